From an optimization exercise on the open Yosys and OpenROAD flow, aimed at small area, a short achievable clock period and few clock cycles per item; shortcuts taken in it are not production practice.
RTL that was checked went through simulation tests only; none was proved equivalent to the original.
The runs stand in the order in which they began. Some may have run side by side, so a run need not build on the results above it, and the first need not be the original design.
Some runs may be left out. An edit can pass the tests and still lose a function that they never use.
Function not checked in runs 2, 3, 5, 6, 10 to 14, 19 and 21: the RTL went through the layout flow alone.

## run.sh

```bash
#!/bin/bash
# synth_recipe.tcl (not shown) runs the flow's synth.tcl, then flattens the netlist and writes it again
# the make line also repeats each setting of config.mk as NAME=value (left out here)
make -C /OpenROAD-flow-scripts/flow DESIGN_CONFIG=/design/flow/config.mk WORK_HOME=/design/flow/orfs CLKGATE_MAP_FILE= SYNTH_SCRIPT=/design/flow/synth_recipe.tcl finish
```

## config.mk

```make
export PLATFORM = sky130hd
export DESIGN_NAME = echo_distance_moving_average
export DESIGN_NICKNAME = echo_distance_moving_average
export VERILOG_FILES = /design/flow/design.v
export SDC_FILE = /design/flow/constraint.sdc
export NUM_CORES = 4
export LEC_CHECK = 0
export CAP_MARGIN = 20
export CORE_MARGIN = 2
export CORE_UTILIZATION = 40
export SLEW_MARGIN = 20
```

## constraint.sdc

```tcl
create_clock -name core_clock -period 5.5 [get_ports {clk}]
set_input_delay 1.1000 -clock core_clock [delete_from_list [all_inputs] [get_ports {clk}]]
set_output_delay 1.1000 -clock core_clock [all_outputs]
set_load 0.01 [all_outputs]
```

## design.v

```verilog
package edma_pkg;
	localparam int ECHO_W          = 16;
	localparam int DIST_W          = 19;
	localparam int CFG_W           = 5;
	localparam int MAX_SAMPLES_DEF = 16;
	localparam int DIST_MUL_W = 11;
	localparam int PROD_W     = ECHO_W + DIST_MUL_W;
	localparam logic [DIST_MUL_W-1:0] DIST_MUL = DIST_MUL_W'(1114);
	localparam int DIST_SHIFT = 8;
endpackage
module echo_distance_moving_average #(
	parameter int MAX_SAMPLES = edma_pkg::MAX_SAMPLES_DEF
) (
	input  logic                       clk,
	input  logic                       arst_n,
	input  logic                       echo_valid,
	output logic                       echo_ready,
	input  logic [edma_pkg::ECHO_W-1:0] echo_us,
	output logic                       result_valid,
	input  logic                       result_ready,
	output logic [edma_pkg::DIST_W-1:0] result_distance_q8,
	output logic                       result_valid_res,
	input  logic                       cfg_wr_en,
	input  logic [edma_pkg::CFG_W-1:0] cfg_wr_data
);
	localparam int SlotW = $clog2(MAX_SAMPLES);
	localparam int CntW  = $clog2(MAX_SAMPLES + 1);
	localparam int TotW  = edma_pkg::DIST_W + SlotW;
	localparam int DcW   = $clog2(TotW + 1);
	typedef enum logic [2:0] {
		S_IDLE,
		S_CONV,
		S_UPD,
		S_DIV,
		S_OUT
	} state_t;
	state_t              state_q;
	logic [edma_pkg::ECHO_W-1:0]   us_q;
	logic [edma_pkg::DIST_W-1:0]   dist_s1;
	logic [SlotW-1:0]    slot_s1;
	logic [edma_pkg::DIST_W-1:0]   rd_s2;
	logic [edma_pkg::CFG_W-1:0]    window_q;
	logic [SlotW-1:0]    write_slot_q;
	logic [CntW-1:0]     fill_q;
	logic [TotW-1:0]     total_q;
	logic [TotW-1:0]     dvd_q;
	logic [CntW-1:0]     rem_q;
	logic [CntW-1:0]     div_q;
	logic [DcW-1:0]      div_cnt_q;
	logic [edma_pkg::DIST_W-1:0]   pend_dist_q;
	logic                pend_vld_q;
	logic                out_valid_q;
	logic [edma_pkg::DIST_W-1:0]   out_dist_q;
	logic                out_vld_q;
	logic [edma_pkg::DIST_W-1:0]   ring [MAX_SAMPLES];
	logic [edma_pkg::PROD_W-1:0]   prod;
	logic [edma_pkg::DIST_W-1:0]   echo_dist;
	logic [SlotW-1:0]    slot_eff;
	logic [SlotW-1:0]    slot_nx;
	logic                full;
	logic [TotW-1:0]     total_nx;
	logic [CntW-1:0]     fill_nx;
	logic [CntW:0]       trial;
	logic                qbit;
	logic [TotW-1:0]     dvd_nx;
	logic [edma_pkg::CFG_W-1:0]    window_wr;
	logic                out_free;
	logic                tmo_clr;
	assign prod      = edma_pkg::PROD_W'(us_q) * edma_pkg::PROD_W'(edma_pkg::DIST_MUL);
	assign echo_dist = edma_pkg::DIST_W'(prod >> edma_pkg::DIST_SHIFT);
	assign slot_eff = (int'(write_slot_q) >= int'(window_q)) ? '0 : write_slot_q;
	assign slot_nx  = (int'(slot_s1) + 1 >= int'(window_q)) ? '0 : SlotW'(slot_s1 + 1'b1);
	assign full     = int'(fill_q) >= int'(window_q);
	assign total_nx = total_q - (full ? TotW'(rd_s2) : '0) + TotW'(dist_s1);
	assign fill_nx  = full ? fill_q : CntW'(fill_q + 1'b1);
	assign trial  = {rem_q, dvd_q[TotW-1]};
	assign qbit   = trial >= {1'b0, div_q};
	assign dvd_nx = {dvd_q[TotW-2:0], qbit};
	assign tmo_clr = (state_q == S_CONV) && (us_q == '0) && (int'(window_q) > 1);
	always_comb begin
		window_wr = cfg_wr_data;
		if (cfg_wr_data == '0) begin
			window_wr = edma_pkg::CFG_W'(1);
		end else if (int'(cfg_wr_data) > MAX_SAMPLES) begin
			window_wr = edma_pkg::CFG_W'(MAX_SAMPLES);
		end
	end
	assign out_free = !out_valid_q || result_ready;
	assign echo_ready         = state_q == S_IDLE;
	assign result_valid       = out_valid_q;
	assign result_distance_q8 = out_dist_q;
	assign result_valid_res   = out_vld_q;
	always_ff @(posedge clk) begin
		if (state_q == S_CONV) begin
			rd_s2 <= ring[slot_eff];
		end
		if (state_q == S_UPD) begin
			ring[slot_s1] <= dist_s1;
		end
	end
	always_ff @(posedge clk or negedge arst_n) begin
		if (!arst_n) begin
			state_q      <= S_IDLE;
			window_q     <= edma_pkg::CFG_W'(1);
			write_slot_q <= '0;
			fill_q       <= '0;
			total_q      <= '0;
			out_valid_q  <= 1'b0;
		end else begin
			if (state_q == S_OUT && out_free) begin
				out_valid_q <= 1'b1;
			end else if (out_valid_q && result_ready) begin
				out_valid_q <= 1'b0;
			end
			case (state_q)
				S_IDLE: begin
					if (echo_valid) begin
						us_q    <= echo_us;
						state_q <= S_CONV;
					end
				end
				S_CONV: begin
					dist_s1 <= echo_dist;
					slot_s1 <= slot_eff;
					if (us_q == '0) begin
						pend_dist_q <= '0;
						pend_vld_q  <= 1'b0;
						state_q     <= S_OUT;
					end else if (int'(window_q) <= 1) begin
						pend_dist_q <= echo_dist;
						pend_vld_q  <= 1'b1;
						state_q     <= S_OUT;
					end else begin
						state_q <= S_UPD;
					end
				end
				S_UPD: begin
					dvd_q     <= total_nx;
					div_q     <= fill_nx;
					rem_q     <= '0;
					div_cnt_q <= DcW'(TotW);
					state_q   <= S_DIV;
				end
				S_DIV: begin
					rem_q     <= qbit ? CntW'(trial - {1'b0, div_q}) : CntW'(trial);
					dvd_q     <= dvd_nx;
					div_cnt_q <= div_cnt_q - 1'b1;
					if (div_cnt_q == DcW'(1)) begin
						pend_dist_q <= dvd_nx[edma_pkg::DIST_W-1:0];
						pend_vld_q  <= 1'b1;
						state_q     <= S_OUT;
					end
				end
				S_OUT: begin
					if (out_free) begin
						out_dist_q  <= pend_dist_q;
						out_vld_q   <= pend_vld_q;
						state_q     <= S_IDLE;
					end
				end
				default: begin
					state_q <= S_IDLE;
				end
			endcase
			if (cfg_wr_en) begin
				window_q <= window_wr;
			end
			if (cfg_wr_en || tmo_clr) begin
				write_slot_q <= '0;
				fill_q       <= '0;
				total_q      <= '0;
			end else if (state_q == S_UPD) begin
				total_q      <= total_nx;
				fill_q       <= fill_nx;
				write_slot_q <= slot_nx;
			end
		end
	end
endmodule
```

==> results.cfg, run 1 <==
[yosys]
synth_top_cell_area_share_pct = 54.49
async_reset_ff_share_pct = 8.524
synth_xor_area_share_pct = 1.754
synth_area_leaders = edfxtp_1 54%, ha_1 7.4%, fa_1 4.4%, dfrtp_1 4.1%, mux4_2 3.5%
synth-seq-cells = 481
synth_fa_ha_area_share_pct = 11.75
synth.area.mux_share_pct = 4.644
synthesis.nets = 2044
synth_top_area_cell = edfxtp_1
syn-cell-area_um2 = 24250
synthFlopType = edfxtp_1
synth-simple-area-share_pct = 7.761
synth_comb_area_leader = adder cells
netlist_instances = 1822
avgSynthCellArea_um2 = 13.31
ys_warn_count = 1
synth_compound_area_share_pct = 11.12
synth_cell_types = 83
seq_area_frac_synth_pct = 58.73
synth_edf_count = 440

[hold_path]
hold_class = flip-flop to flip-flop

[setup_path]
path_class = flip-flop to flip-flop
cp.arrival_ns = 5.15
startpoint_type = flip-flop
crit_chain = ha_1 > nand2b_1 > a21o_1 > a21o_1 > a21oi_1 > o21bai_1 > buf_4 > and2_1 > fa_1 > inv_1 > ha_1 > a21oi_1 > o21ai_1 > a311o_1 > a31oi_1 > o21ai_0 > xnor2_1 > o21ai_0
crit_required_ns = 5.82
cp_num_buf_inv = 2
cpLargestDelayFamily = compound AO/OA/AOI/OAI gates
crit_path_end_kind = flip-flop
crit_path_max_fanout = 17
crit_slowest_cell = dfstp_2
max_stage_delay_ns = 0.55

[run_status]
status = timing/DRC/antenna clean

[route]
routed_via_density = 5.467
drt-initial-drc-count = 949
vias = 14700
drc = 0
totalWireLength_um = 55400
drt_pass1_iterations = 5
postRouteAntennaNets = 0
wl_per_cell_um = 20.60

[timing]
layout_min_cycle_time_ns = 4.830
tightest_slew_ns = 0.9828
slew_viol_final = 0
rsz0062_at_grt = no
tns_ns = 0
max_slew_margin_pct = 34.48
report.final.setup_viol = 0
fin_crit_sh_pct = 87.82
fin_worst_skew_ns = 0.02191
finalHoldViolations = 0
fmax_mhz = 207.0

[floorplanning]
die-area_um2 = 62610
die_x_um = 250.2
die_h_um = 250.2
io_pins = 48
placeableCoreArea_um2 = 60130
start_util_pct = 40.32
rows = 90

[grt]
grt_pass1_vias = 15310
use_met3_pct = 2.629
grt-busiest-layer = met2
grtUsageTotal_pct = 17.88
met1_usage_pct = 24.23
met2_usage_pct = 30.32
grt_antenna_before_repair = 1
grt_max_degree = 61
grt_pass1_wl_um = 87730
overflow = 0

[placement]
hpwl_um = 37630
port_buffers = 47
gp_congestion = 0.8759
placedCellCount = 2598

[clocking]
clkTransAtPathRegs_ns = 0.06
cts_tree = built
clock_sinks = 481
htree_num_levels = 2
cts_setup_buffers = 0
numCtsBuffers = 51
cts_hold_buf = 0
root_buffer = clkbuf_16
cts_resized = 0
clkLatencyLatePin_ns = 0.60
clockBufferDepth = 3

[finish]
nFillCells = 5390
fin_nets = 2091
seq_area_um2 = 14250
stdcell_count = 2689
area_delta_synth_final_pct = 12.80
antennaDiodeCount = 0
multi_input_area_um2 = 9064
drive_gt1_share_pct = 12.01

[job]
maxCapViolCount = 0
==> state kept, by name (all words and copies together), names as in the netlist, 3 cells and up <==
signal        cells
dist_s1          19
div_cnt_q         5
div_q             5
dvd_q            23
fill_q            5
out_dist_q       19
pend_dist_q      19
rd_s2            19
rem_q             5
ring            304
slot_s1           4
state_q           3
total_q          23
us_q             16
window_q          5
write_slot_q      4
==> stage by stage <==
step / cell area [um2] / utilization (%) / setup WS [ns] / hold WS (ns)
2_1_floorplan: 24250 / - / 1.038 / 0.4003
3_3_place_gp: 25640 / 42.64 / 0.7580 / 0.4039
3_5_place_dp: 25660 / 42.67 / 0.7364 / 0.4083
4_1_cts: 27350 / 45.48 / 0.7242 / 0.4177
5_1_grt: 27350 / 45.49 / 0.3375 / 0.4202
6_report: 27350 / 45.49 / 0.6696 / 0.4135
==> cells by family (layout without fill, tap and decap cells) <==
kind of cell	count (synthesis)	count (layout)
AOI/OAI and AO/OA	376	376
xor gates and xnor gates	47	47
adders and majority gates	196	196
buffers and inverters	260	345
DFF	481	481
muxes	62	62
and+or+nand+nor	400	400
==> path summary, 6_finish.rpt <==
path / depth (start not counted) / slack (ns) / to / start
max: 18 / 0.67 / dvd_q[15]$_DFFE_PP_ / window_q[0]$_DFFE_PN1P_
min: 0 / 0.41 / out_dist_q[18]$_DFFE_PP_ / pend_dist_q[18]$_DFFE_PP_
max reg2reg: 18 / 0.67 / dvd_q[15]$_DFFE_PP_ / window_q[0]$_DFFE_PN1P_
min reg2reg: 0 / 0.41 / out_dist_q[18]$_DFFE_PP_ / pend_dist_q[18]$_DFFE_PP_
max in group asynchronous: 2 / 4.22 / write_slot_q[1]$_DFFE_PN0P_ / arst_n
min in group asynchronous: 1 / 0.45 / state_q[0]$_DFFE_PN0P_ / arst_n
==> cell usage after synthesis, types with 3 or more instances <==
library cell,n
a2bb2oi_1,19
buf_1,5
a31oi_1,27
a32oi_1,4
fa_1,53
nor3_1,20
o21bai_1,3
clkbuf_1,56
nand3_1,11
xnor2_1,34
o21ai_1,5
ha_1,143
mux4_2,38
nand3b_1,6
or2_2,4
nor4_1,4
buf_2,22
o221a_2,16
o21a_1,6
nand4_1,11
dfrtp_1,40
a211oi_1,4
and3_1,7
edfxtp_1,440
nor2b_1,31
a22o_1,28
xor2_1,12
a21o_1,20
o21ai_0,72
nand2_1,155
mux2_2,24
and4_1,3
o221a_1,3
nand2b_1,15
o311ai_1,10
and2_1,27
a21oi_1,79
o311ai_0,9
nor2_1,94
a221o_1,19
o31ai_1,24
inv_1,172
==> cells in the final DEF, fill, tap and decap left out, types with 14 or more instances in the layout <==
| master | n |
|---|---|
| nor3_1 | 14 |
| xnor2_1 | 34 |
| inv_1 | 172 |
| nand2_1 | 155 |
| a21oi_1 | 79 |
| dfrtp_1 | 37 |
| fa_1 | 53 |
| nor2_1 | 87 |
| edfxtp_1 | 440 |
| o21ai_0 | 72 |
| o31ai_1 | 24 |
| a22o_1 | 28 |
| nand2b_1 | 15 |
| a2bb2oi_1 | 19 |
| clkdlybuf4s50_1 | 46 |
| mux4_2 | 38 |
| a31oi_1 | 27 |
| o221a_2 | 16 |
| mux2_2 | 24 |
| buf_4 | 34 |
| nor2b_1 | 31 |
| a221o_1 | 19 |
| clkbuf_16 | 52 |
| a21o_1 | 20 |
| ha_1 | 143 |
| and2_1 | 28 |
==> layer usage <==
layer | vias to the layer above | wire length [um]
met1 | 7538 | 24860
met3 | 55 | 2339
met4 | 0 | 960
met2 | 271 | 27240
met5 | - | 0
li1 | 6838 | -
==> area by class of cell <==
type / instances / area share (%)
clock inverters: 32 / 1.295
multi-input cells: 1081 / 33.14
clock buffers: 59 / 4.890
inverters: 173 / 2.374
well taps: 782 / 3.577
repair buffers: 81 / 2.635
flip-flops and latches: 481 / 52.09
Testbench counts, summed over its fixed seeds: cycles 129,573, items 5,207.
Power of run 1 is not shown: the default activity estimate is doubtful for this run.
==> inputs of run 2 (changes only) <==
==> design.v (replaced) <==
package edma_pkg;
	localparam int ECHO_W          = 16;
	localparam int DIST_W          = 19;
	localparam int CFG_W           = 5;
	localparam int MAX_SAMPLES_DEF = 16;
	localparam int DIST_MUL_W = 11;
	localparam int PROD_W     = ECHO_W + DIST_MUL_W;
	localparam logic [DIST_MUL_W-1:0] DIST_MUL = DIST_MUL_W'(1114);
	localparam int DIST_SHIFT = 8;
endpackage
module echo_distance_moving_average #(
	parameter int MAX_SAMPLES = edma_pkg::MAX_SAMPLES_DEF
) (
	input  logic                       clk,
	input  logic                       arst_n,
	input  logic                       echo_valid,
	output logic                       echo_ready,
	input  logic [edma_pkg::ECHO_W-1:0] echo_us,
	output logic                       result_valid,
	input  logic                       result_ready,
	output logic [edma_pkg::DIST_W-1:0] result_distance_q8,
	output logic                       result_valid_res,
	input  logic                       cfg_wr_en,
	input  logic [edma_pkg::CFG_W-1:0] cfg_wr_data
);
	localparam int EW   = edma_pkg::ECHO_W;
	localparam int DW   = edma_pkg::DIST_W;
	localparam int TW   = DW + 4;       
	localparam int NS   = 16;           
	logic          adv_q;
	logic          ov_q, sv_q;
	logic [DW-1:0] od_q, sd_q;
	logic          or_q, sr_q;
	logic          v0_q;
	logic [EW-1:0] us0_q;
	always_ff @(posedge clk or negedge arst_n) begin
		if (!arst_n) v0_q <= 1'b0;
		else if (adv_q) v0_q <= echo_valid;
	end
	always_ff @(posedge clk) begin
		if (adv_q) us0_q <= echo_us;
	end
	logic          v1_q, z1_q;
	logic [DW-1:0] d1_q;
	logic [EW+10:0] prod;
	assign prod = ({11'd0, us0_q} << 10) + ({11'd0, us0_q} << 6) + ({11'd0, us0_q} << 4)
	            + ({11'd0, us0_q} << 3) + ({11'd0, us0_q} << 1);
	always_ff @(posedge clk or negedge arst_n) begin
		if (!arst_n) v1_q <= 1'b0;
		else if (adv_q) v1_q <= v0_q;
	end
	always_ff @(posedge clk) begin
		if (adv_q) begin
			d1_q <= prod[EW+10:8];
			z1_q <= (us0_q == '0);
		end
	end
	logic [4:0]    win_q;       
	logic [4:0]    fill_q;      
	logic          full_q;      
	logic [DW-1:0] ring [NS];
	logic [NS-1:0] ins;         
	logic          v2_q, z2_q;
	logic [DW:0]   delta2_q;    
	logic [4:0]    n2_q;
	logic          push;
	logic [4:0]    fill_nx;
	logic [4:0]    cfg_w;
	always_comb begin
		cfg_w = cfg_wr_data;
		if (cfg_wr_data == '0) cfg_w = 5'd1;
		else if (cfg_wr_data > 5'd16) cfg_w = 5'd16;
	end
	always_comb begin
		for (int i = 0; i < NS; i++) ins[i] = (5'(i) == 5'(16) - win_q);
	end
	assign push    = adv_q && v1_q && !z1_q;
	assign fill_nx = full_q ? fill_q : fill_q + 5'd1;
	always_ff @(posedge clk) begin
		if (push) begin
			for (int i = 0; i < NS; i++) begin
				if (ins[i]) ring[i] <= d1_q;
				else if (i > 0) ring[i] <= ring[(i > 0) ? i - 1 : 0];
			end
		end
	end
	always_ff @(posedge clk or negedge arst_n) begin
		if (!arst_n) begin
			win_q  <= 5'd1;
			fill_q <= '0;
			full_q <= 1'b0;
			v2_q   <= 1'b0;
		end else begin
			if (adv_q) v2_q <= v1_q;
			if (cfg_wr_en) begin
				win_q  <= cfg_w;
				fill_q <= '0;
				full_q <= 1'b0;
			end else if (adv_q && v1_q) begin
				if (z1_q) begin
					fill_q <= '0;
					full_q <= 1'b0;
				end else begin
					fill_q <= fill_nx;
					full_q <= fill_nx == win_q;
				end
			end
		end
	end
	always_ff @(posedge clk) begin
		if (adv_q) begin
			z2_q     <= z1_q;
			delta2_q <= {1'b0, d1_q} - {1'b0, full_q ? ring[NS-1] : '0};
			n2_q     <= z1_q ? 5'd1 : fill_nx;
		end
	end
	logic          v3_q, z3_q;
	logic [TW-1:0] total_q;
	logic [4:0]    n3_q;
	always_ff @(posedge clk or negedge arst_n) begin
		if (!arst_n) begin
			total_q <= '0;
			v3_q    <= 1'b0;
		end else begin
			if (adv_q) v3_q <= v2_q;
			if (cfg_wr_en) begin
				total_q <= '0;
			end else if (adv_q && v2_q) begin
				total_q <= z2_q ? '0 : total_q + {{(TW-DW-1){delta2_q[DW]}}, delta2_q};
			end
		end
	end
	always_ff @(posedge clk) begin
		if (adv_q) begin
			z3_q <= z2_q;
			n3_q <= n2_q;
		end
	end
	localparam int NST = 5;
	function automatic int bps(input int k);
		bps = (k == NST - 1) ? DW - 4 * (NST - 1) : 4;
	endfunction
	logic [3:0]    rem_q [NST];
	logic [DW-1:0] dvd_q [NST];
	logic [4:0]    nd_q  [NST];
	logic          vd_q  [NST];
	logic          zd_q  [NST];
	function automatic logic [3+DW:0] div_steps(input logic [3:0] rem, input logic [DW-1:0] dvd,
	                                             input logic [4:0] n, input int steps);
		logic [4:0] trial;
		logic [3:0] r;
		logic [DW-1:0] x;
		r = rem;
		x = dvd;
		for (int s = 0; s < steps; s++) begin
			trial = {r, x[DW-1]};
			if (trial >= n) begin
				r = 4'(trial - n);
				x = {x[DW-2:0], 1'b1};
			end else begin
				r = trial[3:0];
				x = {x[DW-2:0], 1'b0};
			end
		end
		div_steps = {r, x};
	endfunction
	logic [3+DW:0] dstep [NST];
	always_comb begin
		dstep[0] = div_steps(total_q[TW-1:DW], total_q[DW-1:0], n3_q, bps(0));
		for (int k = 1; k < NST; k++)
			dstep[k] = div_steps(rem_q[k-1], dvd_q[k-1], nd_q[k-1], bps(k));
	end
	always_ff @(posedge clk or negedge arst_n) begin
		if (!arst_n) begin
			for (int k = 0; k < NST - 1; k++) vd_q[k] <= 1'b0;
		end else if (adv_q) begin
			vd_q[0] <= v3_q;
			for (int k = 1; k < NST - 1; k++) vd_q[k] <= vd_q[k-1];
		end
	end
	always_ff @(posedge clk) begin
		if (adv_q) begin
			{rem_q[0], dvd_q[0]} <= dstep[0];
			nd_q[0] <= n3_q;
			zd_q[0] <= z3_q;
			for (int k = 1; k < NST - 1; k++) begin
				{rem_q[k], dvd_q[k]} <= dstep[k];
				nd_q[k] <= nd_q[k-1];
				zd_q[k] <= zd_q[k-1];
			end
		end
	end
	logic          xv;
	logic [DW-1:0] xd;
	logic          xr;
	assign xv = vd_q[NST-2];
	assign xd = dstep[NST-1][DW-1:0];
	assign xr = !zd_q[NST-2];
	logic take, inc;
	logic ov_nx, sv_nx;
	assign take = ov_q && result_ready;
	assign inc  = adv_q && xv;
	always_comb begin
		ov_nx = ov_q;
		sv_nx = sv_q;
		if (take) begin
			if (sv_q) begin
				ov_nx = 1'b1;
				sv_nx = inc;
			end else begin
				ov_nx = inc;
				sv_nx = 1'b0;
			end
		end else if (inc) begin
			if (ov_q) sv_nx = 1'b1;
			else      ov_nx = 1'b1;
		end
	end
	always_ff @(posedge clk or negedge arst_n) begin
		if (!arst_n) begin
			ov_q  <= 1'b0;
			sv_q  <= 1'b0;
			adv_q <= 1'b1;
		end else begin
			ov_q  <= ov_nx;
			sv_q  <= sv_nx;
			adv_q <= !(ov_nx && sv_nx);
		end
	end
	always_ff @(posedge clk) begin
		if (take) begin
			if (sv_q) begin
				od_q <= sd_q;
				or_q <= sr_q;
			end else begin
				od_q <= xd;
				or_q <= xr;
			end
			sd_q <= xd;
			sr_q <= xr;
		end else if (ov_q) begin
			if (!sv_q) begin
				sd_q <= xd;
				sr_q <= xr;
			end
		end else begin
			od_q <= xd;
			or_q <= xr;
		end
	end
	assign echo_ready         = adv_q;
	assign result_valid       = ov_q;
	assign result_distance_q8 = od_q;
	assign result_valid_res   = or_q;
endmodule
--- a/config.mk
+++ b/config.mk
@@ -7,2 +7,3 @@
 export LEC_CHECK = 0
+export ABC_CLOCK_PERIOD_IN_PS = 2500
 export CAP_MARGIN = 20
@@ -10,2 +11,3 @@
 export CORE_UTILIZATION = 40
+export SETUP_SLACK_MARGIN = 2.8
 export SLEW_MARGIN = 20
==> results.cfg, run 2 <==
[finish]
drive_gt1_share_pct = 37.73
seq_area_um2 = 16990
nFillCells = 6106
largest_reg_flops = 304
fin_util_pct = 49.89
antennaDiodeCount = 0
multi_input_area_um2 = 13040
area_delta_synth_final_pct = 24.05
final_common_cell = edfxtp_1
layout_common_cells = 528 x edfxtp_1, 333 x mux2_2, 193 x buf_4
top_register = ring
fin_nets = 2579

[grt]
grt-busiest-layer = met2
overflow = 0
met2_usage_pct = 27.13
grt_pass1_vias = 17890
use_met3_pct = 2.172
met1_usage_pct = 18.30
grt_pass1_wl_um = 91520
grtUsageTotal_pct = 14.95
grt_max_degree = 180
grt_antenna_before_repair = 0

[setup_path]
cp-startpoint = dvd_q[2][18]$_DFFE_PP_
crit_slowest_cell = edfxtp_1
startpoint_type = flip-flop
reg2reg_depth = 32
crit_path_max_fanout = 5
worst_r2r_startpoint = dvd_q[2][18]$_DFFE_PP_
crit_path_end_kind = flip-flop
r2r-end = rem_q[3][1]$_DFFE_PP_
path_class = flip-flop to flip-flop
cp.arrival_ns = 6.14
max_stage_delay_ns = 0.38
rrSetupSlack_ns = -0.30
path_common_cell = a21o_1
crit_required_ns = 5.84

[floorplanning]
rows = 99
die-area_um2 = 75290
die_h_um = 274.4
io_pins = 48
placeableCoreArea_um2 = 72710
die_x_um = 274.4
start_util_pct = 40.22

[yosys]
seq_area_frac_synth_pct = 58.07
synth_xor_area_share_pct = 2.635
synth_cell_types = 73
syn-cell-area_um2 = 29250
synth_top_area_cell = edfxtp_1
avgSynthCellArea_um2 = 14.39
synthesis.nets = 2290
yosysMostFrequentCell = edfxtp_1
synth-seq-cells = 573
synth.area.mux_share_pct = 13.85
synth_comb_area_leader = multiplexers
synthFlopType = edfxtp_1
synth_commonest_cells = 528 x edfxtp_1, 346 x mux2_2, 175 x ha_1
ys_warn_count = 8
synth_area_leaders = edfxtp_1 54%, mux2_2 13%, ha_1 7.5%, fa_1 3.8%, dfrtp_1 3.7%
synth_fa_ha_area_share_pct = 11.32
synth_compound_area_share_pct = 6.926
synth_top_cell_area_share_pct = 54.21
netlist_instances = 2033
synth_edf_count = 528
async_reset_ff_share_pct = 7.853
synth-simple-area-share_pct = 5.010

[route]
routed_via_density = 5.114
drc = 0
drt-initial-drc-count = 965
drt_pass1_iterations = 5
vias = 17050
postRouteAntennaNets = 0
wl_per_cell_um = 16.83
totalWireLength_um = 56100

[run_status]
so.violations = setup timing
status = failed layout checks

[placement]
hpwl_um = 36740
port_buffers = 47
gp_congestion = 0.8031

[clocking]
root_buffer = clkbuf_16
numCtsBuffers = 61
clkTransAtPathRegs_ns = 0.06
clkLatencyLatePin_ns = 0.63
clockBufferDepth = 3
cts_tree = built
clock_sinks = 573
htree_num_levels = 2
cts_hold_buf = 0

[timing]
report.final.setup_viol = 20
fin_crit_sh_pct = 105.4
fin_worst_skew_ns = 0.04477
max_slew_margin_pct = 35.26
tightest_slew_ns = 0.9687
layout_setup_ws_ns = -0.2992
layout_min_cycle_time_ns = 5.799
slew_viol_final = 0
rsz0062_at_grt = yes
finalHoldViolations = 0
fmax_mhz = 172.4

[job]
maxCapViolCount = 0

[hold_path]
whs_endpoint = dvd_q[3][4]$_DFFE_PP_
hp-start = dvd_q[2][0]$_DFFE_PP_
hold_class = flip-flop to flip-flop
holdPathStages = 0
==> run 2: timing repair <==
item	in CTS	in global routing
resized for setup	124	107
setup endpoints to repair	448	157
hold endpoints to repair	0	0
gates cloned	1	1
pin swaps	105	96
setup buffers	102	24
==> run 2: how the worst max path moves through the flow <==
stage	depth (start not counted)	slack, ns	to
final	32	-0.30	rem_q[3][1]$_DFFE_PP_
after global routing	32	-0.58	rem_q[3][2]$_DFFE_PP_
after CTS	32	-0.31	rem_q[0][2]$_DFFE_PP_
after detailed placement	32	-0.51	rem_q[0][3]$_DFFE_PP_
after global placement	33	-0.29	rem_q[0][0]$_DFFE_PP_
after floorplan	3	-2.04	ring[0][0]$_DFFE_PP_
==> run 2: logic make-up after synthesis <==
| logic type | after synthesis |
|---|---|
| adder cells (fa/ha/maj) | 231 |
| buffers and inverters | 166 |
| AO/OA/AOI/OAI | 316 |
| multiplexers | 361 |
| AND/OR/NAND/NOR | 298 |
| flip-flops | 573 |
| XOR/XNOR | 88 |
==> run 2: layout make-up <==
| class | count | area share, % |
|---|---|---|
| clock inverters | 37 | 1.117 |
| flip-flops and latches | 573 | 46.84 |
| inverters | 95 | 1.017 |
| clock buffers | 79 | 4.566 |
| well taps | 959 | 3.307 |
| repair buffers | 296 | 7.215 |
| multi-input cells | 1295 | 35.94 |
==> run 2: stage by stage <==
step                      cell area [um2]  TNS [ns]  cells  setup slack (ns)  hold WS, ns
after floorplan                     29860   -397.93   2033            -2.038       0.4003
after global placement              32070    -3.290   3090           -0.2934       0.4008
after detailed placement            32080    -6.481   3090           -0.5067       0.4045
after CTS                           35530    -5.201   3309           -0.3131       0.3922
after global routing                36280    -9.242   3334           -0.5829       0.4185
final                               36280    -4.071   3334           -0.2992       0.4047
==> run 2: critical path, delay by kind of cell (launching register included) <==
kind,cells,cell delay [ns]
AOI/OAI and AO/OA,15,2.29
adders and majority gates,4,0.95
and+or+nand+nor,6,0.85
muxes,2,0.63
buffers and inverters,5,0.43
DFF,1,0.38
==> run 2: per-layer routing <==
layer  vias up  routed length (um)
met3        99                1714
met5         -                   0
met4         0                1415
li1       8214                   -
met1      8497               23840
met2       239               29120
Power of run 2 is not shown: default switching activity piles up to over one toggle a cycle in this logic, so the estimate is an artifact.
==> inputs of run 3 (changes only) <==
--- a/config.mk
+++ b/config.mk
@@ -7,3 +7,2 @@
 export LEC_CHECK = 0
-export ABC_CLOCK_PERIOD_IN_PS = 2500
 export CAP_MARGIN = 20
@@ -11,3 +10,2 @@
 export CORE_UTILIZATION = 40
-export SETUP_SLACK_MARGIN = 2.8
 export SLEW_MARGIN = 20
==> results.cfg, run 3 <==
[hold_path]
holdPathStages = 0
hold_class = flip-flop to flip-flop
whs_endpoint = dvd_q[1][17]$_DFFE_PP_
hp-start = dvd_q[0][13]$_DFFE_PP_

[finish]
top_register = ring
nFillCells = 6299
antennaDiodeCount = 0
largest_reg_flops = 304
final_common_cell = edfxtp_1
drive_gt1_share_pct = 29.91
area_delta_synth_final_pct = 17.30
fin_nets = 2490
layout_common_cells = 528 x edfxtp_1, 337 x mux2_2, 155 x ha_1

[setup_path]
r2r-end = rem_q[2][2]$_DFFE_PP_
rrSetupSlack_ns = -0.27
startpoint_type = flip-flop
path_class = flip-flop to flip-flop
crit_path_end_kind = flip-flop
max_stage_delay_ns = 0.43
cp.arrival_ns = 6.10
worst_r2r_startpoint = nd_q[1][0]$_DFFE_PP_
path_common_cell = a21o_1
crit_path_max_fanout = 7
crit_slowest_cell = edfxtp_1
crit_required_ns = 5.84
reg2reg_depth = 30

[route]
wl_per_cell_um = 16.27
vias = 16450
routed_via_density = 5.083
postRouteAntennaNets = 0
drt-initial-drc-count = 959
totalWireLength_um = 52640
drc = 0
drt_pass1_iterations = 5

[yosys]
synth_comb_area_leader = multiplexers
synth.area.mux_share_pct = 13.85
synth_commonest_cells = 528 x edfxtp_1, 346 x mux2_2, 175 x ha_1
synth-seq-cells = 573
synthesis.nets = 2290
netlist_instances = 2033
synth_top_area_cell = edfxtp_1
async_reset_ff_share_pct = 7.853
avgSynthCellArea_um2 = 14.39
seq_area_frac_synth_pct = 58.07
ys_warn_count = 8
synth_area_leaders = edfxtp_1 54%, mux2_2 13%, ha_1 7.5%, fa_1 3.8%, dfrtp_1 3.7%
synthFlopType = edfxtp_1
synth_edf_count = 528
synth-simple-area-share_pct = 5.010
synth_cell_types = 73
synth_xor_area_share_pct = 2.635
synth_top_cell_area_share_pct = 54.21
syn-cell-area_um2 = 29250
synth_fa_ha_area_share_pct = 11.32
yosysMostFrequentCell = edfxtp_1
synth_compound_area_share_pct = 6.926

[floorplanning]
placeableCoreArea_um2 = 72710
die-area_um2 = 75290
io_pins = 48
die_h_um = 274.4
rows = 99
start_util_pct = 40.22
die_x_um = 274.4

[clocking]
numCtsBuffers = 59
clkTransAtPathRegs_ns = 0.06
cts_tree = built
clkLatencyLatePin_ns = 0.63
clockBufferDepth = 3
htree_num_levels = 2
cts_hold_buf = 0
root_buffer = clkbuf_16
clock_sinks = 573

[timing]
report.final.setup_viol = 19
slew_viol_final = 0
max_slew_margin_pct = 21.88
fin_worst_skew_ns = 0.05461
layout_min_cycle_time_ns = 5.768
fin_crit_sh_pct = 104.9
rsz0062_at_grt = yes
fmax_mhz = 173.4
finalHoldViolations = 0
tns_ns = -2.963
layout_setup_ws_ns = -0.2681
tightest_slew_ns = 1.172

[grt]
grt_pass1_vias = 17180
grt_pass1_wl_um = 87060
overflow = 0
grt_max_degree = 183
grtUsageTotal_pct = 14.16
grt_antenna_before_repair = 0

[placement]
port_buffers = 47
gp_congestion = 0.8214
hpwl_um = 35710

[run_status]
status = failed layout checks
so.violations = setup timing

[job]
maxCapViolCount = 0
run 3: worst max-delay path by stage:
stage,startpoint,end
6_report,nd_q[1][0]$_DFFE_PP_,rem_q[2][2]$_DFFE_PP_
5_1_grt,dvd_q[2][18]$_DFFE_PP_,rem_q[3][3]$_DFFE_PP_
4_1_cts,nd_q[2][0]$_DFFE_PP_,rem_q[3][1]$_DFFE_PP_
3_5_place_dp,nd_q[1][0]$_DFFE_PP_,rem_q[2][3]$_DFFE_PP_
3_3_place_gp,n3_q[0]$_DFFE_PP_,rem_q[0][0]$_DFFE_PP_
2_1_floorplan,adv_q$_DFF_PN1_,ring[0][0]$_DFFE_PP_
run 3: stage by stage:
stage | setup WS (ns) | util [%] | cells | hold WS (ns) | cell area [um2]
global route | -0.5792 | 47.18 | 3236 | 0.3948 | 34310
finish | -0.2681 | 47.18 | 3236 | 0.3888 | 34310
floorplan | -2.038 | - | 2033 | 0.4003 | 29620
global placement | -0.2173 | 43.76 | 3080 | 0.4009 | 31820
CTS | -0.2777 | 46.75 | 3219 | 0.3826 | 34000
detailed placement | -0.3913 | 43.76 | 3080 | 0.4045 | 31820
run 3: kinds of logic after synthesis:
logic type | Yosys count
compound gates | 316
simple gates | 298
flops | 573
mux | 361
xor+xnor | 88
buf+inv | 166
fa+ha+maj | 231
run 3: layout make-up:
| cell class | count | area (um2) | share of cell area, % |
|---|---|---|---|
| repair buffers | 210 | 1740 | 5.073 |
| clock inverters | 21 | 215.2 | 0.6273 |
| flip-flops and latches | 573 | 16990 | 49.52 |
| well taps | 959 | 1200 | 3.498 |
| clock buffers | 84 | 1590 | 4.636 |
| inverters | 95 | 361.6 | 1.054 |
| multi-input cells | 1294 | 12210 | 35.59 |
run 3: layer usage:
layer	track usage [%]	wire, um	share of wire, %
met1	17.02	22720	43
met2	25.76	26790	51
met3	2.294	1692	3.2
met4	4.534	1446	2.7
met5	0	0	0
run 3: what timing repair did:
action                                 4_1_cts  5_1_grt
pin swaps                                   24       25
setup endpoints to repair                   20       20
endpoints found under the hold margin        0        0
setup buffers                               37       17
resized for setup                           22       30
cloned                                       0        0
run 3: worst max-delay path, delay by kind of cell, from the launching register on:
family / cells / cell delay [ns]
buffers and inverters: 2 / 0.22
DFF: 1 / 0.43
and+or+nand+nor: 6 / 0.68
AOI/OAI and AO/OA: 15 / 2.38
adders and majority gates: 4 / 0.94
muxes: 3 / 0.80
Power of run 3 is left out for the same reason.
==> inputs of run 4 (changes only) <==
--- a/design.v
+++ b/design.v
@@ -147,5 +147,25 @@
 	logic          zd_q  [NST];
+	function automatic logic [4:0] div_bit(input logic [3:0] r, input logic b, input logic [4:0] n);
+		logic [4:0] t, e, l;
+		logic [4:0] lt;
+		logic       ge, l10, l32, e32;
+		logic [3:0] ro;
+		t      = {r, b};
+		e      = ~(t ^ n);
+		l      = ~t & n;
+		lt[0]  = 1'b0;
+		lt[1]  = l[0];
+		l10    = l[1] | (e[1] & l[0]);
+		lt[2]  = l10;
+		lt[3]  = l[2] | (e[2] & l10);
+		l32    = l[3] | (e[3] & l[2]);
+		e32    = e[3] & e[2];
+		lt[4]  = l32 | (e32 & l10);
+		ge     = ~(l[4] | (e[4] & lt[4]));
+		for (int i = 0; i < 4; i++) ro[i] = ge ? (t[i] ^ n[i] ^ lt[i]) : t[i];
+		div_bit = {ge, ro};
+	endfunction
 	function automatic logic [3+DW:0] div_steps(input logic [3:0] rem, input logic [DW-1:0] dvd,
 	                                             input logic [4:0] n, input int steps);
-		logic [4:0] trial;
+		logic [4:0] o;
 		logic [3:0] r;
@@ -155,10 +175,5 @@
 		for (int s = 0; s < steps; s++) begin
-			trial = {r, x[DW-1]};
-			if (trial >= n) begin
-				r = 4'(trial - n);
-				x = {x[DW-2:0], 1'b1};
-			end else begin
-				r = trial[3:0];
-				x = {x[DW-2:0], 1'b0};
-			end
+			o = div_bit(r, x[DW-1], n);
+			r = o[3:0];
+			x = {x[DW-2:0], o[4]};
 		end
==> results.cfg, run 4 <==
[grt]
grt_pass1_wl_um = 82110
overflow = 0
grtUsageTotal_pct = 13.34
grt_antenna_before_repair = 1
grt_pass1_vias = 16440
grt_max_degree = 201

[yosys]
synth_top_cell_area_share_pct = 55.22
synthFlopType = edfxtp_1
seq_area_frac_synth_pct = 59.15
synth_cell_types = 66
synth_commonest_cells = 528 x edfxtp_1, 306 x mux2_2, 156 x ha_1
netlist_instances = 1981
synth_top_area_cell = edfxtp_1
yosysMostFrequentCell = edfxtp_1
avgSynthCellArea_um2 = 14.49
synthesis.nets = 2237
async_reset_ff_share_pct = 7.853
synth_edf_count = 528
syn-cell-area_um2 = 28710
ys_warn_count = 8
synth-seq-cells = 573
synth_area_leaders = edfxtp_1 55%, mux2_2 12%, ha_1 6.8%, fa_1 5.2%, dfrtp_1 3.7%

[finish]
final_common_cell = edfxtp_1
drive_gt1_share_pct = 27.61
area_delta_synth_final_pct = 16.43
antennaDiodeCount = 0
largest_reg_flops = 304
layout_common_cells = 528 x edfxtp_1, 298 x mux2_2, 152 x nand2_1
fin_nets = 2376
top_register = ring
finish.instance_area_um2 = 33430

[timing]
fin_worst_skew_ns = 0.05936
slew_viol_final = 0
tightest_slew_ns = 1.093
rsz0062_at_grt = yes
finalHoldViolations = 0
max_slew_margin_pct = 27.08
fmax_mhz = 184.8
tns_ns = 0
layout_min_cycle_time_ns = 5.411
report.final.setup_viol = 0
fin_crit_sh_pct = 98.38

[floorplanning]
die_h_um = 271.9
io_pins = 48
die_x_um = 271.9
start_util_pct = 40.31
die-area_um2 = 73940
placeableCoreArea_um2 = 71240
rows = 98

[placement]
port_buffers = 47
hpwl_um = 33170
gp_congestion = 0.8319
place_area_um2 = 30700

[setup_path]
crit_required_ns = 5.84
max_stage_delay_ns = 0.44
path_class = flip-flop to flip-flop
crit_chain = inv_1 > ha_2 > inv_2 > fa_2 > buf_4 > fa_1 > mux2i_2 > ha_1 > a21o_1 > a21oi_4 > buf_4 > mux2_2 > ha_4 > a21o_1 > a21oi_4 > mux2i_2 > fa_2 > inv_2 > a21o_1 > a21o_1 > a21oi_2 > mux2_4
startpoint_type = flip-flop
crit_path_max_fanout = 5
cp.arrival_ns = 5.75
crit_slowest_cell = fa_1
path_common_cell = a21o_1
crit_path_end_kind = flip-flop
cpLargestDelayFamily = adder cells
cp_num_buf_inv = 5

[clocking]
root_buffer = clkbuf_16
htree_num_levels = 2
clockBufferDepth = 3
numCtsBuffers = 61
clkTransAtPathRegs_ns = 0.06
cts_hold_buf = 0
clkLatencyLatePin_ns = 0.64
cts_tree = built
clock_sinks = 573

[route]
totalWireLength_um = 49240
postRouteAntennaNets = 0
drt_pass1_iterations = 4
drt-initial-drc-count = 849
drc = 0
routed_via_density = 5.033
wl_per_cell_um = 15.77
vias = 15720

[run_status]
status = timing/DRC/antenna clean

[hold_path]
hold_class = flip-flop to flip-flop

[job]
maxCapViolCount = 0
run 4: cell types whose count changed after synthesis, moves of 19 or more:
cell	change
nand2_1	+46
mux2_2	-40
xor2_1	-23
a21o_1	-22
o21ai_0	-21
ha_1	-19
run 4: cell families after synthesis:
logic type               Yosys count  share of synthesized area (%)
buffers and inverters            172                          2.292
multiplexers                     336                          13.05
XOR/XNOR                          70                          2.135
AO/OA/AOI/OAI                    270                          6.205
AND/OR/NAND/NOR                  330                          5.216
adder cells (fa/ha/maj)          230                          11.96
flip-flops                       573                          59.15
run 4: final cells by class:
type,instances,area (um2)
Inverter,107,401.6
Multi-Input combinational cell,1236,11600
Fill cell,6191,37810
Tap cell,950,1189
Clock buffer,83,1699
Timing Repair Buffer,141,1237
Clock inverter,33,315.3
Sequential cell,573,16990
run 4: path summary, 6_finish.rpt:
check | start | to | slack, ns | cells past startpoint
hold / removal | dvd_q[0][13]$_DFFE_PP_ | dvd_q[1][17]$_DFFE_PP_ | 0.39 | 0
hold reg to reg | dvd_q[0][13]$_DFFE_PP_ | dvd_q[1][17]$_DFFE_PP_ | 0.39 | 0
min in group asynchronous | arst_n | vd_q[3]$_DFFE_PN0P_ | 0.58 | 2
max in group asynchronous | arst_n | total_q[8]$_DFFE_PN0P_ | 4.39 | 2
setup / recovery | dvd_q[1][18]$_DFFE_PP_ | rem_q[2][1]$_DFFE_PP_ | 0.09 | 22
setup reg to reg | dvd_q[1][18]$_DFFE_PP_ | rem_q[2][1]$_DFFE_PP_ | 0.09 | 22
run 4: worst reg2reg max path: cells and delay by family, from the launching register on:
| family | cells | cell delay (ns) |
|---|---|---|
| buffers and inverters | 5 | 0.47 |
| DFF | 1 | 0.38 |
| AOI/OAI and AO/OA | 7 | 1.38 |
| adders and majority gates | 6 | 1.73 |
| muxes | 4 | 1.15 |
run 4: metrics by stage:
| step | util (%) | std cells | hold slack (ns) | setup slack, ns |
|---|---|---|---|---|
| after floorplan | - | 1981 | 0.4003 | -2.235 |
| after CTS | 46.08 | 3080 | 0.3955 | 0.004353 |
| after detailed placement | 43.09 | 2957 | 0.4045 | -0.1330 |
| final | 46.93 | 3123 | 0.3906 | 0.08903 |
| after global placement | 43.08 | 2957 | 0.4008 | 0.07759 |
| after global routing | 46.93 | 3123 | 0.3969 | -0.2044 |
run 4: repair_timing:
item                                    4_1_cts  5_1_grt
endpoints found under the setup margin       16       20
gates cloned                                  0        0
gates resized for setup                      11       72
pin swaps                                     6       60
setup buffers                                 7       42
run 4: layer usage:
metal	global-route usage (%)	wire length [um]	vias to the layer above	part of all wire [%]
met1	16.30	21200	7786	43
met2	24.27	25290	210	51
li1	-	-	7640	-
met5	0	0	-	0
met4	4.106	1140	0	2.3
met3	1.966	1613	81	3.3
Testbench counts for the RTL of run 4, summed over its fixed seeds: cycles 5,687, items 5,207.
Power of run 4 is left out for the same reason.
==> inputs of run 5 (changes only) <==
--- a/design.v
+++ b/design.v
@@ -25,10 +25,8 @@
 );
-	localparam int EW   = edma_pkg::ECHO_W;
-	localparam int DW   = edma_pkg::DIST_W;
-	localparam int TW   = DW + 4;       
-	localparam int NS   = 16;           
-	logic          adv_q;
-	logic          ov_q, sv_q;
-	logic [DW-1:0] od_q, sd_q;
-	logic          or_q, sr_q;
+	localparam int EW  = edma_pkg::ECHO_W;
+	localparam int DW  = edma_pkg::DIST_W;
+	localparam int TW  = DW + 4;       
+	localparam int NS  = 16;           
+	localparam int NST = 10;           
+	logic adv_q;
 	logic          v0_q;
@@ -42,17 +40,27 @@
 	end
+	logic          vm_q, zm_q;
+	logic [EW-1:0] usm_q;
+	logic [EW+3:0] a_q;
+	logic [EW+10:0] prod2;    
 	logic          v1_q, z1_q;
 	logic [DW-1:0] d1_q;
-	logic [EW+10:0] prod;
-	assign prod = ({11'd0, us0_q} << 10) + ({11'd0, us0_q} << 6) + ({11'd0, us0_q} << 4)
-	            + ({11'd0, us0_q} << 3) + ({11'd0, us0_q} << 1);
-	always_ff @(posedge clk or negedge arst_n) begin
-		if (!arst_n) v1_q <= 1'b0;
-		else if (adv_q) v1_q <= v0_q;
-	end
-	always_ff @(posedge clk) begin
-		if (adv_q) begin
-			d1_q <= prod[EW+10:8];
-			z1_q <= (us0_q == '0);
-		end
-	end
+	always_ff @(posedge clk or negedge arst_n) begin
+		if (!arst_n) begin
+			vm_q <= 1'b0;
+			v1_q <= 1'b0;
+		end else if (adv_q) begin
+			vm_q <= v0_q;
+			v1_q <= vm_q;
+		end
+	end
+	always_ff @(posedge clk) begin
+		if (adv_q) begin
+			usm_q <= us0_q;
+			a_q   <= {us0_q, 3'd0} + {3'd0, us0_q, 1'b0};
+			zm_q  <= (us0_q == '0);
+			d1_q  <= prod2[EW+10:8];
+			z1_q  <= zm_q;
+		end
+	end
+	assign prod2 = {usm_q, 10'd0} + {7'd0, a_q} + {4'd0, a_q, 3'd0};
 	logic [4:0]    win_q;       
@@ -61,3 +69,3 @@
 	logic [DW-1:0] ring [NS];
-	logic [NS-1:0] ins;         
+	logic [DW-1:0] oldest;
 	logic          v2_q, z2_q;
@@ -73,13 +81,9 @@
 	end
-	always_comb begin
-		for (int i = 0; i < NS; i++) ins[i] = (5'(i) == 5'(16) - win_q);
-	end
 	assign push    = adv_q && v1_q && !z1_q;
 	assign fill_nx = full_q ? fill_q : fill_q + 5'd1;
+	assign oldest  = ring[4'(win_q - 5'd1)];
 	always_ff @(posedge clk) begin
 		if (push) begin
-			for (int i = 0; i < NS; i++) begin
-				if (ins[i]) ring[i] <= d1_q;
-				else if (i > 0) ring[i] <= ring[(i > 0) ? i - 1 : 0];
-			end
+			ring[0] <= d1_q;
+			for (int i = 1; i < NS; i++) ring[i] <= ring[i-1];
 		end
@@ -112,3 +116,3 @@
 			z2_q     <= z1_q;
-			delta2_q <= {1'b0, d1_q} - {1'b0, full_q ? ring[NS-1] : '0};
+			delta2_q <= {1'b0, d1_q} - {1'b0, full_q ? oldest : '0};
 			n2_q     <= z1_q ? 5'd1 : fill_nx;
@@ -138,30 +142,4 @@
 	end
-	localparam int NST = 5;
 	function automatic int bps(input int k);
-		bps = (k == NST - 1) ? DW - 4 * (NST - 1) : 4;
-	endfunction
-	logic [3:0]    rem_q [NST];
-	logic [DW-1:0] dvd_q [NST];
-	logic [4:0]    nd_q  [NST];
-	logic          vd_q  [NST];
-	logic          zd_q  [NST];
-	function automatic logic [4:0] div_bit(input logic [3:0] r, input logic b, input logic [4:0] n);
-		logic [4:0] t, e, l;
-		logic [4:0] lt;
-		logic       ge, l10, l32, e32;
-		logic [3:0] ro;
-		t      = {r, b};
-		e      = ~(t ^ n);
-		l      = ~t & n;
-		lt[0]  = 1'b0;
-		lt[1]  = l[0];
-		l10    = l[1] | (e[1] & l[0]);
-		lt[2]  = l10;
-		lt[3]  = l[2] | (e[2] & l10);
-		l32    = l[3] | (e[3] & l[2]);
-		e32    = e[3] & e[2];
-		lt[4]  = l32 | (e32 & l10);
-		ge     = ~(l[4] | (e[4] & lt[4]));
-		for (int i = 0; i < 4; i++) ro[i] = ge ? (t[i] ^ n[i] ^ lt[i]) : t[i];
-		div_bit = {ge, ro};
+		bps = (k == NST - 1) ? DW - 2 * (NST - 1) : 2;
 	endfunction
@@ -169,3 +147,4 @@
 	                                             input logic [4:0] n, input int steps);
-		logic [4:0] o;
+		logic [4:0] trial;
+		logic [5:0] diff;
 		logic [3:0] r;
@@ -175,5 +154,11 @@
 		for (int s = 0; s < steps; s++) begin
-			o = div_bit(r, x[DW-1], n);
-			r = o[3:0];
-			x = {x[DW-2:0], o[4]};
+			trial = {r, x[DW-1]};
+			diff  = {1'b0, trial} - {1'b0, n};
+			if (!diff[5]) begin
+				r = diff[3:0];
+				x = {x[DW-2:0], 1'b1};
+			end else begin
+				r = trial[3:0];
+				x = {x[DW-2:0], 1'b0};
+			end
 		end
@@ -181,7 +166,12 @@
 	endfunction
-	logic [3+DW:0] dstep [NST];
+	logic [3:0]    rem_q [NST-1];
+	logic [DW-1:0] dvd_q [NST-1];
+	logic [4:0]    nd_q  [NST-1];
+	logic          vd_q  [NST-1];
+	logic          zd_q  [NST-1];
+	logic [3+DW:0] dres  [NST];
 	always_comb begin
-		dstep[0] = div_steps(total_q[TW-1:DW], total_q[DW-1:0], n3_q, bps(0));
+		dres[0] = div_steps(total_q[TW-1:DW], total_q[DW-1:0], n3_q, bps(0));
 		for (int k = 1; k < NST; k++)
-			dstep[k] = div_steps(rem_q[k-1], dvd_q[k-1], nd_q[k-1], bps(k));
+			dres[k] = div_steps(rem_q[k-1], dvd_q[k-1], nd_q[k-1], bps(k));
 	end
@@ -197,3 +187,3 @@
 		if (adv_q) begin
-			{rem_q[0], dvd_q[0]} <= dstep[0];
+			{rem_q[0], dvd_q[0]} <= dres[0];
 			nd_q[0] <= n3_q;
@@ -201,3 +191,3 @@
 			for (int k = 1; k < NST - 1; k++) begin
-				{rem_q[k], dvd_q[k]} <= dstep[k];
+				{rem_q[k], dvd_q[k]} <= dres[k];
 				nd_q[k] <= nd_q[k-1];
@@ -211,4 +201,7 @@
 	assign xv = vd_q[NST-2];
-	assign xd = dstep[NST-1][DW-1:0];
+	assign xd = dres[NST-1][DW-1:0];
 	assign xr = !zd_q[NST-2];
+	logic          ov_q, sv_q;
+	logic [DW-1:0] od_q, sd_q;
+	logic          or_q, sr_q;
 	logic take, inc;
==> results.cfg, run 5 <==
[floorplanning]
die_h_um = 289.4
start_util_pct = 40.46
io_pins = 48
placeableCoreArea_um2 = 80550
die-area_um2 = 83760
rows = 104
die_x_um = 289.4

[clocking]
numCtsBuffers = 81
cts_tree = built
cts_resized = 0
clkLatencyLatePin_ns = 0.64
clockBufferDepth = 3
htree_num_levels = 3
clock_sinks = 758
root_buffer = clkbuf_16
clkTransAtPathRegs_ns = 0.06
cts_hold_buf = 0
cts_setup_buffers = 0

[grt]
use_met3_pct = 2.937
grtUsageTotal_pct = 15.51
overflow = 0
grt_max_degree = 166
grt_pass1_vias = 18150
grt_antenna_before_repair = 0
grt-busiest-layer = met2
met1_usage_pct = 20.64
grt_pass1_wl_um = 101800
met2_usage_pct = 25.40

[run_status]
status = timing/DRC/antenna clean

[timing]
fin_crit_sh_pct = 86.82
layout_min_cycle_time_ns = 4.775
finalHoldViolations = 0
max_slew_margin_pct = 31.78
fin_worst_skew_ns = 0.02772
rsz0062_at_grt = no
tns_ns = 0
fmax_mhz = 209.4
report.final.setup_viol = 0
layout_setup_ws_ns = 0.7249
tightest_slew_ns = 1.023
slew_viol_final = 0

[yosys]
synth_edf_count = 707
syn-cell-area_um2 = 32590
synthFlopType = edfxtp_1
ys_warn_count = 8
seq_area_frac_synth_pct = 69.08
synth_commonest_cells = 707 x edfxtp_1, 177 x ha_1, 127 x nor2_1
avgSynthCellArea_um2 = 15.39
synth_top_area_cell = edfxtp_1
synth-seq-cells = 758
async_reset_ff_share_pct = 6.728
synthesis.nets = 2351
synth_top_cell_area_share_pct = 65.15
netlist_instances = 2117
yosysMostFrequentCell = edfxtp_1
synth_cell_types = 58
synth_area_leaders = edfxtp_1 65%, ha_1 6.8%, dfrtp_1 3.8%, mux2_2 2.3%, a22oi_1 2.1%

[setup_path]
cp_num_buf_inv = 1
cpLargestDelayFamily = compound AO/OA/AOI/OAI gates
crit_chain = nand2_1 > nor2_1 > buf_4 > a222oi_1 > and3_1 > a31oi_1 > ha_1 > fa_1 > nor2b_1 > o31a_1 > o21ai_1 > a31oi_1 > o41ai_2 > o21ai_1 > o41ai_1 > xnor2_1
max_stage_delay_ns = 0.70
crit_path_end_kind = flip-flop
path_class = flip-flop to flip-flop
crit_path_max_fanout = 16
cp.arrival_ns = 5.13
crit_required_ns = 5.85
startpoint_type = flip-flop
crit_slowest_cell = dfrtp_1

[placement]
gp_congestion = 0.8747
placedCellCount = 3201
port_buffers = 47
hpwl_um = 42690
place_ws_ns = 0.8097

[job]
maxCapViolCount = 0

[hold_path]
hold_class = flip-flop to flip-flop

[finish]
area_delta_synth_final_pct = 14.12
final_common_cell = edfxtp_1
multi_input_area_um2 = 9504
fin_nets = 2458
layout_common_cells = 707 x edfxtp_1, 177 x ha_1, 125 x nor2_1
fin_util_pct = 46.17
largest_reg_flops = 304
antennaDiodeCount = 0
nFillCells = 6895
top_register = ring
drive_gt1_share_pct = 10.48
stdcell_count = 3350
seq_area_um2 = 22510

[route]
routed_via_density = 5.381
wl_per_cell_um = 19.25
vias = 18030
drt-initial-drc-count = 1465
postRouteAntennaNets = 0
totalWireLength_um = 64500
drc = 0
drt_pass1_iterations = 6
-- run 5: cell types whose count changed after synthesis, moves of 21 or more --
cell / before / now
xor2_1: 14 / 36
mux2_2: 306 / 68
a222oi_1: 0 / 25
ha_1: 156 / 177
o221ai_1: 0 / 28
fa_1: 74 / 31
nand2_1: 152 / 65
a21o_1: 46 / 67
nor2_1: 80 / 127
a22oi_1: 2 / 90
edfxtp_1: 528 / 707
-- run 5: cell type report --
| cell class | count | share of cell area [%] |
|---|---|---|
| clock inverter | 49 | 1.390 |
| multi-input combinational | 1196 | 25.56 |
| tap | 1060 | 3.566 |
| timing repair buffer | 84 | 2.099 |
| clock buffer | 100 | 5.807 |
| sequential | 758 | 60.54 |
| inverter | 103 | 1.040 |
-- run 5: worst paths after layout --
path / startpoint / end / slack [ns] / depth (start not counted)
max: win_q[1]$_DFFE_PN0P_ / delta2_q[18]$_DFFE_PP_ / 0.72 / 16
min: dvd_q[3][11]$_DFFE_PP_ / dvd_q[4][13]$_DFFE_PP_ / 0.40 / 0
max reg2reg: win_q[1]$_DFFE_PN0P_ / delta2_q[18]$_DFFE_PP_ / 0.72 / 16
min reg2reg: dvd_q[3][11]$_DFFE_PP_ / dvd_q[4][13]$_DFFE_PP_ / 0.40 / 0
max in group asynchronous: arst_n / ov_q$_DFF_PN0_ / 4.36 / 2
min in group asynchronous: arst_n / win_q[1]$_DFFE_PN0P_ / 0.59 / 2
-- run 5: cells by family (layout without fill, tap and decap cells) --
group                      Yosys count  count (layout)  share of synthesized area [%]
and+or+nand+nor                    355             355                          5.180
muxes                               80              80                          2.718
xor gates and xnor gates            99              99                          2.661
AOI/OAI and AO/OA                  454             454                          9.787
buffers and inverters              163             336                          1.878
DFF                                758             758                          69.08
adders and majority gates          208             208                          8.701
-- run 5: metrics by stage --
stage | cell area [um2] | hold WS, ns
finish | 37190 | 0.4036
global route | 37190 | 0.4173
CTS | 37180 | 0.4067
detailed placement | 34510 | 0.4045
global placement | 34500 | 0.4011
floorplan | 32600 | 0.4003
-- run 5: worst reg2reg max path, cell delays in order, from the launching register on --
cell and delay (ns):
dfrtp_1 0.70, nand2_1 0.21, nor2_1 0.46, buf_4 0.39, a222oi_1 0.17, and3_1 0.18, a31oi_1 0.20, ha_1 0.23
fa_1 0.22, nor2b_1 0.08, o31a_1 0.27, o21ai_1 0.22, a31oi_1 0.16, o41ai_2 0.33, o21ai_1 0.16, o41ai_1 0.38
xnor2_1 0.14
-- run 5: per-layer routing --
metal | vias to the layer above | share of wire, %
li1 | 8425 | -
met5 | - | 0
met2 | 596 | 47
met3 | 127 | 6.2
met4 | 0 | 3.0
met1 | 8878 | 43
Power of run 5 is not shown: the default activity estimate is doubtful for this run.
==> inputs of run 6 (changes only) <==
--- a/config.mk
+++ b/config.mk
@@ -10,2 +10,3 @@
 export CORE_UTILIZATION = 40
+export SETUP_SLACK_MARGIN = 2.6
 export SLEW_MARGIN = 20
==> results.cfg, run 6 <==
[yosys]
synth_xor_area_share_pct = 2.661
avgSynthCellArea_um2 = 15.39
synth_edf_count = 707
synth_top_cell_area_share_pct = 65.15
synth_top_area_cell = edfxtp_1
yosysMostFrequentCell = edfxtp_1
synth-simple-area-share_pct = 5.180
synth_comb_area_leader = compound AO/OA/AOI/OAI gates
synth.area.mux_share_pct = 2.718
synthesis.nets = 2351
synthFlopType = edfxtp_1
netlist_instances = 2117
synth_cell_types = 58
seq_area_frac_synth_pct = 69.08
ys_warn_count = 8
async_reset_ff_share_pct = 6.728
synth_compound_area_share_pct = 9.787
synth_area_leaders = edfxtp_1 65%, ha_1 6.8%, dfrtp_1 3.8%, mux2_2 2.3%, a22oi_1 2.1%
synth-seq-cells = 758
syn-cell-area_um2 = 32590
synth_fa_ha_area_share_pct = 8.701
synth_commonest_cells = 707 x edfxtp_1, 177 x ha_1, 127 x nor2_1

[placement]
gp_congestion = 0.8899
place_ws_ns = 0.9439
place_area_um2 = 34690
port_buffers = 47
hpwl_um = 42020

[grt]
grtUsageTotal_pct = 16.52
grt_antenna_before_repair = 0
grt_pass1_wl_um = 108100
overflow = 0
grt_max_degree = 183
grt_pass1_vias = 19310

[timing]
layout_min_cycle_time_ns = 3.724
slew_viol_final = 0
fmax_mhz = 268.6
rsz0062_at_grt = yes
layout_setup_ws_ns = 1.776
tns_ns = 0
tightest_slew_ns = 1.048
fin_crit_sh_pct = 67.70
fin_worst_skew_ns = 0.02632
finalHoldViolations = 0
report.final.setup_viol = 0
max_slew_margin_pct = 29.96

[clocking]
clockBufferDepth = 3
htree_num_levels = 3
cts_tree = built
root_buffer = clkbuf_16
clock_sinks = 758
numCtsBuffers = 81
clkTransAtPathRegs_ns = 0.06
cts_hold_buf = 0
clkLatencyLatePin_ns = 0.64

[floorplanning]
die-area_um2 = 83760
start_util_pct = 40.46
placeableCoreArea_um2 = 80550
rows = 104
io_pins = 48
die_h_um = 289.4
die_x_um = 289.4

[route]
drc = 0
routed_via_density = 5.410
drt_pass1_iterations = 9
postRouteAntennaNets = 0
vias = 19130
drt-initial-drc-count = 1868
wl_per_cell_um = 19.82
totalWireLength_um = 70070

[setup_path]
cp.arrival_ns = 4.10
crit_path_end_kind = flip-flop
crit_path_max_fanout = 7
crit_required_ns = 5.88
startpoint_type = flip-flop
path_class = flip-flop to flip-flop

[finish]
antennaDiodeCount = 0
largest_reg_flops = 304
area_delta_synth_final_pct = 24.06
finish.instance_area_um2 = 40430
drive_gt1_share_pct = 26.98
final_common_cell = edfxtp_1
layout_common_cells = 707 x edfxtp_1, 191 x buf_4, 132 x ha_1
fin_nets = 2643
top_register = ring
fin_util_pct = 50.19

[run_status]
status = timing/DRC/antenna clean

[job]
maxCapViolCount = 0

[hold_path]
hold_class = flip-flop to flip-flop
==> run 6: cell counts after synthesis <==
Identical to the previous run, type by type.
==> run 6: path summary, 6_finish.rpt <==
path | startpoint | endpoint | slack (ns) | depth (start not counted)
min reg2reg | dvd_q[4][10]$_DFFE_PP_ | dvd_q[5][12]$_DFFE_PP_ | 0.40 | 0
max reg2reg | win_q[0]$_DFFE_PN1P_ | delta2_q[18]$_DFFE_PP_ | 1.78 | 17
min in group asynchronous | arst_n | v0_q$_DFFE_PN0P_ | 0.61 | 2
min | dvd_q[4][10]$_DFFE_PP_ | dvd_q[5][12]$_DFFE_PP_ | 0.40 | 0
max in group asynchronous | arst_n | win_q[1]$_DFFE_PN0P_ | 4.29 | 2
max | win_q[0]$_DFFE_PN1P_ | delta2_q[18]$_DFFE_PP_ | 1.78 | 17
==> run 6: per-stage QoR <==
stage               hold WS, ns  std cells
finish                   0.3978       3536
global route             0.4047       3536
CTS                      0.3939       3488
detailed placement       0.4045       3174
global placement         0.4002       3174
floorplan                0.4003       2117
==> run 6: logic make-up after synthesis <==
kind of cell / count (synthesis)
compound gates: 454
xor+xnor: 99
fa+ha+maj: 208
buf+inv: 163
flops: 758
mux: 80
simple gates: 355
==> run 6: per-layer routing <==
metal	wire, um	track usage (%)	up-vias	share of wire, %
met4	2217	6.147	0	3.2
met5	0	0	-	0
met3	4680	3.409	160	6.7
met2	34200	27.57	684	49
li1	-	-	8782	-
met1	28980	21.29	9502	41
==> run 6: critical path, cell delays in order (launching register included) <==
cell and delay [ns]:
dfstp_4 0.67, buf_6 0.14, nand2_8 0.08, nor2_4 0.16
buf_12 0.13, a222oi_1 0.05, and3_1 0.18, a31oi_1 0.18
ha_2 0.24, fa_2 0.23, nor2b_2 0.06, o31a_1 0.28
o21ai_2 0.19, a31oi_4 0.14, o41ai_4 0.28, o21ai_2 0.11
o41ai_2 0.25, xnor2_1 0.10
==> run 6: layout make-up <==
class | count | area [um2]
clock buffer | 100 | 2170
fill | 6528 | 40120
inverter | 103 | 390.4
multi-input combinational | 1198 | 11040
clock inverter | 50 | 605.6
timing repair buffer | 267 | 2362
tap | 1060 | 1326
sequential | 758 | 22530
==> run 6: timing repair <==
| action | CTS | global route |
|---|---|---|
| gates cloned | 1 | 1 |
| resized for setup | 142 | 123 |
| pin swaps | 78 | 79 |
| endpoints found under the setup margin | 93 | 75 |
| setup buffers | 163 | 47 |
Power of run 6 is not shown: the default activity estimate is doubtful for this run.
==> inputs of run 7 (changes only) <==
--- a/design.v
+++ b/design.v
@@ -41,7 +41,8 @@
 	logic          vm_q, zm_q;
-	logic [EW-1:0] usm_q;
-	logic [EW+3:0] a_q;
-	logic [EW+10:0] prod2;    
+	logic [20:0]   s1_q;        
+	logic [19:0]   s2_q;        
 	logic          v1_q, z1_q;
 	logic [DW-1:0] d1_q;
+	logic [26:0]   prod;
+	assign prod = {s1_q, 6'd0} + {6'd0, s2_q, 1'b0};
 	always_ff @(posedge clk or negedge arst_n) begin
@@ -57,10 +58,9 @@
 		if (adv_q) begin
-			usm_q <= us0_q;
-			a_q   <= {us0_q, 3'd0} + {3'd0, us0_q, 1'b0};
-			zm_q  <= (us0_q == '0);
-			d1_q  <= prod2[EW+10:8];
-			z1_q  <= zm_q;
-		end
-	end
-	assign prod2 = {usm_q, 10'd0} + {7'd0, a_q} + {4'd0, a_q, 3'd0};
+			s1_q <= {us0_q, 4'd0} + {5'd0, us0_q};
+			s2_q <= {1'b0, us0_q, 3'd0} + {2'b0, us0_q, 2'd0} + {4'd0, us0_q};
+			zm_q <= (us0_q == '0);
+			d1_q <= prod[26:8];
+			z1_q <= zm_q;
+		end
+	end
 	logic [4:0]    win_q;       
@@ -71,4 +71,7 @@
 	logic          v2_q, z2_q;
-	logic [DW:0]   delta2_q;    
+	logic [DW-1:0] d2_q;
+	logic [DW-1:0] old2_q;      
 	logic [4:0]    n2_q;
+	logic [5:0]    n32_q;       
+	logic [3:0]    sel_q;       
 	logic          push;
@@ -83,3 +86,3 @@
 	assign fill_nx = full_q ? fill_q : fill_q + 5'd1;
-	assign oldest  = ring[4'(win_q - 5'd1)];
+	assign oldest  = ring[sel_q];
 	always_ff @(posedge clk) begin
@@ -93,2 +96,3 @@
 			win_q  <= 5'd1;
+			sel_q  <= '0;
 			fill_q <= '0;
@@ -100,2 +104,3 @@
 				win_q  <= cfg_w;
+				sel_q  <= 4'(cfg_w - 5'd1);
 				fill_q <= '0;
@@ -115,5 +120,7 @@
 		if (adv_q) begin
-			z2_q     <= z1_q;
-			delta2_q <= {1'b0, d1_q} - {1'b0, full_q ? oldest : '0};
-			n2_q     <= z1_q ? 5'd1 : fill_nx;
+			z2_q   <= z1_q;
+			d2_q   <= d1_q;
+			old2_q <= full_q ? oldest : '0;
+			n2_q   <= z1_q ? 5'd1 : fill_nx;
+			n32_q  <= z1_q ? 6'd3 : {1'b0, fill_nx} + {fill_nx, 1'b0};
 		end
@@ -123,2 +130,3 @@
 	logic [4:0]    n3_q;
+	logic [5:0]    n33_q;
 	always_ff @(posedge clk or negedge arst_n) begin
@@ -132,35 +140,36 @@
 			end else if (adv_q && v2_q) begin
-				total_q <= z2_q ? '0 : total_q + {{(TW-DW-1){delta2_q[DW]}}, delta2_q};
-			end
-		end
-	end
-	always_ff @(posedge clk) begin
-		if (adv_q) begin
-			z3_q <= z2_q;
-			n3_q <= n2_q;
-		end
-	end
-	function automatic int bps(input int k);
-		bps = (k == NST - 1) ? DW - 2 * (NST - 1) : 2;
+				total_q <= z2_q ? '0 : total_q + TW'(d2_q) - TW'(old2_q);
+			end
+		end
+	end
+	always_ff @(posedge clk) begin
+		if (adv_q) begin
+			z3_q  <= z2_q;
+			n3_q  <= n2_q;
+			n33_q <= n32_q;
+		end
+	end
+	function automatic logic [3+DW:0] div_r4(input logic [3:0] r, input logic [DW-1:0] dvd,
+	                                         input logic [4:0] n, input logic [5:0] n3);
+		logic [5:0] x;
+		logic [6:0] d1, d2, d3;
+		logic       g1, g2, g3;
+		logic [3:0] ro;
+		x  = {r, dvd[DW-1 -: 2]};
+		d1 = {1'b0, x} - {2'b0, n};
+		d2 = {1'b0, x} - {1'b0, n, 1'b0};
+		d3 = {1'b0, x} - {1'b0, n3};
+		g1 = !d1[6];
+		g2 = !d2[6];
+		g3 = !d3[6];
+		ro = g3 ? d3[3:0] : g2 ? d2[3:0] : g1 ? d1[3:0] : x[3:0];
+		div_r4 = {ro, dvd[DW-3:0], g2, g3 | (g1 & !g2)};
 	endfunction
-	function automatic logic [3+DW:0] div_steps(input logic [3:0] rem, input logic [DW-1:0] dvd,
-	                                             input logic [4:0] n, input int steps);
-		logic [4:0] trial;
-		logic [5:0] diff;
-		logic [3:0] r;
-		logic [DW-1:0] x;
-		r = rem;
-		x = dvd;
-		for (int s = 0; s < steps; s++) begin
-			trial = {r, x[DW-1]};
-			diff  = {1'b0, trial} - {1'b0, n};
-			if (!diff[5]) begin
-				r = diff[3:0];
-				x = {x[DW-2:0], 1'b1};
-			end else begin
-				r = trial[3:0];
-				x = {x[DW-2:0], 1'b0};
-			end
-		end
-		div_steps = {r, x};
+	function automatic logic [3+DW:0] div_r2(input logic [3:0] r, input logic [DW-1:0] dvd,
+	                                         input logic [4:0] n);
+		logic [4:0] t;
+		logic [5:0] d;
+		t = {r, dvd[DW-1]};
+		d = {1'b0, t} - {1'b0, n};
+		div_r2 = d[5] ? {t[3:0], dvd[DW-2:0], 1'b0} : {d[3:0], dvd[DW-2:0], 1'b1};
 	endfunction
@@ -169,2 +178,3 @@
 	logic [4:0]    nd_q  [NST-1];
+	logic [5:0]    n3d_q [NST-1];
 	logic          vd_q  [NST-1];
@@ -173,5 +183,6 @@
 	always_comb begin
-		dres[0] = div_steps(total_q[TW-1:DW], total_q[DW-1:0], n3_q, bps(0));
-		for (int k = 1; k < NST; k++)
-			dres[k] = div_steps(rem_q[k-1], dvd_q[k-1], nd_q[k-1], bps(k));
+		dres[0] = div_r4(total_q[TW-1:DW], total_q[DW-1:0], n3_q, n33_q);
+		for (int k = 1; k < NST - 1; k++)
+			dres[k] = div_r4(rem_q[k-1], dvd_q[k-1], nd_q[k-1], n3d_q[k-1]);
+		dres[NST-1] = div_r2(rem_q[NST-2], dvd_q[NST-2], nd_q[NST-2]);
 	end
@@ -188,8 +199,10 @@
 			{rem_q[0], dvd_q[0]} <= dres[0];
-			nd_q[0] <= n3_q;
-			zd_q[0] <= z3_q;
+			nd_q[0]  <= n3_q;
+			n3d_q[0] <= n33_q;
+			zd_q[0]  <= z3_q;
 			for (int k = 1; k < NST - 1; k++) begin
 				{rem_q[k], dvd_q[k]} <= dres[k];
-				nd_q[k] <= nd_q[k-1];
-				zd_q[k] <= zd_q[k-1];
+				nd_q[k]  <= nd_q[k-1];
+				n3d_q[k] <= n3d_q[k-1];
+				zd_q[k]  <= zd_q[k-1];
 			end
--- a/config.mk
+++ b/config.mk
@@ -10,3 +10,3 @@
 export CORE_UTILIZATION = 40
-export SETUP_SLACK_MARGIN = 2.6
+export SETUP_SLACK_MARGIN = 2.9
 export SLEW_MARGIN = 20
==> results.cfg, run 7 <==
[setup_path]
crit_path_max_fanout = 4
crit_slowest_cell = fa_1
crit_chain = buf_4 > fa_1 > ha_4 > o21ai_4 > a221oi_4 > a311oi_4 > o21ai_2 > a211o_1 > o211a_4 > or4b_4 > nand3_2
startpoint_type = flip-flop
path_class = flip-flop to flip-flop
cp.arrival_ns = 3.66
cpLargestDelayFamily = compound AO/OA/AOI/OAI gates
max_stage_delay_ns = 0.55
crit_path_end_kind = flip-flop
crit_required_ns = 6.03
cp_num_buf_inv = 1

[timing]
fin_worst_skew_ns = 0.04018
layout_setup_ws_ns = 2.366
layout_min_cycle_time_ns = 3.134
finalHoldViolations = 0
fmax_mhz = 319.0
max_slew_margin_pct = 39.22
report.final.setup_viol = 0
rsz0062_at_grt = yes
holdWs_ns = 0.3918
fin_crit_sh_pct = 56.99
slew_viol_final = 0
tightest_slew_ns = 0.9084
tns_ns = 0

[grt]
grt_antenna_before_repair = 2
met1_usage_pct = 22.21
grt_max_degree = 147
use_met3_pct = 3.079
grt_pass1_wl_um = 126800
grt-busiest-layer = met2
grtUsageTotal_pct = 16.96
grt_pass1_vias = 22390
overflow = 0
met2_usage_pct = 27.88

[finish]
nFillCells = 7981
top_register = ring
area_delta_synth_final_pct = 19.53
stdcell_count = 4156
antennaDiodeCount = 0
final_common_cell = edfxtp_1
layout_common_cells = 778 x edfxtp_1, 244 x inv_1, 203 x ha_1
largest_reg_flops = 304
fin_nets = 3132
drive_gt1_share_pct = 17.47

[floorplanning]
die_x_um = 310.4
die_h_um = 310.4
io_pins = 48
rows = 112
placeableCoreArea_um2 = 93190
die-area_um2 = 96330
start_util_pct = 40.29

[route]
postRouteAntennaNets = 0
drt-initial-drc-count = 1855
vias = 21650
routed_via_density = 5.210
drt_pass1_iterations = 6
totalWireLength_um = 81500
drc = 0
wl_per_cell_um = 19.61

[clocking]
clkTransAtPathRegs_ns = 0.06
root_buffer = clkbuf_16
htree_num_levels = 3
numCtsBuffers = 90
clockBufferDepth = 3
clkLatencyLatePin_ns = 0.67
clock_sinks = 833
cts_hold_buf = 0
cts_tree = built

[yosys]
synth_top_cell_area_share_pct = 62.22
yosysMostFrequentCell = edfxtp_1
synth_commonest_cells = 778 x edfxtp_1, 252 x inv_1, 221 x ha_1
async_reset_ff_share_pct = 6.603
syn-cell-area_um2 = 37550
avgSynthCellArea_um2 = 14.53
synth-seq-cells = 833
synth_edf_count = 778
synth_cell_types = 66
ys_warn_count = 9
seq_area_frac_synth_pct = 65.90
synthesis.nets = 2892
netlist_instances = 2584
synth_area_leaders = edfxtp_1 62%, ha_1 7.4%, dfrtp_1 3.5%, fa_1 3.3%, inv_1 2.5%
synthFlopType = edfxtp_1
synth_top_area_cell = edfxtp_1

[placement]
hpwl_um = 52580
port_buffers = 47
place_ws_ns = 1.744
placedCellCount = 3864
gp_congestion = 0.8336

[hold_path]
hold_class = flip-flop to flip-flop

[job]
maxCapViolCount = 0

[run_status]
status = timing/DRC/antenna clean
-- run 7: cell types whose count changed in the layout (fill, tap and decap cells not counted), moves of 29 or more --
cell      before  now
ha_1         132  203
mux2i_1       12   48
a22oi_1       88   50
a21oi_1       71  103
buf_4        191  117
fa_1          29   58
o21ai_0       35   94
nor2_1        84  125
inv_1         75  244
o21a_1         8   55
edfxtp_1     707  778
-- run 7: area by class of cell --
cell class	instances	area (um2)	share of cell area (%)
clock buffers	108	2330	5.191
clock inverters	62	820.8	1.829
inverters	252	953.4	2.124
multi-input cells	1439	12510	27.88
flip-flops and latches	833	24750	55.15
well taps	1254	1569	3.496
repair buffers	208	1944	4.332
-- run 7: metal layers --
| layer | wire length, um | share of wire, % |
|---|---|---|
| met1 | 34820 | 43 |
| met2 | 38930 | 48 |
| met3 | 4768 | 5.9 |
| met4 | 2981 | 3.7 |
| met5 | 0 | 0 |
-- run 7: logic make-up after synthesis --
kind of cell / after synthesis / synth area share, %
xor+xnor: 108 / 2.519
fa+ha+maj: 282 / 10.62
simple gates: 415 / 5.315
buf+inv: 313 / 3.129
mux: 103 / 2.926
compound gates: 530 / 9.597
flops: 833 / 65.90
-- run 7: metrics by stage --
| stage | instance area [um2] | util, % |
|---|---|---|
| global route | 44880 | 48.16 |
| floorplan | 37610 | - |
| finish | 44880 | 48.16 |
| CTS | 44280 | 47.51 |
| detailed placement | 39840 | 42.75 |
| global placement | 39820 | 42.73 |
-- run 7: what timing repair did --
action                                  in CTS  in global routing
cloned                                       1                  1
pin swaps                                   59                 41
gates resized for setup                    157                 68
setup buffers                               89                 31
endpoints found under the setup margin     370                455
-- run 7: worst paths after layout --
kind / from / endpoint / slack [ns] / cells after the start
hold reg to reg: dvd_q[2][15]$_DFFE_PP_ / dvd_q[3][17]$_DFFE_PP_ / 0.39 / 0
setup reg to reg: us0_q[4]$_DFFE_PP_ / s2_q[18]$_DFFE_PP_ / 2.37 / 11
min in group asynchronous: arst_n / sv_q$_DFF_PN0_ / 0.51 / 1
hold / removal: dvd_q[2][15]$_DFFE_PP_ / dvd_q[3][17]$_DFFE_PP_ / 0.39 / 0
max in group asynchronous: arst_n / total_q[21]$_DFFE_PN0P_ / 3.83 / 2
setup / recovery: us0_q[4]$_DFFE_PP_ / s2_q[18]$_DFFE_PP_ / 2.37 / 11
-- run 7: worst reg2reg max path: cells and delay by family, from the launching register on --
| family | cells | cell delay, ns |
|---|---|---|
| buffers and inverters | 1 | 0.19 |
| flip-flops | 1 | 0.48 |
| AND/OR/NAND/NOR | 2 | 0.55 |
| adder cells (fa/ha/maj) | 2 | 0.77 |
| AO/OA/AOI/OAI | 6 | 1.01 |
Testbench counts for the RTL of run 7, summed over its fixed seeds: cycles 5,975, items 5,207.
Power of run 7 is not shown: the default activity estimate is doubtful for this run.
==> inputs of run 8 (changes only) <==
--- a/design.v
+++ b/design.v
@@ -33,2 +33,3 @@
 	logic [EW-1:0] us0_q;
+	logic [EW+2:0] a0_q;        
 	always_ff @(posedge clk or negedge arst_n) begin
@@ -38,11 +39,14 @@
 	always_ff @(posedge clk) begin
-		if (adv_q) us0_q <= echo_us;
+		if (adv_q) begin
+			us0_q <= echo_us;
+			a0_q  <= {echo_us, 2'd0} + {3'd0, echo_us};
+		end
 	end
 	logic          vm_q, zm_q;
-	logic [20:0]   s1_q;        
-	logic [19:0]   s2_q;        
+	logic [EW-1:0] usm_q;
+	logic [EW+7:0] b_q;         
 	logic          v1_q, z1_q;
 	logic [DW-1:0] d1_q;
-	logic [26:0]   prod;
-	assign prod = {s1_q, 6'd0} + {6'd0, s2_q, 1'b0};
+	logic [EW+10:0] prod;
+	assign prod = {usm_q, 10'd0} + {3'd0, b_q};
 	always_ff @(posedge clk or negedge arst_n) begin
@@ -58,7 +62,7 @@
 		if (adv_q) begin
-			s1_q <= {us0_q, 4'd0} + {5'd0, us0_q};
-			s2_q <= {1'b0, us0_q, 3'd0} + {2'b0, us0_q, 2'd0} + {4'd0, us0_q};
-			zm_q <= (us0_q == '0);
-			d1_q <= prod[26:8];
-			z1_q <= zm_q;
+			usm_q <= us0_q;
+			b_q   <= {1'b0, a0_q, 4'd0} + {4'd0, a0_q, 1'b0};
+			zm_q  <= (us0_q == '0);
+			d1_q  <= prod[EW+10:8];
+			z1_q  <= zm_q;
 		end
@@ -71,7 +75,6 @@
 	logic          v2_q, z2_q;
-	logic [DW-1:0] d2_q;
-	logic [DW-1:0] old2_q;      
+	logic [DW:0]   delta2_q;    
+	logic [NS-1:0] ins;         
 	logic [4:0]    n2_q;
 	logic [5:0]    n32_q;       
-	logic [3:0]    sel_q;       
 	logic          push;
@@ -86,3 +89,6 @@
 	assign fill_nx = full_q ? fill_q : fill_q + 5'd1;
-	assign oldest  = ring[sel_q];
+	assign oldest  = ring[NS-1];
+	always_comb begin
+		for (int i = 0; i < NS; i++) ins[i] = (5'(i) == 5'(16) - win_q);
+	end
 	always_ff @(posedge clk) begin
@@ -90,3 +96,3 @@
 			ring[0] <= d1_q;
-			for (int i = 1; i < NS; i++) ring[i] <= ring[i-1];
+			for (int i = 1; i < NS; i++) ring[i] <= ins[i] ? d1_q : ring[i-1];
 		end
@@ -96,3 +102,2 @@
 			win_q  <= 5'd1;
-			sel_q  <= '0;
 			fill_q <= '0;
@@ -104,3 +109,2 @@
 				win_q  <= cfg_w;
-				sel_q  <= 4'(cfg_w - 5'd1);
 				fill_q <= '0;
@@ -121,4 +125,3 @@
 			z2_q   <= z1_q;
-			d2_q   <= d1_q;
-			old2_q <= full_q ? oldest : '0;
+			delta2_q <= {1'b0, d1_q} - {1'b0, full_q ? oldest : '0};
 			n2_q   <= z1_q ? 5'd1 : fill_nx;
@@ -140,3 +143,3 @@
 			end else if (adv_q && v2_q) begin
-				total_q <= z2_q ? '0 : total_q + TW'(d2_q) - TW'(old2_q);
+				total_q <= z2_q ? '0 : total_q + {{(TW-DW-1){delta2_q[DW]}}, delta2_q};
 			end
--- a/config.mk
+++ b/config.mk
@@ -9,4 +9,4 @@
 export CORE_MARGIN = 2
-export CORE_UTILIZATION = 40
-export SETUP_SLACK_MARGIN = 2.9
+export CORE_UTILIZATION = 65
+export SETUP_SLACK_MARGIN = 2.8
 export SLEW_MARGIN = 20
==> results.cfg, run 8 <==
[setup_path]
max_stage_delay_ns = 0.47
crit_slowest_cell = dfrtp_2
worst_r2r_startpoint = full_q$_DFFE_PN0P_
cp-startpoint = full_q$_DFFE_PN0P_
crit_path_end_kind = flip-flop
crit_required_ns = 5.97
path_class = flip-flop to flip-flop
startpoint_type = flip-flop
crit_chain = buf_4 > nand2_2 > ha_1 > nor2b_1 > o21a_1 > o21ai_2 > a21oi_2 > o211ai_1 > o21ai_2 > or4_1 > nand4_1
path_common_cell = o21ai_2
rrSetupSlack_ns = 2.81
crit_path_max_fanout = 4
cp.arrival_ns = 3.17

[yosys]
synth_edf_count = 773
seq_area_frac_synth_pct = 63.71
syn-cell-area_um2 = 38440
yosysMostFrequentCell = edfxtp_1
synth_area_leaders = edfxtp_1 60%, mux2_2 9.5%, ha_1 7.4%, dfrtp_1 3.2%, xnor2_1 1.9%
async_reset_ff_share_pct = 6.189
synth_top_cell_area_share_pct = 60.38
synth-seq-cells = 824
synth_cell_types = 67
synth_commonest_cells = 773 x edfxtp_1, 323 x mux2_2, 228 x ha_1
ys_warn_count = 9
avgSynthCellArea_um2 = 14.95
synthesis.nets = 2858
netlist_instances = 2572
synthFlopType = edfxtp_1
synth_top_area_cell = edfxtp_1

[clocking]
root_buffer = clkbuf_16
htree_num_levels = 3
clkLatencyLatePin_ns = 0.62
cts_hold_buf = 0
clockBufferDepth = 3
clkTransAtPathRegs_ns = 0.06
numCtsBuffers = 83
clock_sinks = 824
cts_tree = built

[timing]
tns_ns = 0
holdWs_ns = 0.4148
slew_viol_final = 0
max_slew_margin_pct = 30.19
fin_worst_skew_ns = 0.01438
tightest_slew_ns = 1.045
finalHoldViolations = 0
layout_min_cycle_time_ns = 2.694
fmax_mhz = 371.2
fin_crit_sh_pct = 48.98
report.final.setup_viol = 0
rsz0062_at_grt = yes

[floorplanning]
placeableCoreArea_um2 = 58800
die-area_um2 = 61100
start_util_pct = 65.38
die_h_um = 247.2
rows = 89
io_pins = 48
die_x_um = 247.2

[finish]
nFillCells = 3684
multi_input_area_um2 = 13450
antennaDiodeCount = 0
layout_common_cells = 773 x edfxtp_1, 311 x mux2_2, 214 x ha_1
final_common_cell = edfxtp_1
fin_nets = 2967
area_delta_synth_final_pct = 12.39
stdcell_count = 3522
drive_gt1_share_pct = 21.54
finish.instance_area_um2 = 43210
top_register = ring
largest_reg_flops = 304
seq_area_um2 = 24500

[route]
totalWireLength_um = 66080
wl_per_cell_um = 18.76
postRouteAntennaNets = 0
drt_pass1_iterations = 4
drt-initial-drc-count = 1116
routed_via_density = 5.758
drc = 0
vias = 20280

[grt]
grt_antenna_before_repair = 0
grtUsageTotal_pct = 22.07
overflow = 0
grt_pass1_vias = 20690
grt_pass1_wl_um = 106400
grt_max_degree = 158

[run_status]
status = timing/DRC/antenna clean

[hold_path]
hold_class = flip-flop to flip-flop
hp-start = dvd_q[3][1]$_DFFE_PP_

[placement]
hpwl_um = 42890
gp_congestion = 0.8570
port_buffers = 47
place_area_um2 = 39950
placedCellCount = 3336

[job]
maxCapViolCount = 0
## run 8: changes by cell type in the layout (fill, tap and decap cells not counted), moves of 17 or more
cell           previous run  this run
a221oi_1                 17         0
a22o_1                   44        21
a22oi_1                  50         0
buf_4                   117        44
buf_6                    31         2
dlygate4sd2_1            21         4
fa_1                     58        29
inv_1                   244       164
mux2_2                   54       311
nand2_1                  76       107
nor2_1                  125        82
## run 8: metal layers
metal  vias up  track usage, %  part of all wire, %
li1       9811               -                    -
met1     10050           27.34                   42
met2       315           39.73                   53
met3       109           3.071                  3.1
met4         0           7.644                  2.4
met5         -               0                    0
## run 8: critical path: cells and delay by family, from the launching register on
family,cells,cell delay [ns]
simple gates,4,0.73
buf+inv,1,0.16
fa+ha+maj,1,0.22
flops,1,0.47
compound gates,5,0.96
## run 8: final timing paths
path,depth (start not counted),to
max in group asynchronous,2,full_q$_DFFE_PN0P_
worst min register to register,0,dvd_q[4][3]$_DFFE_PP_
min in group asynchronous,2,vd_q[2]$_DFFE_PN0P_
worst max register to register,11,delta2_q[17]$_DFFE_PP_
worst min-delay path,0,dvd_q[4][3]$_DFFE_PP_
worst max-delay path,11,delta2_q[17]$_DFFE_PP_
## run 8: repair_timing
item / CTS / global route
setup buffers: 15 / 15
pin swaps: 12 / 21
resized for setup: 41 / 44
gates cloned: 2 / 0
endpoints found under the setup margin: 556 / 22
## run 8: area by class of cell
| type | instances | area share [%] |
|---|---|---|
| clock inverters | 57 | 1.231 |
| well taps | 773 | 2.239 |
| multi-input cells | 1505 | 31.12 |
| clock buffers | 96 | 5.039 |
| flip-flops and latches | 824 | 56.70 |
| inverters | 167 | 1.462 |
| repair buffers | 100 | 2.207 |
## run 8: per-stage QoR
stage,setup slack [ns],util [%]
3_5_place_dp,1.809,67.95
4_1_cts,2.793,72.97
3_3_place_gp,1.848,67.94
6_report,2.806,73.48
2_1_floorplan,-3.081,-
5_1_grt,2.690,73.48
## run 8: cell families after synthesis
group	synth area share, %
XOR/XNOR	2.962
adder cells (fa/ha/maj)	9.087
AND/OR/NAND/NOR	4.404
flip-flops	63.71
multiplexers	10.57
AO/OA/AOI/OAI	6.760
buffers and inverters	2.509
Testbench counts for the RTL of run 8, summed over its fixed seeds: cycles 5,975, items 5,207.
Power of run 8 is not shown: the default activity estimate is doubtful for this run.
==> inputs of run 9 (changes only) <==
--- a/config.mk
+++ b/config.mk
@@ -9,4 +9,4 @@
 export CORE_MARGIN = 2
-export CORE_UTILIZATION = 65
-export SETUP_SLACK_MARGIN = 2.8
+export CORE_UTILIZATION = 55
+export SETUP_SLACK_MARGIN = 3.0
 export SLEW_MARGIN = 20
==> results.cfg, run 9 <==
[setup_path]
crit_chain = and2_4 > ha_4 > inv_2 > fa_2 > a211oi_4 > o21ai_2 > o2111ai_2 > a311oi_2 > o21ai_2 > nand2b_1 > a21oi_2 > xnor2_1
worst_r2r_startpoint = full_q$_DFFE_PN0P_
crit_required_ns = 5.87
path_class = flip-flop to flip-flop
crit_path_max_fanout = 6
startpoint_type = flip-flop
crit_slowest_cell = dfrtp_4
cpLargestDelayFamily = compound AO/OA/AOI/OAI gates
rrSetupSlack_ns = 2.86
r2r-end = delta2_q[16]$_DFFE_PP_
cp.arrival_ns = 3.01
cp_num_buf_inv = 1
cp-startpoint = full_q$_DFFE_PN0P_
path_common_cell = o21ai_2
reg2reg_depth = 12
crit_path_end_kind = flip-flop
max_stage_delay_ns = 0.51

[yosys]
synth_fa_ha_area_share_pct = 9.087
synth_comb_area_leader = multiplexers
syn-cell-area_um2 = 38440
synth_commonest_cells = 773 x edfxtp_1, 323 x mux2_2, 228 x ha_1
synth_top_cell_area_share_pct = 60.38
synth_area_leaders = edfxtp_1 60%, mux2_2 9.5%, ha_1 7.4%, dfrtp_1 3.2%, xnor2_1 1.9%
yosysMostFrequentCell = edfxtp_1
ys_warn_count = 9
synthFlopType = edfxtp_1
synthesis.nets = 2858
synth_xor_area_share_pct = 2.962
synth_top_area_cell = edfxtp_1
synth_compound_area_share_pct = 6.760
netlist_instances = 2572
seq_area_frac_synth_pct = 63.71
synth-simple-area-share_pct = 4.404
synth_edf_count = 773
avgSynthCellArea_um2 = 14.95
synth-seq-cells = 824
async_reset_ff_share_pct = 6.189
synth_cell_types = 67
synth.area.mux_share_pct = 10.57

[hold_path]
hp-start = b_q[9]$_DFFE_PP_
whs_endpoint = d1_q[1]$_DFFE_PP_
hold_class = flip-flop to flip-flop
holdPathStages = 0

[placement]
hpwl_um = 44010
gp_congestion = 0.8423
port_buffers = 47

[timing]
finalHoldViolations = 0
holdWs_ns = 0.4060
tightest_slew_ns = 0.9811
fmax_mhz = 378.9
fin_crit_sh_pct = 47.98
report.final.setup_viol = 0
fin_worst_skew_ns = 0.01936
layout_min_cycle_time_ns = 2.639
rsz0062_at_grt = yes
slew_viol_final = 0
max_slew_margin_pct = 34.44

[floorplanning]
start_util_pct = 55.76
io_pins = 48
die_h_um = 268.4
placeableCoreArea_um2 = 68950
die_x_um = 268.4
rows = 96
die-area_um2 = 72030

[grt]
grt_max_degree = 168
grt_pass1_wl_um = 109500
grt_antenna_before_repair = 1
grt_pass1_vias = 20730
overflow = 0
grtUsageTotal_pct = 19.35

[clocking]
cts_hold_buf = 0
clockBufferDepth = 3
clock_sinks = 824
clkTransAtPathRegs_ns = 0.06
htree_num_levels = 3
clkLatencyLatePin_ns = 0.63
root_buffer = clkbuf_16
cts_tree = built
numCtsBuffers = 86

[job]
maxCapViolCount = 0

[route]
vias = 20460
totalWireLength_um = 68970
drt-initial-drc-count = 1383
wl_per_cell_um = 18.37
routed_via_density = 5.450
postRouteAntennaNets = 0
drt_pass1_iterations = 5
drc = 0

[finish]
final_common_cell = edfxtp_1
layout_common_cells = 773 x edfxtp_1, 311 x mux2_2, 200 x ha_1
nFillCells = 5124
largest_reg_flops = 304
drive_gt1_share_pct = 25.60
fin_nets = 3041
area_delta_synth_final_pct = 15.44
antennaDiodeCount = 0
top_register = ring

[run_status]
status = timing/DRC/antenna clean
-- run 9: layout make-up --
type / count / area, um2 / share of cell area [%]
flip-flops and latches: 824 / 24500 / 55.21
repair buffers: 171 / 1515 / 3.414
clock buffers: 99 / 2201 / 4.959
multi-input cells: 1505 / 13780 / 31.05
well taps: 931 / 1165 / 2.625
inverters: 167 / 628.1 / 1.415
clock inverters: 58 / 588.1 / 1.325
-- run 9: worst reg2reg max path, stage by stage (launching register included) --
cell       delay [ns]
dfrtp_4          0.51
and2_4           0.18
ha_4             0.13
inv_2            0.04
fa_2             0.38
a211oi_4         0.26
o21ai_2          0.10
o2111ai_2        0.11
a311oi_2         0.18
o21ai_2          0.21
nand2b_1         0.09
a21oi_2          0.13
xnor2_1          0.07
-- run 9: cells by family (layout without fill, tap and decap cells) --
family / count (synthesis) / count (layout)
compound gates: 407 / 407
xor+xnor: 130 / 130
fa+ha+maj: 260 / 260
buf+inv: 244 / 495
flops: 824 / 824
mux: 364 / 364
simple gates: 343 / 344
-- run 9: timing repair --
action	4_1_cts	5_1_grt
endpoints found under the setup margin	662	245
setup buffers	44	56
resized for setup	114	89
pin swaps	26	49
gates cloned	2	1
-- run 9: through the flow --
| stage | worst slack [ns] | setup TNS (ns) | area, um2 | cells | utilization (%) |
|---|---|---|---|---|---|
| 2_1_floorplan | -3.081 | -936.67 | 38720 | 2572 | - |
| 3_3_place_gp | 1.822 | 0 | 40200 | 3495 | 58.31 |
| 3_5_place_dp | 1.783 | 0 | 40210 | 3495 | 58.33 |
| 4_1_cts | 2.846 | 0 | 43630 | 3698 | 63.28 |
| 5_1_grt | 2.751 | 0 | 44380 | 3755 | 64.37 |
| 6_report | 2.861 | 0 | 44380 | 3755 | 64.37 |
-- run 9: worst max path at each step --
stage / slack, ns / endpoint / cells past startpoint
6_report: 2.86 / delta2_q[16]$_DFFE_PP_ / 12
5_1_grt: 2.75 / delta2_q[16]$_DFFE_PP_ / 12
4_1_cts: 2.85 / echo_ready / 1
3_5_place_dp: 1.78 / a0_q[16]$_DFFE_PP_ / 11
3_3_place_gp: 1.82 / a0_q[16]$_DFFE_PP_ / 11
2_1_floorplan: -3.08 / ring[0][0]$_DFFE_PP_ / 2
-- run 9: layer usage --
| layer | track usage [%] | wire [um] | up-vias |
|---|---|---|---|
| met5 | 0 | 0 | - |
| met4 | 5.676 | 1394 | 0 |
| met3 | 3.253 | 2095 | 93 |
| met2 | 34.52 | 35730 | 242 |
| met1 | 24.25 | 29750 | 10160 |
| li1 | - | - | 9968 |
Power of run 9 is not shown: the default activity estimate is doubtful for this run.
==> inputs of run 10 (changes only) <==
--- a/design.v
+++ b/design.v
@@ -31,2 +31,3 @@
 	logic adv_q;
+	logic rdy_q;                
 	logic          v0_q;
@@ -36,3 +37,3 @@
 		if (!arst_n) v0_q <= 1'b0;
-		else if (adv_q) v0_q <= echo_valid;
+		else if (adv_q) v0_q <= echo_valid && rdy_q;
 	end
@@ -72,2 +73,4 @@
 	logic          full_q;      
+	logic [5:0]    fill3_q;     
+	logic [5:0]    fill3_nx;
 	logic [DW-1:0] ring [NS];
@@ -88,3 +91,4 @@
 	assign push    = adv_q && v1_q && !z1_q;
-	assign fill_nx = full_q ? fill_q : fill_q + 5'd1;
+	assign fill_nx  = full_q ? fill_q : fill_q + 5'd1;
+	assign fill3_nx = full_q ? fill3_q : fill3_q + 6'd3;
 	assign oldest  = ring[NS-1];
@@ -102,5 +106,6 @@
 			win_q  <= 5'd1;
-			fill_q <= '0;
-			full_q <= 1'b0;
-			v2_q   <= 1'b0;
+			fill_q  <= '0;
+			fill3_q <= '0;
+			full_q  <= 1'b0;
+			v2_q    <= 1'b0;
 		end else begin
@@ -109,11 +114,14 @@
 				win_q  <= cfg_w;
-				fill_q <= '0;
-				full_q <= 1'b0;
+				fill_q  <= '0;
+				fill3_q <= '0;
+				full_q  <= 1'b0;
 			end else if (adv_q && v1_q) begin
 				if (z1_q) begin
-					fill_q <= '0;
-					full_q <= 1'b0;
+					fill_q  <= '0;
+					fill3_q <= '0;
+					full_q  <= 1'b0;
 				end else begin
-					fill_q <= fill_nx;
-					full_q <= fill_nx == win_q;
+					fill_q  <= fill_nx;
+					fill3_q <= fill3_nx;
+					full_q  <= fill_nx == win_q;
 				end
@@ -127,3 +135,3 @@
 			n2_q   <= z1_q ? 5'd1 : fill_nx;
-			n32_q  <= z1_q ? 6'd3 : {1'b0, fill_nx} + {fill_nx, 1'b0};
+			n32_q  <= z1_q ? 6'd3 : fill3_nx;
 		end
@@ -247,2 +255,3 @@
 			adv_q <= 1'b1;
+			rdy_q <= 1'b0;
 		end else begin
@@ -251,2 +260,3 @@
 			adv_q <= !(ov_nx && sv_nx);
+			rdy_q <= !(ov_nx && sv_nx);
 		end
@@ -274,3 +284,3 @@
 	end
-	assign echo_ready         = adv_q;
+	assign echo_ready         = rdy_q;
 	assign result_valid       = ov_q;
--- a/config.mk
+++ b/config.mk
@@ -9,3 +9,5 @@
 export CORE_MARGIN = 2
-export CORE_UTILIZATION = 55
+export CORE_UTILIZATION = 60
+export CTS_CLUSTER_DIAMETER = 100
+export CTS_CLUSTER_SIZE = 30
 export SETUP_SLACK_MARGIN = 3.0
==> results.cfg, run 10 <==
[run_status]
status = timing/DRC/antenna clean

[placement]
gp_congestion = 0.8621
port_buffers = 47
hpwl_um = 45570

[timing]
fin_worst_skew_ns = 0.03541
rsz0062_at_grt = yes
fin_crit_sh_pct = 52.48
fmax_mhz = 346.5
finalHoldViolations = 0
tightest_slew_ns = 0.9964
layout_min_cycle_time_ns = 2.886
max_slew_margin_pct = 33.41
slew_viol_final = 0
report.final.setup_viol = 0

[yosys]
synth_fa_ha_area_share_pct = 9.047
synth-simple-area-share_pct = 5.378
syn-cell-area_um2 = 39220
synth_top_cell_area_share_pct = 59.94
netlist_instances = 2674
avgSynthCellArea_um2 = 14.67
synth-seq-cells = 841
ys_warn_count = 9
synth_area_leaders = edfxtp_1 60%, mux2_2 9.4%, ha_1 7.5%, dfrtp_1 3.6%, xnor2_1 1.7%
synthesis.nets = 2965
synth_compound_area_share_pct = 6.456
synth_top_area_cell = edfxtp_1
synth_cell_types = 68
yosysMostFrequentCell = edfxtp_1
synth_commonest_cells = 783 x edfxtp_1, 326 x mux2_2, 234 x ha_1
async_reset_ff_share_pct = 6.897
synthFlopType = edfxtp_1
seq_area_frac_synth_pct = 63.65
synth_edf_count = 783
synth_xor_area_share_pct = 2.702
synth.area.mux_share_pct = 10.35
synth_comb_area_leader = multiplexers

[route]
drt-initial-drc-count = 1298
wl_per_cell_um = 18.58
wl_met3_um = 1624
drc = 0
totalWireLength_um = 69610
routed_via_density = 5.663
drt_pass1_iterations = 5
dr_wl_met2_um = 36660
vias = 21220
postRouteAntennaNets = 0
topRoutingLayerUsed = met4
wl_met1_um = 29040

[floorplanning]
die-area_um2 = 67430
io_pins = 48
placeableCoreArea_um2 = 64580
rows = 93
start_util_pct = 60.74
die_x_um = 259.7
die_h_um = 259.7

[clocking]
root_buffer = clkbuf_16
clkLatencyLatePin_ns = 0.60
clkTransAtPathRegs_ns = 0.11
clockBufferDepth = 3
clock_sinks = 841
numCtsBuffers = 35
cts_tree = built
htree_num_levels = 2

[finish]
fin_util_pct = 68.50
final_common_cell = edfxtp_1
fin_nets = 3162
area_delta_synth_final_pct = 12.79
top_register = ring
drive_gt1_share_pct = 26.31
layout_common_cells = 783 x edfxtp_1, 314 x mux2_2, 200 x ha_1
antennaDiodeCount = 0
largest_reg_flops = 304

[grt]
grt_pass1_wl_um = 110500
grt_max_degree = 142
grt_pass1_vias = 21330
grtUsageTotal_pct = 20.52
grt_antenna_before_repair = 0
overflow = 0

[hold_path]
hold_class = flip-flop to flip-flop

[setup_path]
max_stage_delay_ns = 0.44
path_class = flip-flop to flip-flop
crit_chain = ha_4 > fa_2 > a211oi_4 > o21a_1 > o221ai_2 > a211oi_2 > o211ai_1 > buf_4 > buf_6 > buf_6 > a21oi_2 > or4_1 > o211ai_1
crit_slowest_cell = dfrtp_1
crit_path_max_fanout = 3
cp.arrival_ns = 3.37
crit_path_end_kind = flip-flop
crit_required_ns = 5.98
startpoint_type = flip-flop

[job]
maxCapViolCount = 0
==> run 10: worst paths after layout <==
path	startpoint	endpoint	slack (ns)	cells past startpoint
min in group asynchronous	arst_n	vd_q[1]$_DFFE_PN0P_	0.69	2
min reg2reg	dvd_q[0][12]$_DFFE_PP_	dvd_q[1][14]$_DFFE_PP_	0.42	0
max in group asynchronous	arst_n	total_q[4]$_DFFE_PN0P_	4.17	2
max reg2reg	total_q[0]$_DFFE_PN0P_	total_q[22]$_DFFE_PN0P_	2.61	13
max	total_q[0]$_DFFE_PN0P_	total_q[22]$_DFFE_PN0P_	2.61	13
min	dvd_q[0][12]$_DFFE_PP_	dvd_q[1][14]$_DFFE_PP_	0.42	0
==> run 10: cells by family after synthesis <==
kind of cell,after synthesis
flip-flops,841
buffers and inverters,250
adder cells (fa/ha/maj),265
AND/OR/NAND/NOR,431
AO/OA/AOI/OAI,401
XOR/XNOR,121
multiplexers,365
==> run 10: stage by stage <==
step	setup slack, ns	cells	hold slack [ns]	instance area (um2)	setup TNS [ns]
after floorplan	-3.651	2674	0.4003	39530	-1014.67
after global placement	1.747	3516	0.4003	40940	0
final	2.614	3747	0.4175	44240	0
after global routing	2.494	3747	0.4131	44240	0
after CTS	2.653	3667	0.4156	43270	0
after detailed placement	1.691	3517	0.4045	40960	0
==> run 10: area by class of cell <==
type	instances	area, um2
repair buffers	244	2203
clock buffers	52	982.2
fillers	4439	20340
multi-input cells	1584	14280
inverters	165	621.8
well taps	855	1070
flip-flops and latches	841	24980
clock inverters	6	96.34
==> run 10: worst max-delay path: cells and delay by family (launching register included) <==
kind	cells	cell delay [ns]
AOI/OAI and AO/OA	7	1.22
adders and majority gates	2	0.61
DFF	1	0.44
buffers and inverters	3	0.37
and+or+nand+nor	1	0.13
==> run 10: repair_timing <==
action | CTS | global route
setup endpoints to repair | 616 | 170
gates cloned | 2 | 1
resized for setup | 145 | 111
setup buffers | 90 | 79
pin swaps | 83 | 60
hold buffers | 0 | 0
hold endpoints to repair | 0 | 0
==> run 10: layer usage <==
| metal | track usage (%) | up-vias |
|---|---|---|
| li1 | - | 10290 |
| met1 | 25.24 | 10560 |
| met2 | 37.48 | 269 |
| met3 | 2.135 | 105 |
| met4 | 7.519 | 0 |
| met5 | 0 | - |
Power of run 10 is not shown: the default activity estimate is doubtful for this run.
==> inputs of run 11 (changes only) <==
--- a/config.mk
+++ b/config.mk
@@ -7,8 +7,7 @@
 export LEC_CHECK = 0
+export ABC_AREA = 1
 export CAP_MARGIN = 20
 export CORE_MARGIN = 2
-export CORE_UTILIZATION = 60
-export CTS_CLUSTER_DIAMETER = 100
-export CTS_CLUSTER_SIZE = 30
-export SETUP_SLACK_MARGIN = 3.0
+export CORE_UTILIZATION = 55
+export SETUP_SLACK_MARGIN = 2.85
 export SLEW_MARGIN = 20
==> results.cfg, run 11 <==
[floorplanning]
die_h_um = 275.2
start_util_pct = 55.46
placeableCoreArea_um2 = 72960
rows = 99
io_pins = 48
die-area_um2 = 75760
die_x_um = 275.2

[clocking]
cts_hold_buf = 0
clock_sinks = 841
root_buffer = clkbuf_16
clkLatencyLatePin_ns = 0.65
clockBufferDepth = 3
htree_num_levels = 3
cts_tree = built
numCtsBuffers = 88
clkTransAtPathRegs_ns = 0.06

[timing]
report.final.setup_viol = 0
fin_worst_skew_ns = 0.02963
fmax_mhz = 361.3
layout_setup_ws_ns = 2.732
finalHoldViolations = 0
rsz0062_at_grt = yes
tightest_slew_ns = 1.044
max_slew_margin_pct = 30.41
layout_min_cycle_time_ns = 2.768
slew_viol_final = 0
fin_crit_sh_pct = 50.32

[yosys]
avgSynthCellArea_um2 = 10.87
synth_commonest_cells = 886 x nand2_1, 783 x edfxtp_1, 410 x inv_1
ys_warn_count = 9
synthesis.nets = 4012
synth_top_area_cell = edfxtp_1
synth-seq-cells = 841
synthFlopType = edfxtp_1
synth_top_cell_area_share_pct = 58.11
yosysMostFrequentCell = nand2_1
seq_area_frac_synth_pct = 61.70
synth_cell_types = 45
synth_area_leaders = edfxtp_1 58%, nand2_1 8.2%, ha_1 7.2%, inv_1 3.8%, o21ai_0 3.7%
async_reset_ff_share_pct = 6.897
syn-cell-area_um2 = 40470
netlist_instances = 3721
synth_edf_count = 783

[finish]
nFillCells = 5913
seq_area_um2 = 24980
fin_nets = 4074
final_common_cell = nand2_1
multi_input_area_um2 = 13490
drive_gt1_share_pct = 5.859
antennaDiodeCount = 0
area_delta_synth_final_pct = 11.28
top_register = ring
layout_common_cells = 880 x nand2_1, 783 x edfxtp_1, 409 x inv_1
largest_reg_flops = 304
finish.instance_area_um2 = 45030

[route]
topRoutingLayerUsed = met4
drc = 0
drt_pass1_iterations = 5
dr_wl_met2_um = 37770
wl_per_cell_um = 17.40
wl_met3_um = 3944
postRouteAntennaNets = 0
totalWireLength_um = 83810
drt-initial-drc-count = 2299
vias = 26090
routed_via_density = 5.417
wl_met1_um = 40640

[grt]
overflow = 0
grtUsageTotal_pct = 22.35
grt_antenna_before_repair = 2
grt_pass1_wl_um = 134000
grt_pass1_vias = 24830
grt_max_degree = 96

[setup_path]
crit_required_ns = 5.94
path_class = flip-flop to flip-flop
crit_path_end_kind = flip-flop
cp.arrival_ns = 3.21
startpoint_type = flip-flop
crit_path_max_fanout = 38

[placement]
place_area_um2 = 41820
place_ws_ns = 2.216
hpwl_um = 57810
port_buffers = 47
gp_congestion = 0.8965

[run_status]
status = timing/DRC/antenna clean

[job]
maxCapViolCount = 0

[hold_path]
hold_class = flip-flop to flip-flop
-- run 11: critical path: stages, from the launching register on --
cell     delay [ns]
dfrtp_1        0.49
nor2_4         0.21
nand3_2        0.14
xor2_4         0.42
nand3_2        0.79
o21ai_0        0.49
-- run 11: logic make-up (layout without fill, tap and decap cells) --
family	Yosys count	in the layout	share of synthesized area, %
multiplexers	2	2	0.04947
flip-flops	841	841	61.70
AND/OR/NAND/NOR	1373	1374	14.12
XOR/XNOR	88	88	1.951
AO/OA/AOI/OAI	636	636	8.141
adder cells (fa/ha/maj)	265	265	8.769
buffers and inverters	516	651	5.272
-- run 11: timing repair --
action                                  4_1_cts  5_1_grt
setup buffers                                 3        2
endpoints found under the setup margin      462      313
cloned                                        3        0
resized for setup                            19       13
pin swaps                                     1        0
-- run 11: per-layer routing --
metal  vias up  GRT usage [%]
met3       103          2.766
li1      12970              -
met1     12390          34.23
met5         -              0
met4         0          5.249
met2       631          34.26
-- run 11: layout make-up --
type / count / share of cell area [%]
inverters: 413 / 3.457
repair buffers: 74 / 1.873
flip-flops and latches: 841 / 55.47
clock buffers: 110 / 5.207
clock inverters: 54 / 1.384
multi-input cells: 2365 / 29.95
well taps: 959 / 2.665
-- run 11: stage by stage --
stage / hold WS [ns] / utilization [%] / TNS, ns / std cells
finish: 0.3951 / 61.72 / 0 / 4816
global route: 0.4160 / 61.72 / 0 / 4816
CTS: 0.3960 / 61.56 / 0 / 4813
detailed placement: 0.4045 / 57.32 / 0 / 4643
global placement: 0.4004 / 57.30 / 0 / 4642
floorplan: 0.4003 / - / -934.88 / 3721
-- run 11: worst paths after layout --
path	from	to	slack, ns	cells after the start
worst max-delay path	win_q[1]$_DFFE_PN0P_	ring[13][5]$_DFFE_PP_	2.73	5
worst min register to register	dvd_q[1][14]$_DFFE_PP_	dvd_q[2][16]$_DFFE_PP_	0.40	0
max in group asynchronous	arst_n	full_q$_DFFE_PN0P_	4.26	2
worst max register to register	win_q[1]$_DFFE_PN0P_	ring[13][5]$_DFFE_PP_	2.73	5
min in group asynchronous	arst_n	sv_q$_DFF_PN0_	0.62	2
worst min-delay path	dvd_q[1][14]$_DFFE_PP_	dvd_q[2][16]$_DFFE_PP_	0.40	0
Power of run 11 is not shown: the default activity estimate is doubtful for this run.
==> inputs of run 12 (changes only) <==
--- a/config.mk
+++ b/config.mk
@@ -7,3 +7,2 @@
 export LEC_CHECK = 0
-export ABC_AREA = 1
 export CAP_MARGIN = 20
@@ -11,2 +10,4 @@
 export CORE_UTILIZATION = 55
+export CTS_CLUSTER_DIAMETER = 80
+export CTS_CLUSTER_SIZE = 20
 export SETUP_SLACK_MARGIN = 2.85
==> results.cfg, run 12 <==
[clocking]
clockBufferDepth = 3
clkLatencyLatePin_ns = 0.62
htree_num_levels = 2
root_buffer = clkbuf_16
cts_hold_buf = 0
numCtsBuffers = 49
cts_tree = built
clock_sinks = 841
clkTransAtPathRegs_ns = 0.08

[placement]
place_ws_ns = 1.710
place_area_um2 = 40990
hpwl_um = 44680
port_buffers = 47
gp_congestion = 0.7994

[finish]
antennaDiodeCount = 0
layout_common_cells = 783 x edfxtp_1, 315 x mux2_2, 215 x ha_1
largest_reg_flops = 304
area_delta_synth_final_pct = 11.70
final_common_cell = edfxtp_1
top_register = ring
finish.instance_area_um2 = 43810
drive_gt1_share_pct = 23.11
fin_nets = 3102

[setup_path]
rrSetupSlack_ns = 2.67
reg2reg_depth = 18
cp.arrival_ns = 3.33
cp_num_buf_inv = 11
crit_chain = ha_2 > fa_2 > a211oi_2 > buf_4 > buf_4 > buf_4 > buf_6 > buf_6 > buf_4 > buf_6 > buf_4 > buf_4 > buf_6 > buf_6 > o21bai_4 > a21oi_2 > xor2_1 > o21ai_1
crit_slowest_cell = edfxtp_1
max_stage_delay_ns = 0.38
startpoint_type = flip-flop
cpLargestDelayFamily = buffers and inverters
r2r-end = total_q[6]$_DFFE_PN0P_
crit_required_ns = 6.00
crit_path_end_kind = flip-flop
path_class = flip-flop to flip-flop
cp_num_cells = 18
worst_r2r_startpoint = delta2_q[0]$_DFFE_PP_
path_common_cell = buf_4
crit_path_max_fanout = 2

[floorplanning]
die_x_um = 271.1
placeableCoreArea_um2 = 70270
die-area_um2 = 73470
die_h_um = 271.1
rows = 97
io_pins = 48
start_util_pct = 55.82

[grt]
grt_pass1_vias = 21210
grt_pass1_wl_um = 110100
grtUsageTotal_pct = 18.46
overflow = 0
grt_antenna_before_repair = 1
grt_max_degree = 146

[route]
drt-initial-drc-count = 1233
totalWireLength_um = 67540
drc = 0
routed_via_density = 5.483
drt_pass1_iterations = 5
wl_per_cell_um = 17.85
vias = 20740
postRouteAntennaNets = 0

[timing]
max_slew_margin_pct = 27.76
fin_worst_skew_ns = 0.02594
tns_ns = 0
rsz0062_at_grt = yes
tightest_slew_ns = 1.084
slew_viol_final = 0
holdWs_ns = 0.4167
fin_crit_sh_pct = 51.37
layout_min_cycle_time_ns = 2.826
report.final.setup_viol = 0
layout_setup_ws_ns = 2.675
finalHoldViolations = 0
fmax_mhz = 353.9

[yosys]
synth_cell_types = 68
synth_top_area_cell = edfxtp_1
synth-seq-cells = 841
synth.area.mux_share_pct = 10.35
synth_compound_area_share_pct = 6.456
avgSynthCellArea_um2 = 14.67
synth_edf_count = 783
async_reset_ff_share_pct = 6.897
synth_area_leaders = edfxtp_1 60%, mux2_2 9.4%, ha_1 7.5%, dfrtp_1 3.6%, xnor2_1 1.7%
ys_warn_count = 9
synth_xor_area_share_pct = 2.702
synthesis.nets = 2965
synth-simple-area-share_pct = 5.378
synth_comb_area_leader = multiplexers
synth_top_cell_area_share_pct = 59.94
seq_area_frac_synth_pct = 63.65
netlist_instances = 2674
synth_commonest_cells = 783 x edfxtp_1, 326 x mux2_2, 234 x ha_1
synthFlopType = edfxtp_1
yosysMostFrequentCell = edfxtp_1
synth_fa_ha_area_share_pct = 9.047
syn-cell-area_um2 = 39220

[hold_path]
holdPathStages = 0
hold_class = flip-flop to flip-flop
whs_endpoint = dvd_q[8][3]$_DFFE_PP_
hp-start = dvd_q[7][1]$_DFFE_PP_

[run_status]
status = timing/DRC/antenna clean

[job]
maxCapViolCount = 0
==> run 12: cell count changes after synthesis, moves of 99 or more <==
cell     previous run  this run
inv_1             410       163
mux2_2              0       326
nand2_1           886       138
nand3_1           166        15
o21ai_0           298       110
o21ai_1           104         5
==> run 12: worst max-delay path by stage <==
stage,from,endpoint
detailed placement,echo_us[1],a0_q[17]$_DFFE_PP_
floorplan,adv_q$_DFF_PN1_,full_q$_DFFE_PN0P_
global placement,echo_us[3],a0_q[17]$_DFFE_PP_
global route,delta2_q[0]$_DFFE_PP_,total_q[22]$_DFFE_PN0P_
CTS,total_q[0]$_DFFE_PN0P_,total_q[22]$_DFFE_PN0P_
finish,delta2_q[0]$_DFFE_PP_,total_q[6]$_DFFE_PN0P_
==> run 12: worst reg2reg max path, stage by stage, from the launching register on <==
cell	delay, ns
edfxtp_1	0.38
ha_2	0.21
fa_2	0.36
a211oi_2	0.27
buf_4	0.16
buf_4	0.10
buf_4	0.09
buf_6	0.08
buf_6	0.08
buf_4	0.09
buf_6	0.08
buf_4	0.09
buf_4	0.09
buf_6	0.08
buf_6	0.08
o21bai_4	0.07
a21oi_2	0.17
xor2_1	0.16
o21ai_1	0.08
==> run 12: what timing repair did <==
| item | CTS | global route |
|---|---|---|
| setup buffers | 44 | 53 |
| pin swaps | 35 | 60 |
| endpoints found under the setup margin | 230 | 330 |
| gates cloned | 1 | 1 |
| resized for setup | 55 | 98 |
==> run 12: cells by family after synthesis <==
group	after synthesis
AOI/OAI and AO/OA	401
DFF	841
adders and majority gates	265
muxes	365
buffers and inverters	250
and+or+nand+nor	431
xor gates and xnor gates	121
==> run 12: cell type report <==
type	count	area (um2)
Tap cell	940	1176
Multi-Input combinational cell	1583	14010
Clock buffer	75	1388
Clock inverter	8	60.06
Timing Repair Buffer	171	1580
Sequential cell	841	24980
Fill cell	5231	26460
Inverter	165	621.8
==> run 12: routing by layer <==
| layer | up-vias | wire [um] | global-route usage, % |
|---|---|---|---|
| li1 | 10180 | - | - |
| met1 | 10250 | 29100 | 23.01 |
| met2 | 212 | 35300 | 33.89 |
| met3 | 101 | 1606 | 2.183 |
| met4 | 0 | 1542 | 4.929 |
| met5 | - | 0 | 0 |
==> run 12: through the flow <==
| step | util, % | cells |
|---|---|---|
| floorplan | - | 2674 |
| global placement | 58.33 | 3601 |
| detailed placement | 58.33 | 3601 |
| CTS | 61.19 | 3729 |
| global route | 62.35 | 3783 |
| finish | 62.35 | 3783 |
Power of run 12 is not shown: the default activity estimate is doubtful for this run.
==> inputs of run 13 (changes only) <==
--- a/design.v
+++ b/design.v
@@ -134,7 +134,7 @@
 			delta2_q <= {1'b0, d1_q} - {1'b0, full_q ? oldest : '0};
-			n2_q   <= z1_q ? 5'd1 : fill_nx;
-			n32_q  <= z1_q ? 6'd3 : fill3_nx;
-		end
-	end
-	logic          v3_q, z3_q;
+			n2_q   <= z1_q ? 5'd0 : fill_nx;
+			n32_q  <= z1_q ? 6'd0 : fill3_nx;
+		end
+	end
+	logic          v3_q;
 	logic [TW-1:0] total_q;
@@ -151,9 +151,8 @@
 			end else if (adv_q && v2_q) begin
-				total_q <= z2_q ? '0 : total_q + {{(TW-DW-1){delta2_q[DW]}}, delta2_q};
-			end
-		end
-	end
-	always_ff @(posedge clk) begin
-		if (adv_q) begin
-			z3_q  <= z2_q;
+				total_q <= (total_q & {TW{!z2_q}}) + ({{(TW-DW-1){delta2_q[DW]}}, delta2_q} & {TW{!z2_q}});
+			end
+		end
+	end
+	always_ff @(posedge clk) begin
+		if (adv_q) begin
 			n3_q  <= n2_q;
@@ -191,3 +190,2 @@
 	logic          vd_q  [NST-1];
-	logic          zd_q  [NST-1];
 	logic [3+DW:0] dres  [NST];
@@ -212,3 +210,2 @@
 			n3d_q[0] <= n33_q;
-			zd_q[0]  <= z3_q;
 			for (int k = 1; k < NST - 1; k++) begin
@@ -217,3 +214,2 @@
 				n3d_q[k] <= n3d_q[k-1];
-				zd_q[k]  <= zd_q[k-1];
 			end
@@ -225,4 +221,4 @@
 	assign xv = vd_q[NST-2];
-	assign xd = dres[NST-1][DW-1:0];
-	assign xr = !zd_q[NST-2];
+	assign xr = nd_q[NST-2] != '0;
+	assign xd = dres[NST-1][DW-1:0] & {DW{xr}};
 	logic          ov_q, sv_q;
--- a/config.mk
+++ b/config.mk
@@ -10,5 +10,3 @@
 export CORE_UTILIZATION = 55
-export CTS_CLUSTER_DIAMETER = 80
-export CTS_CLUSTER_SIZE = 20
-export SETUP_SLACK_MARGIN = 2.85
+export SETUP_SLACK_MARGIN = 3.0
 export SLEW_MARGIN = 20
==> results.cfg, run 13 <==
[placement]
port_buffers = 47
gp_congestion = 0.8406
place_area_um2 = 41230
place_ws_ns = 2.039
hpwl_um = 47110

[floorplanning]
die_x_um = 271.8
placeableCoreArea_um2 = 71240
start_util_pct = 55.35
io_pins = 48
rows = 98
die-area_um2 = 73850
die_h_um = 271.8

[grt]
grt_pass1_vias = 22150
grt_antenna_before_repair = 0
overflow = 0
grtUsageTotal_pct = 19.71
grt_max_degree = 78
grt_pass1_wl_um = 116400

[route]
drt_pass1_iterations = 5
totalWireLength_um = 72130
wl_per_cell_um = 18.25
routed_via_density = 5.475
postRouteAntennaNets = 0
vias = 21640
drt-initial-drc-count = 1260
drc = 0

[yosys]
synth_area_leaders = edfxtp_1 59%, mux2_2 8.9%, ha_1 7.4%, dfrtp_1 3.6%, xnor2_1 2.0%
synth-simple-area-share_pct = 5.944
avgSynthCellArea_um2 = 14.28
synth-seq-cells = 831
async_reset_ff_share_pct = 6.980
synth_commonest_cells = 773 x edfxtp_1, 310 x mux2_2, 234 x ha_1
seq_area_frac_synth_pct = 62.56
ys_warn_count = 8
synthFlopType = edfxtp_1
synth_top_cell_area_share_pct = 58.87
synth.area.mux_share_pct = 10.15
synth_top_area_cell = edfxtp_1
syn-cell-area_um2 = 39430
synth_comb_area_leader = multiplexers
synth_xor_area_share_pct = 2.910
yosysMostFrequentCell = edfxtp_1
synthesis.nets = 3053
synth_cell_types = 68
synth_edf_count = 773
synth_compound_area_share_pct = 6.943
synth_fa_ha_area_share_pct = 8.999
netlist_instances = 2762

[finish]
fin_nets = 3223
multi_input_area_um2 = 14800
finish.instance_area_um2 = 45690
seq_area_um2 = 24680
area_delta_synth_final_pct = 15.88
final_common_cell = edfxtp_1
largest_reg_flops = 304
layout_common_cells = 773 x edfxtp_1, 309 x mux2_2, 197 x ha_1
antennaDiodeCount = 0
top_register = ring
nFillCells = 5325
fin_util_pct = 64.14
drive_gt1_share_pct = 24.38

[setup_path]
path_class = flip-flop to flip-flop
crit_required_ns = 6.01
crit_path_end_kind = flip-flop
startpoint_type = flip-flop
cp.arrival_ns = 3.22
crit_path_max_fanout = 8

[hold_path]
hold_class = flip-flop to flip-flop

[clocking]
clock_sinks = 831
root_buffer = clkbuf_16
htree_num_levels = 3
cts_hold_buf = 0
clkLatencyLatePin_ns = 0.63
cts_tree = built
clockBufferDepth = 3
clkTransAtPathRegs_ns = 0.06
numCtsBuffers = 89

[timing]
tightest_slew_ns = 0.9763
fmax_mhz = 367.8
fin_crit_sh_pct = 49.44
report.final.setup_viol = 0
tns_ns = 0
finalHoldViolations = 0
slew_viol_final = 0
layout_setup_ws_ns = 2.781
fin_worst_skew_ns = 0.01730
rsz0062_at_grt = yes
layout_min_cycle_time_ns = 2.719
max_slew_margin_pct = 34.91

[run_status]
status = timing/DRC/antenna clean

[job]
maxCapViolCount = 0
run 13: cell count changes in the layout (fill, tap and decap cells not counted), moves of 15 or more:
cell	change
nand2_1	+52
ha_1	-18
a211oi_1	-15
o21ai_0	+41
clkbuf_16	+40
nor2_1	-27
clkdlybuf4s50_1	-21
dlygate4sd2_1	+21
nor2b_1	+30
run 13: cell families (layout without fill, tap and decap cells):
group,Yosys count,after routing
AOI/OAI and AO/OA,437,437
xor gates and xnor gates,131,131
adders and majority gates,265,265
buffers and inverters,259,498
DFF,831,831
muxes,361,361
and+or+nand+nor,478,479
run 13: critical path: stages (launching register included):
cell and delay [ns]:
edfxtp_1 0.38, buf_6 0.16, buf_8 0.14, nor2b_4 0.12, ha_4 0.21, a21o_1 0.19
a31oi_4 0.19, a21oi_4 0.09, o41ai_4 0.39, o31ai_1 0.15, mux2_1 0.32, a221o_1 0.25
run 13: worst paths after layout:
| check | cells past startpoint | start | slack [ns] | end |
|---|---|---|---|---|
| worst max-delay path | 11 | z2_q$_DFFE_PP_ | 2.78 | total_q[15]$_DFFE_PN0P_ |
| worst min-delay path | 0 | dvd_q[6][12]$_DFFE_PP_ | 0.41 | dvd_q[7][14]$_DFFE_PP_ |
| worst max register to register | 11 | z2_q$_DFFE_PP_ | 2.78 | total_q[15]$_DFFE_PN0P_ |
| worst min register to register | 0 | dvd_q[6][12]$_DFFE_PP_ | 0.41 | dvd_q[7][14]$_DFFE_PP_ |
| max in group asynchronous | 2 | arst_n | 4.17 | full_q$_DFFE_PN0P_ |
| min in group asynchronous | 2 | arst_n | 0.64 | vd_q[4]$_DFFE_PN0P_ |
run 13: per-layer routing:
metal  part of all wire, %  vias up  track usage, %
li1                      -    10560               -
met1                    43    10650           24.51
met2                    51      297           35.43
met3                   2.9      128           2.751
met4                   2.6        0           6.507
met5                     0        -               0
run 13: metrics by stage:
step                      hold WS (ns)  instances
final                           0.4106       3952
after global placement          0.4004       3691
after CTS                       0.4135       3901
after floorplan                 0.4003       2762
after detailed placement        0.4045       3691
after global routing            0.4177       3952
run 13: repair_timing:
item / 4_1_cts / 5_1_grt
cloned: 2 / 0
setup buffers: 47 / 51
endpoints found under the hold margin: 0 / 0
resized for setup: 126 / 98
pin swaps: 33 / 62
setup endpoints to repair: 577 / 289
run 13: area by class of cell:
| type | count | share of cell area [%] |
|---|---|---|
| Sequential cell | 831 | 54.01 |
| Inverter | 164 | 1.361 |
| Tap cell | 950 | 2.601 |
| Multi-Input combinational cell | 1673 | 32.39 |
| Timing Repair Buffer | 173 | 3.294 |
| Clock buffer | 121 | 5.389 |
| Clock inverter | 40 | 0.9502 |
Power of run 13 is not shown: the default activity estimate is doubtful for this run.
==> inputs of run 14 (changes only) <==
--- a/config.mk
+++ b/config.mk
@@ -10,2 +10,4 @@
 export CORE_UTILIZATION = 55
+export CTS_CLUSTER_DIAMETER = 80
+export CTS_CLUSTER_SIZE = 20
 export SETUP_SLACK_MARGIN = 3.0
==> results.cfg, run 14 <==
[grt]
grt_pass1_vias = 21760
grt_antenna_before_repair = 0
grt_max_degree = 78
overflow = 0
grt_pass1_wl_um = 114200
grtUsageTotal_pct = 19.20

[hold_path]
hold_class = flip-flop to flip-flop

[run_status]
status = timing/DRC/antenna clean

[route]
drt_pass1_iterations = 5
vias = 21370
drt-initial-drc-count = 1202
totalWireLength_um = 70650
wl_per_cell_um = 18.25
routed_via_density = 5.519
postRouteAntennaNets = 0
drc = 0

[finish]
largest_reg_flops = 304
stdcell_count = 3872
drive_gt1_share_pct = 22.86
antennaDiodeCount = 0
top_register = ring
area_delta_synth_final_pct = 12.08
fin_nets = 3190
fin_util_pct = 62.03
final_common_cell = edfxtp_1
nFillCells = 5455
layout_common_cells = 773 x edfxtp_1, 309 x mux2_2, 201 x ha_1
finish.instance_area_um2 = 44190

[placement]
place_ws_ns = 2.039
port_buffers = 47
placedCellCount = 3691
gp_congestion = 0.8406
hpwl_um = 47110
place_area_um2 = 41230

[clocking]
clock_sinks = 831
numCtsBuffers = 49
clockBufferDepth = 3
clkLatencyLatePin_ns = 0.61
cts_tree = built
root_buffer = clkbuf_16
clkTransAtPathRegs_ns = 0.08
htree_num_levels = 2
cts_hold_buf = 0

[yosys]
netlist_instances = 2762
synth_cell_types = 68
seq_area_frac_synth_pct = 62.56
synth_area_leaders = edfxtp_1 59%, mux2_2 8.9%, ha_1 7.4%, dfrtp_1 3.6%, xnor2_1 2.0%
synth_commonest_cells = 773 x edfxtp_1, 310 x mux2_2, 234 x ha_1
async_reset_ff_share_pct = 6.980
synthFlopType = edfxtp_1
avgSynthCellArea_um2 = 14.28
synth-seq-cells = 831
synth_top_cell_area_share_pct = 58.87
ys_warn_count = 8
syn-cell-area_um2 = 39430
synthesis.nets = 3053
synth_top_area_cell = edfxtp_1
synth_edf_count = 773
yosysMostFrequentCell = edfxtp_1

[setup_path]
crit_path_max_fanout = 8
crit_chain = buf_6 > buf_6 > nor2b_4 > ha_4 > a21o_1 > a31oi_4 > a21oi_4 > o41ai_4 > o31ai_1 > mux2_1 > a221o_1
startpoint_type = flip-flop
cp.arrival_ns = 3.20
crit_slowest_cell = edfxtp_1
max_stage_delay_ns = 0.39
crit_required_ns = 5.98
path_common_cell = buf_6
crit_path_end_kind = flip-flop
path_class = flip-flop to flip-flop

[timing]
layout_setup_ws_ns = 2.789
slew_viol_final = 0
rsz0062_at_grt = yes
layout_min_cycle_time_ns = 2.711
report.final.setup_viol = 0
finalHoldViolations = 0
fin_worst_skew_ns = 0.02496
tightest_slew_ns = 0.9589
fmax_mhz = 368.9
fin_crit_sh_pct = 49.28
max_slew_margin_pct = 36.07

[floorplanning]
placeableCoreArea_um2 = 71240
die-area_um2 = 73850
die_x_um = 271.8
start_util_pct = 55.35
die_h_um = 271.8
io_pins = 48
rows = 98

[job]
maxCapViolCount = 0
## run 14: area by class of cell
| cell class | count | area [um2] | share of cell area (%) |
|---|---|---|---|
| Inverter | 164 | 625.6 | 1.416 |
| Sequential cell | 831 | 24680 | 55.85 |
| Tap cell | 950 | 1189 | 2.690 |
| Timing Repair Buffer | 180 | 1562 | 3.534 |
| Clock inverter | 8 | 103.9 | 0.2350 |
| Multi-Input combinational cell | 1673 | 14710 | 33.29 |
| Clock buffer | 66 | 1321 | 2.990 |
## run 14: critical path: cells and delay by family (launching register included)
family,cells,cell delay (ns)
AOI/OAI and AO/OA,6,1.23
DFF,1,0.39
muxes,1,0.32
buffers and inverters,2,0.30
adders and majority gates,1,0.21
and+or+nand+nor,1,0.12
## run 14: cells by family (layout without fill, tap and decap cells)
group	count (synthesis)	count (layout)	share of synthesized area (%)
AO/OA/AOI/OAI	437	437	6.943
flip-flops	831	831	62.56
buffers and inverters	259	418	2.491
XOR/XNOR	131	131	2.910
AND/OR/NAND/NOR	478	479	5.944
multiplexers	361	361	10.15
adder cells (fa/ha/maj)	265	265	8.999
## run 14: what timing repair did
action,4_1_cts,5_1_grt
pin swaps,28,56
setup endpoints to repair,577,364
gates resized for setup,125,92
setup buffers,46,59
gates cloned,2,0
## run 14: layer usage
metal | vias to the layer above | global-route usage [%] | wire length, um
li1 | 10460 | - | -
met4 | 0 | 5.003 | 1675
met5 | - | 0 | 0
met1 | 10590 | 24.21 | 30730
met2 | 228 | 35.21 | 36660
met3 | 97 | 2.088 | 1588
## run 14: stage by stage
step / hold WS [ns] / TNS [ns]
finish: 0.4122 / 0
global route: 0.4206 / 0
CTS: 0.4128 / 0
detailed placement: 0.4045 / 0
global placement: 0.4004 / 0
floorplan: 0.4003 / -976.42
## run 14: worst paths after layout
kind                                    from                      end  slack [ns]  depth (start not counted)
min in group asynchronous             arst_n         v3_q$_DFFE_PN0P_        0.65                          2
min                        n2_q[1]$_DFFE_PP_        n3_q[1]$_DFFE_PP_        0.41                          0
max                           z2_q$_DFFE_PP_  total_q[15]$_DFFE_PN0P_        2.79                         11
min reg2reg                n2_q[1]$_DFFE_PP_        n3_q[1]$_DFFE_PP_        0.41                          0
max reg2reg                   z2_q$_DFFE_PP_  total_q[15]$_DFFE_PN0P_        2.79                         11
max in group asynchronous             arst_n       full_q$_DFFE_PN0P_        4.13                          2
Power of run 14 is not shown: the default activity estimate is doubtful for this run.
==> inputs of run 15 (changes only) <==
==> design.v: back to that of run 8 <==
--- a/config.mk
+++ b/config.mk
@@ -10,5 +10,3 @@
 export CORE_UTILIZATION = 55
-export CTS_CLUSTER_DIAMETER = 80
-export CTS_CLUSTER_SIZE = 20
-export SETUP_SLACK_MARGIN = 3.0
+export SETUP_SLACK_MARGIN = 3.2
 export SLEW_MARGIN = 20
==> results.cfg, run 15 <==
[route]
drc = 0
vias = 20830
drt-initial-drc-count = 1054
totalWireLength_um = 70510
wl_per_cell_um = 18.42
drt_pass1_iterations = 5
routed_via_density = 5.441
postRouteAntennaNets = 0

[clocking]
clkLatencyLatePin_ns = 0.64
root_buffer = clkbuf_16
cts_hold_buf = 0
clock_sinks = 824
numCtsBuffers = 86
clockBufferDepth = 3
cts_tree = built
clkTransAtPathRegs_ns = 0.06
htree_num_levels = 3

[finish]
top_register = ring
drive_gt1_share_pct = 32.06
antennaDiodeCount = 0
layout_common_cells = 773 x edfxtp_1, 311 x mux2_2, 175 x ha_1
area_delta_synth_final_pct = 19.04
largest_reg_flops = 304
stdcell_count = 3829
final_common_cell = edfxtp_1
fin_nets = 3115

[timing]
tightest_slew_ns = 0.8892
finalHoldViolations = 0
layout_setup_ws_ns = 2.886
fin_crit_sh_pct = 47.53
layout_min_cycle_time_ns = 2.614
slew_viol_final = 0
fin_worst_skew_ns = 0.01534
fmax_mhz = 382.5
max_slew_margin_pct = 40.57
report.final.setup_viol = 0
tns_ns = 0
rsz0062_at_grt = yes

[yosys]
synth_commonest_cells = 773 x edfxtp_1, 323 x mux2_2, 228 x ha_1
yosysMostFrequentCell = edfxtp_1
synth_cell_types = 67
seq_area_frac_synth_pct = 63.71
synth_top_area_cell = edfxtp_1
synth-seq-cells = 824
syn-cell-area_um2 = 38440
ys_warn_count = 9
netlist_instances = 2572
synth_area_leaders = edfxtp_1 60%, mux2_2 9.5%, ha_1 7.4%, dfrtp_1 3.2%, xnor2_1 1.9%
avgSynthCellArea_um2 = 14.95
async_reset_ff_share_pct = 6.189
synth_edf_count = 773
synthesis.nets = 2858
synth_top_cell_area_share_pct = 60.38
synthFlopType = edfxtp_1

[setup_path]
startpoint_type = flip-flop
crit_path_max_fanout = 4
crit_required_ns = 5.87
cp.arrival_ns = 2.99
crit_path_end_kind = flip-flop
path_class = flip-flop to flip-flop

[grt]
grtUsageTotal_pct = 19.58
grt_antenna_before_repair = 2
grt_max_degree = 84
grt_pass1_vias = 21170
overflow = 0
grt_pass1_wl_um = 111200

[placement]
port_buffers = 47
place_ws_ns = 1.773
placedCellCount = 3493
hpwl_um = 43300
gp_congestion = 0.8184

[floorplanning]
rows = 96
die_h_um = 268.4
die-area_um2 = 72030
placeableCoreArea_um2 = 68950
die_x_um = 268.4
io_pins = 48
start_util_pct = 55.76

[job]
maxCapViolCount = 0

[run_status]
status = timing/DRC/antenna clean

[hold_path]
hold_class = flip-flop to flip-flop
==> run 15: changes by cell type after synthesis, moves of 8 or more <==
| cell | previous run | this run |
|---|---|---|
| clkbuf_1 | 84 | 60 |
| mux2i_1 | 49 | 38 |
| nand2b_1 | 35 | 26 |
| mux2_2 | 310 | 323 |
| nor2_1 | 74 | 83 |
| o21ai_0 | 141 | 92 |
| o21bai_1 | 7 | 16 |
| nand2_1 | 190 | 109 |
| nor2b_1 | 81 | 38 |
| xnor2_1 | 92 | 84 |
==> run 15: cell type report <==
| class | instances | area, um2 |
|---|---|---|
| fill | 4966 | 23180 |
| clock inverter | 56 | 684.4 |
| inverter | 167 | 628.1 |
| clock buffer | 101 | 2250 |
| sequential | 824 | 24510 |
| timing repair buffer | 244 | 2100 |
| tap | 931 | 1165 |
| multi-input combinational | 1506 | 14430 |
==> run 15: worst max-delay path: stages (launching register included) <==
cell and delay (ns):
dfrtp_4 0.50, and2_4 0.18, ha_4 0.12, inv_2 0.04
fa_2 0.38, a211oi_4 0.25, o21ai_2 0.10, o2111ai_2 0.10
a311oi_2 0.17, o21ai_2 0.21, nand2b_1 0.09, a21oi_2 0.13
xnor2_1 0.07
==> run 15: worst paths after layout <==
path                                              from                endpoint  slack [ns]  depth (start not counted)
worst min-delay path            dvd_q[0][12]$_DFFE_PP_  dvd_q[1][14]$_DFFE_PP_        0.41                          0
max in group asynchronous                       arst_n      full_q$_DFFE_PN0P_        4.29                          2
worst max register to register      full_q$_DFFE_PN0P_  delta2_q[16]$_DFFE_PP_        2.89                         12
worst min register to register  dvd_q[0][12]$_DFFE_PP_  dvd_q[1][14]$_DFFE_PP_        0.41                          0
worst max-delay path                full_q$_DFFE_PN0P_  delta2_q[16]$_DFFE_PP_        2.89                         12
min in group asynchronous                       arst_n  total_q[0]$_DFFE_PN0P_        0.60                          2
==> run 15: repair_timing <==
| action | CTS | global route |
|---|---|---|
| pin swaps | 67 | 94 |
| gates cloned | 3 | 2 |
| hold endpoints to repair | 0 | 0 |
| endpoints found under the setup margin | 773 | 387 |
| setup buffers | 97 | 77 |
| resized for setup | 244 | 189 |
==> run 15: through the flow <==
step / hold slack, ns / utilization, % / cell area (um2)
after floorplan: 0.4003 / - / 38760
final: 0.4109 / 66.37 / 45760
after detailed placement: 0.4045 / 58.33 / 40220
after global routing: 0.4167 / 66.37 / 45760
after CTS: 0.4098 / 64.35 / 44370
after global placement: 0.4007 / 58.32 / 40210
==> run 15: kinds of logic after synthesis <==
kind of cell             Yosys count  synth area share (%)
AO/OA/AOI/OAI                    407                 6.760
buffers and inverters            244                 2.509
AND/OR/NAND/NOR                  343                 4.404
adder cells (fa/ha/maj)          260                 9.087
multiplexers                     364                 10.57
flip-flops                       824                 63.71
XOR/XNOR                         130                 2.962
==> run 15: per-layer routing <==
metal | global-route usage (%) | up-vias | part of all wire, %
li1 | - | 10110 | -
met1 | 24.59 | 10330 | 42
met2 | 35.14 | 267 | 52
met3 | 2.850 | 124 | 2.9
met4 | 5.916 | 0 | 2.4
met5 | 0 | - | 0
Testbench counts for the RTL of run 15, summed over its fixed seeds: cycles 5,975, items 5,207.
Power of run 15 is not shown: the default activity estimate is doubtful for this run.
==> inputs of run 16 (changes only) <==
--- a/config.mk
+++ b/config.mk
@@ -10,3 +10,5 @@
 export CORE_UTILIZATION = 55
-export SETUP_SLACK_MARGIN = 3.2
+export CTS_CLUSTER_DIAMETER = 80
+export CTS_CLUSTER_SIZE = 20
+export SETUP_SLACK_MARGIN = 3.0
 export SLEW_MARGIN = 20
==> results.cfg, run 16 <==
[timing]
max_slew_margin_pct = 32.66
layout_min_cycle_time_ns = 2.665
tightest_slew_ns = 1.008
finalHoldViolations = 0
report.final.setup_viol = 0
slew_viol_final = 0
fin_crit_sh_pct = 48.45
tns_ns = 0
fin_worst_skew_ns = 0.01863
fmax_mhz = 375.3
rsz0062_at_grt = yes
layout_setup_ws_ns = 2.835

[yosys]
synth-seq-cells = 824
async_reset_ff_share_pct = 6.189
synth_area_leaders = edfxtp_1 60%, mux2_2 9.5%, ha_1 7.4%, dfrtp_1 3.2%, xnor2_1 1.9%
syn-cell-area_um2 = 38440
synth_commonest_cells = 773 x edfxtp_1, 323 x mux2_2, 228 x ha_1
synth_top_cell_area_share_pct = 60.38
avgSynthCellArea_um2 = 14.95
synth_top_area_cell = edfxtp_1
synthesis.nets = 2858
netlist_instances = 2572
ys_warn_count = 9
seq_area_frac_synth_pct = 63.71
yosysMostFrequentCell = edfxtp_1
synthFlopType = edfxtp_1
synth_edf_count = 773
synth_cell_types = 67

[placement]
hpwl_um = 44010
place_ws_ns = 1.783
place_area_um2 = 40210
gp_congestion = 0.8423
port_buffers = 47
placedCellCount = 3495

[setup_path]
crit_required_ns = 5.85
path_class = flip-flop to flip-flop
r2r-end = delta2_q[16]$_DFFE_PP_
cp.arrival_ns = 3.02
reg2reg_depth = 12
crit_path_end_kind = flip-flop
crit_path_max_fanout = 7
worst_r2r_startpoint = full_q$_DFFE_PN0P_
startpoint_type = flip-flop
rrSetupSlack_ns = 2.84

[hold_path]
hold_class = flip-flop to flip-flop
holdPathStages = 0
hp-start = dvd_q[3][9]$_DFFE_PP_
whs_endpoint = dvd_q[4][11]$_DFFE_PP_

[route]
routed_via_density = 5.517
wl_per_cell_um = 18.56
totalWireLength_um = 68420
drt-initial-drc-count = 1456
vias = 20340
drc = 0
postRouteAntennaNets = 0
drt_pass1_iterations = 5

[floorplanning]
die_h_um = 268.4
rows = 96
die-area_um2 = 72030
io_pins = 48
die_x_um = 268.4
start_util_pct = 55.76
placeableCoreArea_um2 = 68950

[clocking]
clkTransAtPathRegs_ns = 0.08
root_buffer = clkbuf_16
clkLatencyLatePin_ns = 0.61
numCtsBuffers = 50
cts_tree = built
clockBufferDepth = 3
htree_num_levels = 2
clock_sinks = 824
cts_hold_buf = 0

[finish]
stdcell_count = 3687
drive_gt1_share_pct = 24.42
largest_reg_flops = 304
layout_common_cells = 773 x edfxtp_1, 311 x mux2_2, 196 x ha_1
fin_nets = 3007
final_common_cell = edfxtp_1
nFillCells = 5230
antennaDiodeCount = 0
area_delta_synth_final_pct = 12.36
top_register = ring
finish.instance_area_um2 = 43200

[grt]
grt_pass1_wl_um = 108300
grt_pass1_vias = 20340
overflow = 0
grt_max_degree = 168
grtUsageTotal_pct = 19.03
grt_antenna_before_repair = 1

[run_status]
status = timing/DRC/antenna clean

[job]
maxCapViolCount = 0
==> run 16: cell counts after synthesis <==
Identical to the previous run, type by type.
==> run 16: metal layers <==
| metal | vias up | wire [um] | track usage, % |
|---|---|---|---|
| li1 | 9848 | - | - |
| met2 | 227 | 35490 | 34.41 |
| met4 | 0 | 1514 | 4.565 |
| met3 | 94 | 1935 | 2.630 |
| met1 | 10170 | 29470 | 24.25 |
| met5 | - | 0 | 0 |
==> run 16: layout make-up <==
cell class	count	area (um2)	area share, %
clock buffers	78	1461	3.383
clock inverters	9	112.6	0.2607
inverters	167	628.1	1.454
multi-input cells	1505	13800	31.95
flip-flops and latches	824	24500	56.73
well taps	931	1165	2.697
repair buffers	173	1523	3.525
==> run 16: per-stage QoR <==
stage,hold WS [ns],utilization (%)
after floorplan,0.4003,-
after global placement,0.4010,58.31
after detailed placement,0.4045,58.33
after CTS,0.4140,61.53
after global routing,0.4217,62.65
final,0.4098,62.65
==> run 16: worst max-delay path, stage by stage, from the launching register on <==
cell	delay (ns)
dfrtp_4	0.53
and2_4	0.18
ha_4	0.13
inv_2	0.04
fa_2	0.38
a211oi_4	0.27
o21ai_2	0.10
o2111ai_2	0.11
a311oi_2	0.17
o21ai_2	0.20
nand2b_1	0.09
a21oi_2	0.13
xnor2_1	0.07
==> run 16: worst max path at each step <==
| stage | from | to | depth (start not counted) |
|---|---|---|---|
| after floorplan | adv_q$_DFF_PN1_ | ring[0][0]$_DFFE_PP_ | 2 |
| after CTS | full_q$_DFFE_PN0P_ | delta2_q[16]$_DFFE_PP_ | 12 |
| after global routing | full_q$_DFFE_PN0P_ | delta2_q[16]$_DFFE_PP_ | 12 |
| final | full_q$_DFFE_PN0P_ | delta2_q[16]$_DFFE_PP_ | 12 |
| after detailed placement | echo_us[2] | a0_q[16]$_DFFE_PP_ | 11 |
| after global placement | echo_us[2] | a0_q[16]$_DFFE_PP_ | 11 |
==> run 16: kinds of logic after synthesis <==
kind of cell               count (synthesis)  share of synthesized area [%]
xor gates and xnor gates                 130                          2.962
muxes                                    364                          10.57
buffers and inverters                    244                          2.509
adders and majority gates                260                          9.087
and+or+nand+nor                          343                          4.404
DFF                                      824                          63.71
AOI/OAI and AO/OA                        407                          6.760
==> run 16: what timing repair did <==
item,4_1_cts,5_1_grt
resized for setup,115,92
gates cloned,2,1
pin swaps,25,45
setup buffers,44,58
setup endpoints to repair,656,257
Power of run 16 is not shown: the default activity estimate is doubtful for this run.
==> inputs of run 17 (changes only) <==
--- a/config.mk
+++ b/config.mk
@@ -12,2 +12,3 @@
 export CTS_CLUSTER_SIZE = 20
+export PLACE_DENSITY = 0.72
 export SETUP_SLACK_MARGIN = 3.0
==> results.cfg, run 17 <==
[grt]
use_met3_pct = 2.117
grtUsageTotal_pct = 18.89
grt_pass1_wl_um = 108400
met2_usage_pct = 34.48
met1_usage_pct = 24.04
grt_max_degree = 83
grt-busiest-layer = met2
grt_pass1_vias = 20720
overflow = 0
grt_antenna_before_repair = 0

[floorplanning]
die_x_um = 268.4
placeableCoreArea_um2 = 68950
start_util_pct = 55.76
die-area_um2 = 72030
rows = 96
io_pins = 48
die_h_um = 268.4

[finish]
area_delta_synth_final_pct = 12.01
drive_gt1_share_pct = 23.42
largest_reg_flops = 304
layout_common_cells = 773 x edfxtp_1, 311 x mux2_2, 206 x ha_1
stdcell_count = 3677
final_common_cell = edfxtp_1
fin_nets = 2999
antennaDiodeCount = 0
top_register = ring

[yosys]
synth_top_cell_area_share_pct = 60.38
seq_area_frac_synth_pct = 63.71
synth_top_area_cell = edfxtp_1
async_reset_ff_share_pct = 6.189
netlist_instances = 2572
synth-seq-cells = 824
syn-cell-area_um2 = 38440
synthesis.nets = 2858
synth_edf_count = 773
synth_area_leaders = edfxtp_1 60%, mux2_2 9.5%, ha_1 7.4%, dfrtp_1 3.2%, xnor2_1 1.9%
synth_cell_types = 67
yosysMostFrequentCell = edfxtp_1
synthFlopType = edfxtp_1
synth_commonest_cells = 773 x edfxtp_1, 323 x mux2_2, 228 x ha_1
avgSynthCellArea_um2 = 14.95
ys_warn_count = 9

[timing]
fin_crit_sh_pct = 48.79
rsz0062_at_grt = yes
layout_min_cycle_time_ns = 2.684
fin_worst_skew_ns = 0.02897
layout_setup_ws_ns = 2.816
fmax_mhz = 372.6
max_slew_margin_pct = 31.85
report.final.setup_viol = 0
holdWs_ns = 0.4041
slew_viol_final = 0
tightest_slew_ns = 1.020
finalHoldViolations = 0

[setup_path]
cp-startpoint = full_q$_DFFE_PN0P_
worst_r2r_startpoint = full_q$_DFFE_PN0P_
reg2reg_depth = 12
path_class = flip-flop to flip-flop
crit_required_ns = 5.87
cp.arrival_ns = 3.05
crit_path_end_kind = flip-flop
startpoint_type = flip-flop
crit_path_max_fanout = 5

[route]
drt-initial-drc-count = 1385
routed_via_density = 5.577
wl_per_cell_um = 18.42
drt_pass1_iterations = 5
totalWireLength_um = 67730
vias = 20510
postRouteAntennaNets = 0
drc = 0

[placement]
gp_congestion = 0.8451
placedCellCount = 3494
hpwl_um = 43100
place_ws_ns = 1.759
port_buffers = 47

[clocking]
root_buffer = clkbuf_16
clkTransAtPathRegs_ns = 0.09
clockBufferDepth = 3
cts_hold_buf = 0
htree_num_levels = 2
clkLatencyLatePin_ns = 0.61
clock_sinks = 824
cts_tree = built
numCtsBuffers = 50

[hold_path]
hp-start = dvd_q[0][10]$_DFFE_PP_
holdPathStages = 0
hold_class = flip-flop to flip-flop

[run_status]
status = timing/DRC/antenna clean

[job]
maxCapViolCount = 0
[run 17: final cells by class]
class	count	area (um2)
fillers	5041	25890
flip-flops and latches	824	24500
multi-input cells	1505	13680
repair buffers	165	1562
clock buffers	73	1401
well taps	931	1165
inverters	167	628.1
clock inverters	12	127.6
[run 17: logic make-up after synthesis]
family,synth area share [%]
adders and majority gates,9.087
and+or+nand+nor,4.404
DFF,63.71
xor gates and xnor gates,2.962
AOI/OAI and AO/OA,6.760
muxes,10.57
buffers and inverters,2.509
[run 17: path summary, 6_finish.rpt]
check | to | slack [ns]
setup reg to reg | delta2_q[18]$_DFFE_PP_ | 2.82
max in group asynchronous | ov_q$_DFF_PN0_ | 4.26
min in group asynchronous | total_q[10]$_DFFE_PN0P_ | 0.65
hold reg to reg | dvd_q[1][12]$_DFFE_PP_ | 0.40
hold / removal | dvd_q[1][12]$_DFFE_PP_ | 0.40
setup / recovery | delta2_q[18]$_DFFE_PP_ | 2.82
[run 17: what timing repair did]
| item | 4_1_cts | 5_1_grt |
|---|---|---|
| resized for setup | 114 | 77 |
| setup endpoints to repair | 530 | 145 |
| pin swaps | 30 | 52 |
| setup buffers | 52 | 42 |
| cloned | 4 | 0 |
[run 17: layer usage]
layer  share of wire (%)  up-vias
li1                    -     9846
met1                  43    10290
met2                  52      285
met3                 2.7       86
met4                 2.2        0
met5                   0        -
[run 17: worst max-delay path, stage by stage, from the launching register on]
cell       delay (ns)
dfrtp_2          0.45
buf_12           0.15
and2_4           0.14
ha_4             0.15
inv_2            0.05
fa_2             0.23
a211oi_4         0.07
o21ai_2          0.22
o2111ai_4        0.17
a311oi_2         0.38
o21ai_2          0.11
o21ai_1          0.23
xor2_1           0.09
[run 17: through the flow]
stage                     utilization [%]  instance area [um2]  setup TNS, ns
final                               62.45                43060              0
after global routing                62.45                43060              0
after CTS                           61.67                42520              0
after detailed placement            58.26                40160              0
after global placement              58.24                40150              0
after floorplan                         -                38720        -936.67
Power of run 17 is not shown: the default activity estimate is doubtful for this run.
==> inputs of run 18 (changes only) <==
--- a/config.mk
+++ b/config.mk
@@ -9,6 +9,6 @@
 export CORE_MARGIN = 2
-export CORE_UTILIZATION = 55
+export CORE_UTILIZATION = 65
 export CTS_CLUSTER_DIAMETER = 80
 export CTS_CLUSTER_SIZE = 20
-export PLACE_DENSITY = 0.72
+export PLACE_DENSITY = 0.8
 export SETUP_SLACK_MARGIN = 3.0
==> results.cfg, run 18 <==
[run_status]
status = timing/DRC/antenna clean

[clocking]
numCtsBuffers = 48
cts_hold_buf = 0
clkTransAtPathRegs_ns = 0.09
clockBufferDepth = 3
clock_sinks = 824
cts_tree = built
root_buffer = clkbuf_16
clkLatencyLatePin_ns = 0.61
htree_num_levels = 2

[yosys]
async_reset_ff_share_pct = 6.189
yosysMostFrequentCell = edfxtp_1
synthesis.nets = 2858
synth_top_area_cell = edfxtp_1
avgSynthCellArea_um2 = 14.95
synth_top_cell_area_share_pct = 60.38
synth_cell_types = 67
synthFlopType = edfxtp_1
seq_area_frac_synth_pct = 63.71
netlist_instances = 2572
synth_commonest_cells = 773 x edfxtp_1, 323 x mux2_2, 228 x ha_1
synth_edf_count = 773
synth-seq-cells = 824
synth_area_leaders = edfxtp_1 60%, mux2_2 9.5%, ha_1 7.4%, dfrtp_1 3.2%, xnor2_1 1.9%
ys_warn_count = 9
syn-cell-area_um2 = 38440

[finish]
top_register = ring
finish.instance_area_um2 = 42700
final_common_cell = edfxtp_1
fin_util_pct = 72.62
nFillCells = 3645
largest_reg_flops = 304
fin_nets = 2984
antennaDiodeCount = 0
area_delta_synth_final_pct = 11.08
layout_common_cells = 773 x edfxtp_1, 311 x mux2_2, 202 x ha_1
drive_gt1_share_pct = 23.57

[route]
drt_pass1_iterations = 4
wl_met1_um = 27320
wl_per_cell_um = 19.07
drc = 0
routed_via_density = 5.836
postRouteAntennaNets = 0
dr_wl_met2_um = 35720
drt-initial-drc-count = 1250
topRoutingLayerUsed = met4
wl_met3_um = 1962
vias = 20430
totalWireLength_um = 66780

[grt]
grt_pass1_wl_um = 106200
overflow = 0
grt_pass1_vias = 21000
grt_max_degree = 149
grt_antenna_before_repair = 0
grtUsageTotal_pct = 21.82

[timing]
max_slew_margin_pct = 36.67
finalHoldViolations = 0
tightest_slew_ns = 0.9476
fin_crit_sh_pct = 49.28
layout_min_cycle_time_ns = 2.710
report.final.setup_viol = 0
rsz0062_at_grt = yes
fmax_mhz = 369.0
tns_ns = 0
layout_setup_ws_ns = 2.790
slew_viol_final = 0
fin_worst_skew_ns = 0.01352

[floorplanning]
io_pins = 48
start_util_pct = 65.38
rows = 89
placeableCoreArea_um2 = 58800
die_h_um = 247.2
die-area_um2 = 61100
die_x_um = 247.2

[placement]
hpwl_um = 43000
gp_congestion = 0.8555
place_area_um2 = 39970
place_ws_ns = 1.751
port_buffers = 47

[setup_path]
cp.arrival_ns = 3.19
crit_path_end_kind = flip-flop
crit_required_ns = 5.98
path_class = flip-flop to flip-flop
startpoint_type = flip-flop
crit_path_max_fanout = 5

[job]
maxCapViolCount = 0

[hold_path]
hold_class = flip-flop to flip-flop
[run 18: cell types whose count changed in the layout (fill, tap and decap cells not counted), sizes merged]
cell,change
clkinvlp,-1
buf,-12
bufbuf,-2
dlymetal6s2s,-1
clkinv,-1
clkbuf,-1
clkdlybuf4s15,+1
bufinv,-1
[run 18: per-stage QoR]
step                      hold WS (ns)  std cells
after detailed placement        0.4045       3333
after floorplan                 0.4003       2572
after global routing            0.4228       3501
after global placement          0.4011       3333
final                           0.4165       3501
after CTS                       0.4202       3455
[run 18: final timing paths]
kind | slack, ns | cells past startpoint | end | start
max in group asynchronous | 4.26 | 2 | fill_q[0]$_DFFE_PN0P_ | arst_n
hold / removal | 0.42 | 0 | dvd_q[3][9]$_DFFE_PP_ | dvd_q[2][7]$_DFFE_PP_
setup / recovery | 2.79 | 13 | delta2_q[17]$_DFFE_PP_ | full_q$_DFFE_PN0P_
min in group asynchronous | 0.63 | 2 | sv_q$_DFF_PN0_ | arst_n
hold reg to reg | 0.42 | 0 | dvd_q[3][9]$_DFFE_PP_ | dvd_q[2][7]$_DFFE_PP_
setup reg to reg | 2.79 | 13 | delta2_q[17]$_DFFE_PP_ | full_q$_DFFE_PN0P_
[run 18: repair_timing]
item	4_1_cts	5_1_grt
hold endpoints to repair	0	0
setup endpoints to repair	599	269
gates cloned	2	1
gates resized for setup	122	97
pin swaps	40	74
setup buffers	40	44
[run 18: area by class of cell]
cell class / instances / area, um2 / area share, %
Timing Repair Buffer: 152 / 1425 / 3.338
Tap cell: 773 / 967.2 / 2.265
Clock inverter: 9 / 68.82 / 0.1612
Clock buffer: 71 / 1309 / 3.065
Multi-Input combinational cell: 1505 / 13800 / 32.31
Sequential cell: 824 / 24500 / 57.38
Inverter: 167 / 630.6 / 1.477
[run 18: routing by layer]
layer  vias up  track usage, %
met1     10220           26.08
met3       110           3.039
met2       300           40.89
li1       9801               -
met4         0           6.358
met5         -               0
[run 18: critical path, stage by stage, from the launching register on]
cell	delay (ns)
dfrtp_2	0.44
buf_8	0.14
buf_12	0.13
nand2_8	0.05
ha_4	0.20
nor2b_4	0.13
o21a_1	0.20
o21ai_2	0.23
a21oi_2	0.09
o211ai_1	0.17
buf_4	0.16
o21ai_4	0.07
or4_1	0.48
nand4_1	0.08
[run 18: logic make-up (layout without fill, tap and decap cells)]
kind of cell             Yosys count  in the layout  synth area share (%)
flip-flops                       824            824                 63.71
AO/OA/AOI/OAI                    407            407                 6.760
multiplexers                     364            364                 10.57
AND/OR/NAND/NOR                  343            344                 4.404
adder cells (fa/ha/maj)          260            260                 9.087
buffers and inverters            244            399                 2.509
XOR/XNOR                         130            130                 2.962
Power of run 18 is not shown: the default activity estimate is doubtful for this run.
==> inputs of run 19 (changes only) <==
--- a/design.v
+++ b/design.v
@@ -31,2 +31,3 @@
 	logic adv_q;
+	logic rdy_q;                
 	logic          v0_q;
@@ -36,3 +37,3 @@
 		if (!arst_n) v0_q <= 1'b0;
-		else if (adv_q) v0_q <= echo_valid;
+		else if (adv_q) v0_q <= echo_valid && rdy_q;
 	end
@@ -72,2 +73,4 @@
 	logic          full_q;      
+	logic [5:0]    fill3_q;     
+	logic [5:0]    fill3_nx;
 	logic [DW-1:0] ring [NS];
@@ -88,3 +91,4 @@
 	assign push    = adv_q && v1_q && !z1_q;
-	assign fill_nx = full_q ? fill_q : fill_q + 5'd1;
+	assign fill_nx  = full_q ? fill_q : fill_q + 5'd1;
+	assign fill3_nx = full_q ? fill3_q : fill3_q + 6'd3;
 	assign oldest  = ring[NS-1];
@@ -102,5 +106,6 @@
 			win_q  <= 5'd1;
-			fill_q <= '0;
-			full_q <= 1'b0;
-			v2_q   <= 1'b0;
+			fill_q  <= '0;
+			fill3_q <= '0;
+			full_q  <= 1'b0;
+			v2_q    <= 1'b0;
 		end else begin
@@ -109,11 +114,14 @@
 				win_q  <= cfg_w;
-				fill_q <= '0;
-				full_q <= 1'b0;
+				fill_q  <= '0;
+				fill3_q <= '0;
+				full_q  <= 1'b0;
 			end else if (adv_q && v1_q) begin
 				if (z1_q) begin
-					fill_q <= '0;
-					full_q <= 1'b0;
+					fill_q  <= '0;
+					fill3_q <= '0;
+					full_q  <= 1'b0;
 				end else begin
-					fill_q <= fill_nx;
-					full_q <= fill_nx == win_q;
+					fill_q  <= fill_nx;
+					fill3_q <= fill3_nx;
+					full_q  <= fill_nx == win_q;
 				end
@@ -125,5 +133,5 @@
 			z2_q   <= z1_q;
-			delta2_q <= {1'b0, d1_q} - {1'b0, full_q ? oldest : '0};
+			delta2_q <= full_q ? {1'b0, d1_q} - {1'b0, oldest} : {1'b0, d1_q};
 			n2_q   <= z1_q ? 5'd1 : fill_nx;
-			n32_q  <= z1_q ? 6'd3 : {1'b0, fill_nx} + {fill_nx, 1'b0};
+			n32_q  <= z1_q ? 6'd3 : fill3_nx;
 		end
@@ -247,2 +255,3 @@
 			adv_q <= 1'b1;
+			rdy_q <= 1'b0;
 		end else begin
@@ -251,2 +260,3 @@
 			adv_q <= !(ov_nx && sv_nx);
+			rdy_q <= !(ov_nx && sv_nx);
 		end
@@ -274,3 +284,3 @@
 	end
-	assign echo_ready         = adv_q;
+	assign echo_ready         = rdy_q;
 	assign result_valid       = ov_q;
--- a/config.mk
+++ b/config.mk
@@ -9,6 +9,5 @@
 export CORE_MARGIN = 2
-export CORE_UTILIZATION = 65
+export CORE_UTILIZATION = 55
 export CTS_CLUSTER_DIAMETER = 80
 export CTS_CLUSTER_SIZE = 20
-export PLACE_DENSITY = 0.8
 export SETUP_SLACK_MARGIN = 3.0
==> results.cfg, run 19 <==
[placement]
placedCellCount = 3646
place_area_um2 = 41450
gp_congestion = 0.8539
hpwl_um = 46970
port_buffers = 47

[route]
totalWireLength_um = 72250
postRouteAntennaNets = 0
vias = 21300
drt-initial-drc-count = 1249
routed_via_density = 5.569
wl_per_cell_um = 18.89
drt_pass1_iterations = 5
drc = 0

[floorplanning]
die-area_um2 = 74340
die_h_um = 272.7
rows = 98
die_x_um = 272.7
io_pins = 48
start_util_pct = 55.53
placeableCoreArea_um2 = 71490

[setup_path]
path_class = input pin to flip-flop
cp.arrival_ns = 2.98
crit_path_end = a0_q[16]$_DFFE_PP_
crit_required_ns = 5.86
reg2reg_depth = 11
crit_path_end_kind = flip-flop
rrSetupSlack_ns = 2.99
startpoint_type = input pin
worst_r2r_startpoint = d1_q[0]$_DFFE_PP_
cp-startpoint = echo_us[2]
r2r-end = delta2_q[18]$_DFFE_PP_
crit_path_max_fanout = 2

[timing]
rsz0062_at_grt = yes
slew_viol_final = 0
tightest_slew_ns = 0.9806
report.final.setup_viol = 0
layout_min_cycle_time_ns = 2.619
fmax_mhz = 381.8
fin_worst_skew_ns = 0.02048
holdWs_ns = 0.3589
finalHoldViolations = 0
fin_crit_sh_pct = 47.62
max_slew_margin_pct = 34.47

[grt]
grt_pass1_wl_um = 115600
met2_usage_pct = 35.37
use_met3_pct = 2.926
grt-busiest-layer = met2
grt_pass1_vias = 21660
grt_antenna_before_repair = 0
grtUsageTotal_pct = 19.52
met1_usage_pct = 24.44
overflow = 0
grt_max_degree = 99

[yosys]
synthFlopType = edfxtp_1
synth_area_leaders = edfxtp_1 59%, mux2_2 10%, ha_1 7.4%, dfrtp_1 3.5%, xnor2_1 2.2%
synth-simple-area-share_pct = 4.696
netlist_instances = 2707
synth_cell_types = 68
async_reset_ff_share_pct = 6.897
synth_top_area_cell = edfxtp_1
avgSynthCellArea_um2 = 14.66
synth_compound_area_share_pct = 6.496
synthesis.nets = 2998
synth_xor_area_share_pct = 2.846
synth_top_cell_area_share_pct = 59.23
ys_warn_count = 9
syn-cell-area_um2 = 39700
synth_edf_count = 783
synth_comb_area_leader = multiplexers
synth_fa_ha_area_share_pct = 8.938
yosysMostFrequentCell = edfxtp_1
seq_area_frac_synth_pct = 62.89
synth-seq-cells = 841
synth_commonest_cells = 783 x edfxtp_1, 354 x mux2_2, 234 x ha_1
synth.area.mux_share_pct = 11.48

[run_status]
status = timing/DRC/antenna clean

[clocking]
numCtsBuffers = 50
htree_num_levels = 2
clkTransAtPathRegs_ns = 0.08
root_buffer = clkbuf_16
cts_tree = built
clock_sinks = 841
clockBufferDepth = 3
clkLatencyLatePin_ns = 0.62

[finish]
finish.instance_area_um2 = 44210
antennaDiodeCount = 0
stdcell_count = 3824
drive_gt1_share_pct = 22.93
final_common_cell = edfxtp_1
top_register = ring
layout_common_cells = 783 x edfxtp_1, 352 x mux2_2, 208 x ha_1
fin_nets = 3130
area_delta_synth_final_pct = 11.37
largest_reg_flops = 304

[job]
maxCapViolCount = 0

[hold_path]
hold_class = input pin to asynchronous set/reset pin
## run 19: cell types whose count changed after synthesis, sizes merged, moves of 8 or more
cell and delta:
a21oi -8, nand3b +10, xnor2 +15, inv +20, xor2 -16, mux2 +28, clkbuf +9, mux2i +19
nand2b +11, o21ai +15, a21o -12, edfxtp +10, nand2 +15
## run 19: metrics by stage
stage	worst slack [ns]	setup TNS [ns]	utilization (%)
4_1_cts	2.792	0	60.90
2_1_floorplan	-3.207	-977.91	-
6_report	2.881	0	61.85
3_3_place_gp	1.706	0	57.95
3_5_place_dp	1.681	0	57.98
5_1_grt	2.796	0	61.85
## run 19: cells by family (layout without fill, tap and decap cells)
group | count (synthesis) | after routing
flip-flops | 841 | 841
multiplexers | 411 | 411
AO/OA/AOI/OAI | 409 | 410
AND/OR/NAND/NOR | 379 | 381
buffers and inverters | 273 | 437
adder cells (fa/ha/maj) | 265 | 265
XOR/XNOR | 129 | 129
## run 19: worst min path at each step
stage	from	slack [ns]	cells after the start	to
floorplan	b_q[8]$_DFFE_PP_	0.40	0	d1_q[0]$_DFFE_PP_
global placement	dvd_q[2][5]$_DFFE_PP_	0.40	0	dvd_q[3][7]$_DFFE_PP_
detailed placement	dvd_q[0][14]$_DFFE_PP_	0.40	0	dvd_q[1][16]$_DFFE_PP_
CTS	arst_n	0.33	1	vm_q$_DFFE_PN0P_
global route	arst_n	0.34	1	vm_q$_DFFE_PN0P_
finish	arst_n	0.36	1	vm_q$_DFFE_PN0P_
## run 19: cell type report
type / count / area, um2
fill: 5349 / 27270
clock inverter: 9 / 95.09
clock buffer: 78 / 1420
sequential: 841 / 24980
timing repair buffer: 164 / 1513
inverter: 186 / 709.4
tap: 950 / 1189
multi-input combinational: 1596 / 14310
## run 19: timing repair
item,in CTS,in global routing
setup buffers,31,56
hold buffers,0,0
pin swaps,22,34
endpoints found under the setup margin,735,189
gates resized for setup,103,70
gates cloned,4,0
## run 19: routing by layer
layer | routed length, um | part of all wire (%)
met1 | 30850 | 43
met2 | 37440 | 52
met3 | 2270 | 3.1
met4 | 1691 | 2.3
met5 | 0 | 0
## run 19: worst max-delay path, stage by stage
cell      delay (ns)
buf_8           0.10
ha_4            0.16
fa_2            0.41
a21oi_4         0.15
o21a_1          0.18
o31ai_4         0.10
nor3_2          0.16
o21bai_1        0.12
a221o_1         0.33
xor2_1          0.15
Power of run 19 is not shown: the default activity estimate is doubtful for this run.
==> inputs of run 20 (changes only) <==
--- a/design.v
+++ b/design.v
@@ -31,3 +31,2 @@
 	logic adv_q;
-	logic rdy_q;                
 	logic          v0_q;
@@ -37,3 +36,3 @@
 		if (!arst_n) v0_q <= 1'b0;
-		else if (adv_q) v0_q <= echo_valid && rdy_q;
+		else if (adv_q) v0_q <= echo_valid;
 	end
@@ -73,4 +72,2 @@
 	logic          full_q;      
-	logic [5:0]    fill3_q;     
-	logic [5:0]    fill3_nx;
 	logic [DW-1:0] ring [NS];
@@ -91,4 +88,3 @@
 	assign push    = adv_q && v1_q && !z1_q;
-	assign fill_nx  = full_q ? fill_q : fill_q + 5'd1;
-	assign fill3_nx = full_q ? fill3_q : fill3_q + 6'd3;
+	assign fill_nx = full_q ? fill_q : fill_q + 5'd1;
 	assign oldest  = ring[NS-1];
@@ -106,6 +102,5 @@
 			win_q  <= 5'd1;
-			fill_q  <= '0;
-			fill3_q <= '0;
-			full_q  <= 1'b0;
-			v2_q    <= 1'b0;
+			fill_q <= '0;
+			full_q <= 1'b0;
+			v2_q   <= 1'b0;
 		end else begin
@@ -114,14 +109,11 @@
 				win_q  <= cfg_w;
-				fill_q  <= '0;
-				fill3_q <= '0;
-				full_q  <= 1'b0;
+				fill_q <= '0;
+				full_q <= 1'b0;
 			end else if (adv_q && v1_q) begin
 				if (z1_q) begin
-					fill_q  <= '0;
-					fill3_q <= '0;
-					full_q  <= 1'b0;
+					fill_q <= '0;
+					full_q <= 1'b0;
 				end else begin
-					fill_q  <= fill_nx;
-					fill3_q <= fill3_nx;
-					full_q  <= fill_nx == win_q;
+					fill_q <= fill_nx;
+					full_q <= fill_nx == win_q;
 				end
@@ -133,5 +125,5 @@
 			z2_q   <= z1_q;
-			delta2_q <= full_q ? {1'b0, d1_q} - {1'b0, oldest} : {1'b0, d1_q};
+			delta2_q <= {1'b0, d1_q} - {1'b0, full_q ? oldest : '0};
 			n2_q   <= z1_q ? 5'd1 : fill_nx;
-			n32_q  <= z1_q ? 6'd3 : fill3_nx;
+			n32_q  <= z1_q ? 6'd3 : {1'b0, fill_nx} + {fill_nx, 1'b0};
 		end
@@ -255,3 +247,2 @@
 			adv_q <= 1'b1;
-			rdy_q <= 1'b0;
 		end else begin
@@ -260,3 +251,2 @@
 			adv_q <= !(ov_nx && sv_nx);
-			rdy_q <= !(ov_nx && sv_nx);
 		end
@@ -284,3 +274,3 @@
 	end
-	assign echo_ready         = rdy_q;
+	assign echo_ready         = adv_q;
 	assign result_valid       = ov_q;
--- a/config.mk
+++ b/config.mk
@@ -14 +14,2 @@
 export SLEW_MARGIN = 20
+export TNS_END_PERCENT = 5
==> results.cfg, run 20 <==
[yosys]
synthFlopType = edfxtp_1
synth-seq-cells = 824
synth_cell_types = 67
synthesis.nets = 2858
synth_top_area_cell = edfxtp_1
yosysMostFrequentCell = edfxtp_1
avgSynthCellArea_um2 = 14.95
synth_area_leaders = edfxtp_1 60%, mux2_2 9.5%, ha_1 7.4%, dfrtp_1 3.2%, xnor2_1 1.9%
synth_commonest_cells = 773 x edfxtp_1, 323 x mux2_2, 228 x ha_1
netlist_instances = 2572
seq_area_frac_synth_pct = 63.71
syn-cell-area_um2 = 38440
synth_top_cell_area_share_pct = 60.38
ys_warn_count = 9
async_reset_ff_share_pct = 6.189
synth_edf_count = 773

[grt]
grt_max_degree = 162
overflow = 0
grt_antenna_before_repair = 0
grtUsageTotal_pct = 19.07
grt_pass1_wl_um = 108400
grt_pass1_vias = 20600

[floorplanning]
die_h_um = 268.4
start_util_pct = 55.76
die-area_um2 = 72030
placeableCoreArea_um2 = 68950
die_x_um = 268.4
io_pins = 48
rows = 96

[route]
vias = 20020
topRoutingLayerUsed = met4
dr_wl_met2_um = 34800
wl_met1_um = 29230
wl_met3_um = 1729
postRouteAntennaNets = 0
drt_pass1_iterations = 4
drt-initial-drc-count = 1237
wl_per_cell_um = 18.48
totalWireLength_um = 67220
routed_via_density = 5.502
drc = 0

[setup_path]
crit_required_ns = 5.96
path_common_cell = o21ai_2
startpoint_type = flip-flop
crit_path_end_kind = flip-flop
crit_chain = buf_12 > nand2_8 > ha_4 > nor2b_2 > o21a_1 > o21ai_2 > a21oi_2 > o211ai_1 > o21ai_2 > or4_1 > nand4_1
crit_path_max_fanout = 5
path_class = flip-flop to flip-flop
rrSetupSlack_ns = 2.79
cpLargestDelayFamily = compound AO/OA/AOI/OAI gates
cp_num_buf_inv = 1
max_stage_delay_ns = 0.48
crit_slowest_cell = or4_1
cp.arrival_ns = 3.17

[finish]
top_register = ring
finish.instance_area_um2 = 42440
area_delta_synth_final_pct = 10.40
fin_nets = 2963
final_common_cell = edfxtp_1
nFillCells = 5289
antennaDiodeCount = 0
layout_common_cells = 773 x edfxtp_1, 323 x mux2_2, 212 x ha_1
largest_reg_flops = 304
drive_gt1_share_pct = 21.57
fin_util_pct = 61.56

[timing]
fin_crit_sh_pct = 49.28
tightest_slew_ns = 1.086
fin_worst_skew_ns = 0.02450
fmax_mhz = 368.9
slew_viol_final = 0
layout_min_cycle_time_ns = 2.711
report.final.setup_viol = 0
rsz0062_at_grt = yes
max_slew_margin_pct = 27.44
layout_setup_ws_ns = 2.789
finalHoldViolations = 0

[job]
maxCapViolCount = 0

[clocking]
cts_hold_buf = 0
clock_sinks = 824
numCtsBuffers = 48
htree_num_levels = 2
clkLatencyLatePin_ns = 0.61
cts_tree = built
clkTransAtPathRegs_ns = 0.09
clockBufferDepth = 3
root_buffer = clkbuf_16

[placement]
gp_congestion = 0.7967
hpwl_um = 44070
port_buffers = 47
place_ws_ns = 1.582
place_area_um2 = 40040

[hold_path]
hold_class = flip-flop to flip-flop

[run_status]
status = timing/DRC/antenna clean
## run 20: changes by cell type in the layout (fill, tap and decap cells not counted), sizes merged, moves of 15 or more
cell	before	now
mux2i	57	38
nand2	124	109
mux2	354	326
clkdlybuf4s50	12	32
o21ai	114	99
xnor2	99	84
inv	189	167
buf	118	93
dlygate4sd2	27	4
xor2	30	46
## run 20: cell type report
| class | instances | area, um2 | share of cell area [%] |
|---|---|---|---|
| repair buffers | 131 | 1207 | 2.845 |
| multi-input cells | 1505 | 13520 | 31.85 |
| flip-flops and latches | 824 | 24500 | 57.73 |
| clock inverters | 7 | 66.31 | 0.1563 |
| clock buffers | 73 | 1358 | 3.199 |
| well taps | 931 | 1165 | 2.745 |
| inverters | 167 | 628.1 | 1.480 |
## run 20: logic make-up after synthesis
kind of cell	after synthesis	share of synthesized area, %
multiplexers	364	10.57
adder cells (fa/ha/maj)	260	9.087
flip-flops	824	63.71
AND/OR/NAND/NOR	343	4.404
buffers and inverters	244	2.509
XOR/XNOR	130	2.962
AO/OA/AOI/OAI	407	6.760
## run 20: layer usage
metal  global-route usage [%]  up-vias
met2                    34.86      217
met5                        0        -
met4                    4.895        0
met1                    24.03     9937
li1                         -     9770
met3                    2.337       93
## run 20: through the flow
step	setup TNS (ns)	hold slack, ns	std cells
final	0	0.4094	3638
after global routing	0	0.4176	3638
after CTS	0	0.4129	3612
after detailed placement	0	0.4045	3500
after global placement	0	0.4003	3500
after floorplan	-936.67	0.4003	2572
## run 20: worst paths after layout
check	startpoint	to	cells past startpoint
min reg2reg	dvd_q[4][13]$_DFFE_PP_	dvd_q[5][15]$_DFFE_PP_	0
min in group asynchronous	arst_n	vd_q[5]$_DFFE_PN0P_	2
max reg2reg	full_q$_DFFE_PN0P_	delta2_q[17]$_DFFE_PP_	11
max in group asynchronous	arst_n	full_q$_DFFE_PN0P_	2
max	full_q$_DFFE_PN0P_	delta2_q[17]$_DFFE_PP_	11
min	dvd_q[4][13]$_DFFE_PP_	dvd_q[5][15]$_DFFE_PP_	0
## run 20: what timing repair did
item                       4_1_cts  5_1_grt
setup buffers                   29       26
setup endpoints to repair      347      262
gates resized for setup        104       52
hold endpoints to repair         0        0
gates cloned                     3        0
pin swaps                       34       24
Testbench counts for the RTL of run 20, summed over its fixed seeds: cycles 5,975, items 5,207.
Power of run 20 is not shown: the default activity estimate is doubtful for this run.
==> inputs of run 21 (changes only) <==
--- a/design.v
+++ b/design.v
@@ -31,2 +31,3 @@
 	logic adv_q;
+	logic rdy_q;                
 	logic          v0_q;
@@ -36,3 +37,3 @@
 		if (!arst_n) v0_q <= 1'b0;
-		else if (adv_q) v0_q <= echo_valid;
+		else if (adv_q) v0_q <= echo_valid && rdy_q;
 	end
@@ -72,2 +73,4 @@
 	logic          full_q;      
+	logic [5:0]    fill3_q;     
+	logic [5:0]    fill3_nx;
 	logic [DW-1:0] ring [NS];
@@ -88,3 +91,4 @@
 	assign push    = adv_q && v1_q && !z1_q;
-	assign fill_nx = full_q ? fill_q : fill_q + 5'd1;
+	assign fill_nx  = full_q ? fill_q : fill_q + 5'd1;
+	assign fill3_nx = full_q ? fill3_q : fill3_q + 6'd3;
 	assign oldest  = ring[NS-1];
@@ -102,5 +106,6 @@
 			win_q  <= 5'd1;
-			fill_q <= '0;
-			full_q <= 1'b0;
-			v2_q   <= 1'b0;
+			fill_q  <= '0;
+			fill3_q <= '0;
+			full_q  <= 1'b0;
+			v2_q    <= 1'b0;
 		end else begin
@@ -109,11 +114,14 @@
 				win_q  <= cfg_w;
-				fill_q <= '0;
-				full_q <= 1'b0;
+				fill_q  <= '0;
+				fill3_q <= '0;
+				full_q  <= 1'b0;
 			end else if (adv_q && v1_q) begin
 				if (z1_q) begin
-					fill_q <= '0;
-					full_q <= 1'b0;
+					fill_q  <= '0;
+					fill3_q <= '0;
+					full_q  <= 1'b0;
 				end else begin
-					fill_q <= fill_nx;
-					full_q <= fill_nx == win_q;
+					fill_q  <= fill_nx;
+					fill3_q <= fill3_nx;
+					full_q  <= fill_nx == win_q;
 				end
@@ -125,5 +133,5 @@
 			z2_q   <= z1_q;
-			delta2_q <= {1'b0, d1_q} - {1'b0, full_q ? oldest : '0};
+			delta2_q <= full_q ? {1'b0, d1_q} - {1'b0, oldest} : {1'b0, d1_q};
 			n2_q   <= z1_q ? 5'd1 : fill_nx;
-			n32_q  <= z1_q ? 6'd3 : {1'b0, fill_nx} + {fill_nx, 1'b0};
+			n32_q  <= z1_q ? 6'd3 : fill3_nx;
 		end
@@ -247,2 +255,3 @@
 			adv_q <= 1'b1;
+			rdy_q <= 1'b0;
 		end else begin
@@ -251,2 +260,3 @@
 			adv_q <= !(ov_nx && sv_nx);
+			rdy_q <= !(ov_nx && sv_nx);
 		end
@@ -274,3 +284,3 @@
 	end
-	assign echo_ready         = adv_q;
+	assign echo_ready         = rdy_q;
 	assign result_valid       = ov_q;
--- a/config.mk
+++ b/config.mk
@@ -14,2 +14,2 @@
 export SLEW_MARGIN = 20
-export TNS_END_PERCENT = 5
+export TNS_END_PERCENT = 20
==> results.cfg, run 21 <==
[yosys]
seq_area_frac_synth_pct = 62.89
synthFlopType = edfxtp_1
synth_xor_area_share_pct = 2.846
ys_warn_count = 9
synth_top_cell_area_share_pct = 59.23
synth_commonest_cells = 783 x edfxtp_1, 354 x mux2_2, 234 x ha_1
synth_comb_area_leader = multiplexers
syn-cell-area_um2 = 39700
synth-seq-cells = 841
yosysMostFrequentCell = edfxtp_1
synth.area.mux_share_pct = 11.48
synth_cell_types = 68
synth_compound_area_share_pct = 6.496
synthesis.nets = 2998
avgSynthCellArea_um2 = 14.66
netlist_instances = 2707
synth_fa_ha_area_share_pct = 8.938
synth_edf_count = 783
async_reset_ff_share_pct = 6.897
synth_area_leaders = edfxtp_1 59%, mux2_2 10%, ha_1 7.4%, dfrtp_1 3.5%, xnor2_1 2.2%
synth_top_area_cell = edfxtp_1
synth-simple-area-share_pct = 4.696

[finish]
fin_nets = 3091
top_register = ring
drive_gt1_share_pct = 21.17
nFillCells = 5436
layout_common_cells = 783 x edfxtp_1, 350 x mux2_2, 214 x ha_1
finish.instance_area_um2 = 43860
largest_reg_flops = 304
antennaDiodeCount = 0
final_common_cell = edfxtp_1
area_delta_synth_final_pct = 10.48

[setup_path]
worst_r2r_startpoint = win_q[2]$_DFFE_PN0P_
rrSetupSlack_ns = 2.94
cpLargestDelayFamily = buffers and inverters
crit_path_max_fanout = 1
cp_num_buf_inv = 1
max_stage_delay_ns = 0.55
crit_slowest_cell = clkdlybuf4s50_1
startpoint_type = flip-flop
cp-startpoint = od_q[18]$_DFFE_PP_
cp_num_cells = 1
crit_path_end = result_distance_q8[18]
cp.arrival_ns = 1.50
crit_chain = clkdlybuf4s50_1
crit_path_end_kind = output port
path_class = flip-flop to output port
reg2reg_depth = 4
crit_required_ns = 4.40
r2r-end = ring[1][16]$_DFFE_PP_

[clocking]
clkLatencyLatePin_ns = 0.62
clock_sinks = 841
cts_hold_buf = 0
clockBufferDepth = 3
clkTransAtPathRegs_ns = 0.08
root_buffer = clkbuf_16
numCtsBuffers = 50
htree_num_levels = 2
cts_tree = built

[timing]
slew_viol_final = 0
report.final.setup_viol = 0
tightest_slew_ns = 1.201
max_slew_margin_pct = 19.82
finalHoldViolations = 0
layout_min_cycle_time_ns = 2.603
rsz0062_at_grt = yes
fin_crit_sh_pct = 47.33
fin_worst_skew_ns = 0.01654
fmax_mhz = 384.1

[route]
vias = 21150
totalWireLength_um = 72710
drt-initial-drc-count = 1285
wl_per_cell_um = 19.24
routed_via_density = 5.597
drc = 0
drt_pass1_iterations = 7
postRouteAntennaNets = 0

[grt]
grt-busiest-layer = met2
grtUsageTotal_pct = 19.57
grt_antenna_before_repair = 0
met1_usage_pct = 24.85
grt_max_degree = 193
use_met3_pct = 2.469
grt_pass1_wl_um = 116000
grt_pass1_vias = 21730
met2_usage_pct = 35.24
overflow = 0

[placement]
place_area_um2 = 41320
hpwl_um = 47570
gp_congestion = 0.8304
port_buffers = 47

[floorplanning]
placeableCoreArea_um2 = 71490
io_pins = 48
rows = 98
die_x_um = 272.7
die_h_um = 272.7
die-area_um2 = 74340
start_util_pct = 55.53

[job]
maxCapViolCount = 0

[hold_path]
holdPathStages = 0
hold_class = flip-flop to flip-flop

[run_status]
status = timing/DRC/antenna clean
==> run 21: kinds of logic after synthesis <==
family / after synthesis
and+or+nand+nor: 379
DFF: 841
xor gates and xnor gates: 129
buffers and inverters: 273
AOI/OAI and AO/OA: 409
muxes: 411
adders and majority gates: 265
==> run 21: metrics by stage <==
stage	worst slack (ns)	TNS [ns]	cells	utilization, %	hold slack, ns
2_1_floorplan	-3.210	-979.11	2707	-	0.4003
3_3_place_gp	1.731	0	3643	57.79	0.4002
3_5_place_dp	1.636	0	3643	57.80	0.4045
4_1_cts	2.783	0	3746	60.44	0.4133
5_1_grt	2.811	0	3779	61.35	0.4269
6_report	2.897	0	3779	61.35	0.4102
==> run 21: layout make-up <==
cell class              count  area (um2)  area share (%)
clock buffers              67        1379           3.144
clock inverters            14       110.1          0.2510
inverters                 186       704.4           1.606
multi-input cells        1595       14250           32.49
flip-flops and latches    841       24970           56.94
well taps                 950        1189           2.710
repair buffers            126        1254           2.859
==> run 21: worst min-delay path by stage <==
stage / start / end / slack [ns]
finish: dvd_q[7][7]$_DFFE_PP_ / dvd_q[8][9]$_DFFE_PP_ / 0.41
CTS: dvd_q[7][7]$_DFFE_PP_ / dvd_q[8][9]$_DFFE_PP_ / 0.41
floorplan: b_q[8]$_DFFE_PP_ / d1_q[0]$_DFFE_PP_ / 0.40
global placement: dvd_q[2][7]$_DFFE_PP_ / dvd_q[3][9]$_DFFE_PP_ / 0.40
detailed placement: dvd_q[0][1]$_DFFE_PP_ / dvd_q[1][3]$_DFFE_PP_ / 0.40
global route: dvd_q[6][11]$_DFFE_PP_ / dvd_q[7][13]$_DFFE_PP_ / 0.43
==> run 21: per-layer routing <==
metal	vias to the layer above	wire, um
met3	91	1813
met5	-	0
li1	10250	-
met4	0	1833
met1	10570	31820
met2	250	37240
==> run 21: repair_timing <==
action                     CTS  global route
cloned                       3             1
resized for setup           41           110
setup endpoints to repair  547           269
pin swaps                   14            38
setup buffers               19            32
Power of run 21 is not shown: the default activity estimate is doubtful for this run.
==> inputs of run 22 (changes only) <==
--- a/design.v
+++ b/design.v
@@ -31,3 +31,2 @@
 	logic adv_q;
-	logic rdy_q;                
 	logic          v0_q;
@@ -37,3 +36,3 @@
 		if (!arst_n) v0_q <= 1'b0;
-		else if (adv_q) v0_q <= echo_valid && rdy_q;
+		else if (adv_q) v0_q <= echo_valid;
 	end
@@ -73,4 +72,2 @@
 	logic          full_q;      
-	logic [5:0]    fill3_q;     
-	logic [5:0]    fill3_nx;
 	logic [DW-1:0] ring [NS];
@@ -91,4 +88,3 @@
 	assign push    = adv_q && v1_q && !z1_q;
-	assign fill_nx  = full_q ? fill_q : fill_q + 5'd1;
-	assign fill3_nx = full_q ? fill3_q : fill3_q + 6'd3;
+	assign fill_nx = full_q ? fill_q : fill_q + 5'd1;
 	assign oldest  = ring[NS-1];
@@ -106,6 +102,5 @@
 			win_q  <= 5'd1;
-			fill_q  <= '0;
-			fill3_q <= '0;
-			full_q  <= 1'b0;
-			v2_q    <= 1'b0;
+			fill_q <= '0;
+			full_q <= 1'b0;
+			v2_q   <= 1'b0;
 		end else begin
@@ -114,14 +109,11 @@
 				win_q  <= cfg_w;
-				fill_q  <= '0;
-				fill3_q <= '0;
-				full_q  <= 1'b0;
+				fill_q <= '0;
+				full_q <= 1'b0;
 			end else if (adv_q && v1_q) begin
 				if (z1_q) begin
-					fill_q  <= '0;
-					fill3_q <= '0;
-					full_q  <= 1'b0;
+					fill_q <= '0;
+					full_q <= 1'b0;
 				end else begin
-					fill_q  <= fill_nx;
-					fill3_q <= fill3_nx;
-					full_q  <= fill_nx == win_q;
+					fill_q <= fill_nx;
+					full_q <= fill_nx == win_q;
 				end
@@ -133,5 +125,5 @@
 			z2_q   <= z1_q;
-			delta2_q <= full_q ? {1'b0, d1_q} - {1'b0, oldest} : {1'b0, d1_q};
+			delta2_q <= {1'b0, d1_q} - {1'b0, full_q ? oldest : '0};
 			n2_q   <= z1_q ? 5'd1 : fill_nx;
-			n32_q  <= z1_q ? 6'd3 : fill3_nx;
+			n32_q  <= z1_q ? 6'd3 : {1'b0, fill_nx} + {fill_nx, 1'b0};
 		end
@@ -255,3 +247,2 @@
 			adv_q <= 1'b1;
-			rdy_q <= 1'b0;
 		end else begin
@@ -260,3 +251,2 @@
 			adv_q <= !(ov_nx && sv_nx);
-			rdy_q <= !(ov_nx && sv_nx);
 		end
@@ -284,3 +274,3 @@
 	end
-	assign echo_ready         = rdy_q;
+	assign echo_ready         = adv_q;
 	assign result_valid       = ov_q;
==> results.cfg, run 22 <==
[placement]
hpwl_um = 44070
place_area_um2 = 40040
port_buffers = 47
gp_congestion = 0.7967
placedCellCount = 3500

[setup_path]
path_class = flip-flop to flip-flop
crit_chain = buf_12 > and2_4 > ha_4 > inv_2 > fa_2 > a211oi_4 > o21ai_2 > o2111ai_2 > a311oi_2 > o21ai_2 > nand2b_1 > a21oi_2 > xnor2_1
crit_slowest_cell = dfrtp_2
cp.arrival_ns = 3.03
crit_path_max_fanout = 5
crit_required_ns = 5.86
crit_path_end_kind = flip-flop
cpLargestDelayFamily = compound AO/OA/AOI/OAI gates
cp_num_buf_inv = 2
max_stage_delay_ns = 0.42
path_common_cell = o21ai_2
startpoint_type = flip-flop

[timing]
rsz0062_at_grt = yes
fin_worst_skew_ns = 0.02467
finalHoldViolations = 0
slew_viol_final = 0
tightest_slew_ns = 1.085
max_slew_margin_pct = 27.50
fin_crit_sh_pct = 48.39
report.final.setup_viol = 0
layout_min_cycle_time_ns = 2.661
fmax_mhz = 375.7

[clocking]
cts_tree = built
root_buffer = clkbuf_16
numCtsBuffers = 48
clkLatencyLatePin_ns = 0.61
clock_sinks = 824
clockBufferDepth = 3
clkTransAtPathRegs_ns = 0.09
htree_num_levels = 2

[route]
wl_per_cell_um = 18.57
totalWireLength_um = 67630
vias = 20120
postRouteAntennaNets = 0
drt_pass1_iterations = 5
drc = 0
routed_via_density = 5.526
drt-initial-drc-count = 1175

[finish]
fin_nets = 2966
largest_reg_flops = 304
drive_gt1_share_pct = 22.25
area_delta_synth_final_pct = 10.85
nFillCells = 5286
layout_common_cells = 773 x edfxtp_1, 323 x mux2_2, 207 x ha_1
final_common_cell = edfxtp_1
stdcell_count = 3641
antennaDiodeCount = 0
finish.instance_area_um2 = 42610
top_register = ring

[yosys]
synth_top_area_cell = edfxtp_1
synth_edf_count = 773
synth_area_leaders = edfxtp_1 60%, mux2_2 9.5%, ha_1 7.4%, dfrtp_1 3.2%, xnor2_1 1.9%
async_reset_ff_share_pct = 6.189
synth_cell_types = 67
synthFlopType = edfxtp_1
synthesis.nets = 2858
seq_area_frac_synth_pct = 63.71
synth-seq-cells = 824
ys_warn_count = 9
avgSynthCellArea_um2 = 14.95
netlist_instances = 2572
synth_commonest_cells = 773 x edfxtp_1, 323 x mux2_2, 228 x ha_1
synth_top_cell_area_share_pct = 60.38
syn-cell-area_um2 = 38440
yosysMostFrequentCell = edfxtp_1

[floorplanning]
start_util_pct = 55.76
rows = 96
die-area_um2 = 72030
io_pins = 48
die_x_um = 268.4
die_h_um = 268.4
placeableCoreArea_um2 = 68950

[grt]
grt_antenna_before_repair = 0
grt_pass1_vias = 20740
grt_max_degree = 162
use_met3_pct = 2.337
met1_usage_pct = 24.27
met2_usage_pct = 35.13
grtUsageTotal_pct = 19.23
overflow = 0
grt_pass1_wl_um = 109300
grt-busiest-layer = met2

[job]
maxCapViolCount = 0

[run_status]
status = timing/DRC/antenna clean

[hold_path]
hold_class = flip-flop to flip-flop
==> run 22: repair_timing <==
item	in CTS	in global routing
setup buffers	40	18
gates cloned	3	0
endpoints found under the setup margin	347	165
pin swaps	43	24
resized for setup	135	57
hold buffers	0	0
==> run 22: path summary, 6_finish.rpt <==
| path | startpoint | to | depth (start not counted) | slack [ns] |
|---|---|---|---|---|
| max | full_q$_DFFE_PN0P_ | delta2_q[16]$_DFFE_PP_ | 13 | 2.84 |
| min | dvd_q[4][13]$_DFFE_PP_ | dvd_q[5][15]$_DFFE_PP_ | 0 | 0.41 |
| max reg2reg | full_q$_DFFE_PN0P_ | delta2_q[16]$_DFFE_PP_ | 13 | 2.84 |
| min reg2reg | dvd_q[4][13]$_DFFE_PP_ | dvd_q[5][15]$_DFFE_PP_ | 0 | 0.41 |
| max in group asynchronous | arst_n | total_q[18]$_DFFE_PN0P_ | 2 | 4.26 |
| min in group asynchronous | arst_n | vd_q[5]$_DFFE_PN0P_ | 2 | 0.63 |
==> run 22: cell families after synthesis <==
kind of cell	Yosys count	synth area share, %
flops	824	63.71
compound gates	407	6.760
mux	364	10.57
simple gates	343	4.404
fa+ha+maj	260	9.087
buf+inv	244	2.509
xor+xnor	130	2.962
==> run 22: area by class of cell <==
cell class / instances / area, um2 / area share, %
Clock inverter: 7 / 66.31 / 0.1556
Multi-Input combinational cell: 1505 / 13630 / 31.98
Sequential cell: 824 / 24500 / 57.50
Inverter: 167 / 628.1 / 1.474
Tap cell: 931 / 1165 / 2.734
Clock buffer: 73 / 1358 / 3.186
Timing Repair Buffer: 134 / 1266 / 2.971
==> run 22: metal layers <==
layer / wire length [um] / vias up
li1: - / 9781
met1: 29160 / 10010
met2: 35060 / 239
met3: 1948 / 93
met4: 1457 / 0
met5: 0 / -
==> run 22: per-stage QoR <==
stage               setup TNS, ns  util, %  worst slack [ns]  hold WS, ns
floorplan                 -936.67        -            -3.081       0.4003
global placement                0    58.06             1.676       0.4003
detailed placement              0    58.08             1.582       0.4045
CTS                             0    61.29             2.852       0.4129
global route                    0    61.81             2.722       0.4176
finish                          0    61.81             2.839       0.4097
Testbench counts for the RTL of run 22, summed over its fixed seeds: cycles 5,975, items 5,207.
Power of run 22 is not shown: the default activity estimate is doubtful for this run.
==> inputs of run 23 (changes only) <==
--- a/config.mk
+++ b/config.mk
@@ -12,2 +12,3 @@
 export CTS_CLUSTER_SIZE = 20
+export PLACE_DENSITY = 0.7
 export SETUP_SLACK_MARGIN = 3.0
==> results.cfg, run 23 <==
[route]
totalWireLength_um = 65640
drc = 0
postRouteAntennaNets = 0
drt_pass1_iterations = 5
wl_per_cell_um = 18.01
vias = 20190
routed_via_density = 5.538
drt-initial-drc-count = 1383

[clocking]
numCtsBuffers = 48
clkLatencyLatePin_ns = 0.60
root_buffer = clkbuf_16
htree_num_levels = 2
clock_sinks = 824
cts_tree = built
clkTransAtPathRegs_ns = 0.08
clockBufferDepth = 3
cts_hold_buf = 0

[yosys]
synth_area_leaders = edfxtp_1 60%, mux2_2 9.5%, ha_1 7.4%, dfrtp_1 3.2%, xnor2_1 1.9%
synth_top_area_cell = edfxtp_1
yosysMostFrequentCell = edfxtp_1
syn-cell-area_um2 = 38440
avgSynthCellArea_um2 = 14.95
synthesis.nets = 2858
synth_edf_count = 773
synth_commonest_cells = 773 x edfxtp_1, 323 x mux2_2, 228 x ha_1
seq_area_frac_synth_pct = 63.71
synth-seq-cells = 824
synthFlopType = edfxtp_1
netlist_instances = 2572
synth_top_cell_area_share_pct = 60.38
ys_warn_count = 9
synth_cell_types = 67
async_reset_ff_share_pct = 6.189

[finish]
final_common_cell = edfxtp_1
stdcell_count = 3645
layout_common_cells = 773 x edfxtp_1, 323 x mux2_2, 208 x ha_1
drive_gt1_share_pct = 22.03
antennaDiodeCount = 0
top_register = ring
area_delta_synth_final_pct = 10.92
largest_reg_flops = 304
fin_nets = 2968

[timing]
layout_min_cycle_time_ns = 2.603
rsz0062_at_grt = yes
max_slew_margin_pct = 27.28
tightest_slew_ns = 1.091
finalHoldViolations = 0
fmax_mhz = 384.1
report.final.setup_viol = 0
fin_worst_skew_ns = 0.01641
slew_viol_final = 0
fin_crit_sh_pct = 47.34

[floorplanning]
rows = 96
placeableCoreArea_um2 = 68950
die_x_um = 268.4
start_util_pct = 55.76
die_h_um = 268.4
die-area_um2 = 72030
io_pins = 48

[grt]
grt_pass1_vias = 20770
grt_max_degree = 161
grt_pass1_wl_um = 105900
grt_antenna_before_repair = 0
grtUsageTotal_pct = 18.42
overflow = 0

[setup_path]
crit_chain = buf_6
crit_path_end_kind = output port
path_class = flip-flop to output port
max_stage_delay_ns = 0.74
cpLargestDelayFamily = flip-flops
startpoint_type = flip-flop
cp_num_buf_inv = 1
crit_path_max_fanout = 8
cp.arrival_ns = 1.50
crit_required_ns = 4.40
crit_slowest_cell = dfstp_4

[hold_path]
hold_class = flip-flop to flip-flop

[placement]
placedCellCount = 3493
hpwl_um = 42690
gp_congestion = 0.8374
port_buffers = 47

[job]
maxCapViolCount = 0

[run_status]
status = timing/DRC/antenna clean
-- run 23: layout make-up --
class / instances / area, um2
repair buffers: 136 / 1277
well taps: 931 / 1165
multi-input cells: 1505 / 13620
clock buffers: 74 / 1365
fillers: 5184 / 26310
inverters: 167 / 628.1
flip-flops and latches: 824 / 24500
clock inverters: 8 / 83.83
-- run 23: logic make-up (layout without fill, tap and decap cells) --
family / after synthesis / count (layout) / share of synthesized area, %
mux: 364 / 364 / 10.57
buf+inv: 244 / 385 / 2.509
xor+xnor: 130 / 130 / 2.962
fa+ha+maj: 260 / 260 / 9.087
compound gates: 407 / 407 / 6.760
flops: 824 / 824 / 63.71
simple gates: 343 / 344 / 4.404
-- run 23: timing repair --
item	CTS	global route
setup endpoints to repair	612	336
pin swaps	27	36
gates cloned	1	1
resized for setup	92	81
setup buffers	36	32
-- run 23: worst paths after layout --
check,start,end,slack [ns],cells after the start
worst max-delay path,adv_q$_DFF_PN1_,echo_ready,2.90,1
worst max register to register,total_q[0]$_DFFE_PN0P_,total_q[20]$_DFFE_PN0P_,2.90,11
min in group asynchronous,arst_n,vd_q[7]$_DFFE_PN0P_,0.64,2
max in group asynchronous,arst_n,fill_q[0]$_DFFE_PN0P_,4.27,2
worst min register to register,dvd_q[5][12]$_DFFE_PP_,dvd_q[6][14]$_DFFE_PP_,0.41,0
worst min-delay path,dvd_q[5][12]$_DFFE_PP_,dvd_q[6][14]$_DFFE_PP_,0.41,0
-- run 23: per-layer routing --
layer / vias up / GRT usage [%] / part of all wire (%)
met5: - / 0 / 0
met4: 0 / 5.706 / 2.6
met3: 106 / 2.327 / 3.1
met2: 266 / 33.68 / 52
met1: 10030 / 22.75 / 42
li1: 9786 / - / -
-- run 23: per-stage QoR --
stage,util [%],setup WS [ns],hold WS [ns],area (um2),TNS [ns]
final,61.84,2.897,0.4138,42640,0
after global routing,61.84,2.793,0.4236,42640,0
after CTS,60.93,2.775,0.4133,42010,0
after detailed placement,58.00,1.663,0.4045,39990,0
after global placement,57.98,1.679,0.4006,39980,0
after floorplan,-,-3.081,0.4003,38450,-936.67
Power of run 23 is not shown: the default activity estimate is doubtful for this run.

-- separate check: timing with driven ports --
The flow's constraints put no driver on any port. The routed layouts listed below were extracted and timed again, unchanged, in two steps. Step 1 (the two cells are an assumption about what drives the block):
set clk [get_ports {clk}]
set_driving_cell -lib_cell sky130_fd_sc_hd__clkbuf_16 $clk
set_driving_cell -lib_cell sky130_fd_sc_hd__buf_2 [delete_from_list [all_inputs] $clk]
Step 2 also shifts input and output timing later by t, the mid clock arrival at the registers, as if the neighbouring blocks saw the same clock. Three values: ideal, step 1, step 2; two values: the first two.
run	t (ns)	slack for setup (ns)	hold slack, ns
run 1	0.650	0.670 / 0.670 / 0.670	0.413 / 0.413 / 0.413
run 2	0.667	-0.299 / -0.299 / -0.299	0.405 / 0.405 / 0.405
run 3	0.663	-0.268 / -0.268 / -0.268	0.389 / 0.389 / 0.389
run 4	0.666	0.089 / 0.089 / 0.089	0.391 / 0.391 / 0.391
run 5	0.683	0.725 / 0.725 / 0.725	0.404 / 0.404 / 0.404
run 6	0.691	1.776 / 1.776 / 1.776	0.398 / 0.398 / 0.398
run 7	0.720	2.366 / 2.366 / 2.366	0.392 / 0.392 / 0.392
run 8	0.675	2.806 / 2.791 / 2.230	0.415 / 0.415 / 0.415
run 9	0.686	2.861 / 2.827 / 2.336	0.406 / 0.406 / 0.406
run 10	0.649	2.614 / 2.614 / 2.393	0.418 / 0.418 / 0.418
run 11	0.696	2.732 / 2.732 / 2.311	0.395 / 0.395 / 0.395
run 12	0.673	2.674 / 2.674 / 2.272	0.417 / 0.417 / 0.417
run 13	0.686	2.781 / 2.781 / 2.418	0.411 / 0.411 / 0.411
run 14	0.667	2.789 / 2.789 / 2.435	0.412 / 0.412 / 0.412
run 15	0.695	2.886 / 2.850 / 2.356	0.411 / 0.411 / 0.411
run 16	0.668	2.835 / 2.828 / 2.371	0.410 / 0.410 / 0.410
run 17	0.661	2.816 / 2.816 / 2.350	0.404 / 0.404 / 0.404
run 18	0.665	2.790 / 2.790 / 2.282	0.417 / 0.417 / 0.417
run 19	0.665	2.881 / 2.894 / 2.230	0.359 / 0.324 / 0.418
run 20	0.661	2.789 / 2.789 / 2.328	0.409 / 0.409 / 0.409
run 21	0.680	2.897 / 2.829 / 2.250	0.410 / 0.410 / 0.410
run 22	0.663	2.839 / 2.839 / 2.318	0.410 / 0.410 / 0.410
run 23	0.656	2.897 / 2.836 / 2.314	0.414 / 0.414 / 0.414
For run 19, which loses most, drivers alone change the setup slack by +0.013 ns; drivers and shift together by -0.651 ns.
